What follows belongs to an exercise in optimizing a design on an open flow for a short achievable clock period and few clock cycles per item; a production flow would make more cautious choices.
At most, simulation tests tie the RTL to the original design; equivalence was not proved.
The runs stand in the order in which they began. Some may have run side by side, so a run need not build on the results above it, and the first need not be the original design.
Not every run is shown, and edits may drop behaviour that the tests do not exercise.
No functional check of the RTL was part of runs 4 to 9, 11, 12, 14 and 15.

**flow/config.mk**
```make
export PLATFORM = sky130hd
export DESIGN_NAME = view_tag_record_scanner
export DESIGN_NICKNAME = view_tag_record_scanner
export VERILOG_FILES = /design/flow/design.v
export SDC_FILE = /design/flow/constraint.sdc
export NUM_CORES = 4
export LEC_CHECK = 0
export CAP_MARGIN = 20
export CORE_MARGIN = 2
export CORE_UTILIZATION = 40
export SLEW_MARGIN = 20
```
**flow/constraint.sdc**
```tcl
create_clock -name core_clock -period 4.0 [get_ports {clk_i}]
set_input_delay 0.8000 -clock core_clock [delete_from_list [all_inputs] [get_ports {clk_i}]]
set_output_delay 0.8000 -clock core_clock [all_outputs]
set_load 0.01 [all_outputs]
```
**flow/design.v**
```verilog
package vtrs_pkg;
  localparam logic [7:0] CH_SLASH = 8'h2F;
  localparam logic [7:0] CH_COLON = 8'h3A;
  localparam logic [7:0] CH_QUOTE = 8'h27;
  localparam logic [7:0] CH_SPACE = 8'h20;
  localparam logic [7:0] CH_TAB   = 8'h09;
  localparam logic [7:0] CH_LF    = 8'h0A;
  localparam logic [7:0] CH_CR    = 8'h0D;
  localparam logic [7:0] CH_ZERO  = 8'h30;
  localparam logic [7:0] CH_NINE  = 8'h39;
  localparam logic [1:0] KIND_NAME  = 2'd0;
  localparam logic [1:0] KIND_PARAM = 2'd1;
  localparam logic [1:0] KIND_END   = 2'd2;
  function automatic logic is_letter(input logic [7:0] b, input logic [7:0] lower);
    is_letter = (b == lower) || (b == (lower - 8'd32));
  endfunction
endpackage
module vtrs_ctrl #(
  parameter int TEXT_MAX = 31,
  parameter int NSLOT    = 2,
  localparam int NW      = $clog2(NSLOT + 1),
  localparam int PosW    = $clog2(2 * TEXT_MAX),
  localparam int CntW    = $clog2(TEXT_MAX + 1)
) (
  input  logic            clk_i,
  input  logic            rst_ni,
  input  logic            in_valid_i,
  output logic            in_ready_o,
  input  logic [7:0]      text_byte_i,
  input  logic            end_of_data_i,
  input  logic [NW-1:0]   nfull_i,
  output logic            wr_o,
  output logic [PosW-1:0] wpos_o,
  output logic [7:0]      wchar_o,
  output logic            commit_o,
  output logic [CntW-1:0] commit_nc_o,
  output logic [CntW-1:0] commit_pc_o,
  output logic [31:0]     commit_chan_o,
  output logic            commit_sgn_o,
  output logic            commit_intg_o
);
  localparam logic [CntW-1:0] LenLast = CntW'(TEXT_MAX - 1);
  localparam int S_BEGIN  = 0;
  localparam int S_SVC    = 1;
  localparam int S_VI     = 2;
  localparam int S_VE     = 3;
  localparam int S_VW     = 4;
  localparam int S_SI     = 5;
  localparam int S_SG     = 6;
  localparam int S_SN     = 7;
  localparam int S_CO     = 8;
  localparam int S_CN     = 9;
  localparam int S_CT     = 10;
  localparam int S_CR     = 11;
  localparam int S_CO2    = 12;
  localparam int S_CL     = 13;
  localparam int S_COLON  = 14;
  localparam int S_NAME   = 15;
  localparam int S_SKIPP  = 16;   
  localparam int S_SKIPQ  = 17;   
  localparam int S_SKIPN  = 18;   
  localparam int S_PARAM  = 19;
  localparam int S_NUMBER = 20;
  localparam int NST      = 21;
  logic       ready_q;
  logic       v_q, eod_q;
  logic [7:0] b_q;
  logic       slash_q, colon_q, quote_q, sep_q, digit_q, zero_q;
  logic       lv_q, ls_q, lc_q, li_q, le_q, lw_q, lg_q, ln_q, lo_q, lt_q, lr_q, ll_q;
  assign in_ready_o = ready_q;
  always_ff @(posedge clk_i or negedge rst_ni) begin
    if (!rst_ni) begin
      v_q <= 1'b0;
    end else begin
      v_q <= in_valid_i && ready_q;
    end
  end
  always_ff @(posedge clk_i) begin
    b_q     <= text_byte_i;
    eod_q   <= end_of_data_i;
    slash_q <= text_byte_i == vtrs_pkg::CH_SLASH;
    colon_q <= text_byte_i == vtrs_pkg::CH_COLON;
    quote_q <= text_byte_i == vtrs_pkg::CH_QUOTE;
    sep_q   <= (text_byte_i == vtrs_pkg::CH_SPACE) || (text_byte_i == vtrs_pkg::CH_TAB) ||
               (text_byte_i == vtrs_pkg::CH_LF) || (text_byte_i == vtrs_pkg::CH_CR) ||
               (text_byte_i == vtrs_pkg::CH_QUOTE);
    digit_q <= (text_byte_i >= vtrs_pkg::CH_ZERO) && (text_byte_i <= vtrs_pkg::CH_NINE);
    zero_q  <= text_byte_i == 8'h00;
    lv_q    <= vtrs_pkg::is_letter(text_byte_i, 8'h76);
    ls_q    <= vtrs_pkg::is_letter(text_byte_i, 8'h73);
    lc_q    <= vtrs_pkg::is_letter(text_byte_i, 8'h63);
    li_q    <= vtrs_pkg::is_letter(text_byte_i, 8'h69);
    le_q    <= vtrs_pkg::is_letter(text_byte_i, 8'h65);
    lw_q    <= vtrs_pkg::is_letter(text_byte_i, 8'h77);
    lg_q    <= vtrs_pkg::is_letter(text_byte_i, 8'h67);
    ln_q    <= vtrs_pkg::is_letter(text_byte_i, 8'h6E);
    lo_q    <= vtrs_pkg::is_letter(text_byte_i, 8'h6F);
    lt_q    <= vtrs_pkg::is_letter(text_byte_i, 8'h74);
    lr_q    <= vtrs_pkg::is_letter(text_byte_i, 8'h72);
    ll_q    <= vtrs_pkg::is_letter(text_byte_i, 8'h6C);
  end
  logic [NST-1:0]  st_q, st_d;
  logic            sgn_q, intg_q;
  logic [CntW-1:0] nc_q, pc_q;
  logic            nstop_q, pstop_q;
  logic [PosW-1:0] wpos_q;
  logic            bad_q;
  logic [3:0]      sig_q;
  logic [33:0]     acc_s_q, acc_c_q;
  logic            start, name_ch, param_ch, name_wr, param_wr, digit, close;
  always_comb begin
    st_d = '0;
    if (!v_q) begin
      st_d = st_q;
    end else if (eod_q) begin
      st_d[S_BEGIN] = 1'b1;
    end else begin
      st_d[S_BEGIN] = (st_q[S_BEGIN] && !slash_q) ||
                      (st_q[S_SVC] && !(lv_q || ls_q || lc_q)) ||
                      (st_q[S_VI] && !li_q) || (st_q[S_VE] && !le_q) ||
                      (st_q[S_VW] && !lw_q) || (st_q[S_SI] && !li_q) ||
                      (st_q[S_SG] && !lg_q) || (st_q[S_SN] && !ln_q) ||
                      (st_q[S_CO] && !lo_q) || (st_q[S_CN] && !ln_q) ||
                      (st_q[S_CT] && !lt_q) || (st_q[S_CR] && !lr_q) ||
                      (st_q[S_CO2] && !lo_q) || (st_q[S_CL] && !ll_q) ||
                      (st_q[S_COLON] && !colon_q) || (st_q[S_NUMBER] && quote_q);
      st_d[S_SVC]    = st_q[S_BEGIN] && slash_q;
      st_d[S_VI]     = st_q[S_SVC] && lv_q;
      st_d[S_VE]     = st_q[S_VI] && li_q;
      st_d[S_VW]     = st_q[S_VE] && le_q;
      st_d[S_SI]     = st_q[S_SVC] && ls_q;
      st_d[S_SG]     = st_q[S_SI] && li_q;
      st_d[S_SN]     = st_q[S_SG] && lg_q;
      st_d[S_CO]     = st_q[S_SVC] && lc_q;
      st_d[S_CN]     = st_q[S_CO] && lo_q;
      st_d[S_CT]     = st_q[S_CN] && ln_q;
      st_d[S_CR]     = st_q[S_CT] && lt_q;
      st_d[S_CO2]    = st_q[S_CR] && lr_q;
      st_d[S_CL]     = st_q[S_CO2] && lo_q;
      st_d[S_COLON]  = (st_q[S_VW] && lw_q) || (st_q[S_SN] && ln_q) || (st_q[S_CL] && ll_q);
      st_d[S_NAME]   = (st_q[S_COLON] && colon_q) || (st_q[S_NAME] && !sep_q);
      st_d[S_SKIPP]  = (st_q[S_NAME] && sep_q && !intg_q) || (st_q[S_SKIPP] && !quote_q);
      st_d[S_SKIPQ]  = (st_q[S_PARAM] && sep_q && !quote_q) || (st_q[S_SKIPQ] && !quote_q);
      st_d[S_SKIPN]  = (st_q[S_NAME] && sep_q && intg_q) || (st_q[S_PARAM] && quote_q) ||
                       (st_q[S_SKIPQ] && quote_q) || (st_q[S_SKIPN] && !quote_q);
      st_d[S_PARAM]  = (st_q[S_SKIPP] && quote_q) || (st_q[S_PARAM] && !sep_q);
      st_d[S_NUMBER] = (st_q[S_SKIPN] && quote_q) || (st_q[S_NUMBER] && !quote_q);
    end
  end
  assign start    = v_q && st_q[S_COLON] && colon_q;
  assign name_ch  = v_q && st_q[S_NAME] && !sep_q && !nstop_q;
  assign param_ch = v_q && st_q[S_PARAM] && !sep_q && !pstop_q;
  assign name_wr  = name_ch && !zero_q;
  assign param_wr = param_ch && !zero_q;
  assign digit    = v_q && st_q[S_NUMBER] && digit_q;
  assign close    = v_q && st_q[S_NUMBER] && quote_q;
  always_ff @(posedge clk_i or negedge rst_ni) begin
    if (!rst_ni) begin
      st_q <= NST'(1) << S_BEGIN;
    end else begin
      st_q <= st_d;
    end
  end
  always_ff @(posedge clk_i) begin
    if (v_q && st_q[S_SVC]) begin
      sgn_q  <= ls_q;
      intg_q <= lc_q;
    end
  end
  always_ff @(posedge clk_i) begin
    if (start) begin
      nc_q    <= '0;
      pc_q    <= '0;
      nstop_q <= 1'b0;
      pstop_q <= 1'b0;
      wpos_q  <= '0;
    end else begin
      if (name_ch) begin
        if (zero_q || nc_q == LenLast) nstop_q <= 1'b1;
        if (!zero_q) nc_q <= nc_q + CntW'(1);
      end
      if (param_ch) begin
        if (zero_q || pc_q == LenLast) pstop_q <= 1'b1;
        if (!zero_q) pc_q <= pc_q + CntW'(1);
      end
      if (name_wr || param_wr) wpos_q <= wpos_q + PosW'(1);
    end
  end
  always_ff @(posedge clk_i or negedge rst_ni) begin
    if (!rst_ni) begin
      wr_o <= 1'b0;
    end else begin
      wr_o <= name_wr || param_wr;
    end
  end
  always_ff @(posedge clk_i) begin
    wpos_o  <= wpos_q;
    wchar_o <= b_q;
  end
  logic [33:0] op_a, op_b, op_c, op_e, s1, c1, s2, c2;
  assign op_a = {acc_s_q[30:0], 3'b000};
  assign op_b = {acc_s_q[32:0], 1'b0};
  assign op_c = {acc_c_q[30:1], b_q[3:0]};
  assign op_e = {acc_c_q[32:0], 1'b0};
  assign s1   = op_a ^ op_b ^ op_c;
  assign c1   = {((op_a & op_b) | (op_a & op_c) | (op_b & op_c)), 1'b0};
  assign s2   = s1 ^ c1 ^ op_e;
  assign c2   = {((s1 & c1) | (s1 & op_e) | (c1 & op_e)), 1'b0};
  always_ff @(posedge clk_i) begin
    if (start) begin
      acc_s_q <= '0;
      acc_c_q <= '0;
      sig_q   <= '0;
      bad_q   <= 1'b0;
    end else begin
      if (digit) begin
        acc_s_q <= s2;
        acc_c_q <= c2;
        if ((sig_q != 4'd0 || b_q[3:0] != 4'd0) && sig_q != 4'd11) sig_q <= sig_q + 4'd1;
      end
      if (v_q && st_q[S_NUMBER] && !digit_q && !quote_q) bad_q <= 1'b1;
    end
  end
  logic            p1_q, p2_q;
  logic            p1_sgn_q, p1_intg_q, p2_sgn_q, p2_intg_q;
  logic [CntW-1:0] p1_nc_q, p1_pc_q, p2_nc_q, p2_pc_q;
  logic [16:0]     lsum_q;
  logic            cy_q;
  logic [17:0]     lo_sum;
  logic [16:0]     hi_sum;
  assign lo_sum = {1'b0, acc_s_q[16:0]} + {1'b0, acc_c_q[16:0]};
  assign hi_sum = acc_s_q[33:17] + acc_c_q[33:17] + {16'd0, cy_q};
  always_ff @(posedge clk_i or negedge rst_ni) begin
    if (!rst_ni) begin
      p1_q     <= 1'b0;
      p2_q     <= 1'b0;
      commit_o <= 1'b0;
    end else begin
      p1_q     <= close && (nc_q != '0) && !bad_q && (sig_q != 4'd0) && (sig_q <= 4'd10);
      p2_q     <= p1_q;
      commit_o <= p2_q && (hi_sum[16:15] == 2'b00);
    end
  end
  always_ff @(posedge clk_i) begin
    p1_sgn_q      <= sgn_q;
    p1_intg_q     <= intg_q;
    p1_nc_q       <= nc_q;
    p1_pc_q       <= pc_q;
    p2_sgn_q      <= p1_sgn_q;
    p2_intg_q     <= p1_intg_q;
    p2_nc_q       <= p1_nc_q;
    p2_pc_q       <= p1_pc_q;
    lsum_q          <= lo_sum[16:0];
    cy_q          <= lo_sum[17];
    commit_nc_o   <= p2_nc_q;
    commit_pc_o   <= p2_pc_q;
    commit_chan_o <= {hi_sum[14:0], lsum_q};
    commit_sgn_o  <= p2_sgn_q;
    commit_intg_o <= p2_intg_q;
  end
  logic near_colon;
  logic [NW+1:0] busy;
  assign near_colon = st_q[S_VE] || st_q[S_VW] || st_q[S_SG] || st_q[S_SN] ||
                      st_q[S_CO2] || st_q[S_CL] || st_q[S_COLON];
  assign busy = (NW+2)'(nfull_i) + (NW+2)'(p1_q) + (NW+2)'(p2_q) + (NW+2)'(commit_o);
  always_ff @(posedge clk_i or negedge rst_ni) begin
    if (!rst_ni) begin
      ready_q <= 1'b1;
    end else begin
      ready_q <= !near_colon || (busy < (NW+2)'(NSLOT));
    end
  end
endmodule
module vtrs_dp #(
  parameter int TEXT_MAX = 31,
  parameter int NSLOT    = 2,
  localparam int NW      = $clog2(NSLOT + 1),
  localparam int PosW    = $clog2(2 * TEXT_MAX),
  localparam int CntW    = $clog2(TEXT_MAX + 1)
) (
  input  logic            clk_i,
  input  logic            rst_ni,
  input  logic            wr_i,
  input  logic [PosW-1:0] wpos_i,
  input  logic [7:0]      wchar_i,
  input  logic            commit_i,
  input  logic [CntW-1:0] commit_nc_i,
  input  logic [CntW-1:0] commit_pc_i,
  input  logic [31:0]     commit_chan_i,
  input  logic            commit_sgn_i,
  input  logic            commit_intg_i,
  output logic [NW-1:0]   nfull_o,
  input  logic            out_ready_i,
  output logic            out_valid_o,
  output logic [1:0]      item_kind_o,
  output logic [7:0]      char_code_o,
  output logic [31:0]     channel_o,
  output logic            is_signed_o,
  output logic            is_integer_o,
  output logic            last_o
);
  localparam int NENT = 2 * TEXT_MAX;
  logic [7:0]      ent_q  [NSLOT][NENT];
  logic [CntW-1:0] nrem_q [NSLOT];
  logic [CntW-1:0] prem_q [NSLOT];
  logic [31:0]     chan_q [NSLOT];
  logic            sgn_q  [NSLOT];
  logic            intg_q [NSLOT];
  logic [NSLOT-1:0] full_q;
  logic [NSLOT-1:0] wsel_q, rsel_q;    
  logic [NW-1:0]   nfull_q;
  logic            ov_q;
  logic [1:0]      kind_q;
  logic [7:0]      char_q;
  logic [31:0]     ochan_q;
  logic            osgn_q, ointg_q, last_q;
  logic            adv, push, done;
  logic [NSLOT-1:0] nz_n, nz_p;
  logic            r_nz_n, r_nz_p, r_full, r_sgn, r_intg;
  logic [7:0]      r_char;
  logic [31:0]     r_chan;
  always_comb begin
    r_full = 1'b0;
    r_nz_n = 1'b0;
    r_nz_p = 1'b0;
    r_sgn  = 1'b0;
    r_intg = 1'b0;
    r_char = '0;
    r_chan = '0;
    for (int r = 0; r < NSLOT; r++) begin
      nz_n[r] = nrem_q[r] != '0;
      nz_p[r] = prem_q[r] != '0;
      if (rsel_q[r]) begin
        r_full = full_q[r];
        r_nz_n = nz_n[r];
        r_nz_p = nz_p[r];
        r_sgn  = sgn_q[r];
        r_intg = intg_q[r];
        r_char = ent_q[r][0];
        r_chan = chan_q[r];
      end
    end
  end
  assign adv  = !ov_q || out_ready_i;
  assign push = adv && r_full;
  assign done = push && !r_nz_n && !r_nz_p;
  always_ff @(posedge clk_i) begin
    for (int r = 0; r < NSLOT; r++) begin
      for (int i = 0; i < NENT; i++) begin
        if (wr_i && wsel_q[r] && wpos_i == PosW'(i)) begin
          ent_q[r][i] <= wchar_i;
        end else if (push && rsel_q[r] && i < NENT - 1) begin
          ent_q[r][i] <= ent_q[r][(i < NENT - 1) ? i + 1 : i];
        end
      end
      if (commit_i && wsel_q[r]) begin
        nrem_q[r] <= commit_nc_i;
        prem_q[r] <= commit_pc_i;
        chan_q[r] <= commit_chan_i;
        sgn_q[r]  <= commit_sgn_i;
        intg_q[r] <= commit_intg_i;
      end else if (push && rsel_q[r]) begin
        if (nz_n[r]) begin
          nrem_q[r] <= nrem_q[r] - CntW'(1);
        end else if (nz_p[r]) begin
          prem_q[r] <= prem_q[r] - CntW'(1);
        end
      end
    end
  end
  always_ff @(posedge clk_i or negedge rst_ni) begin
    if (!rst_ni) begin
      full_q  <= '0;
      wsel_q  <= NSLOT'(1);
      rsel_q  <= NSLOT'(1);
      nfull_q <= '0;
    end else begin
      for (int r = 0; r < NSLOT; r++) begin
        if (commit_i && wsel_q[r]) full_q[r] <= 1'b1;
        else if (done && rsel_q[r]) full_q[r] <= 1'b0;
      end
      if (commit_i) wsel_q <= {wsel_q[NSLOT-2:0], wsel_q[NSLOT-1]};
      if (done) rsel_q <= {rsel_q[NSLOT-2:0], rsel_q[NSLOT-1]};
      nfull_q <= nfull_q + NW'(commit_i) - NW'(done);
    end
  end
  assign nfull_o = nfull_q;
  always_ff @(posedge clk_i or negedge rst_ni) begin
    if (!rst_ni) begin
      ov_q <= 1'b0;
    end else if (adv) begin
      ov_q <= r_full;
    end
  end
  always_ff @(posedge clk_i) begin
    if (push) begin
      kind_q  <= r_nz_n ? vtrs_pkg::KIND_NAME : r_nz_p ? vtrs_pkg::KIND_PARAM : vtrs_pkg::KIND_END;
      char_q  <= (r_nz_n || r_nz_p) ? r_char : 8'd0;
      ochan_q <= (r_nz_n || r_nz_p) ? 32'd0 : r_chan;
      osgn_q  <= r_sgn;
      ointg_q <= r_intg;
      last_q  <= !(r_nz_n || r_nz_p);
    end
  end
  assign out_valid_o  = ov_q;
  assign item_kind_o  = kind_q;
  assign char_code_o  = char_q;
  assign channel_o    = ochan_q;
  assign is_signed_o  = osgn_q;
  assign is_integer_o = ointg_q;
  assign last_o       = last_q;
endmodule
module view_tag_record_scanner #(
  parameter int TEXT_MAX = 31
) (
  input  logic        clk_i,
  input  logic        rst_ni,
  input  logic        in_valid_i,
  output logic        in_ready_o,
  input  logic [7:0]  in_text_byte_i,
  input  logic        in_end_of_data_i,
  output logic        out_valid_o,
  input  logic        out_ready_i,
  output logic [1:0]  out_item_kind_o,
  output logic [7:0]  out_char_code_o,
  output logic [31:0] out_channel_o,
  output logic        out_is_signed_o,
  output logic        out_is_integer_o,
  output logic        out_last_o
);
  localparam int NSLOT = 2;
  localparam int NW    = $clog2(NSLOT + 1);
  localparam int PosW  = $clog2(2 * TEXT_MAX);
  localparam int CntW  = $clog2(TEXT_MAX + 1);
  logic            wr;
  logic [PosW-1:0] wpos;
  logic [7:0]      wchar;
  logic            commit;
  logic [CntW-1:0] commit_nc, commit_pc;
  logic [31:0]     commit_chan;
  logic            commit_sgn, commit_intg;
  logic [NW-1:0]   nfull;
  vtrs_ctrl #(
    .TEXT_MAX (TEXT_MAX),
    .NSLOT    (NSLOT)
  ) u_ctrl (
    .clk_i         (clk_i),
    .rst_ni        (rst_ni),
    .in_valid_i    (in_valid_i),
    .in_ready_o    (in_ready_o),
    .text_byte_i   (in_text_byte_i),
    .end_of_data_i (in_end_of_data_i),
    .nfull_i       (nfull),
    .wr_o          (wr),
    .wpos_o        (wpos),
    .wchar_o       (wchar),
    .commit_o      (commit),
    .commit_nc_o   (commit_nc),
    .commit_pc_o   (commit_pc),
    .commit_chan_o (commit_chan),
    .commit_sgn_o  (commit_sgn),
    .commit_intg_o (commit_intg)
  );
  vtrs_dp #(
    .TEXT_MAX (TEXT_MAX),
    .NSLOT    (NSLOT)
  ) u_dp (
    .clk_i         (clk_i),
    .rst_ni        (rst_ni),
    .wr_i          (wr),
    .wpos_i        (wpos),
    .wchar_i       (wchar),
    .commit_i      (commit),
    .commit_nc_i   (commit_nc),
    .commit_pc_i   (commit_pc),
    .commit_chan_i (commit_chan),
    .commit_sgn_i  (commit_sgn),
    .commit_intg_i (commit_intg),
    .nfull_o       (nfull),
    .out_ready_i   (out_ready_i),
    .out_valid_o   (out_valid_o),
    .item_kind_o   (out_item_kind_o),
    .char_code_o   (out_char_code_o),
    .channel_o     (out_channel_o),
    .is_signed_o   (out_is_signed_o),
    .is_integer_o  (out_is_integer_o),
    .last_o        (out_last_o)
  );
endmodule
```
**flow/run.sh**
```bash
#!/bin/bash
# synth_recipe.tcl (not shown) runs the flow's synth.tcl, then flattens the netlist and writes it again
# the make line also repeats each setting of config.mk as NAME=value (left out here)
make -C /OpenROAD-flow-scripts/flow DESIGN_CONFIG=/design/flow/config.mk WORK_HOME=/design/flow/orfs CLKGATE_MAP_FILE= SYNTH_SCRIPT=/design/flow/synth_recipe.tcl finish
```
==> results of run 1 <==
-- placed cells by master, fill, tap and decap left out, types with 14 or more instances in the layout --
| master | instances |
|---|---|
| a21oi_1 | 105 |
| a22oi_1 | 41 |
| buf_4 | 53 |
| clkbuf_1 | 33 |
| clkbuf_16 | 148 |
| clkdlybuf4s50_1 | 58 |
| clkinv_1 | 20 |
| clkinv_2 | 24 |
| dfrtp_1 | 31 |
| dfxtp_1 | 207 |
| edfxtp_1 | 1127 |
| fa_1 | 61 |
| ha_1 | 56 |
| inv_1 | 69 |
| mux2_1 | 16 |
| mux2_2 | 963 |
| nand2_1 | 307 |
| nand3_1 | 25 |
| nor2_1 | 147 |
| nor2_2 | 56 |
| nor2b_1 | 14 |
| nor3_1 | 21 |
| o21ai_0 | 49 |
| o21ai_1 | 42 |
| xnor2_1 | 40 |
| xor2_1 | 18 |
-- worst max-delay path by stage --
stage | startpoint | cells after the start | end
2_1_floorplan | out_ready_i | 5 | u_dp.ent_q[11][0]
3_3_place_gp | out_ready_i | 6 | u_dp.ent_q[109][5]
3_5_place_dp | out_ready_i | 6 | u_dp.ent_q[75][0]
4_1_cts | u_dp.nrem_q[0][0] | 14 | u_dp.nfull_q[1]
5_1_grt | u_dp.nrem_q[0][0] | 14 | u_dp.nfull_q[1]
6_report | u_dp.nrem_q[0][0] | 14 | u_dp.nfull_q[1]
-- flip-flops by register name, summed over array words and instances (netlist names), 6 cells and up --
name                  flops
u_dp.ochan_q             32
u_ctrl.b_q                8
u_dp.char_q               8
u_ctrl.acc_c_q           31
u_ctrl.commit_chan_o     32
u_dp.chan_q              64
u_ctrl.wpos_o             6
u_ctrl.wpos_q             6
u_dp.ent_q              992
u_ctrl.st_q              21
u_ctrl.acc_s_q           34
u_dp.prem_q              10
u_dp.nrem_q              10
u_ctrl.wchar_o            8
u_ctrl.lsum_q            17
-- through the flow --
| stage | utilization, % | hold WS, ns | worst slack, ns |
|---|---|---|---|
| 3_3_place_gp | 42.1 | 0.310 | 0.773 |
| 6_report | 45.5 | 0.137 | 0.796 |
| 4_1_cts | 45.5 | 0.102 | 0.765 |
| 3_5_place_dp | 42.1 | 0.312 | 0.721 |
| 5_1_grt | 45.5 | 0.152 | 0.507 |
| 2_1_floorplan | - | 0.310 | 0.372 |
-- kinds of logic after synthesis --
group,count (synthesis)
DFF,1378
adders and majority gates,117
buffers and inverters,267
and+or+nand+nor,640
muxes,982
xor gates and xnor gates,58
AOI/OAI and AO/OA,312
-- routing by layer --
layer	vias to the layer above	part of all wire, %	GRT usage [%]
met3	178	4.4	3.23
met1	15215	46	21.7
met2	529	47	25.6
met5	-	0.025	0
met4	4	2.4	4.77
li1	14175	-	-
-- worst max-delay path, stage by stage, from the launching register on --
cell and delay, ns:
edfxtp_1 0.38, inv_1 0.08, ha_1 0.20, nor4b_4 0.14, nand4b_1 0.11, a21oi_1 0.10
a31oi_4 0.80, inv_4 0.23, nand2_1 0.20, inv_1 0.06, ha_1 0.28, inv_1 0.04
ha_1 0.18, xnor2_1 0.17, xnor2_1 0.14
-- area by class of cell --
class                      count  share of cell area [%]
tap                         1917                    3.63
multi-input combinational   2109                    27.8
clock inverter                74                    1.30
timing repair buffer         121                    1.73
clock buffer                 191                    6.00
sequential                  1378                    59.2
inverter                      70                   0.401
==> impl_metrics.json, run 1 <==
{
  "synthTopCellsByCount": "edfxtp_1, mux2_2, nand2_1",
  "n_antenna_cell": 0,
  "grt_pass1_vias": 31643,
  "syn_nets": 3884,
  "initial_core_util_pct": 40.2,
  "ff2ff_setup_slack_ns": 0.80,
  "hold_path.class": "input port to async pin",
  "timing.rr.start": "u_dp.nrem_q[0][0]",
  "die_h_um": 386,
  "ys_types": 77,
  "ys_seq_area_share_pct": 66.9,
  "clk_pin_slew_ns": 0.06,
  "grt_usage_pct": 15.9,
  "ys_top_cells_by_area": "edfxtp_1, mux2_2, dfxtp_1",
  "worst_slew_pin_slew_ns": 1.13,
  "placement.io_buffers": 59,
  "yosys-mux-area-fraction_pct": 18.9,
  "num-nets-final": 3957,
  "worstPathMaxFanout": 36,
  "insertion_delay_ns": 0.78,
  "post_drt_wl_per_cell_um": 20.1,
  "skew_ns": 0.0248,
  "fill_cells": 12497,
  "clk_path_buf_depth": 3,
  "avgSynthCellArea_um2": 15.6,
  "grt_max_degree": 125,
  "yosysTopAreaCellShare_pct": 58.0,
  "clock-sinks": 1378,
  "hpwl_um": 71400,
  "rr_worst_depth": 14,
  "area_growth_pct": 13.2,
  "die_w_um": 386,
  "antenna_found_initial": 2,
  "layout.cells.non_filler": 5860,
  "yosysWarnings": 8,
  "antenna_left": 0,
  "max_slew_margin_pct": 24.5,
  "drive_above_1_share_pct": 33.9,
  "dr.first_iter.drc_count": 1902,
  "post_cts_buffers": 0,
  "io_pins": 60,
  "design_area_mm2": 0.0661,
  "max_clock_freq_mhz": 312,
  "finalCritPeriodShare_pct": 80.1,
  "htreeDepth": 4,
  "drc_errors": 0,
  "hold_viol": 0,
  "placed_area_mm2": 0.0612,
  "vias_per_cell": 5.14,
  "maxSlewViolCount": 0,
  "end_kind": "register",
  "worstPathArrival_ns": 3.91,
  "core_area_mm2": 0.145,
  "area.sequential_mm2": 0.0391,
  "synthXorXnorAreaFrac_pct": 0.870,
  "synthAdderAreaFrac_pct": 3.29,
  "rsz0062_at_grt": "no",
  "synth_top_cell_by_area": "edfxtp_1",
  "grt_overflow": 0,
  "synth_seq_cells": 1378,
  "critPathRequiredTime_ns": 4.70,
  "start_kind": "register",
  "grt_pass1_wl_um": 184000,
  "synth_comb_area_leader": "multiplexers",
  "ctsHoldBuffers": 0,
  "fin_crit_ns": 3.20,
  "timing.rr.end": "u_dp.nfull_q[1]",
  "place_congestion": 0.772,
  "outcome": "no timing/DRC/antenna violations",
  "synthesis.area_mm2": 0.0584,
  "dr.pass1.iters": 5,
  "synthArstFlopShare_pct": 2.61,
  "critical_path_class": "register to register",
  "synth_compound_area_share_pct": 3.25,
  "placementRows": 140,
  "cts_tree": "done",
  "cts_resized": 0,
  "wl_um": 118000,
  "synthSimpleGateAreaFrac_pct": 4.99,
  "multi_input_area_mm2": 0.0184,
  "drv_cap": 0,
  "ys.flop_type": "edfxtp_1",
  "setup_violations": 0,
  "clockRootBuffer": "clkbuf_16",
  "synthCells": 3754,
  "setup_tns_ns": 0,
  "synth-edff-count": 1127,
  "placed_cells": 5591,
  "cts_inserted_buffers": 147,
  "dieArea_mm2": 0.149,
  "vias": 30101,
  "yosysMostFrequentCell": "edfxtp_1"
}
Testbench counts, summed over its fixed seeds: cycles 41,028, bytes 40,918.
Power of run 1 is not shown: the default activity estimate is doubtful for this run.
==> run 2, diff against run 1 <==
--- a/flow/config.mk
+++ b/flow/config.mk
@@ -5,7 +5,9 @@
 export SDC_FILE = /design/flow/constraint.sdc
 export NUM_CORES = 4
 export LEC_CHECK = 0
+export ABC_CLOCK_PERIOD_IN_PS = 1800
 export CAP_MARGIN = 20
 export CORE_MARGIN = 2
 export CORE_UTILIZATION = 40
+export SETUP_SLACK_MARGIN = 2.2
 export SLEW_MARGIN = 20
==> impl_metrics.json, run 2 <==
{
  "die_w_um": 386,
  "num-nets-final": 4606,
  "wl_um": 154000,
  "initial_core_util_pct": 40.2,
  "synth-edff-count": 1127,
  "dieArea_mm2": 0.149,
  "fin_crit_ns": 2.54,
  "finalCritPeriodShare_pct": 63.5,
  "hold_path.class": "input port to async pin",
  "max_slew_margin_pct": 38.1,
  "area_growth_pct": 40.5,
  "yosysMostFrequentCell": "edfxtp_1",
  "clk_path_buf_depth": 3,
  "worstPathMaxFanout": 3,
  "timing.rr.start": "u_ctrl.acc_c_q[17]",
  "core_area_mm2": 0.145,
  "ys_top_cells_by_area": "edfxtp_1, mux2_2, dfxtp_1",
  "setup_ws_ns": 1.46,
  "htreeDepth": 4,
  "post_drt_wl_per_cell_um": 23.7,
  "critical_path_class": "register to register",
  "final_common_cell": "edfxtp_1",
  "setup_violations": 0,
  "start_kind": "register",
  "rsz0062_at_grt": "yes",
  "layout_common_cells": "edfxtp_1, mux2_4, mux2_2",
  "vias_per_cell": 5.32,
  "antenna_found_initial": 4,
  "hold_viol": 0,
  "antenna_left": 0,
  "grt_usage_pct": 19.6,
  "hpwl_um": 71100,
  "cts_tree": "done",
  "place_congestion": 0.760,
  "synthCells": 3754,
  "placementRows": 140,
  "synthesis.area_mm2": 0.0584,
  "rr_worst_depth": 10,
  "die_h_um": 386,
  "clockRootBuffer": "clkbuf_16",
  "io_pins": 60,
  "yosysWarnings": 8,
  "max_flop_register": "u_dp.ent_q",
  "outcome": "no timing/DRC/antenna violations",
  "placement.io_buffers": 59,
  "setup_tns_ns": 0,
  "worst_slew_pin_slew_ns": 0.928,
  "cts_inserted_buffers": 148,
  "clock-sinks": 1378,
  "timing.rr.end": "u_ctrl.commit_o",
  "synthArstFlopShare_pct": 2.61,
  "worstPathArrival_ns": 3.19,
  "ys.flop_type": "edfxtp_1",
  "largest_reg_flops": 992,
  "dr.pass1.iters": 5,
  "grt_max_degree": 125,
  "grt_pass1_vias": 35330,
  "skew_ns": 0.0397,
  "end_kind": "register",
  "synth_top_cell_by_area": "edfxtp_1",
  "drive_above_1_share_pct": 53.1,
  "grt_pass1_wl_um": 221000,
  "worstSetupStartpoint": "u_ctrl.acc_c_q[17]",
  "dr.first_iter.drc_count": 2333,
  "clk_pin_slew_ns": 0.06,
  "syn_nets": 3884,
  "yosysTopAreaCellShare_pct": 58.0,
  "crit_path_end": "u_ctrl.commit_o",
  "maxSlewViolCount": 0,
  "synthTopCellsByCount": "edfxtp_1, mux2_2, nand2_1",
  "grt_overflow": 0,
  "insertion_delay_ns": 0.77,
  "ff2ff_setup_slack_ns": 1.46,
  "max_clock_freq_mhz": 394,
  "ys_types": 77,
  "avgSynthCellArea_um2": 15.6,
  "pre_cts_ws_ns": 0.847,
  "ys_seq_area_share_pct": 66.9,
  "critPathRequiredTime_ns": 4.65,
  "synth_seq_cells": 1378,
  "largestRegisters": "u_dp.ent_q x992, u_dp.chan_q x64, u_ctrl.acc_s_q x34",
  "vias": 34674,
  "drc_errors": 0,
  "drv_cap": 0
}
## run 2: cell counts after synthesis
No cell type changed its count.
## run 2: critical path, cell delays in order, from the launching register on
cell,delay [ns]
dfxtp_4,0.35
inv_4,0.05
fa_2,0.20
inv_2,0.04
fa_2,0.35
a211o_1,0.29
a2111o_1,0.44
a31oi_4,0.20
o31ai_2,0.08
xnor2_1,0.13
a311oi_1,0.28
## run 2: how the worst min path moves through the flow
stage | from | endpoint | cells after the start
2_1_floorplan | u_ctrl.lsum_q[0] | u_ctrl.commit_chan_o[0] | 0
3_3_place_gp | u_ctrl.b_q[6] | u_ctrl.wchar_o[6] | 0
3_5_place_dp | u_ctrl.b_q[4] | u_ctrl.wchar_o[4] | 0
4_1_cts | rst_ni | u_ctrl.st_q[8] | 1
5_1_grt | rst_ni | u_ctrl.st_q[1] | 1
6_report | rst_ni | u_ctrl.st_q[1] | 1
## run 2: area by class of cell
class | instances | area (um^2)
antenna | 2 | 5.00
clock buffer | 201 | 4000
clock inverter | 66 | 677
fill | 10620 | 63200
inverter | 70 | 288
multi-input combinational | 2172 | 25900
sequential | 1378 | 39200
tap | 1917 | 2400
timing repair buffer | 706 | 9600
## run 2: per-stage QoR
step / hold WS, ns / area (um^2) / instances / utilization, %
floorplan: 0.310 / 58800 / 3754 / -
global placement: 0.309 / 61600 / 5592 / 42.4
detailed placement: 0.312 / 61600 / 5592 / 42.4
CTS: 0.157 / 77300 / 6323 / 53.2
global route: 0.211 / 82000 / 6511 / 56.5
finish: 0.174 / 82000 / 6512 / 56.5
## run 2: routing by layer
metal,up-vias,track usage (%),part of all wire [%]
met2,963,31.5,49
met5,-,0,0
met4,0,6.66,2.9
li1,15635,-,-
met3,271,3.90,5.5
met1,17805,26.5,43
## run 2: what timing repair did
item	in CTS	in global routing
resized for setup	1527	608
pin swaps	151	254
hold buffers	0	0
gates cloned	66	24
setup buffers	398	163
setup endpoints to repair	2272	2199
endpoints found under the hold margin	0	0
## run 2: cells by family after synthesis
family	Yosys count	share of synthesized area [%]
simple gates	640	4.99
compound gates	312	3.25
mux	982	18.9
buf+inv	267	1.78
fa+ha+maj	117	3.29
flops	1378	66.9
xor+xnor	58	0.870
Power of run 2 is not shown: the default activity estimate is doubtful for this run.
==> run 3, diff against run 2 <==
--- a/flow/config.mk
+++ b/flow/config.mk
@@ -8,6 +8,7 @@
 export ABC_CLOCK_PERIOD_IN_PS = 1800
 export CAP_MARGIN = 20
 export CORE_MARGIN = 2
-export CORE_UTILIZATION = 40
+export CORE_UTILIZATION = 55
 export SETUP_SLACK_MARGIN = 2.2
 export SLEW_MARGIN = 20
+export TNS_END_PERCENT = 100
==> impl_metrics.json, run 3 <==
{
  "drc_errors": 0,
  "hpwl_um": 77500,
  "clockRootBuffer": "clkbuf_16",
  "hold_path.class": "input port to async pin",
  "clk_pin_slew_ns": 0.06,
  "clock-sinks": 1378,
  "ctsHoldBuffers": 0,
  "max_flop_register": "u_dp.ent_q",
  "ys_top_cells_by_area": "edfxtp_1, mux2_2, dfxtp_1",
  "rsz0062_at_grt": "yes",
  "finalCritPeriodShare_pct": 62.5,
  "core_area_mm2": 0.105,
  "setup_violations": 0,
  "clk_path_buf_depth": 3,
  "worstPathMaxFanout": 3,
  "synth_top_cell_by_area": "edfxtp_1",
  "ys.flop_type": "edfxtp_1",
  "final_common_cell": "edfxtp_1",
  "outcome": "no timing/DRC/antenna violations",
  "htreeDepth": 4,
  "grt_usage_pct": 28.0,
  "maxSlewViolCount": 0,
  "hold_viol": 0,
  "syn_nets": 3884,
  "die_h_um": 330,
  "max_clock_freq_mhz": 400,
  "synthArstFlopShare_pct": 2.61,
  "start_kind": "register",
  "vias_per_cell": 5.93,
  "grt_overflow": 0,
  "yosysWarnings": 8,
  "max_slew_margin_pct": 39.4,
  "insertion_delay_ns": 0.76,
  "die_w_um": 330,
  "area_growth_pct": 40.5,
  "critical_path_class": "register to register",
  "grt_pass1_wl_um": 226000,
  "wl_um": 164000,
  "post_drt_wl_per_cell_um": 27.0,
  "yosysMostFrequentCell": "edfxtp_1",
  "skew_ns": 0.0197,
  "ys_seq_area_share_pct": 66.9,
  "cts_inserted_buffers": 144,
  "antenna_left": 0,
  "synth_seq_cells": 1378,
  "place_congestion": 0.794,
  "num-nets-final": 4686,
  "dr.pass1.iters": 5,
  "n_antenna_cell": 0,
  "ys_types": 77,
  "largest_reg_flops": 992,
  "drive_above_1_share_pct": 53.7,
  "placementRows": 119,
  "critPathRequiredTime_ns": 4.64,
  "drv_cap": 0,
  "dr.first_iter.drc_count": 2812,
  "grt_max_degree": 89,
  "worst_slew_pin_slew_ns": 0.908,
  "initial_core_util_pct": 55.5,
  "grt_pass1_vias": 35918,
  "synth-edff-count": 1127,
  "yosysTopAreaCellShare_pct": 58.0,
  "vias": 35979,
  "cts_tree": "done",
  "layout_common_cells": "edfxtp_1, mux2_4, mux2_2",
  "antenna_found_initial": 3,
  "synthesis.area_mm2": 0.0584,
  "largestRegisters": "u_dp.ent_q x992, u_dp.chan_q x64, u_ctrl.acc_s_q x34",
  "avgSynthCellArea_um2": 15.6,
  "worstPathArrival_ns": 3.14,
  "placement.io_buffers": 59,
  "dieArea_mm2": 0.109,
  "setup_tns_ns": 0,
  "io_pins": 60,
  "fin_crit_ns": 2.50,
  "synthCells": 3754,
  "end_kind": "register",
  "synthTopCellsByCount": "edfxtp_1, mux2_2, nand2_1"
}
## run 3: cell counts after synthesis
No cell type changed its count.
## run 3: critical path: stages (launching register included)
cell and delay (ns):
dfxtp_4 0.34, inv_2 0.05, fa_2 0.21, inv_2 0.04, fa_2 0.35, a211o_1 0.30
a2111o_1 0.44, a31oi_4 0.21, o31ai_2 0.09, xnor2_1 0.13, a311oi_1 0.25
## run 3: area by class of cell
type	count	area, um^2
Sequential cell	1378	39200
Multi-Input combinational cell	2167	25600
Fill cell	5491	23200
Timing Repair Buffer	795	10600
Clock buffer	196	4030
Tap cell	1391	1740
Clock inverter	67	616
Inverter	70	278
## run 3: cell families after synthesis
kind of cell	after synthesis	share of synthesized area, %
AOI/OAI and AO/OA	312	3.25
xor gates and xnor gates	58	0.870
adders and majority gates	117	3.29
buffers and inverters	267	1.78
DFF	1378	66.9
muxes	982	18.9
and+or+nand+nor	640	4.99
## run 3: worst paths after layout
check                      depth (start not counted)                     to          startpoint  slack [ns]
max                                               10        u_ctrl.commit_o  u_ctrl.acc_c_q[17]        1.50
min in group core_clock                            0  u_ctrl.commit_nc_o[0]   u_ctrl.p2_nc_q[0]        0.32
max in group asynchronous                          1         u_dp.rsel_q[1]              rst_ni        3.15
max reg2reg                                       10        u_ctrl.commit_o  u_ctrl.acc_c_q[17]        1.50
min                                                1              u_dp.ov_q              rst_ni        0.18
min reg2reg                                        0  u_ctrl.commit_nc_o[0]   u_ctrl.p2_nc_q[0]        0.32
## run 3: per-layer routing
metal	track usage [%]	up-vias	share of wire, %	wire (um)
li1	-	15763	-	-
met1	37.7	18626	41	66500
met2	46.0	1296	50	81200
met3	5.09	294	6.1	10100
met4	9.65	0	3.7	5990
met5	0	-	0	0
## run 3: timing repair
action,in CTS,in global routing
pin swaps,154,208
resized for setup,1506,542
endpoints found under the setup margin,2235,2188
cloned,61,32
setup buffers,401,234
## run 3: metrics by stage
step	utilization (%)	hold slack [ns]	instance area [um^2]	worst slack [ns]	std cells
global route	77.9	0.218	82000	1.38	6064
detailed placement	57.9	0.312	60900	0.709	5073
CTS	72.9	0.168	76700	1.39	5798
finish	77.9	0.184	82000	1.50	6064
global placement	57.9	0.310	60900	0.789	5073
floorplan	-	0.310	58800	1.21	3754
Power of run 3 is not shown: the default activity estimate is doubtful for this run.
==> run 4, diff against run 3 <==
--- a/flow/design.v
+++ b/flow/design.v
@@ -28,7 +28,7 @@
   output logic            in_ready_o,
   input  logic [7:0]      text_byte_i,
   input  logic            end_of_data_i,
-  input  logic [NW-1:0]   nfull_i,
+  input  logic [NSLOT-1:0] full_i,
   output logic            wr_o,
   output logic [PosW-1:0] wpos_o,
   output logic [7:0]      wchar_o,
@@ -221,24 +221,27 @@
       if (v_q && st_q[S_NUMBER] && !digit_q && !quote_q) bad_q <= 1'b1;
     end
   end
-  logic            p1_q, p2_q;
-  logic            p1_sgn_q, p1_intg_q, p2_sgn_q, p2_intg_q;
-  logic [CntW-1:0] p1_nc_q, p1_pc_q, p2_nc_q, p2_pc_q;
-  logic [16:0]     lsum_q;
-  logic            cy_q;
-  logic [17:0]     lo_sum;
-  logic [16:0]     hi_sum;
-  assign lo_sum = {1'b0, acc_s_q[16:0]} + {1'b0, acc_c_q[16:0]};
-  assign hi_sum = acc_s_q[33:17] + acc_c_q[33:17] + {16'd0, cy_q};
+  logic            p1_q, p2_q, p3_q;
+  logic            p1_sgn_q, p1_intg_q, p2_sgn_q, p2_intg_q, p3_sgn_q, p3_intg_q;
+  logic [CntW-1:0] p1_nc_q, p1_pc_q, p2_nc_q, p2_pc_q, p3_nc_q, p3_pc_q;
+  logic [11:0]     sum_a_q, sum_b_q;
+  logic            cy_a_q, cy_b_q;
+  logic [12:0]     add_a, add_b;
+  logic [9:0]      add_c;
+  assign add_a = {1'b0, acc_s_q[11:0]} + {1'b0, acc_c_q[11:0]};
+  assign add_b = {1'b0, acc_s_q[23:12]} + {1'b0, acc_c_q[23:12]} + {12'd0, cy_a_q};
+  assign add_c = acc_s_q[33:24] + acc_c_q[33:24] + {9'd0, cy_b_q};
   always_ff @(posedge clk_i or negedge rst_ni) begin
     if (!rst_ni) begin
       p1_q     <= 1'b0;
       p2_q     <= 1'b0;
+      p3_q     <= 1'b0;
       commit_o <= 1'b0;
     end else begin
       p1_q     <= close && (nc_q != '0) && !bad_q && (sig_q != 4'd0) && (sig_q <= 4'd10);
       p2_q     <= p1_q;
-      commit_o <= p2_q && (hi_sum[16:15] == 2'b00);
+      p3_q     <= p2_q;
+      commit_o <= p3_q && (add_c[9:8] == 2'b00);
     end
   end
   always_ff @(posedge clk_i) begin
@@ -250,24 +253,32 @@
     p2_intg_q     <= p1_intg_q;
     p2_nc_q       <= p1_nc_q;
     p2_pc_q       <= p1_pc_q;
-    lsum_q          <= lo_sum[16:0];
-    cy_q          <= lo_sum[17];
-    commit_nc_o   <= p2_nc_q;
-    commit_pc_o   <= p2_pc_q;
-    commit_chan_o <= {hi_sum[14:0], lsum_q};
-    commit_sgn_o  <= p2_sgn_q;
-    commit_intg_o <= p2_intg_q;
+    p3_sgn_q      <= p2_sgn_q;
+    p3_intg_q     <= p2_intg_q;
+    p3_nc_q       <= p2_nc_q;
+    p3_pc_q       <= p2_pc_q;
+    sum_a_q       <= add_a[11:0];
+    cy_a_q        <= add_a[12];
+    sum_b_q       <= add_b[11:0];
+    cy_b_q        <= add_b[12];
+    commit_nc_o   <= p3_nc_q;
+    commit_pc_o   <= p3_pc_q;
+    commit_chan_o <= {add_c[7:0], sum_b_q, sum_a_q};
+    commit_sgn_o  <= p3_sgn_q;
+    commit_intg_o <= p3_intg_q;
   end
   logic near_colon;
-  logic [NW+1:0] busy;
+  logic [NW+2:0] busy;
+  logic [NSLOT+3:0] busy_v;
   assign near_colon = st_q[S_VE] || st_q[S_VW] || st_q[S_SG] || st_q[S_SN] ||
                       st_q[S_CO2] || st_q[S_CL] || st_q[S_COLON];
-  assign busy = (NW+2)'(nfull_i) + (NW+2)'(p1_q) + (NW+2)'(p2_q) + (NW+2)'(commit_o);
+  assign busy_v = {full_i, p1_q, p2_q, p3_q, commit_o};
+  assign busy   = (NW+3)'($countones(busy_v));
   always_ff @(posedge clk_i or negedge rst_ni) begin
     if (!rst_ni) begin
       ready_q <= 1'b1;
     end else begin
-      ready_q <= !near_colon || (busy < (NW+2)'(NSLOT));
+      ready_q <= !near_colon || (busy < (NW+3)'(NSLOT));
     end
   end
 endmodule
@@ -289,7 +300,7 @@
   input  logic [31:0]     commit_chan_i,
   input  logic            commit_sgn_i,
   input  logic            commit_intg_i,
-  output logic [NW-1:0]   nfull_o,
+  output logic [NSLOT-1:0] full_o,
   input  logic            out_ready_i,
   output logic            out_valid_o,
   output logic [1:0]      item_kind_o,
@@ -303,19 +314,18 @@
   logic [7:0]      ent_q  [NSLOT][NENT];
   logic [CntW-1:0] nrem_q [NSLOT];
   logic [CntW-1:0] prem_q [NSLOT];
+  logic [NSLOT-1:0] nz_n, nz_p;        
   logic [31:0]     chan_q [NSLOT];
   logic            sgn_q  [NSLOT];
   logic            intg_q [NSLOT];
   logic [NSLOT-1:0] full_q;
   logic [NSLOT-1:0] wsel_q, rsel_q;    
-  logic [NW-1:0]   nfull_q;
   logic            ov_q;
   logic [1:0]      kind_q;
   logic [7:0]      char_q;
   logic [31:0]     ochan_q;
   logic            osgn_q, ointg_q, last_q;
   logic            adv, push, done;
-  logic [NSLOT-1:0] nz_n, nz_p;
   logic            r_nz_n, r_nz_p, r_full, r_sgn, r_intg;
   logic [7:0]      r_char;
   logic [31:0]     r_chan;
@@ -328,8 +338,6 @@
     r_char = '0;
     r_chan = '0;
     for (int r = 0; r < NSLOT; r++) begin
-      nz_n[r] = nrem_q[r] != '0;
-      nz_p[r] = prem_q[r] != '0;
       if (rsel_q[r]) begin
         r_full = full_q[r];
         r_nz_n = nz_n[r];
@@ -356,14 +364,18 @@
       if (commit_i && wsel_q[r]) begin
         nrem_q[r] <= commit_nc_i;
         prem_q[r] <= commit_pc_i;
+        nz_n[r]   <= commit_nc_i != '0;
+        nz_p[r]   <= commit_pc_i != '0;
         chan_q[r] <= commit_chan_i;
         sgn_q[r]  <= commit_sgn_i;
         intg_q[r] <= commit_intg_i;
       end else if (push && rsel_q[r]) begin
         if (nz_n[r]) begin
           nrem_q[r] <= nrem_q[r] - CntW'(1);
+          nz_n[r]   <= nrem_q[r] != CntW'(1);
         end else if (nz_p[r]) begin
           prem_q[r] <= prem_q[r] - CntW'(1);
+          nz_p[r]   <= prem_q[r] != CntW'(1);
         end
       end
     end
@@ -373,7 +385,6 @@
       full_q  <= '0;
       wsel_q  <= NSLOT'(1);
       rsel_q  <= NSLOT'(1);
-      nfull_q <= '0;
     end else begin
       for (int r = 0; r < NSLOT; r++) begin
         if (commit_i && wsel_q[r]) full_q[r] <= 1'b1;
@@ -381,10 +392,9 @@
       end
       if (commit_i) wsel_q <= {wsel_q[NSLOT-2:0], wsel_q[NSLOT-1]};
       if (done) rsel_q <= {rsel_q[NSLOT-2:0], rsel_q[NSLOT-1]};
-      nfull_q <= nfull_q + NW'(commit_i) - NW'(done);
     end
   end
-  assign nfull_o = nfull_q;
+  assign full_o = full_q;
   always_ff @(posedge clk_i or negedge rst_ni) begin
     if (!rst_ni) begin
       ov_q <= 1'b0;
@@ -439,7 +449,7 @@
   logic [CntW-1:0] commit_nc, commit_pc;
   logic [31:0]     commit_chan;
   logic            commit_sgn, commit_intg;
-  logic [NW-1:0]   nfull;
+  logic [NSLOT-1:0] full;
   vtrs_ctrl #(
     .TEXT_MAX (TEXT_MAX),
     .NSLOT    (NSLOT)
@@ -450,7 +460,7 @@
     .in_ready_o    (in_ready_o),
     .text_byte_i   (in_text_byte_i),
     .end_of_data_i (in_end_of_data_i),
-    .nfull_i       (nfull),
+    .full_i        (full),
     .wr_o          (wr),
     .wpos_o        (wpos),
     .wchar_o       (wchar),
@@ -476,7 +486,7 @@
     .commit_chan_i (commit_chan),
     .commit_sgn_i  (commit_sgn),
     .commit_intg_i (commit_intg),
-    .nfull_o       (nfull),
+    .full_o        (full),
     .out_ready_i   (out_ready_i),
     .out_valid_o   (out_valid_o),
     .item_kind_o   (out_item_kind_o),
--- a/flow/config.mk
+++ b/flow/config.mk
@@ -5,10 +5,10 @@
 export SDC_FILE = /design/flow/constraint.sdc
 export NUM_CORES = 4
 export LEC_CHECK = 0
-export ABC_CLOCK_PERIOD_IN_PS = 1800
+export ABC_CLOCK_PERIOD_IN_PS = 1600
 export CAP_MARGIN = 20
 export CORE_MARGIN = 2
 export CORE_UTILIZATION = 55
-export SETUP_SLACK_MARGIN = 2.2
+export SETUP_SLACK_MARGIN = 2.4
 export SLEW_MARGIN = 20
 export TNS_END_PERCENT = 100
==> impl_metrics.json, run 4 <==
{
  "dr.first_iter.drc_count": 2912,
  "skew_ns": 0.0367,
  "synthCells": 3761,
  "antenna_found_initial": 2,
  "post_drt_wl_per_cell_um": 27.6,
  "antenna_left": 0,
  "synth_top_cell_by_area": "edfxtp_1",
  "placement.io_buffers": 59,
  "maxSlewViolCount": 0,
  "synth_compound_area_share_pct": 2.99,
  "drc_errors": 0,
  "n_antenna_cell": 0,
  "final_common_cell": "edfxtp_1",
  "worst_slew_pin_slew_ns": 0.908,
  "wl_um": 168000,
  "grt_overflow": 0,
  "clk_path_buf_depth": 3,
  "outcome": "no timing/DRC/antenna violations",
  "largest_reg_flops": 992,
  "avgSynthCellArea_um2": 15.6,
  "initial_core_util_pct": 55.7,
  "grt_max_degree": 96,
  "end_kind": "register",
  "grt_pass1_vias": 36147,
  "yosys-mux-area-fraction_pct": 18.8,
  "worstPathArrival_ns": 2.79,
  "setup_violations": 0,
  "grt_pass1_wl_um": 232000,
  "die_h_um": 331,
  "vias_per_cell": 5.95,
  "synth-edff-count": 1131,
  "fin_util_pct": 79.5,
  "synth_comb_area_leader": "multiplexers",
  "htreeDepth": 4,
  "drive_above_1_share_pct": 56.5,
  "ys_seq_area_share_pct": 67.3,
  "synthArstFlopShare_pct": 2.50,
  "fill_cells": 5402,
  "rsz0062_at_grt": "yes",
  "cts_tree": "done",
  "pre_cts_ws_ns": 0.777,
  "layout_common_cells": "edfxtp_1, mux2_4, mux2_2",
  "area_growth_pct": 42.9,
  "ys_types": 69,
  "syn_nets": 3891,
  "synthSimpleGateAreaFrac_pct": 5.01,
  "fin_crit_ns": 2.29,
  "io_pins": 60,
  "hold_path.class": "input port to async pin",
  "setup_ws_ns": 1.71,
  "clk_pin_slew_ns": 0.06,
  "place_congestion": 0.791,
  "die_w_um": 331,
  "worstPathMaxFanout": 6,
  "synthTopCellsByCount": "edfxtp_1, mux2_2, nand2_1",
  "clock-sinks": 1401,
  "ctsHoldBuffers": 0,
  "start_kind": "register",
  "ys.flop_type": "edfxtp_1",
  "placementRows": 119,
  "synthXorXnorAreaFrac_pct": 0.820,
  "yosysMostFrequentCell": "edfxtp_1",
  "yosysWarnings": 8,
  "core_area_mm2": 0.106,
  "synthAdderAreaFrac_pct": 3.31,
  "dieArea_mm2": 0.109,
  "grt_usage_pct": 28.7,
  "critical_path_class": "register to register",
  "critPathRequiredTime_ns": 4.50,
  "hpwl_um": 76600,
  "drv_cap": 0,
  "multi_input_area_mm2": 0.0259,
  "area.sequential_mm2": 0.0398,
  "clockRootBuffer": "clkbuf_16",
  "hold_viol": 0,
  "cts_inserted_buffers": 148,
  "ys_top_cells_by_area": "edfxtp_1, mux2_2, dfxtp_1",
  "finalCritPeriodShare_pct": 57.4,
  "num-nets-final": 4709,
  "yosysTopAreaCellShare_pct": 57.8,
  "vias": 36269,
  "insertion_delay_ns": 0.78,
  "rr_worst_depth": 11,
  "max_clock_freq_mhz": 436,
  "largestRegisters": "u_dp.ent_q x992, u_dp.chan_q x64, u_ctrl.acc_s_q x34",
  "max_flop_register": "u_dp.ent_q",
  "synth_seq_cells": 1401,
  "dr.pass1.iters": 5,
  "max_slew_margin_pct": 39.5,
  "setup_tns_ns": 0,
  "synthesis.area_mm2": 0.0588,
  "hold_ws_ns": 0.156
}
run 4: changes by cell type after synthesis, moves of 5 or more:
cell | before | now
dfxtp_1 | 215 | 235
nor2_1 | 147 | 136
nand2_2 | 0 | 10
xnor2_1 | 40 | 31
buf_2 | 22 | 30
mux2_2 | 963 | 955
clkbuf_1 | 169 | 162
o21ai_0 | 89 | 96
xor2_1 | 18 | 24
mux2_1 | 16 | 21
nand3b_1 | 4 | 9
run 4: cell families (layout without fill, tap and decap cells):
kind of cell | count (synthesis) | after routing
buffers and inverters | 270 | 1148
muxes | 979 | 979
xor gates and xnor gates | 55 | 55
AOI/OAI and AO/OA | 298 | 298
DFF | 1401 | 1401
adders and majority gates | 117 | 117
and+or+nand+nor | 641 | 704
run 4: final cells by class:
cell class	instances	share of cell area [%]
repair buffers	802	13.3
flip-flops and latches	1401	47.4
inverters	72	0.349
clock inverters	76	1.06
clock buffers	197	4.90
well taps	1391	2.07
repair inverters	1	0.0134
multi-input cells	2153	30.9
run 4: per-stage QoR:
step                cells  area, um^2
finish               6093       84000
global route         6093       84000
CTS                  5826       78200
detailed placement   5076       61800
global placement     5076       61800
floorplan            3761       59700
run 4: path summary, 6_finish.rpt:
check                                          to  slack [ns]               from
max in group asynchronous              u_ctrl.v_q        3.20             rst_ni
worst max-delay path            u_dp.ent_q[38][3]        1.71     u_dp.wsel_q[0]
worst min register to register  u_ctrl.p3_nc_q[2]        0.32  u_ctrl.p2_nc_q[2]
min in group core_clock         u_ctrl.p3_nc_q[2]        0.32  u_ctrl.p2_nc_q[2]
worst max register to register  u_dp.ent_q[38][3]        1.71     u_dp.wsel_q[0]
worst min-delay path               u_dp.wsel_q[1]        0.16             rst_ni
run 4: critical path, stage by stage (launching register included):
cell and delay (ns):
dfstp_2 0.60, buf_12 0.12, buf_6 0.09, nand2_4 0.05
buf_6 0.12, nor2_4 0.17, buf_12 0.14, buf_16 0.13
buf_12 0.11, nand2_8 0.06, buf_6 0.14, mux2_2 0.26
run 4: metal layers:
metal / vias to the layer above / GRT usage [%] / routed length, um / part of all wire (%)
met2: 1305 / 48.1 / 83400 / 50
met1: 18837 / 38.5 / 67900 / 40
met5: - / 0 / 0 / 0
li1: 15800 / - / - / -
met4: 0 / 10.3 / 6870 / 4.1
met3: 327 / 4.08 / 10100 / 6.0
run 4: timing repair:
item                        CTS  global route
hold endpoints to repair      0             0
gates cloned                 65            46
setup buffers               412           221
pin swaps                   230           299
setup endpoints to repair  2336          2326
resized for setup          1560           627
Power of run 4 is not shown: the default activity estimate is doubtful for this run.
==> run 5, diff against run 4 <==
--- a/flow/design.v
+++ b/flow/design.v
@@ -19,7 +19,6 @@
   parameter int TEXT_MAX = 31,
   parameter int NSLOT    = 2,
   localparam int NW      = $clog2(NSLOT + 1),
-  localparam int PosW    = $clog2(2 * TEXT_MAX),
   localparam int CntW    = $clog2(TEXT_MAX + 1)
 ) (
   input  logic            clk_i,
@@ -29,9 +28,10 @@
   input  logic [7:0]      text_byte_i,
   input  logic            end_of_data_i,
   input  logic [NSLOT-1:0] full_i,
+  input  logic            space_i,
   output logic            wr_o,
-  output logic [PosW-1:0] wpos_o,
   output logic [7:0]      wchar_o,
+  output logic            discard_o,
   output logic            commit_o,
   output logic [CntW-1:0] commit_nc_o,
   output logic [CntW-1:0] commit_pc_o,
@@ -103,7 +103,6 @@
   logic            sgn_q, intg_q;
   logic [CntW-1:0] nc_q, pc_q;
   logic            nstop_q, pstop_q;
-  logic [PosW-1:0] wpos_q;
   logic            bad_q;
   logic [3:0]      sig_q;
   logic [33:0]     acc_s_q, acc_c_q;
@@ -173,7 +172,6 @@
       pc_q    <= '0;
       nstop_q <= 1'b0;
       pstop_q <= 1'b0;
-      wpos_q  <= '0;
     end else begin
       if (name_ch) begin
         if (zero_q || nc_q == LenLast) nstop_q <= 1'b1;
@@ -183,7 +181,6 @@
         if (zero_q || pc_q == LenLast) pstop_q <= 1'b1;
         if (!zero_q) pc_q <= pc_q + CntW'(1);
       end
-      if (name_wr || param_wr) wpos_q <= wpos_q + PosW'(1);
     end
   end
   always_ff @(posedge clk_i or negedge rst_ni) begin
@@ -194,7 +191,6 @@
     end
   end
   always_ff @(posedge clk_i) begin
-    wpos_o  <= wpos_q;
     wchar_o <= b_q;
   end
   logic [33:0] op_a, op_b, op_c, op_e, s1, c1, s2, c2;
@@ -221,52 +217,50 @@
       if (v_q && st_q[S_NUMBER] && !digit_q && !quote_q) bad_q <= 1'b1;
     end
   end
-  logic            p1_q, p2_q, p3_q;
-  logic            p1_sgn_q, p1_intg_q, p2_sgn_q, p2_intg_q, p3_sgn_q, p3_intg_q;
-  logic [CntW-1:0] p1_nc_q, p1_pc_q, p2_nc_q, p2_pc_q, p3_nc_q, p3_pc_q;
-  logic [11:0]     sum_a_q, sum_b_q;
-  logic            cy_a_q, cy_b_q;
-  logic [12:0]     add_a, add_b;
-  logic [9:0]      add_c;
+  logic        p1_q, p2_q, p3_q;
+  logic        p1_sgn_q, p1_intg_q;
+  logic [11:0] sum_a_q, sum_b_q;
+  logic [9:0]  sum_c_q;
+  logic        cy_a_q, cy_b_q;
+  logic [12:0] add_a, add_b;
+  logic        in_record, drop_now;
   assign add_a = {1'b0, acc_s_q[11:0]} + {1'b0, acc_c_q[11:0]};
   assign add_b = {1'b0, acc_s_q[23:12]} + {1'b0, acc_c_q[23:12]} + {12'd0, cy_a_q};
-  assign add_c = acc_s_q[33:24] + acc_c_q[33:24] + {9'd0, cy_b_q};
+  assign in_record = st_q[S_NAME] || st_q[S_SKIPP] || st_q[S_SKIPQ] || st_q[S_SKIPN] ||
+                     st_q[S_PARAM] || st_q[S_NUMBER];
+  assign drop_now  = start || (v_q && eod_q && in_record && !close) ||
+                     (close && !((nc_q != '0) && !bad_q && (sig_q != 4'd0) && (sig_q <= 4'd10)));
   always_ff @(posedge clk_i or negedge rst_ni) begin
     if (!rst_ni) begin
-      p1_q     <= 1'b0;
-      p2_q     <= 1'b0;
-      p3_q     <= 1'b0;
-      commit_o <= 1'b0;
+      p1_q      <= 1'b0;
+      p2_q      <= 1'b0;
+      p3_q      <= 1'b0;
+      commit_o  <= 1'b0;
+      discard_o <= 1'b0;
     end else begin
-      p1_q     <= close && (nc_q != '0) && !bad_q && (sig_q != 4'd0) && (sig_q <= 4'd10);
-      p2_q     <= p1_q;
-      p3_q     <= p2_q;
-      commit_o <= p3_q && (add_c[9:8] == 2'b00);
+      p1_q      <= close && (nc_q != '0) && !bad_q && (sig_q != 4'd0) && (sig_q <= 4'd10);
+      p2_q      <= p1_q;
+      p3_q      <= p2_q;
+      commit_o  <= p3_q && (sum_c_q[9:8] == 2'b00);
+      discard_o <= drop_now || (p3_q && (sum_c_q[9:8] != 2'b00));
     end
   end
   always_ff @(posedge clk_i) begin
-    p1_sgn_q      <= sgn_q;
-    p1_intg_q     <= intg_q;
-    p1_nc_q       <= nc_q;
-    p1_pc_q       <= pc_q;
-    p2_sgn_q      <= p1_sgn_q;
-    p2_intg_q     <= p1_intg_q;
-    p2_nc_q       <= p1_nc_q;
-    p2_pc_q       <= p1_pc_q;
-    p3_sgn_q      <= p2_sgn_q;
-    p3_intg_q     <= p2_intg_q;
-    p3_nc_q       <= p2_nc_q;
-    p3_pc_q       <= p2_pc_q;
-    sum_a_q       <= add_a[11:0];
-    cy_a_q        <= add_a[12];
-    sum_b_q       <= add_b[11:0];
-    cy_b_q        <= add_b[12];
-    commit_nc_o   <= p3_nc_q;
-    commit_pc_o   <= p3_pc_q;
-    commit_chan_o <= {add_c[7:0], sum_b_q, sum_a_q};
-    commit_sgn_o  <= p3_sgn_q;
-    commit_intg_o <= p3_intg_q;
-  end
+    if (close) begin
+      p1_sgn_q  <= sgn_q;
+      p1_intg_q <= intg_q;
+    end
+    sum_a_q <= add_a[11:0];
+    cy_a_q  <= add_a[12];
+    sum_b_q <= add_b[11:0];
+    cy_b_q  <= add_b[12];
+    sum_c_q <= acc_s_q[33:24] + acc_c_q[33:24] + {9'd0, cy_b_q};
+  end
+  assign commit_nc_o   = nc_q;
+  assign commit_pc_o   = pc_q;
+  assign commit_chan_o = {sum_c_q[7:0], sum_b_q, sum_a_q};
+  assign commit_sgn_o  = p1_sgn_q;
+  assign commit_intg_o = p1_intg_q;
   logic near_colon;
   logic [NW+2:0] busy;
   logic [NSLOT+3:0] busy_v;
@@ -278,22 +272,20 @@
     if (!rst_ni) begin
       ready_q <= 1'b1;
     end else begin
-      ready_q <= !near_colon || (busy < (NW+3)'(NSLOT));
+      ready_q <= space_i && (!near_colon || (busy < (NW+3)'(NSLOT)));
     end
   end
 endmodule
 module vtrs_dp #(
   parameter int TEXT_MAX = 31,
   parameter int NSLOT    = 2,
-  localparam int NW      = $clog2(NSLOT + 1),
-  localparam int PosW    = $clog2(2 * TEXT_MAX),
   localparam int CntW    = $clog2(TEXT_MAX + 1)
 ) (
   input  logic            clk_i,
   input  logic            rst_ni,
   input  logic            wr_i,
-  input  logic [PosW-1:0] wpos_i,
   input  logic [7:0]      wchar_i,
+  input  logic            discard_i,
   input  logic            commit_i,
   input  logic [CntW-1:0] commit_nc_i,
   input  logic [CntW-1:0] commit_pc_i,
@@ -301,6 +293,7 @@
   input  logic            commit_sgn_i,
   input  logic            commit_intg_i,
   output logic [NSLOT-1:0] full_o,
+  output logic            space_o,
   input  logic            out_ready_i,
   output logic            out_valid_o,
   output logic [1:0]      item_kind_o,
@@ -310,32 +303,33 @@
   output logic            is_integer_o,
   output logic            last_o
 );
-  localparam int NENT = 2 * TEXT_MAX;
-  logic [7:0]      ent_q  [NSLOT][NENT];
-  logic [CntW-1:0] nrem_q [NSLOT];
-  logic [CntW-1:0] prem_q [NSLOT];
-  logic [NSLOT-1:0] nz_n, nz_p;        
-  logic [31:0]     chan_q [NSLOT];
-  logic            sgn_q  [NSLOT];
-  logic            intg_q [NSLOT];
+  localparam int QCAP = 2 * TEXT_MAX + 4;
+  localparam int QW   = $clog2(QCAP + 1);
+  logic [7:0]       q_q [QCAP];
+  logic [QW-1:0]    n_all_q, n_com_q;    
+  logic [QCAP-1:0]  at_end;              
+  logic [CntW-1:0]  nrem_q [NSLOT];
+  logic [CntW-1:0]  prem_q [NSLOT];
+  logic [NSLOT-1:0] nz_n, nz_p;          
+  logic [31:0]      chan_q [NSLOT];
+  logic             sgn_q  [NSLOT];
+  logic             intg_q [NSLOT];
   logic [NSLOT-1:0] full_q;
-  logic [NSLOT-1:0] wsel_q, rsel_q;    
-  logic            ov_q;
-  logic [1:0]      kind_q;
-  logic [7:0]      char_q;
-  logic [31:0]     ochan_q;
-  logic            osgn_q, ointg_q, last_q;
-  logic            adv, push, done;
-  logic            r_nz_n, r_nz_p, r_full, r_sgn, r_intg;
-  logic [7:0]      r_char;
-  logic [31:0]     r_chan;
+  logic [NSLOT-1:0] wsel_q, rsel_q;      
+  logic             ov_q;
+  logic [1:0]       kind_q;
+  logic [7:0]       char_q;
+  logic [31:0]      ochan_q;
+  logic             osgn_q, ointg_q, last_q;
+  logic             adv, push, pop, done;
+  logic             r_nz_n, r_nz_p, r_full, r_sgn, r_intg;
+  logic [31:0]      r_chan;
   always_comb begin
     r_full = 1'b0;
     r_nz_n = 1'b0;
     r_nz_p = 1'b0;
     r_sgn  = 1'b0;
     r_intg = 1'b0;
-    r_char = '0;
     r_chan = '0;
     for (int r = 0; r < NSLOT; r++) begin
       if (rsel_q[r]) begin
@@ -344,23 +338,46 @@
         r_nz_p = nz_p[r];
         r_sgn  = sgn_q[r];
         r_intg = intg_q[r];
-        r_char = ent_q[r][0];
         r_chan = chan_q[r];
       end
     end
   end
   assign adv  = !ov_q || out_ready_i;
   assign push = adv && r_full;
+  assign pop  = push && (r_nz_n || r_nz_p);
   assign done = push && !r_nz_n && !r_nz_p;
+  always_comb begin
+    for (int i = 0; i < QCAP; i++) at_end[i] = n_all_q == QW'(i);
+  end
   always_ff @(posedge clk_i) begin
-    for (int r = 0; r < NSLOT; r++) begin
-      for (int i = 0; i < NENT; i++) begin
-        if (wr_i && wsel_q[r] && wpos_i == PosW'(i)) begin
-          ent_q[r][i] <= wchar_i;
-        end else if (push && rsel_q[r] && i < NENT - 1) begin
-          ent_q[r][i] <= ent_q[r][(i < NENT - 1) ? i + 1 : i];
-        end
+    for (int i = 0; i < QCAP; i++) begin
+      if (wr_i && (pop ? ((i < QCAP - 1) && at_end[(i < QCAP - 1) ? i + 1 : i]) : at_end[i])) begin
+        q_q[i] <= wchar_i;
+      end else if (pop && i < QCAP - 1) begin
+        q_q[i] <= q_q[(i < QCAP - 1) ? i + 1 : i];
       end
+    end
+  end
+  always_ff @(posedge clk_i or negedge rst_ni) begin
+    if (!rst_ni) begin
+      n_all_q <= '0;
+      n_com_q <= '0;
+    end else begin
+      if (discard_i) begin
+        n_all_q <= n_com_q - QW'(pop);
+      end else begin
+        n_all_q <= n_all_q + QW'(wr_i) - QW'(pop);
+      end
+      if (commit_i) begin
+        n_com_q <= n_all_q - QW'(pop);
+      end else begin
+        n_com_q <= n_com_q - QW'(pop);
+      end
+    end
+  end
+  assign space_o = n_all_q <= QW'(QCAP - 4);
+  always_ff @(posedge clk_i) begin
+    for (int r = 0; r < NSLOT; r++) begin
       if (commit_i && wsel_q[r]) begin
         nrem_q[r] <= commit_nc_i;
         prem_q[r] <= commit_pc_i;
@@ -382,9 +399,9 @@
   end
   always_ff @(posedge clk_i or negedge rst_ni) begin
     if (!rst_ni) begin
-      full_q  <= '0;
-      wsel_q  <= NSLOT'(1);
-      rsel_q  <= NSLOT'(1);
+      full_q <= '0;
+      wsel_q <= NSLOT'(1);
+      rsel_q <= NSLOT'(1);
     end else begin
       for (int r = 0; r < NSLOT; r++) begin
         if (commit_i && wsel_q[r]) full_q[r] <= 1'b1;
@@ -405,7 +422,7 @@
   always_ff @(posedge clk_i) begin
     if (push) begin
       kind_q  <= r_nz_n ? vtrs_pkg::KIND_NAME : r_nz_p ? vtrs_pkg::KIND_PARAM : vtrs_pkg::KIND_END;
-      char_q  <= (r_nz_n || r_nz_p) ? r_char : 8'd0;
+      char_q  <= (r_nz_n || r_nz_p) ? q_q[0] : 8'd0;
       ochan_q <= (r_nz_n || r_nz_p) ? 32'd0 : r_chan;
       osgn_q  <= r_sgn;
       ointg_q <= r_intg;
@@ -438,13 +455,13 @@
   output logic        out_is_integer_o,
   output logic        out_last_o
 );
-  localparam int NSLOT = 2;
+  localparam int NSLOT = 3;
   localparam int NW    = $clog2(NSLOT + 1);
-  localparam int PosW  = $clog2(2 * TEXT_MAX);
   localparam int CntW  = $clog2(TEXT_MAX + 1);
   logic            wr;
-  logic [PosW-1:0] wpos;
   logic [7:0]      wchar;
+  logic            discard;
+  logic            space;
   logic            commit;
   logic [CntW-1:0] commit_nc, commit_pc;
   logic [31:0]     commit_chan;
@@ -461,9 +478,10 @@
     .text_byte_i   (in_text_byte_i),
     .end_of_data_i (in_end_of_data_i),
     .full_i        (full),
+    .space_i       (space),
     .wr_o          (wr),
-    .wpos_o        (wpos),
     .wchar_o       (wchar),
+    .discard_o     (discard),
     .commit_o      (commit),
     .commit_nc_o   (commit_nc),
     .commit_pc_o   (commit_pc),
@@ -478,8 +496,8 @@
     .clk_i         (clk_i),
     .rst_ni        (rst_ni),
     .wr_i          (wr),
-    .wpos_i        (wpos),
     .wchar_i       (wchar),
+    .discard_i     (discard),
     .commit_i      (commit),
     .commit_nc_i   (commit_nc),
     .commit_pc_i   (commit_pc),
@@ -487,6 +505,7 @@
     .commit_sgn_i  (commit_sgn),
     .commit_intg_i (commit_intg),
     .full_o        (full),
+    .space_o       (space),
     .out_ready_i   (out_ready_i),
     .out_valid_o   (out_valid_o),
     .item_kind_o   (out_item_kind_o),
==> impl_metrics.json, run 5 <==
{
  "ff2ff_setup_slack_ns": 1.09,
  "placement.io_buffers": 59,
  "critical_path.max_stage_delay_ns": 0.62,
  "layout.cells.non_filler": 5287,
  "num-nets-final": 4323,
  "initial_core_util_pct": 55.7,
  "timing.rr.end": "u_dp.q_q[60][1]",
  "grt_pass1_wl_um": 227000,
  "critical_path_class": "register to register",
  "insertion_delay_ns": 0.69,
  "wl_um": 169000,
  "yosysTopAreaCellShare_pct": 49.6,
  "yosysMostFrequentCell": "edfxtp_1",
  "dr.first_iter.drc_count": 4973,
  "vias": 37056,
  "yosysWarnings": 8,
  "outcome": "no timing/DRC/antenna violations",
  "synth_seq_cells": 921,
  "clk_pin_slew_ns": 0.06,
  "placed_cells": 4685,
  "rr_worst_depth": 13,
  "htreeDepth": 3,
  "clockRootBuffer": "clkbuf_16",
  "timing.rr.start": "u_dp.rsel_q[0]",
  "fin_util_pct": 80.3,
  "ys_seq_area_share_pct": 59.7,
  "ys.flop_type": "edfxtp_1",
  "cts_inserted_buffers": 97,
  "avgSynthCellArea_um2": 11.7,
  "crit_chain": "nand3b_4 > a211oi_4 > o21ai_4 > buf_8 > buf_6 > buf_6 > buf_8 > buf_16 > nand2_8 > buf_6 > buf_16 > nor2_1 > a221o_1",
  "drv_cap": 0,
  "cts_tree": "done",
  "largest_reg_flops": 528,
  "synthArstFlopShare_pct": 5.75,
  "synthCells": 3705,
  "final_common_cell": "edfxtp_1",
  "worstPathMaxFanout": 7,
  "placementRows": 102,
  "end_kind": "register",
  "grt_overflow": 0,
  "setup_violations": 0,
  "rsz0062_at_grt": "yes",
  "largestRegisters": "u_dp.q_q x528, u_dp.chan_q x96, u_ctrl.acc_s_q x34",
  "max_clock_freq_mhz": 344,
  "clock-sinks": 921,
  "dr.pass1.iters": 7,
  "hpwl_um": 79200,
  "max_slew_margin_pct": 31.7,
  "hold_path.class": "input port to async pin",
  "synth-edff-count": 715,
  "core_area_mm2": 0.0777,
  "dieArea_mm2": 0.0810,
  "die_h_um": 285,
  "layout_common_cells": "edfxtp_1, a221o_1, nor2_4",
  "max_flop_register": "u_dp.q_q",
  "skew_ns": 0.0352,
  "die_w_um": 285,
  "ys_types": 72,
  "place_congestion": 0.875,
  "finalCritPeriodShare_pct": 72.7,
  "vias_per_cell": 7.01,
  "synthTopCellsByCount": "edfxtp_1, nor2_1, a221o_1",
  "maxSlewViolCount": 0,
  "antenna_left": 0,
  "worst_slew_pin_slew_ns": 1.03,
  "synth_top_cell_by_area": "edfxtp_1",
  "grt_pass1_vias": 34805,
  "hold_viol": 0,
  "crit_top_cell": "buf_6",
  "fin_crit_ns": 2.91,
  "fill_cells": 4077,
  "grt_max_degree": 61,
  "grt_usage_pct": 37.7,
  "clk_path_buf_depth": 3,
  "critPathRequiredTime_ns": 4.42,
  "area_growth_pct": 44.0,
  "synthesis.area_mm2": 0.0433,
  "drive_above_1_share_pct": 41.2,
  "syn_nets": 3864,
  "drc_errors": 0,
  "post_drt_wl_per_cell_um": 32.1,
  "antenna_found_initial": 5,
  "io_pins": 60,
  "ys_top_cells_by_area": "edfxtp_1, a221o_1, dfxtp_1",
  "worst_path_max_delay_cell": "dfstp_2",
  "start_kind": "register",
  "worstPathArrival_ns": 3.33
}
-- run 5: how the worst max path moves through the flow --
| stage | startpoint | end |
|---|---|---|
| global placement | out_ready_i | u_dp.q_q[31][3] |
| floorplan | out_ready_i | u_dp.n_all_q[6] |
| CTS | u_dp.rsel_q[0] | u_dp.q_q[31][3] |
| finish | u_dp.rsel_q[0] | u_dp.q_q[60][1] |
| detailed placement | out_ready_i | u_dp.q_q[56][5] |
| global route | u_dp.rsel_q[0] | u_dp.n_all_q[6] |
-- run 5: worst max-delay path: cells and delay by family (launching register included) --
| kind | cells | cell delay, ns |
|---|---|---|
| compound gates | 3 | 0.72 |
| buf+inv | 7 | 0.96 |
| flops | 1 | 0.62 |
| simple gates | 3 | 0.36 |
-- run 5: cell families (layout without fill, tap and decap cells) --
| group | Yosys count | in the layout | share of synthesized area, % |
|---|---|---|---|
| AOI/OAI and AO/OA | 847 | 847 | 16.3 |
| xor gates and xnor gates | 69 | 69 | 1.39 |
| adders and majority gates | 146 | 146 | 5.36 |
| other | 0 | 1 | 0 |
| and+or+nand+nor | 1237 | 1244 | 11.8 |
| muxes | 51 | 51 | 1.37 |
| buffers and inverters | 434 | 968 | 4.01 |
| DFF | 921 | 921 | 59.7 |
-- run 5: metal layers --
metal | vias to the layer above | GRT usage (%) | part of all wire (%)
met5 | - | 0.119 | 0.045
met4 | 4 | 19.6 | 7.9
met3 | 984 | 10.7 | 14
met2 | 2923 | 55.9 | 43
met1 | 18204 | 50.6 | 35
li1 | 14941 | - | -
-- run 5: final cells by class --
class / instances / area, um^2 / share of cell area (%)
repair buffers: 621 / 8690 / 13.9
inverters: 166 / 632 / 1.01
clock buffers: 121 / 2660 / 4.27
flip-flops and latches: 921 / 26000 / 41.7
clock inverters: 60 / 708 / 1.14
multi-input cells: 2357 / 22300 / 35.8
well taps: 1040 / 1300 / 2.09
diodes: 1 / 2.50 / 0.00401
-- run 5: what timing repair did --
action | in CTS | in global routing
gates resized for setup | 1448 | 722
pin swaps | 372 | 287
gates cloned | 102 | 7
hold buffers | 0 | 0
setup buffers | 193 | 118
hold endpoints to repair | 0 | 0
endpoints found under the setup margin | 1456 | 1440
-- run 5: per-stage QoR --
step                      area (um^2)  worst slack, ns  TNS [ns]  hold WS (ns)
final                           62400             1.09         0         0.291
after global placement          45600            0.362         0         0.314
after CTS                       58000             1.18         0         0.306
after floorplan                 43400           -0.419    -0.774         0.310
after global routing            62400             1.06         0         0.329
after detailed placement        45600            0.354         0         0.312
Power of run 5 is not shown: the default activity estimate is doubtful for this run.
==> run 6, diff against run 5 <==
--- a/flow/design.v
+++ b/flow/design.v
@@ -316,6 +316,15 @@
   logic             intg_q [NSLOT];
   logic [NSLOT-1:0] full_q;
   logic [NSLOT-1:0] wsel_q, rsel_q;      
+  logic             sv_q;
+  logic [1:0]       s_kind_q;
+  logic [7:0]       s_char_q;
+  logic [31:0]      s_chan_q;
+  logic             s_sgn_q, s_intg_q, s_last_q;
+  logic [1:0]       b_kind;
+  logic [7:0]       b_char;
+  logic [31:0]      b_chan;
+  logic             b_last;
   logic             ov_q;
   logic [1:0]       kind_q;
   logic [7:0]       char_q;
@@ -343,7 +352,7 @@
     end
   end
   assign adv  = !ov_q || out_ready_i;
-  assign push = adv && r_full;
+  assign push = !sv_q && r_full;
   assign pop  = push && (r_nz_n || r_nz_p);
   assign done = push && !r_nz_n && !r_nz_p;
   always_comb begin
@@ -412,21 +421,48 @@
     end
   end
   assign full_o = full_q;
+  assign b_kind = r_nz_n ? vtrs_pkg::KIND_NAME : r_nz_p ? vtrs_pkg::KIND_PARAM : vtrs_pkg::KIND_END;
+  assign b_char = (r_nz_n || r_nz_p) ? q_q[0] : 8'd0;
+  assign b_chan = (r_nz_n || r_nz_p) ? 32'd0 : r_chan;
+  assign b_last = !(r_nz_n || r_nz_p);
   always_ff @(posedge clk_i or negedge rst_ni) begin
     if (!rst_ni) begin
       ov_q <= 1'b0;
-    end else if (adv) begin
-      ov_q <= r_full;
+      sv_q <= 1'b0;
+    end else begin
+      if (adv) begin
+        ov_q <= sv_q || push;
+        sv_q <= 1'b0;
+      end else if (push) begin
+        sv_q <= 1'b1;
+      end
     end
   end
   always_ff @(posedge clk_i) begin
-    if (push) begin
-      kind_q  <= r_nz_n ? vtrs_pkg::KIND_NAME : r_nz_p ? vtrs_pkg::KIND_PARAM : vtrs_pkg::KIND_END;
-      char_q  <= (r_nz_n || r_nz_p) ? q_q[0] : 8'd0;
-      ochan_q <= (r_nz_n || r_nz_p) ? 32'd0 : r_chan;
-      osgn_q  <= r_sgn;
-      ointg_q <= r_intg;
-      last_q  <= !(r_nz_n || r_nz_p);
+    if (!adv && push) begin
+      s_kind_q <= b_kind;
+      s_char_q <= b_char;
+      s_chan_q <= b_chan;
+      s_sgn_q  <= r_sgn;
+      s_intg_q <= r_intg;
+      s_last_q <= b_last;
+    end
+    if (adv) begin
+      if (sv_q) begin
+        kind_q  <= s_kind_q;
+        char_q  <= s_char_q;
+        ochan_q <= s_chan_q;
+        osgn_q  <= s_sgn_q;
+        ointg_q <= s_intg_q;
+        last_q  <= s_last_q;
+      end else if (push) begin
+        kind_q  <= b_kind;
+        char_q  <= b_char;
+        ochan_q <= b_chan;
+        osgn_q  <= r_sgn;
+        ointg_q <= r_intg;
+        last_q  <= b_last;
+      end
     end
   end
   assign out_valid_o  = ov_q;
==> impl_metrics.json, run 6 <==
{
  "rsz0062_at_grt": "yes",
  "yosysWarnings": 8,
  "area.sequential_mm2": 0.0274,
  "avgSynthCellArea_um2": 11.9,
  "crit_chain": "nand3b_1 > a31oi_4 > o21ai_4 > buf_4 > buf_6 > buf_12 > buf_8 > buf_16 > buf_8 > nand2_8 > buf_12 > buf_12 > buf_16 > o221ai_4",
  "synth_top_cell_by_area": "edfxtp_1",
  "syn_nets": 3889,
  "finalCritPeriodShare_pct": 72.8,
  "drv_cap": 0,
  "dr.pass1.iters": 6,
  "cts_tree": "done",
  "dr.first_iter.drc_count": 4778,
  "clock-sinks": 965,
  "ys_seq_area_share_pct": 61.1,
  "core_area_mm2": 0.0803,
  "max_flop_register": "u_dp.q_q",
  "vias": 36697,
  "skew_ns": 0.0383,
  "yosysTopAreaCellShare_pct": 51.2,
  "synthTopCellsByCount": "nand2_1, edfxtp_1, o221ai_1",
  "worstPathArrival_ns": 3.30,
  "synth_seq_cells": 965,
  "critical_path_class": "register to register",
  "cts_inserted_buffers": 102,
  "vias_per_cell": 6.99,
  "io_pins": 60,
  "critPathRequiredTime_ns": 4.39,
  "drc_errors": 0,
  "insertion_delay_ns": 0.70,
  "yosysMostFrequentCell": "nand2_1",
  "ctsHoldBuffers": 0,
  "place_congestion": 0.871,
  "antenna_found_initial": 1,
  "hold_path.class": "input port to async pin",
  "layout_common_cells": "edfxtp_1, o221ai_2, nand2_2",
  "synth-edff-count": 758,
  "worst_slew_pin_slew_ns": 1.03,
  "crit_top_cell": "buf_12",
  "ys.flop_type": "edfxtp_1",
  "hpwl_um": 77300,
  "hold_viol": 0,
  "area_growth_pct": 45.5,
  "setup_violations": 0,
  "synthArstFlopShare_pct": 5.60,
  "placementRows": 104,
  "clk_path_buf_depth": 3,
  "htreeDepth": 3,
  "largestRegisters": "u_dp.q_q x528, u_dp.chan_q x96, u_ctrl.acc_s_q x34",
  "multi_input_area_mm2": 0.0243,
  "num-nets-final": 4265,
  "maxSlewViolCount": 0,
  "antenna_left": 0,
  "grt_pass1_vias": 35146,
  "grt_max_degree": 74,
  "wl_um": 169000,
  "end_kind": "register",
  "drive_above_1_share_pct": 54.4,
  "max_slew_margin_pct": 31.2,
  "synthCells": 3729,
  "ys_top_cells_by_area": "edfxtp_1, o221ai_1, dfxtp_1",
  "dieArea_mm2": 0.0832,
  "critical_path.max_stage_delay_ns": 0.47,
  "worst_path_max_delay_cell": "dfrtp_2",
  "final_common_cell": "edfxtp_1",
  "post_drt_wl_per_cell_um": 32.3,
  "die_w_um": 288,
  "worstPathMaxFanout": 8,
  "grt_usage_pct": 37.6,
  "start_kind": "register",
  "ys_types": 73,
  "die_h_um": 288,
  "clk_pin_slew_ns": 0.07,
  "largest_reg_flops": 528,
  "fin_crit_ns": 2.91,
  "outcome": "no timing/DRC/antenna violations",
  "grt_pass1_wl_um": 230000,
  "fill_cells": 4067,
  "setup_tns_ns": 0,
  "initial_core_util_pct": 55.4,
  "clockRootBuffer": "clkbuf_16",
  "grt_overflow": 0,
  "placement.io_buffers": 59,
  "synthesis.area_mm2": 0.0445,
  "max_clock_freq_mhz": 343
}
## run 6: changes by cell type after synthesis, sizes merged, moves of 13 or more
cell and delta:
nand2 +461, nor2 -512, clkbuf +40, o31ai +32, a221o -420, edfxtp +43
mux2 +66, nand3 +43, o221ai +415, a31oi -52, inv -65, o21ai +13
## run 6: worst paths after layout
| check | startpoint | end | slack (ns) | cells after the start |
|---|---|---|---|---|
| min in group core_clock | u_ctrl.b_q[5] | u_ctrl.wchar_o[5] | 0.33 | 0 |
| worst max register to register | u_dp.rsel_q[1] | u_dp.q_q[18][2] | 1.09 | 14 |
| worst max-delay path | u_dp.rsel_q[1] | u_dp.q_q[18][2] | 1.09 | 14 |
| max in group asynchronous | rst_ni | u_dp.wsel_q[0] | 2.87 | 2 |
| worst min-delay path | rst_ni | u_ctrl.st_q[3] | 0.25 | 1 |
| worst min register to register | u_ctrl.b_q[5] | u_ctrl.wchar_o[5] | 0.33 | 0 |
## run 6: cell type report
class,count,share of cell area [%]
tap,1060,2.05
clock inverter,63,0.825
timing repair buffer,566,12.4
timing repair inverter,3,0.0348
antenna,1,0.00387
sequential,965,42.3
multi-input combinational,2366,37.5
clock buffer,127,4.25
inverter,101,0.622
## run 6: timing repair
item / CTS / global route
cloned: 93 / 12
setup endpoints to repair: 1543 / 1503
setup buffers: 249 / 61
resized for setup: 1700 / 757
pin swaps: 492 / 331
## run 6: logic make-up (layout without fill, tap and decap cells)
logic type | count (synthesis) | count (layout) | share of synthesized area (%)
and+or+nand+nor | 1198 | 1203 | 11.1
xor gates and xnor gates | 72 | 72 | 1.42
other | 0 | 1 | 0
adders and majority gates | 147 | 147 | 5.25
AOI/OAI and AO/OA | 826 | 826 | 14.5
DFF | 965 | 965 | 61.1
muxes | 118 | 118 | 2.96
buffers and inverters | 403 | 860 | 3.63
## run 6: per-stage QoR
stage	util (%)	std cells	hold WS (ns)	cell area, um^2	setup slack, ns
3_5_place_dp	57.9	4646	0.317	46500	0.960
2_1_floorplan	-	3729	0.310	45200	1.15
4_1_cts	75.4	5178	0.274	60500	1.26
6_report	80.6	5252	0.253	64700	1.09
5_1_grt	80.6	5251	0.326	64700	1.06
3_3_place_gp	57.9	4646	0.315	46500	1.04
## run 6: critical path, delay by kind of cell, from the launching register on
family / cells / cell delay (ns)
DFF: 1 / 0.47
buffers and inverters: 9 / 1.21
and+or+nand+nor: 2 / 0.42
AOI/OAI and AO/OA: 3 / 0.49
## run 6: metal layers
| metal | track usage (%) | vias up | routed length (um) |
|---|---|---|---|
| met3 | 13.0 | 794 | 22300 |
| met5 | 0.909 | - | 123 |
| met2 | 55.2 | 2644 | 74800 |
| met1 | 50.4 | 18216 | 62300 |
| met4 | 17.1 | 4 | 9970 |
| li1 | - | 15039 | - |
Power of run 6 is not shown: the default activity estimate is doubtful for this run.
==> run 7, diff against run 6 <==
--- a/flow/design.v
+++ b/flow/design.v
@@ -14,6 +14,26 @@
   function automatic logic is_letter(input logic [7:0] b, input logic [7:0] lower);
     is_letter = (b == lower) || (b == (lower - 8'd32));
   endfunction
+  function automatic logic [12:0] add12(input logic [11:0] a, input logic [11:0] b,
+                                        input logic cin);
+    logic [11:0] g, p, gn, pn;
+    logic [12:0] c;
+    g = a & b;
+    p = a ^ b;
+    g[0] = g[0] | (p[0] & cin);
+    for (int d = 1; d < 12; d = d * 2) begin
+      gn = g;
+      pn = p;
+      for (int i = d; i < 12; i++) begin
+        gn[i] = g[i] | (p[i] & g[i-d]);
+        pn[i] = p[i] & p[i-d];
+      end
+      g = gn;
+      p = pn;
+    end
+    c = {g, cin};
+    add12 = {c[12], (a ^ b) ^ c[11:0]};
+  endfunction
 endpackage
 module vtrs_ctrl #(
   parameter int TEXT_MAX = 31,
@@ -224,8 +244,10 @@
   logic        cy_a_q, cy_b_q;
   logic [12:0] add_a, add_b;
   logic        in_record, drop_now;
-  assign add_a = {1'b0, acc_s_q[11:0]} + {1'b0, acc_c_q[11:0]};
-  assign add_b = {1'b0, acc_s_q[23:12]} + {1'b0, acc_c_q[23:12]} + {12'd0, cy_a_q};
+  logic [12:0] add_c;
+  assign add_a = vtrs_pkg::add12(acc_s_q[11:0], acc_c_q[11:0], 1'b0);
+  assign add_b = vtrs_pkg::add12(acc_s_q[23:12], acc_c_q[23:12], cy_a_q);
+  assign add_c = vtrs_pkg::add12({2'b00, acc_s_q[33:24]}, {2'b00, acc_c_q[33:24]}, cy_b_q);
   assign in_record = st_q[S_NAME] || st_q[S_SKIPP] || st_q[S_SKIPQ] || st_q[S_SKIPN] ||
                      st_q[S_PARAM] || st_q[S_NUMBER];
   assign drop_now  = start || (v_q && eod_q && in_record && !close) ||
@@ -254,7 +276,7 @@
     cy_a_q  <= add_a[12];
     sum_b_q <= add_b[11:0];
     cy_b_q  <= add_b[12];
-    sum_c_q <= acc_s_q[33:24] + acc_c_q[33:24] + {9'd0, cy_b_q};
+    sum_c_q <= add_c[9:0];
   end
   assign commit_nc_o   = nc_q;
   assign commit_pc_o   = pc_q;
@@ -278,30 +300,30 @@
 endmodule
 module vtrs_dp #(
   parameter int TEXT_MAX = 31,
-  parameter int NSLOT    = 2,
+  parameter int NSLOT    = 3,
   localparam int CntW    = $clog2(TEXT_MAX + 1)
 ) (
-  input  logic            clk_i,
-  input  logic            rst_ni,
-  input  logic            wr_i,
-  input  logic [7:0]      wchar_i,
-  input  logic            discard_i,
-  input  logic            commit_i,
-  input  logic [CntW-1:0] commit_nc_i,
-  input  logic [CntW-1:0] commit_pc_i,
-  input  logic [31:0]     commit_chan_i,
-  input  logic            commit_sgn_i,
-  input  logic            commit_intg_i,
+  input  logic             clk_i,
+  input  logic             rst_ni,
+  input  logic             wr_i,
+  input  logic [7:0]       wchar_i,
+  input  logic             discard_i,
+  input  logic             commit_i,
+  input  logic [CntW-1:0]  commit_nc_i,
+  input  logic [CntW-1:0]  commit_pc_i,
+  input  logic [31:0]      commit_chan_i,
+  input  logic             commit_sgn_i,
+  input  logic             commit_intg_i,
   output logic [NSLOT-1:0] full_o,
-  output logic            space_o,
-  input  logic            out_ready_i,
-  output logic            out_valid_o,
-  output logic [1:0]      item_kind_o,
-  output logic [7:0]      char_code_o,
-  output logic [31:0]     channel_o,
-  output logic            is_signed_o,
-  output logic            is_integer_o,
-  output logic            last_o
+  output logic             space_o,
+  input  logic             out_ready_i,
+  output logic             out_valid_o,
+  output logic [1:0]       item_kind_o,
+  output logic [7:0]       char_code_o,
+  output logic [31:0]      channel_o,
+  output logic             is_signed_o,
+  output logic             is_integer_o,
+  output logic             last_o
 );
   localparam int QCAP = 2 * TEXT_MAX + 4;
   localparam int QW   = $clog2(QCAP + 1);
@@ -312,10 +334,10 @@
   logic [CntW-1:0]  prem_q [NSLOT];
   logic [NSLOT-1:0] nz_n, nz_p;          
   logic [31:0]      chan_q [NSLOT];
-  logic             sgn_q  [NSLOT];
-  logic             intg_q [NSLOT];
-  logic [NSLOT-1:0] full_q;
-  logic [NSLOT-1:0] wsel_q, rsel_q;      
+  logic [NSLOT-1:0] sgn_q, intg_q;
+  logic [NSLOT-1:0] full_q;              
+  logic [NSLOT-1:0] first_free;          
+  logic [NSLOT-1:0] put;                 
   logic             sv_q;
   logic [1:0]       s_kind_q;
   logic [7:0]       s_char_q;
@@ -331,30 +353,10 @@
   logic [31:0]      ochan_q;
   logic             osgn_q, ointg_q, last_q;
   logic             adv, push, pop, done;
-  logic             r_nz_n, r_nz_p, r_full, r_sgn, r_intg;
-  logic [31:0]      r_chan;
-  always_comb begin
-    r_full = 1'b0;
-    r_nz_n = 1'b0;
-    r_nz_p = 1'b0;
-    r_sgn  = 1'b0;
-    r_intg = 1'b0;
-    r_chan = '0;
-    for (int r = 0; r < NSLOT; r++) begin
-      if (rsel_q[r]) begin
-        r_full = full_q[r];
-        r_nz_n = nz_n[r];
-        r_nz_p = nz_p[r];
-        r_sgn  = sgn_q[r];
-        r_intg = intg_q[r];
-        r_chan = chan_q[r];
-      end
-    end
-  end
   assign adv  = !ov_q || out_ready_i;
-  assign push = !sv_q && r_full;
-  assign pop  = push && (r_nz_n || r_nz_p);
-  assign done = push && !r_nz_n && !r_nz_p;
+  assign push = !sv_q && full_q[0];
+  assign pop  = push && (nz_n[0] || nz_p[0]);
+  assign done = push && !nz_n[0] && !nz_p[0];
   always_comb begin
     for (int i = 0; i < QCAP; i++) at_end[i] = n_all_q == QW'(i);
   end
@@ -385,9 +387,18 @@
     end
   end
   assign space_o = n_all_q <= QW'(QCAP - 4);
+  always_comb begin
+    for (int r = 0; r < NSLOT; r++) begin
+      first_free[r] = !full_q[r] && (r == 0 || full_q[(r > 0) ? r - 1 : 0]);
+    end
+    for (int r = 0; r < NSLOT; r++) begin
+      put[r] = commit_i && (done ? ((r < NSLOT - 1) && first_free[(r < NSLOT - 1) ? r + 1 : r])
+                                 : first_free[r]);
+    end
+  end
   always_ff @(posedge clk_i) begin
     for (int r = 0; r < NSLOT; r++) begin
-      if (commit_i && wsel_q[r]) begin
+      if (put[r]) begin
         nrem_q[r] <= commit_nc_i;
         prem_q[r] <= commit_pc_i;
         nz_n[r]   <= commit_nc_i != '0;
@@ -395,13 +406,23 @@
         chan_q[r] <= commit_chan_i;
         sgn_q[r]  <= commit_sgn_i;
         intg_q[r] <= commit_intg_i;
-      end else if (push && rsel_q[r]) begin
-        if (nz_n[r]) begin
-          nrem_q[r] <= nrem_q[r] - CntW'(1);
-          nz_n[r]   <= nrem_q[r] != CntW'(1);
-        end else if (nz_p[r]) begin
-          prem_q[r] <= prem_q[r] - CntW'(1);
-          nz_p[r]   <= prem_q[r] != CntW'(1);
+      end else if (done) begin
+        if (r < NSLOT - 1) begin
+          nrem_q[r] <= nrem_q[(r < NSLOT - 1) ? r + 1 : r];
+          prem_q[r] <= prem_q[(r < NSLOT - 1) ? r + 1 : r];
+          nz_n[r]   <= nz_n[(r < NSLOT - 1) ? r + 1 : r];
+          nz_p[r]   <= nz_p[(r < NSLOT - 1) ? r + 1 : r];
+          chan_q[r] <= chan_q[(r < NSLOT - 1) ? r + 1 : r];
+          sgn_q[r]  <= sgn_q[(r < NSLOT - 1) ? r + 1 : r];
+          intg_q[r] <= intg_q[(r < NSLOT - 1) ? r + 1 : r];
+        end
+      end else if (pop && r == 0) begin
+        if (nz_n[0]) begin
+          nrem_q[0] <= nrem_q[0] - CntW'(1);
+          nz_n[0]   <= nrem_q[0] != CntW'(1);
+        end else begin
+          prem_q[0] <= prem_q[0] - CntW'(1);
+          nz_p[0]   <= prem_q[0] != CntW'(1);
         end
       end
     end
@@ -409,22 +430,21 @@
   always_ff @(posedge clk_i or negedge rst_ni) begin
     if (!rst_ni) begin
       full_q <= '0;
-      wsel_q <= NSLOT'(1);
-      rsel_q <= NSLOT'(1);
     end else begin
       for (int r = 0; r < NSLOT; r++) begin
-        if (commit_i && wsel_q[r]) full_q[r] <= 1'b1;
-        else if (done && rsel_q[r]) full_q[r] <= 1'b0;
+        if (put[r]) begin
+          full_q[r] <= 1'b1;
+        end else if (done) begin
+          full_q[r] <= (r < NSLOT - 1) && full_q[(r < NSLOT - 1) ? r + 1 : r];
+        end
       end
-      if (commit_i) wsel_q <= {wsel_q[NSLOT-2:0], wsel_q[NSLOT-1]};
-      if (done) rsel_q <= {rsel_q[NSLOT-2:0], rsel_q[NSLOT-1]};
     end
   end
   assign full_o = full_q;
-  assign b_kind = r_nz_n ? vtrs_pkg::KIND_NAME : r_nz_p ? vtrs_pkg::KIND_PARAM : vtrs_pkg::KIND_END;
-  assign b_char = (r_nz_n || r_nz_p) ? q_q[0] : 8'd0;
-  assign b_chan = (r_nz_n || r_nz_p) ? 32'd0 : r_chan;
-  assign b_last = !(r_nz_n || r_nz_p);
+  assign b_kind = nz_n[0] ? vtrs_pkg::KIND_NAME : nz_p[0] ? vtrs_pkg::KIND_PARAM : vtrs_pkg::KIND_END;
+  assign b_char = (nz_n[0] || nz_p[0]) ? q_q[0] : 8'd0;
+  assign b_chan = (nz_n[0] || nz_p[0]) ? 32'd0 : chan_q[0];
+  assign b_last = !(nz_n[0] || nz_p[0]);
   always_ff @(posedge clk_i or negedge rst_ni) begin
     if (!rst_ni) begin
       ov_q <= 1'b0;
@@ -443,8 +463,8 @@
       s_kind_q <= b_kind;
       s_char_q <= b_char;
       s_chan_q <= b_chan;
-      s_sgn_q  <= r_sgn;
-      s_intg_q <= r_intg;
+      s_sgn_q  <= sgn_q[0];
+      s_intg_q <= intg_q[0];
       s_last_q <= b_last;
     end
     if (adv) begin
@@ -459,8 +479,8 @@
         kind_q  <= b_kind;
         char_q  <= b_char;
         ochan_q <= b_chan;
-        osgn_q  <= r_sgn;
-        ointg_q <= r_intg;
+        osgn_q  <= sgn_q[0];
+        ointg_q <= intg_q[0];
         last_q  <= b_last;
       end
     end
==> impl_metrics.json, run 7 <==
{
  "worst_slew_pin_slew_ns": 1.08,
  "ys_seq_area_share_pct": 63.9,
  "setup_tns_ns": 0,
  "ys.flop_type": "edfxtp_1",
  "setup_violations": 0,
  "max_flop_register": "u_dp.q_q",
  "worst_path_max_delay_cell": "edfxtp_1",
  "layout_common_cells": "edfxtp_1, mux2_4, nand2_1",
  "max_clock_freq_mhz": 373,
  "clk_path_buf_depth": 3,
  "area_growth_pct": 38.3,
  "dr.first_iter.drc_count": 2190,
  "maxSlewViolCount": 0,
  "place_congestion": 0.814,
  "grt_pass1_wl_um": 163000,
  "finalCritPeriodShare_pct": 67.0,
  "placement.io_buffers": 59,
  "yosysWarnings": 6,
  "placed_cells": 3878,
  "final_common_cell": "edfxtp_1",
  "critical_path_class": "register to register",
  "synthTopCellsByCount": "edfxtp_1, mux2_2, nand2_1",
  "largest_reg_flops": 528,
  "grt_pass1_vias": 26317,
  "core_area_mm2": 0.0761,
  "pre_cts_ws_ns": 0.620,
  "hold_viol": 0,
  "synth_top_cell_by_area": "edfxtp_1",
  "n_antenna_cell": 0,
  "outcome": "no timing/DRC/antenna violations",
  "grt_usage_pct": 27.3,
  "fin_util_pct": 76.9,
  "hpwl_um": 57000,
  "clock-sinks": 959,
  "antenna_left": 0,
  "worstPathArrival_ns": 3.10,
  "vias_per_cell": 5.83,
  "antenna_found_initial": 0,
  "cts_tree": "done",
  "vias": 26266,
  "synthesis.area_mm2": 0.0423,
  "layout.cells.non_filler": 4502,
  "drc_errors": 0,
  "htreeDepth": 3,
  "insertion_delay_ns": 0.67,
  "clockRootBuffer": "clkbuf_16",
  "rsz0062_at_grt": "yes",
  "dieArea_mm2": 0.0791,
  "initial_core_util_pct": 55.6,
  "drive_above_1_share_pct": 52.9,
  "die_h_um": 281,
  "synthCells": 2897,
  "max_slew_margin_pct": 27.9,
  "grt_max_degree": 83,
  "avgSynthCellArea_um2": 14.6,
  "hold_path.class": "input port to async pin",
  "skew_ns": 0.0276,
  "synthArstFlopShare_pct": 5.01,
  "io_pins": 60,
  "end_kind": "register",
  "wl_um": 113000,
  "critPathRequiredTime_ns": 4.42,
  "ys_types": 74,
  "ys_top_cells_by_area": "edfxtp_1, mux2_2, dfxtp_1",
  "post_drt_wl_per_cell_um": 25.1,
  "start_kind": "register",
  "synth-edff-count": 758,
  "grt_overflow": 0,
  "drv_cap": 0,
  "clk_pin_slew_ns": 0.07,
  "yosysTopAreaCellShare_pct": 53.8,
  "largestRegisters": "u_dp.q_q x528, u_dp.chan_q x96, u_ctrl.acc_s_q x34",
  "crit_chain": "or2_4 > nand2_8 > inv_12 > buf_12 > buf_8 > xnor2_4 > buf_12 > buf_8 > nand2_8 > nor2_4 > buf_6 > mux2_4",
  "setup_ws_ns": 1.32,
  "num-nets-final": 3539,
  "worstPathMaxFanout": 7,
  "placementRows": 101,
  "die_w_um": 281,
  "yosysMostFrequentCell": "edfxtp_1",
  "critical_path.max_stage_delay_ns": 0.45,
  "dr.pass1.iters": 5,
  "fin_crit_ns": 2.68,
  "synth_seq_cells": 959,
  "syn_nets": 3050,
  "cts_inserted_buffers": 100
}
[run 7: path summary, 6_finish.rpt]
kind / startpoint / endpoint / slack [ns] / cells past startpoint
hold reg to reg: u_ctrl.b_q[6] / u_ctrl.wchar_o[6] / 0.32 / 0
setup / recovery: u_dp.nz_n[0] / u_dp.q_q[16][2] / 1.32 / 12
max in group asynchronous: rst_ni / u_dp.n_all_q[0] / 3.10 / 2
min in group core_clock: u_ctrl.b_q[6] / u_ctrl.wchar_o[6] / 0.32 / 0
setup reg to reg: u_dp.nz_n[0] / u_dp.q_q[16][2] / 1.32 / 12
hold / removal: rst_ni / u_ctrl.st_q[4] / 0.05 / 1
[run 7: worst max-delay path: cells and delay by family, from the launching register on]
kind          cells  cell delay, ns
xor+xnor          1            0.22
mux               1            0.32
buf+inv           6            0.74
flops             1            0.45
simple gates      4            0.68
[run 7: cell families (layout without fill, tap and decap cells)]
kind of cell	after synthesis	after routing	share of synthesized area [%]
buf+inv	225	749	2.11
xor+xnor	62	62	1.33
fa+ha+maj	140	140	5.31
flops	959	959	63.9
mux	615	615	16.3
simple gates	636	677	7.38
compound gates	260	270	3.62
[run 7: layer usage]
metal  vias up  track usage (%)  share of wire [%]
met5         -                0                  0
met4         0             7.49                2.5
met3       178             4.76                5.8
met2       826             42.4                 47
met1     13569             39.8                 45
li1      11693                -                  -
[run 7: what timing repair did]
item,in CTS,in global routing
hold buffers,0,0
pin swaps,245,198
setup buffers,245,98
gates cloned,72,21
hold endpoints to repair,0,0
setup endpoints to repair,1582,1583
gates resized for setup,895,358
[run 7: area by class of cell]
| cell class | instances | area (um^2) |
|---|---|---|
| timing repair inverter | 2 | 41.3 |
| clock inverter | 58 | 646 |
| tap | 1030 | 1290 |
| multi-input combinational | 1764 | 19900 |
| clock buffer | 130 | 2760 |
| timing repair buffer | 477 | 6320 |
| sequential | 959 | 27200 |
| fill | 4333 | 17600 |
| inverter | 82 | 343 |
[run 7: per-stage QoR]
stage | hold slack (ns) | cell area [um^2]
2_1_floorplan | 0.310 | 44500
3_3_place_gp | 0.313 | 45900
3_5_place_dp | 0.313 | 45900
4_1_cts | 0.0273 | 55800
5_1_grt | 0.0568 | 58500
6_report | 0.0523 | 58500
Power of run 7 is not shown: the default activity estimate is doubtful for this run.
==> run 8, diff against run 7 <==
--- a/flow/design.v
+++ b/flow/design.v
@@ -38,7 +38,6 @@
 module vtrs_ctrl #(
   parameter int TEXT_MAX = 31,
   parameter int NSLOT    = 2,
-  localparam int NW      = $clog2(NSLOT + 1),
   localparam int CntW    = $clog2(TEXT_MAX + 1)
 ) (
   input  logic            clk_i,
@@ -283,19 +282,13 @@
   assign commit_chan_o = {sum_c_q[7:0], sum_b_q, sum_a_q};
   assign commit_sgn_o  = p1_sgn_q;
   assign commit_intg_o = p1_intg_q;
-  logic near_colon;
-  logic [NW+2:0] busy;
-  logic [NSLOT+3:0] busy_v;
+  logic near_colon, pend, room;
   assign near_colon = st_q[S_VE] || st_q[S_VW] || st_q[S_SG] || st_q[S_SN] ||
                       st_q[S_CO2] || st_q[S_CL] || st_q[S_COLON];
-  assign busy_v = {full_i, p1_q, p2_q, p3_q, commit_o};
-  assign busy   = (NW+3)'($countones(busy_v));
-  always_ff @(posedge clk_i or negedge rst_ni) begin
-    if (!rst_ni) begin
-      ready_q <= 1'b1;
-    end else begin
-      ready_q <= space_i && (!near_colon || (busy < (NW+3)'(NSLOT)));
-    end
+  assign pend = p1_q || p2_q || p3_q || commit_o;
+  assign room = !full_i[NSLOT-1] && !(full_i[NSLOT-2] && pend);
+  always_ff @(posedge clk_i) begin
+    ready_q <= space_i && (!near_colon || room);
   end
 endmodule
 module vtrs_dp #(
@@ -326,10 +319,8 @@
   output logic             last_o
 );
   localparam int QCAP = 2 * TEXT_MAX + 4;
-  localparam int QW   = $clog2(QCAP + 1);
   logic [7:0]       q_q [QCAP];
-  logic [QW-1:0]    n_all_q, n_com_q;    
-  logic [QCAP-1:0]  at_end;              
+  logic [QCAP:0]    n_all_q, n_com_q, n_all_d, n_com_d;
   logic [CntW-1:0]  nrem_q [NSLOT];
   logic [CntW-1:0]  prem_q [NSLOT];
   logic [NSLOT-1:0] nz_n, nz_p;          
@@ -352,41 +343,57 @@
   logic [7:0]       char_q;
   logic [31:0]      ochan_q;
   logic             osgn_q, ointg_q, last_q;
-  logic             adv, push, pop, done;
-  assign adv  = !ov_q || out_ready_i;
-  assign push = !sv_q && full_q[0];
-  assign pop  = push && (nz_n[0] || nz_p[0]);
-  assign done = push && !nz_n[0] && !nz_p[0];
-  always_comb begin
-    for (int i = 0; i < QCAP; i++) at_end[i] = n_all_q == QW'(i);
+  logic             adv;
+  logic             push, pop, done;         
+  logic             sv_d;
+  logic [NSLOT-1:0] full_d, nz_n_d, nz_p_d;
+  assign adv = !ov_q || out_ready_i;
+  always_ff @(posedge clk_i or negedge rst_ni) begin
+    if (!rst_ni) begin
+      push <= 1'b0;
+      pop  <= 1'b0;
+      done <= 1'b0;
+    end else begin
+      push <= !sv_d && full_d[0];
+      pop  <= !sv_d && full_d[0] && (nz_n_d[0] || nz_p_d[0]);
+      done <= !sv_d && full_d[0] && !nz_n_d[0] && !nz_p_d[0];
+    end
   end
   always_ff @(posedge clk_i) begin
     for (int i = 0; i < QCAP; i++) begin
-      if (wr_i && (pop ? ((i < QCAP - 1) && at_end[(i < QCAP - 1) ? i + 1 : i]) : at_end[i])) begin
+      if (wr_i && (pop ? ((i < QCAP - 1) && n_all_q[i + 1]) : n_all_q[i])) begin
         q_q[i] <= wchar_i;
       end else if (pop && i < QCAP - 1) begin
         q_q[i] <= q_q[(i < QCAP - 1) ? i + 1 : i];
       end
     end
   end
+  always_comb begin
+    if (discard_i) begin
+      n_all_d = pop ? (n_com_q >> 1) : n_com_q;
+    end else if (wr_i && !pop) begin
+      n_all_d = n_all_q << 1;
+    end else if (!wr_i && pop) begin
+      n_all_d = n_all_q >> 1;
+    end else begin
+      n_all_d = n_all_q;
+    end
+    if (commit_i) begin
+      n_com_d = pop ? (n_all_q >> 1) : n_all_q;
+    end else begin
+      n_com_d = pop ? (n_com_q >> 1) : n_com_q;
+    end
+  end
   always_ff @(posedge clk_i or negedge rst_ni) begin
     if (!rst_ni) begin
-      n_all_q <= '0;
-      n_com_q <= '0;
+      n_all_q <= (QCAP + 1)'(1);
+      n_com_q <= (QCAP + 1)'(1);
     end else begin
-      if (discard_i) begin
-        n_all_q <= n_com_q - QW'(pop);
-      end else begin
-        n_all_q <= n_all_q + QW'(wr_i) - QW'(pop);
-      end
-      if (commit_i) begin
-        n_com_q <= n_all_q - QW'(pop);
-      end else begin
-        n_com_q <= n_com_q - QW'(pop);
-      end
+      n_all_q <= n_all_d;
+      n_com_q <= n_com_d;
     end
   end
-  assign space_o = n_all_q <= QW'(QCAP - 4);
+  assign space_o = !(|n_all_q[QCAP:QCAP-3]);
   always_comb begin
     for (int r = 0; r < NSLOT; r++) begin
       first_free[r] = !full_q[r] && (r == 0 || full_q[(r > 0) ? r - 1 : 0]);
@@ -401,8 +408,6 @@
       if (put[r]) begin
         nrem_q[r] <= commit_nc_i;
         prem_q[r] <= commit_pc_i;
-        nz_n[r]   <= commit_nc_i != '0;
-        nz_p[r]   <= commit_pc_i != '0;
         chan_q[r] <= commit_chan_i;
         sgn_q[r]  <= commit_sgn_i;
         intg_q[r] <= commit_intg_i;
@@ -410,8 +415,6 @@
         if (r < NSLOT - 1) begin
           nrem_q[r] <= nrem_q[(r < NSLOT - 1) ? r + 1 : r];
           prem_q[r] <= prem_q[(r < NSLOT - 1) ? r + 1 : r];
-          nz_n[r]   <= nz_n[(r < NSLOT - 1) ? r + 1 : r];
-          nz_p[r]   <= nz_p[(r < NSLOT - 1) ? r + 1 : r];
           chan_q[r] <= chan_q[(r < NSLOT - 1) ? r + 1 : r];
           sgn_q[r]  <= sgn_q[(r < NSLOT - 1) ? r + 1 : r];
           intg_q[r] <= intg_q[(r < NSLOT - 1) ? r + 1 : r];
@@ -419,25 +422,47 @@
       end else if (pop && r == 0) begin
         if (nz_n[0]) begin
           nrem_q[0] <= nrem_q[0] - CntW'(1);
-          nz_n[0]   <= nrem_q[0] != CntW'(1);
         end else begin
           prem_q[0] <= prem_q[0] - CntW'(1);
-          nz_p[0]   <= prem_q[0] != CntW'(1);
         end
       end
     end
   end
+  always_comb begin
+    for (int r = 0; r < NSLOT; r++) begin
+      if (put[r]) begin
+        full_d[r] = 1'b1;
+        nz_n_d[r] = commit_nc_i != '0;
+        nz_p_d[r] = commit_pc_i != '0;
+      end else if (done) begin
+        full_d[r] = (r < NSLOT - 1) && full_q[(r < NSLOT - 1) ? r + 1 : r];
+        nz_n_d[r] = (r < NSLOT - 1) && nz_n[(r < NSLOT - 1) ? r + 1 : r];
+        nz_p_d[r] = (r < NSLOT - 1) && nz_p[(r < NSLOT - 1) ? r + 1 : r];
+      end else if (pop && r == 0) begin
+        full_d[r] = full_q[r];
+        nz_n_d[r] = nz_n[r] && nrem_q[r] != CntW'(1);
+        nz_p_d[r] = nz_p[r] && (nz_n[r] || prem_q[r] != CntW'(1));
+      end else begin
+        full_d[r] = full_q[r];
+        nz_n_d[r] = nz_n[r];
+        nz_p_d[r] = nz_p[r];
+      end
+    end
+    if (adv) begin
+      sv_d = 1'b0;
+    end else begin
+      sv_d = sv_q || push;
+    end
+  end
   always_ff @(posedge clk_i or negedge rst_ni) begin
     if (!rst_ni) begin
       full_q <= '0;
+      nz_n   <= '0;
+      nz_p   <= '0;
     end else begin
-      for (int r = 0; r < NSLOT; r++) begin
-        if (put[r]) begin
-          full_q[r] <= 1'b1;
-        end else if (done) begin
-          full_q[r] <= (r < NSLOT - 1) && full_q[(r < NSLOT - 1) ? r + 1 : r];
-        end
-      end
+      full_q <= full_d;
+      nz_n   <= nz_n_d;
+      nz_p   <= nz_p_d;
     end
   end
   assign full_o = full_q;
@@ -452,10 +477,8 @@
     end else begin
       if (adv) begin
         ov_q <= sv_q || push;
-        sv_q <= 1'b0;
-      end else if (push) begin
-        sv_q <= 1'b1;
       end
+      sv_q <= sv_d;
     end
   end
   always_ff @(posedge clk_i) begin
@@ -467,24 +490,15 @@
       s_intg_q <= intg_q[0];
       s_last_q <= b_last;
     end
-    if (adv) begin
-      if (sv_q) begin
-        kind_q  <= s_kind_q;
-        char_q  <= s_char_q;
-        ochan_q <= s_chan_q;
-        osgn_q  <= s_sgn_q;
-        ointg_q <= s_intg_q;
-        last_q  <= s_last_q;
-      end else if (push) begin
-        kind_q  <= b_kind;
-        char_q  <= b_char;
-        ochan_q <= b_chan;
-        osgn_q  <= sgn_q[0];
-        ointg_q <= intg_q[0];
-        last_q  <= b_last;
-      end
-    end
   end
+  logic [44:0] o_q, o_new, o_d;
+  assign o_new = sv_q ? {s_kind_q, s_char_q, s_chan_q, s_sgn_q, s_intg_q, s_last_q}
+                      : {b_kind, b_char, b_chan, sgn_q[0], intg_q[0], b_last};
+  assign o_d   = ({45{adv}} & o_new) | ({45{!adv}} & o_q);
+  always_ff @(posedge clk_i) begin
+    o_q <= o_d;
+  end
+  assign {kind_q, char_q, ochan_q, osgn_q, ointg_q, last_q} = o_q;
   assign out_valid_o  = ov_q;
   assign item_kind_o  = kind_q;
   assign char_code_o  = char_q;
@@ -512,7 +526,6 @@
   output logic        out_last_o
 );
   localparam int NSLOT = 3;
-  localparam int NW    = $clog2(NSLOT + 1);
   localparam int CntW  = $clog2(TEXT_MAX + 1);
   logic            wr;
   logic [7:0]      wchar;
==> impl_metrics.json, run 8 <==
{
  "max_clock_freq_mhz": 455,
  "synthCells": 3584,
  "largestRegisters": "u_dp.q_q x528, u_dp.chan_q x96",
  "insertion_delay_ns": 0.71,
  "hpwl_um": 62100,
  "layout_common_cells": "edfxtp_1, mux2_4, nand2_1",
  "synthTopCellsByCount": "edfxtp_1, mux2_2, nand2_1",
  "critPathRequiredTime_ns": 4.62,
  "grt_pass1_wl_um": 201000,
  "synth_top_cell_by_area": "edfxtp_1",
  "start_kind": "register",
  "grt_max_degree": 74,
  "vias": 31805,
  "outcome": "no timing/DRC/antenna violations",
  "place_congestion": 0.818,
  "antenna_found_initial": 2,
  "drc_errors": 0,
  "setup_violations": 0,
  "end_kind": "register",
  "yosysMostFrequentCell": "edfxtp_1",
  "final_common_cell": "edfxtp_1",
  "synthArstFlopShare_pct": 16.3,
  "clk_path_buf_depth": 3,
  "worstPathMaxFanout": 8,
  "grt_pass1_vias": 32052,
  "synthesis.area_mm2": 0.0490,
  "core_area_mm2": 0.0884,
  "rsz0062_at_grt": "yes",
  "yosysTopAreaCellShare_pct": 46.1,
  "maxSlewViolCount": 0,
  "ys_types": 72,
  "largest_reg_flops": 528,
  "cts_inserted_buffers": 114,
  "n_antenna_cell": 0,
  "area_growth_pct": 35.5,
  "vias_per_cell": 5.98,
  "syn_nets": 3706,
  "die_h_um": 302,
  "grt_usage_pct": 28.7,
  "ctsHoldBuffers": 0,
  "antenna_left": 0,
  "avgSynthCellArea_um2": 13.7,
  "finalCritPeriodShare_pct": 55.0,
  "io_pins": 60,
  "htreeDepth": 3,
  "ys_seq_area_share_pct": 61.4,
  "max_slew_margin_pct": 36.1,
  "drive_above_1_share_pct": 48.8,
  "hold_path.class": "input port to async pin",
  "grt_overflow": 0,
  "hold_viol": 0,
  "placement.io_buffers": 59,
  "yosysWarnings": 6,
  "setup_tns_ns": 0,
  "clk_pin_slew_ns": 0.06,
  "num-nets-final": 4176,
  "clock-sinks": 1082,
  "drv_cap": 0,
  "synth_seq_cells": 1082,
  "ys_top_cells_by_area": "edfxtp_1, mux2_2, dfrtp_1",
  "ys.flop_type": "edfxtp_1",
  "dr.first_iter.drc_count": 2748,
  "worst_slew_pin_slew_ns": 0.959,
  "cts_tree": "done",
  "max_flop_register": "u_dp.q_q",
  "worstPathArrival_ns": 2.81,
  "skew_ns": 0.0212,
  "clockRootBuffer": "clkbuf_16",
  "post_drt_wl_per_cell_um": 25.4,
  "dr.pass1.iters": 6,
  "initial_core_util_pct": 55.4,
  "wl_um": 135000,
  "dieArea_mm2": 0.0915,
  "rr_worst_depth": 12,
  "fin_crit_ns": 2.20,
  "critical_path_class": "register to register",
  "die_w_um": 302,
  "synth-edff-count": 752,
  "placementRows": 109
}
run 8: changes by cell type after synthesis, sizes merged, moves of 27 or more:
cell    delta
a21oi     +94
nand2    +106
nand2b    +98
dfrtp    +127
o21ai     +55
mux2     +127
mux2i     +66
nor2      +30
ha        -27
buf       +72
run 8: routing by layer:
metal | global-route usage [%] | part of all wire [%] | up-vias
met4 | 8.28 | 2.8 | 0
met1 | 41.5 | 44 | 16359
met3 | 4.40 | 5.8 | 263
met5 | 0 | 0 | -
met2 | 45.4 | 48 | 1126
li1 | - | - | 14057
run 8: cells by family (layout without fill, tap and decap cells):
kind of cell               Yosys count  in the layout  share of synthesized area [%]
adders and majority gates          109            109                           3.73
muxes                              809            809                           18.4
xor gates and xnor gates            45             45                          0.805
AOI/OAI and AO/OA                  431            433                           4.89
buffers and inverters              272            768                           2.50
DFF                               1082           1082                           61.4
and+or+nand+nor                    836            909                           8.24
run 8: area by class of cell:
type | count | area, um^2
Multi-Input combinational cell | 2305 | 24100
Clock inverter | 66 | 554
Tap cell | 1165 | 1460
Fill cell | 5218 | 22000
Timing Repair inverter | 1 | 7.51
Clock buffer | 151 | 3120
Sequential cell | 1082 | 30300
Timing Repair Buffer | 487 | 6610
Inverter | 63 | 258
run 8: metrics by stage:
step / hold WS, ns / std cells / worst slack [ns] / instance area [um^2] / util [%]
final: 0.0989 / 5320 / 1.80 / 66400 / 75.1
after global routing: 0.144 / 5320 / 1.79 / 66400 / 75.1
after CTS: 0.110 / 5225 / 1.84 / 63800 / 72.1
after detailed placement: 0.312 / 4639 / 1.22 / 52000 / 58.9
after global placement: 0.316 / 4639 / 1.28 / 52000 / 58.9
after floorplan: 0.310 / 3584 / 1.65 / 50700 / -
run 8: final timing paths:
kind                                from                 to  slack (ns)
max in group asynchronous         rst_ni        u_ctrl.wr_o        2.82
hold reg to reg            u_ctrl.b_q[6]  u_ctrl.wchar_o[6]        0.33
min in group core_clock    u_ctrl.b_q[6]  u_ctrl.wchar_o[6]        0.33
setup / recovery                u_dp.pop   u_dp.n_all_q[41]        1.80
setup reg to reg                u_dp.pop   u_dp.n_all_q[41]        1.80
hold / removal                    rst_ni   u_dp.n_com_q[51]         0.1
run 8: timing repair:
item / 4_1_cts / 5_1_grt
cloned: 136 / 14
setup buffers: 233 / 81
pin swaps: 225 / 231
setup endpoints to repair: 1719 / 1550
gates resized for setup: 1270 / 444
run 8: critical path, stage by stage (launching register included):
cell and delay (ns):
dfrtp_4 0.50, buf_12 0.15, buf_12 0.13, buf_6 0.12, nor2b_4 0.14, buf_6 0.14, nor3_4 0.05, buf_6 0.15
buf_12 0.13, buf_12 0.14, buf_12 0.13, buf_16 0.15, o21ai_2 0.17
Power of run 8 is not shown: the default activity estimate is doubtful for this run.
==> run 9, diff against run 8 <==
--- a/flow/design.v
+++ b/flow/design.v
@@ -14,17 +14,17 @@
   function automatic logic is_letter(input logic [7:0] b, input logic [7:0] lower);
     is_letter = (b == lower) || (b == (lower - 8'd32));
   endfunction
-  function automatic logic [12:0] add12(input logic [11:0] a, input logic [11:0] b,
-                                        input logic cin);
-    logic [11:0] g, p, gn, pn;
-    logic [12:0] c;
+  function automatic logic [6:0] add6(input logic [5:0] a, input logic [5:0] b,
+                                      input logic cin);
+    logic [5:0] g, p, gn, pn;
+    logic [6:0] c;
     g = a & b;
     p = a ^ b;
     g[0] = g[0] | (p[0] & cin);
-    for (int d = 1; d < 12; d = d * 2) begin
+    for (int d = 1; d < 6; d = d * 2) begin
       gn = g;
       pn = p;
-      for (int i = d; i < 12; i++) begin
+      for (int i = d; i < 6; i++) begin
         gn[i] = g[i] | (p[i] & g[i-d]);
         pn[i] = p[i] & p[i-d];
       end
@@ -32,7 +32,7 @@
       p = pn;
     end
     c = {g, cin};
-    add12 = {c[12], (a ^ b) ^ c[11:0]};
+    add6 = {c[6], (a ^ b) ^ c[5:0]};
   endfunction
 endpackage
 module vtrs_ctrl #(
@@ -124,6 +124,8 @@
   logic            nstop_q, pstop_q;
   logic            bad_q;
   logic [3:0]      sig_q;
+  logic [3:0]      bcd_q [10];        
+  logic            big_q;             
   logic [33:0]     acc_s_q, acc_c_q;
   logic            start, name_ch, param_ch, name_wr, param_wr, digit, close;
   always_comb begin
@@ -236,56 +238,78 @@
       if (v_q && st_q[S_NUMBER] && !digit_q && !quote_q) bad_q <= 1'b1;
     end
   end
-  logic        p1_q, p2_q, p3_q;
-  logic        p1_sgn_q, p1_intg_q;
-  logic [11:0] sum_a_q, sum_b_q;
-  logic [9:0]  sum_c_q;
-  logic        cy_a_q, cy_b_q;
-  logic [12:0] add_a, add_b;
-  logic        in_record, drop_now;
-  logic [12:0] add_c;
-  assign add_a = vtrs_pkg::add12(acc_s_q[11:0], acc_c_q[11:0], 1'b0);
-  assign add_b = vtrs_pkg::add12(acc_s_q[23:12], acc_c_q[23:12], cy_a_q);
-  assign add_c = vtrs_pkg::add12({2'b00, acc_s_q[33:24]}, {2'b00, acc_c_q[33:24]}, cy_b_q);
+  localparam logic [39:0] MaxDig = {4'd4, 4'd2, 4'd9, 4'd4, 4'd9, 4'd6, 4'd7, 4'd2, 4'd9, 4'd5};
+  logic big_gt, big_eq;
+  always_ff @(posedge clk_i) begin
+    if (digit && (sig_q != 4'd0 || b_q[3:0] != 4'd0) && sig_q < 4'd10) begin
+      bcd_q[0] <= b_q[3:0];
+      for (int j = 1; j < 10; j++) bcd_q[j] <= bcd_q[j-1];
+    end
+  end
+  always_comb begin
+    big_gt = 1'b0;
+    big_eq = 1'b1;
+    for (int j = 9; j >= 0; j--) begin
+      big_gt = big_gt || (big_eq && bcd_q[j] > MaxDig[4*j +: 4]);
+      big_eq = big_eq && bcd_q[j] == MaxDig[4*j +: 4];
+    end
+  end
+  always_ff @(posedge clk_i) begin
+    big_q <= big_gt;
+  end
+  localparam int NP = 6;
+  logic [NP:1]     p_q;
+  logic            p_sgn_q, p_intg_q;
+  logic [CntW-1:0] p_nc_q, p_pc_q;
+  logic [5:0]      sum_q [NP];
+  logic [NP-1:0]   cy_q;
+  logic            in_record, fast_ok;
   assign in_record = st_q[S_NAME] || st_q[S_SKIPP] || st_q[S_SKIPQ] || st_q[S_SKIPN] ||
                      st_q[S_PARAM] || st_q[S_NUMBER];
-  assign drop_now  = start || (v_q && eod_q && in_record && !close) ||
-                     (close && !((nc_q != '0) && !bad_q && (sig_q != 4'd0) && (sig_q <= 4'd10)));
+  assign fast_ok   = (nc_q != '0) && !bad_q && (sig_q != 4'd0) && (sig_q <= 4'd10);
   always_ff @(posedge clk_i or negedge rst_ni) begin
     if (!rst_ni) begin
-      p1_q      <= 1'b0;
-      p2_q      <= 1'b0;
-      p3_q      <= 1'b0;
+      p_q       <= '0;
       commit_o  <= 1'b0;
       discard_o <= 1'b0;
     end else begin
-      p1_q      <= close && (nc_q != '0) && !bad_q && (sig_q != 4'd0) && (sig_q <= 4'd10);
-      p2_q      <= p1_q;
-      p3_q      <= p2_q;
-      commit_o  <= p3_q && (sum_c_q[9:8] == 2'b00);
-      discard_o <= drop_now || (p3_q && (sum_c_q[9:8] != 2'b00));
+      p_q[1]    <= close && fast_ok;
+      p_q[2]    <= p_q[1] && !(sig_q == 4'd10 && big_q);
+      for (int k = 3; k <= NP; k++) p_q[k] <= p_q[k-1];
+      commit_o  <= p_q[NP];
+      discard_o <= (v_q && eod_q && in_record && !close) || (close && !fast_ok) ||
+                   (p_q[1] && sig_q == 4'd10 && big_q);
+    end
+  end
+  logic [6:0] sum [NP];
+  always_comb begin
+    for (int k = 0; k < NP; k++) begin
+      sum[k] = vtrs_pkg::add6((k == NP - 1) ? {2'b00, acc_s_q[33:30]} : acc_s_q[6*k +: 6],
+                              (k == NP - 1) ? {2'b00, acc_c_q[33:30]} : acc_c_q[6*k +: 6],
+                              (k == 0) ? 1'b0 : cy_q[(k == 0) ? 0 : k - 1]);
     end
   end
   always_ff @(posedge clk_i) begin
     if (close) begin
-      p1_sgn_q  <= sgn_q;
-      p1_intg_q <= intg_q;
+      p_sgn_q  <= sgn_q;
+      p_intg_q <= intg_q;
+      p_nc_q   <= nc_q;
+      p_pc_q   <= pc_q;
+    end
+    for (int k = 0; k < NP; k++) begin
+      sum_q[k] <= sum[k][5:0];
+      cy_q[k]  <= sum[k][6];
     end
-    sum_a_q <= add_a[11:0];
-    cy_a_q  <= add_a[12];
-    sum_b_q <= add_b[11:0];
-    cy_b_q  <= add_b[12];
-    sum_c_q <= add_c[9:0];
-  end
-  assign commit_nc_o   = nc_q;
-  assign commit_pc_o   = pc_q;
-  assign commit_chan_o = {sum_c_q[7:0], sum_b_q, sum_a_q};
-  assign commit_sgn_o  = p1_sgn_q;
-  assign commit_intg_o = p1_intg_q;
+  end
+  assign commit_nc_o   = p_nc_q;
+  assign commit_pc_o   = p_pc_q;
+  assign commit_chan_o = {sum_q[5][1:0], sum_q[4], sum_q[3], sum_q[2], sum_q[1], sum_q[0]};
+  assign commit_sgn_o  = p_sgn_q;
+  assign commit_intg_o = p_intg_q;
   logic near_colon, pend, room;
   assign near_colon = st_q[S_VE] || st_q[S_VW] || st_q[S_SG] || st_q[S_SN] ||
                       st_q[S_CO2] || st_q[S_CL] || st_q[S_COLON];
-  assign pend = p1_q || p2_q || p3_q || commit_o;
+  assign pend = (|p_q) || commit_o;
   assign room = !full_i[NSLOT-1] && !(full_i[NSLOT-2] && pend);
   always_ff @(posedge clk_i) begin
     ready_q <= space_i && (!near_colon || room);
@@ -318,9 +342,9 @@
   output logic             is_integer_o,
   output logic             last_o
 );
-  localparam int QCAP = 2 * TEXT_MAX + 4;
+  localparam int QCAP = 2 * TEXT_MAX + 6;
   logic [7:0]       q_q [QCAP];
-  logic [QCAP:0]    n_all_q, n_com_q, n_all_d, n_com_d;
+  logic [QCAP-1:0]  wp_q, cp_q, rp_q;    
   logic [CntW-1:0]  nrem_q [NSLOT];
   logic [CntW-1:0]  prem_q [NSLOT];
   logic [NSLOT-1:0] nz_n, nz_p;          
@@ -343,6 +367,7 @@
   logic [7:0]       char_q;
   logic [31:0]      ochan_q;
   logic             osgn_q, ointg_q, last_q;
+  logic [7:0]       q_head;
   logic             adv;
   logic             push, pop, done;         
   logic             sv_d;
@@ -361,39 +386,32 @@
   end
   always_ff @(posedge clk_i) begin
     for (int i = 0; i < QCAP; i++) begin
-      if (wr_i && (pop ? ((i < QCAP - 1) && n_all_q[i + 1]) : n_all_q[i])) begin
-        q_q[i] <= wchar_i;
-      end else if (pop && i < QCAP - 1) begin
-        q_q[i] <= q_q[(i < QCAP - 1) ? i + 1 : i];
-      end
-    end
-  end
-  always_comb begin
-    if (discard_i) begin
-      n_all_d = pop ? (n_com_q >> 1) : n_com_q;
-    end else if (wr_i && !pop) begin
-      n_all_d = n_all_q << 1;
-    end else if (!wr_i && pop) begin
-      n_all_d = n_all_q >> 1;
-    end else begin
-      n_all_d = n_all_q;
-    end
-    if (commit_i) begin
-      n_com_d = pop ? (n_all_q >> 1) : n_all_q;
-    end else begin
-      n_com_d = pop ? (n_com_q >> 1) : n_com_q;
+      if (wr_i && wp_q[i]) q_q[i] <= wchar_i;
     end
   end
   always_ff @(posedge clk_i or negedge rst_ni) begin
     if (!rst_ni) begin
-      n_all_q <= (QCAP + 1)'(1);
-      n_com_q <= (QCAP + 1)'(1);
-    end else begin
-      n_all_q <= n_all_d;
-      n_com_q <= n_com_d;
+      wp_q <= QCAP'(1);
+      cp_q <= QCAP'(1);
+      rp_q <= QCAP'(1);
+    end else begin
+      if (discard_i) begin
+        wp_q <= cp_q;
+      end else if (wr_i) begin
+        wp_q <= {wp_q[QCAP-2:0], wp_q[QCAP-1]};
+      end
+      if (commit_i) cp_q <= wp_q;
+      if (pop) rp_q <= {rp_q[QCAP-2:0], rp_q[QCAP-1]};
     end
   end
-  assign space_o = !(|n_all_q[QCAP:QCAP-3]);
+  assign space_o = !(|(rp_q & {wp_q[QCAP-2:0], wp_q[QCAP-1]})) &&
+                   !(|(rp_q & {wp_q[QCAP-3:0], wp_q[QCAP-1:QCAP-2]})) &&
+                   !(|(rp_q & {wp_q[QCAP-4:0], wp_q[QCAP-1:QCAP-3]})) &&
+                   !(|(rp_q & {wp_q[QCAP-5:0], wp_q[QCAP-1:QCAP-4]}));
+  always_comb begin
+    q_head = '0;
+    for (int i = 0; i < QCAP; i++) q_head = q_head | ({8{rp_q[i]}} & q_q[i]);
+  end
   always_comb begin
     for (int r = 0; r < NSLOT; r++) begin
       first_free[r] = !full_q[r] && (r == 0 || full_q[(r > 0) ? r - 1 : 0]);
@@ -467,7 +485,7 @@
   end
   assign full_o = full_q;
   assign b_kind = nz_n[0] ? vtrs_pkg::KIND_NAME : nz_p[0] ? vtrs_pkg::KIND_PARAM : vtrs_pkg::KIND_END;
-  assign b_char = (nz_n[0] || nz_p[0]) ? q_q[0] : 8'd0;
+  assign b_char = (nz_n[0] || nz_p[0]) ? q_head : 8'd0;
   assign b_chan = (nz_n[0] || nz_p[0]) ? 32'd0 : chan_q[0];
   assign b_last = !(nz_n[0] || nz_p[0]);
   always_ff @(posedge clk_i or negedge rst_ni) begin
==> impl_metrics.json, run 9 <==
{
  "place_congestion": 1.06,
  "drv_cap": 0,
  "max_clock_freq_mhz": 392,
  "grt_max_degree": 98,
  "synth-edff-count": 818,
  "vias": 34442,
  "clk_pin_slew_ns": 0.06,
  "synthCells": 3311,
  "synthTopCellsByCount": "edfxtp_1, nand2_1, dfrtp_1",
  "ys_seq_area_share_pct": 70.4,
  "final_common_cell": "edfxtp_1",
  "clockRootBuffer": "clkbuf_16",
  "largestRegisters": "u_dp.q_q x544, u_dp.chan_q x96",
  "synth_seq_cells": 1219,
  "dr.first_iter.drc_count": 5555,
  "dieArea_mm2": 0.0898,
  "max_flop_register": "u_dp.q_q",
  "drive_above_1_share_pct": 37.3,
  "worstPathArrival_ns": 3.05,
  "critPathRequiredTime_ns": 4.50,
  "dr.pass1.iters": 6,
  "setup_violations": 0,
  "clock-sinks": 1219,
  "drc_errors": 0,
  "fin_util_pct": 70.3,
  "cts_inserted_buffers": 130,
  "layout_common_cells": "edfxtp_1, nand2_1, buf_4",
  "clk_path_buf_depth": 3,
  "largest_reg_flops": 544,
  "antenna_found_initial": 13,
  "skew_ns": 0.0253,
  "rsz0062_at_grt": "yes",
  "hold_viol": 0,
  "htreeDepth": 4,
  "ys_top_cells_by_area": "edfxtp_1, dfrtp_1, dfxtp_1",
  "avgSynthCellArea_um2": 14.5,
  "maxSlewViolCount": 0,
  "die_h_um": 300,
  "post_drt_wl_per_cell_um": 38.9,
  "grt_pass1_vias": 33074,
  "outcome": "no timing/DRC/antenna violations",
  "setup_tns_ns": 0,
  "ys.flop_type": "edfxtp_1",
  "initial_core_util_pct": 55.4,
  "placementRows": 108,
  "area_growth_pct": 26.8,
  "placement.io_buffers": 59,
  "grt_pass1_wl_um": 257000,
  "vias_per_cell": 6.90,
  "yosysTopAreaCellShare_pct": 51.1,
  "grt_overflow": 0,
  "worst_slew_pin_slew_ns": 1.06,
  "timing.rr.start": "u_dp.rp_q[27]",
  "insertion_delay_ns": 0.75,
  "yosysWarnings": 9,
  "ys_types": 65,
  "hpwl_um": 115000,
  "yosysMostFrequentCell": "edfxtp_1",
  "max_slew_margin_pct": 29.6,
  "num-nets-final": 3844,
  "synthesis.area_mm2": 0.0481,
  "grt_usage_pct": 41.9,
  "io_pins": 60,
  "cts_tree": "done",
  "worstSetupStartpoint": "u_dp.rp_q[27]",
  "die_w_um": 300,
  "start_kind": "register",
  "wl_um": 194000,
  "synthArstFlopShare_pct": 20.4,
  "synth_top_cell_by_area": "edfxtp_1",
  "worstPathMaxFanout": 13,
  "fin_crit_ns": 2.55,
  "finalCritPeriodShare_pct": 63.7,
  "end_kind": "register",
  "hold_path.class": "input port to async pin",
  "syn_nets": 3428,
  "core_area_mm2": 0.0868,
  "critical_path_class": "register to register",
  "antenna_left": 0
}
run 9: final timing paths:
kind / slack, ns / to / cells after the start
worst min-delay path: 0.11 / u_ctrl.st_q[7] / 1
worst max register to register: 1.45 / register / 5
max in group asynchronous: 2.84 / u_dp.rp_q[55] / 2
worst max-delay path: 1.45 / register / 5
min in group core_clock: 0.33 / u_ctrl.wchar_o[7] / 0
worst min register to register: 0.33 / u_ctrl.wchar_o[7] / 0
run 9: layout make-up:
cell class / instances / area [um^2]
tap: 1155 / 1450
antenna: 2 / 5.00
multi-input combinational: 1858 / 15700
inverter: 77 / 312
clock inverter: 65 / 774
timing repair buffer: 441 / 4760
clock buffer: 175 / 3660
sequential: 1219 / 34300
fill: 5502 / 25800
run 9: kinds of logic after synthesis:
family	count (synthesis)	synth area share, %
compound gates	731	10.6
xor+xnor	40	0.729
buf+inv	251	2.09
fa+ha+maj	104	3.69
mux	223	5.20
simple gates	743	7.33
flops	1219	70.4
run 9: per-stage QoR:
step                worst slack (ns)  hold WS [ns]  instance area [um^2]  std cells
floorplan                       1.65         0.310                 48700       3311
global route                    1.48         0.151                 61000       4991
detailed placement             0.781         0.312                 50400       4411
finish                          1.45         0.113                 61000       4992
CTS                             1.58         0.121                 58900       4903
global placement               0.819         0.312                 50400       4411
run 9: per-layer routing:
metal	share of wire, %	global-route usage (%)
met4	7.0	23.6
met1	35	55.9
met3	14	13.2
met5	0.014	0
met2	43	61.2
run 9: critical path, stage by stage (launching register included):
cell and delay, ns:
dfrtp_1 0.67, a22o_1 0.39, a221oi_1 0.57, nand4_1 0.27
nor3_4 0.29, o21ai_1 0.09
run 9: repair_timing:
action | 4_1_cts | 5_1_grt
gates resized for setup | 818 | 272
setup buffers | 220 | 73
hold buffers | 0 | 0
pin swaps | 174 | 139
cloned | 32 | 14
endpoints found under the setup margin | 1493 | 662
Power of run 9 is not shown: the default activity estimate is doubtful for this run.
==> run 10, diff against run 9 <==
--- a/flow/design.v
+++ b/flow/design.v
@@ -342,9 +342,9 @@
   output logic             is_integer_o,
   output logic             last_o
 );
-  localparam int QCAP = 2 * TEXT_MAX + 6;
+  localparam int QCAP = 2 * TEXT_MAX + 4;
   logic [7:0]       q_q [QCAP];
-  logic [QCAP-1:0]  wp_q, cp_q, rp_q;    
+  logic [QCAP:0]    n_all_q, n_com_q, n_all_d, n_com_d;
   logic [CntW-1:0]  nrem_q [NSLOT];
   logic [CntW-1:0]  prem_q [NSLOT];
   logic [NSLOT-1:0] nz_n, nz_p;          
@@ -367,7 +367,6 @@
   logic [7:0]       char_q;
   logic [31:0]      ochan_q;
   logic             osgn_q, ointg_q, last_q;
-  logic [7:0]       q_head;
   logic             adv;
   logic             push, pop, done;         
   logic             sv_d;
@@ -386,32 +385,39 @@
   end
   always_ff @(posedge clk_i) begin
     for (int i = 0; i < QCAP; i++) begin
-      if (wr_i && wp_q[i]) q_q[i] <= wchar_i;
+      if (wr_i && (pop ? ((i < QCAP - 1) && n_all_q[i + 1]) : n_all_q[i])) begin
+        q_q[i] <= wchar_i;
+      end else if (pop && i < QCAP - 1) begin
+        q_q[i] <= q_q[(i < QCAP - 1) ? i + 1 : i];
+      end
+    end
+  end
+  always_comb begin
+    if (discard_i) begin
+      n_all_d = pop ? (n_com_q >> 1) : n_com_q;
+    end else if (wr_i && !pop) begin
+      n_all_d = n_all_q << 1;
+    end else if (!wr_i && pop) begin
+      n_all_d = n_all_q >> 1;
+    end else begin
+      n_all_d = n_all_q;
+    end
+    if (commit_i) begin
+      n_com_d = pop ? (n_all_q >> 1) : n_all_q;
+    end else begin
+      n_com_d = pop ? (n_com_q >> 1) : n_com_q;
     end
   end
   always_ff @(posedge clk_i or negedge rst_ni) begin
     if (!rst_ni) begin
-      wp_q <= QCAP'(1);
-      cp_q <= QCAP'(1);
-      rp_q <= QCAP'(1);
-    end else begin
-      if (discard_i) begin
-        wp_q <= cp_q;
-      end else if (wr_i) begin
-        wp_q <= {wp_q[QCAP-2:0], wp_q[QCAP-1]};
-      end
-      if (commit_i) cp_q <= wp_q;
-      if (pop) rp_q <= {rp_q[QCAP-2:0], rp_q[QCAP-1]};
+      n_all_q <= (QCAP + 1)'(1);
+      n_com_q <= (QCAP + 1)'(1);
+    end else begin
+      n_all_q <= n_all_d;
+      n_com_q <= n_com_d;
     end
   end
-  assign space_o = !(|(rp_q & {wp_q[QCAP-2:0], wp_q[QCAP-1]})) &&
-                   !(|(rp_q & {wp_q[QCAP-3:0], wp_q[QCAP-1:QCAP-2]})) &&
-                   !(|(rp_q & {wp_q[QCAP-4:0], wp_q[QCAP-1:QCAP-3]})) &&
-                   !(|(rp_q & {wp_q[QCAP-5:0], wp_q[QCAP-1:QCAP-4]}));
-  always_comb begin
-    q_head = '0;
-    for (int i = 0; i < QCAP; i++) q_head = q_head | ({8{rp_q[i]}} & q_q[i]);
-  end
+  assign space_o = !(|n_all_q[QCAP:QCAP-3]);
   always_comb begin
     for (int r = 0; r < NSLOT; r++) begin
       first_free[r] = !full_q[r] && (r == 0 || full_q[(r > 0) ? r - 1 : 0]);
@@ -485,7 +491,7 @@
   end
   assign full_o = full_q;
   assign b_kind = nz_n[0] ? vtrs_pkg::KIND_NAME : nz_p[0] ? vtrs_pkg::KIND_PARAM : vtrs_pkg::KIND_END;
-  assign b_char = (nz_n[0] || nz_p[0]) ? q_head : 8'd0;
+  assign b_char = (nz_n[0] || nz_p[0]) ? q_q[0] : 8'd0;
   assign b_chan = (nz_n[0] || nz_p[0]) ? 32'd0 : chan_q[0];
   assign b_last = !(nz_n[0] || nz_p[0]);
   always_ff @(posedge clk_i or negedge rst_ni) begin
==> impl_metrics.json, run 10 <==
{
  "vias_per_cell": 5.90,
  "clk_path_buf_depth": 3,
  "grt_usage_pct": 25.5,
  "max_slew_margin_pct": 28.9,
  "path_buf_inv": 7,
  "area_growth_pct": 32.9,
  "ys_top_cells_by_area": "edfxtp_1, mux2_2, dfrtp_1",
  "synthesis.area_mm2": 0.0508,
  "worstPathMaxFanout": 6,
  "finalCritPeriodShare_pct": 54.4,
  "clockRootBuffer": "clkbuf_16",
  "hpwl_um": 61700,
  "layout_common_cells": "edfxtp_1, mux2_4, nand2_1",
  "placement.io_buffers": 59,
  "fin_crit_ns": 2.18,
  "yosysTopAreaCellShare_pct": 47.4,
  "cts_inserted_buffers": 116,
  "synth_seq_cells": 1133,
  "grt_pass1_wl_um": 188000,
  "vias": 31188,
  "drv_cap": 0,
  "largestRegisters": "u_dp.q_q x528, u_dp.chan_q x96",
  "ys.flop_type": "edfxtp_1",
  "hold_viol": 0,
  "crit_chain": "buf_12 > buf_16 > buf_12 > nor2b_4 > nor3_4 > buf_6 > buf_8 > buf_12 > buf_16 > nand2_1 > o21ai_1",
  "hold_ws_ns": 0.0546,
  "worst_path_max_delay_cell": "dfrtp_4",
  "synthXorXnorAreaFrac_pct": 0.603,
  "ctsHoldBuffers": 0,
  "ys_seq_area_share_pct": 62.2,
  "wl_um": 125000,
  "num-nets-final": 4114,
  "clock-sinks": 1133,
  "dr.first_iter.drc_count": 2386,
  "syn_nets": 3677,
  "largest_reg_flops": 528,
  "yosysMostFrequentCell": "edfxtp_1",
  "antenna_found_initial": 1,
  "crit_top_cell": "buf_12",
  "setup_tns_ns": 0,
  "synth_compound_area_share_pct": 4.47,
  "synth-edff-count": 802,
  "antenna_left": 0,
  "outcome": "no timing/DRC/antenna violations",
  "fill_cells": 5680,
  "grt_max_degree": 77,
  "worst_slew_pin_slew_ns": 1.07,
  "critPathRequiredTime_ns": 4.60,
  "dieArea_mm2": 0.0948,
  "grt_overflow": 0,
  "placed_area_mm2": 0.0534,
  "synth_comb_area_leader": "multiplexers",
  "synthTopCellsByCount": "edfxtp_1, mux2_2, nand2_1",
  "die_w_um": 308,
  "drc_errors": 0,
  "max_flop_register": "u_dp.q_q",
  "setup_violations": 0,
  "clk_pin_slew_ns": 0.07,
  "n_antenna_cell": 0,
  "drive_above_1_share_pct": 48.9,
  "critical_path.max_stage_delay_ns": 0.55,
  "synthArstFlopShare_pct": 15.8,
  "die_h_um": 308,
  "hold_path.class": "input port to async pin",
  "placementRows": 111,
  "design_area_mm2": 0.0675,
  "synth_top_cell_by_area": "edfxtp_1",
  "start_kind": "register",
  "core_area_mm2": 0.0917,
  "maxSlewViolCount": 0,
  "yosys-mux-area-fraction_pct": 19.1,
  "synthCells": 3560,
  "synthSimpleGateAreaFrac_pct": 7.46,
  "end_kind": "register",
  "place_congestion": 0.772,
  "yosysWarnings": 9,
  "avgSynthCellArea_um2": 14.3,
  "rsz0062_at_grt": "yes",
  "skew_ns": 0.0220,
  "synthAdderAreaFrac_pct": 3.49,
  "worstPathArrival_ns": 2.78,
  "insertion_delay_ns": 0.70,
  "cts_tree": "done",
  "io_pins": 60,
  "post_drt_wl_per_cell_um": 23.7,
  "ys_types": 74,
  "initial_core_util_pct": 55.4,
  "htreeDepth": 3,
  "grt_pass1_vias": 31734,
  "critical_path_class": "register to register",
  "final_common_cell": "edfxtp_1",
  "max_clock_freq_mhz": 459,
  "cp_top_family": "buffers and inverters",
  "dr.pass1.iters": 5
}
[run 10: cell count changes after synthesis, sizes merged, moves of 59 or more]
cell,change
mux2,+499
a221oi,-114
a22o,-112
a22oi,-111
nand2b,+104
dfrtp,-69
nand2,+65
buf,+60
and2,-59
[run 10: final cells by class]
cell class                 instances  area (um^2)  share of cell area [%]
timing repair buffer             449         6180                    9.16
sequential                      1133        31900                    47.2
clock inverter                    68          684                    1.01
clock buffer                     154         3200                    4.73
tap                             1186         1480                    2.20
multi-input combinational       2209        23800                    35.2
inverter                          88          342                   0.506
[run 10: final timing paths]
path,start,end,slack (ns),depth (start not counted)
worst min register to register,u_ctrl.b_q[6],u_ctrl.wchar_o[6],0.32,0
min in group core_clock,u_ctrl.b_q[6],u_ctrl.wchar_o[6],0.32,0
max in group asynchronous,rst_ni,u_dp.pop,3.01,2
worst max-delay path,u_dp.pop,u_dp.n_all_q[27],1.82,11
worst max register to register,u_dp.pop,u_dp.n_all_q[27],1.82,11
worst min-delay path,rst_ni,u_ctrl.st_q[9],0.05,1
[run 10: metal layers]
layer  share of wire (%)  vias up  GRT usage [%]
li1                    -    14083              -
met1                  45    16044           36.6
met2                  48      865           39.8
met3                 5.0      196           4.65
met4                 2.2        0           7.62
met5                   0        -              0
[run 10: repair_timing]
item | CTS | global route
setup buffers | 190 | 90
gates cloned | 119 | 23
pin swaps | 169 | 163
setup endpoints to repair | 1719 | 1595
gates resized for setup | 1157 | 589
[run 10: through the flow]
stage                     utilization [%]  setup slack [ns]  std cells
after floorplan                         -              1.65       3560
after global placement               58.2              1.25       4643
after detailed placement             58.2              1.21       4643
after CTS                            70.1              1.91       5174
after global routing                 73.7              1.76       5287
final                                73.7              1.82       5287
[run 10: cells by family (layout without fill, tap and decap cells)]
family,Yosys count,count (layout)
AO/OA/AOI/OAI,401,401
multiplexers,811,811
AND/OR/NAND/NOR,784,858
adder cells (fa/ha/maj),104,104
XOR/XNOR,35,35
flip-flops,1133,1133
buffers and inverters,292,759
[run 10: worst reg2reg max path, delay by kind of cell, from the launching register on]
family          cells  cell delay, ns
simple gates        3            0.45
buf+inv             7            0.99
compound gates      1            0.12
flops               1            0.55
Testbench counts for the RTL of run 10, summed over its fixed seeds: cycles 41,030, bytes 40,918.
Power of run 10 is not shown: the default activity estimate is doubtful for this run.
==> run 11, diff against run 10 <==
--- a/flow/design.v
+++ b/flow/design.v
@@ -14,26 +14,6 @@
   function automatic logic is_letter(input logic [7:0] b, input logic [7:0] lower);
     is_letter = (b == lower) || (b == (lower - 8'd32));
   endfunction
-  function automatic logic [6:0] add6(input logic [5:0] a, input logic [5:0] b,
-                                      input logic cin);
-    logic [5:0] g, p, gn, pn;
-    logic [6:0] c;
-    g = a & b;
-    p = a ^ b;
-    g[0] = g[0] | (p[0] & cin);
-    for (int d = 1; d < 6; d = d * 2) begin
-      gn = g;
-      pn = p;
-      for (int i = d; i < 6; i++) begin
-        gn[i] = g[i] | (p[i] & g[i-d]);
-        pn[i] = p[i] & p[i-d];
-      end
-      g = gn;
-      p = pn;
-    end
-    c = {g, cin};
-    add6 = {c[6], (a ^ b) ^ c[5:0]};
-  endfunction
 endpackage
 module vtrs_ctrl #(
   parameter int TEXT_MAX = 31,
@@ -257,16 +237,38 @@
   always_ff @(posedge clk_i) begin
     big_q <= big_gt;
   end
-  localparam int NP = 6;
-  logic [NP:1]     p_q;
+  localparam int NG = 6;                
+  logic [3:1]      p_q;
   logic            p_sgn_q, p_intg_q;
   logic [CntW-1:0] p_nc_q, p_pc_q;
-  logic [5:0]      sum_q [NP];
-  logic [NP-1:0]   cy_q;
+  logic [35:0]     x_s, x_c, x_p, x_g;
+  logic [NG-1:0]   grp_g, grp_p, grp_g_q, grp_p_q, cin, cin_q;
+  logic [35:0]     bit_c;
+  logic [33:0]     sum_q;
   logic            in_record, fast_ok;
   assign in_record = st_q[S_NAME] || st_q[S_SKIPP] || st_q[S_SKIPQ] || st_q[S_SKIPN] ||
                      st_q[S_PARAM] || st_q[S_NUMBER];
   assign fast_ok   = (nc_q != '0) && !bad_q && (sig_q != 4'd0) && (sig_q <= 4'd10);
+  assign x_s = {2'b00, acc_s_q};
+  assign x_c = {2'b00, acc_c_q};
+  assign x_p = x_s ^ x_c;
+  assign x_g = x_s & x_c;
+  always_comb begin
+    for (int k = 0; k < NG; k++) begin
+      logic g, p;
+      g = 1'b0;
+      p = 1'b1;
+      for (int i = 0; i < 6; i++) begin
+        bit_c[6*k+i] = g || (p && cin_q[k]);
+        g = x_g[6*k+i] || (x_p[6*k+i] && g);
+        p = p && x_p[6*k+i];
+      end
+      grp_g[k] = g;
+      grp_p[k] = p;
+    end
+    cin[0] = 1'b0;
+    for (int k = 1; k < NG; k++) cin[k] = grp_g_q[k-1] || (grp_p_q[k-1] && cin[k-1]);
+  end
   always_ff @(posedge clk_i or negedge rst_ni) begin
     if (!rst_ni) begin
       p_q       <= '0;
@@ -275,20 +277,12 @@
     end else begin
       p_q[1]    <= close && fast_ok;
       p_q[2]    <= p_q[1] && !(sig_q == 4'd10 && big_q);
-      for (int k = 3; k <= NP; k++) p_q[k] <= p_q[k-1];
-      commit_o  <= p_q[NP];
+      p_q[3]    <= p_q[2];
+      commit_o  <= p_q[3];
       discard_o <= (v_q && eod_q && in_record && !close) || (close && !fast_ok) ||
                    (p_q[1] && sig_q == 4'd10 && big_q);
     end
   end
-  logic [6:0] sum [NP];
-  always_comb begin
-    for (int k = 0; k < NP; k++) begin
-      sum[k] = vtrs_pkg::add6((k == NP - 1) ? {2'b00, acc_s_q[33:30]} : acc_s_q[6*k +: 6],
-                              (k == NP - 1) ? {2'b00, acc_c_q[33:30]} : acc_c_q[6*k +: 6],
-                              (k == 0) ? 1'b0 : cy_q[(k == 0) ? 0 : k - 1]);
-    end
-  end
   always_ff @(posedge clk_i) begin
     if (close) begin
       p_sgn_q  <= sgn_q;
@@ -296,14 +290,14 @@
       p_nc_q   <= nc_q;
       p_pc_q   <= pc_q;
     end
-    for (int k = 0; k < NP; k++) begin
-      sum_q[k] <= sum[k][5:0];
-      cy_q[k]  <= sum[k][6];
-    end
+    grp_g_q <= grp_g;
+    grp_p_q <= grp_p;
+    if (p_q[1]) cin_q <= cin;
+    if (p_q[2]) sum_q <= x_p[33:0] ^ bit_c[33:0];
   end
   assign commit_nc_o   = p_nc_q;
   assign commit_pc_o   = p_pc_q;
-  assign commit_chan_o = {sum_q[5][1:0], sum_q[4], sum_q[3], sum_q[2], sum_q[1], sum_q[0]};
+  assign commit_chan_o = sum_q[31:0];
   assign commit_sgn_o  = p_sgn_q;
   assign commit_intg_o = p_intg_q;
   logic near_colon, pend, room;
@@ -342,9 +336,9 @@
   output logic             is_integer_o,
   output logic             last_o
 );
-  localparam int QCAP = 2 * TEXT_MAX + 4;
+  localparam int QCAP = 2 * TEXT_MAX + 6;
   logic [7:0]       q_q [QCAP];
-  logic [QCAP:0]    n_all_q, n_com_q, n_all_d, n_com_d;
+  logic [QCAP-1:0]  wp_q, cp_q, rp_q;    
   logic [CntW-1:0]  nrem_q [NSLOT];
   logic [CntW-1:0]  prem_q [NSLOT];
   logic [NSLOT-1:0] nz_n, nz_p;          
@@ -367,6 +361,7 @@
   logic [7:0]       char_q;
   logic [31:0]      ochan_q;
   logic             osgn_q, ointg_q, last_q;
+  logic [7:0]       q_head;
   logic             adv;
   logic             push, pop, done;         
   logic             sv_d;
@@ -385,39 +380,41 @@
   end
   always_ff @(posedge clk_i) begin
     for (int i = 0; i < QCAP; i++) begin
-      if (wr_i && (pop ? ((i < QCAP - 1) && n_all_q[i + 1]) : n_all_q[i])) begin
-        q_q[i] <= wchar_i;
-      end else if (pop && i < QCAP - 1) begin
-        q_q[i] <= q_q[(i < QCAP - 1) ? i + 1 : i];
-      end
+      if (wr_i && wp_q[i]) q_q[i] <= wchar_i;
     end
   end
-  always_comb begin
-    if (discard_i) begin
-      n_all_d = pop ? (n_com_q >> 1) : n_com_q;
-    end else if (wr_i && !pop) begin
-      n_all_d = n_all_q << 1;
-    end else if (!wr_i && pop) begin
-      n_all_d = n_all_q >> 1;
-    end else begin
-      n_all_d = n_all_q;
-    end
-    if (commit_i) begin
-      n_com_d = pop ? (n_all_q >> 1) : n_all_q;
-    end else begin
-      n_com_d = pop ? (n_com_q >> 1) : n_com_q;
+  always_ff @(posedge clk_i or negedge rst_ni) begin
+    if (!rst_ni) begin
+      wp_q <= QCAP'(1);
+      cp_q <= QCAP'(1);
+      rp_q <= QCAP'(1);
+    end else begin
+      if (discard_i) begin
+        wp_q <= cp_q;
+      end else if (wr_i) begin
+        wp_q <= {wp_q[QCAP-2:0], wp_q[QCAP-1]};
+      end
+      if (commit_i) cp_q <= wp_q;
+      if (pop) rp_q <= {rp_q[QCAP-2:0], rp_q[QCAP-1]};
     end
   end
+  logic space_q;
   always_ff @(posedge clk_i or negedge rst_ni) begin
     if (!rst_ni) begin
-      n_all_q <= (QCAP + 1)'(1);
-      n_com_q <= (QCAP + 1)'(1);
+      space_q <= 1'b1;
     end else begin
-      n_all_q <= n_all_d;
-      n_com_q <= n_com_d;
+      space_q <= !(|(rp_q & ({wp_q[QCAP-2:0], wp_q[QCAP-1]} |
+                             {wp_q[QCAP-3:0], wp_q[QCAP-1:QCAP-2]} |
+                             {wp_q[QCAP-4:0], wp_q[QCAP-1:QCAP-3]} |
+                             {wp_q[QCAP-5:0], wp_q[QCAP-1:QCAP-4]} |
+                             {wp_q[QCAP-6:0], wp_q[QCAP-1:QCAP-5]})));
     end
   end
-  assign space_o = !(|n_all_q[QCAP:QCAP-3]);
+  assign space_o = space_q;
+  always_comb begin
+    q_head = '0;
+    for (int i = 0; i < QCAP; i++) q_head = q_head | ({8{rp_q[i]}} & q_q[i]);
+  end
   always_comb begin
     for (int r = 0; r < NSLOT; r++) begin
       first_free[r] = !full_q[r] && (r == 0 || full_q[(r > 0) ? r - 1 : 0]);
@@ -491,7 +488,7 @@
   end
   assign full_o = full_q;
   assign b_kind = nz_n[0] ? vtrs_pkg::KIND_NAME : nz_p[0] ? vtrs_pkg::KIND_PARAM : vtrs_pkg::KIND_END;
-  assign b_char = (nz_n[0] || nz_p[0]) ? q_q[0] : 8'd0;
+  assign b_char = (nz_n[0] || nz_p[0]) ? q_head : 8'd0;
   assign b_chan = (nz_n[0] || nz_p[0]) ? 32'd0 : chan_q[0];
   assign b_last = !(nz_n[0] || nz_p[0]);
   always_ff @(posedge clk_i or negedge rst_ni) begin
==> impl_metrics.json, run 11 <==
{
  "clock-sinks": 1226,
  "grt_max_degree": 80,
  "grt_pass1_vias": 31151,
  "drive_above_1_share_pct": 36.7,
  "max_clock_freq_mhz": 369,
  "num-nets-final": 3781,
  "insertion_delay_ns": 0.75,
  "worst_slew_pin_slew_ns": 1.02,
  "die_h_um": 300,
  "core_area_mm2": 0.0869,
  "avgSynthCellArea_um2": 14.7,
  "ys_seq_area_share_pct": 71.0,
  "critical_path_class": "register to register",
  "io_pins": 60,
  "busiest_layer": "met1",
  "yosysWarnings": 7,
  "synthTopCellsByCount": "edfxtp_1, nand2_1, dfrtp_1",
  "yosysTopAreaCellShare_pct": 53.1,
  "clk_path_buf_depth": 3,
  "outcome": "failed layout checks",
  "setup_tns_ns": 0,
  "largest_reg_flops": 544,
  "antenna_found_initial": 8,
  "placementRows": 108,
  "largestRegisters": "u_dp.q_q x544, u_dp.chan_q x96",
  "dieArea_mm2": 0.0903,
  "area.sequential_mm2": 0.0348,
  "layout.cells.non_filler": 4932,
  "placement.io_buffers": 59,
  "die_w_um": 300,
  "fin_crit_ns": 2.71,
  "antenna_left": 1,
  "multi_input_area_mm2": 0.0157,
  "wl_um": 175000,
  "final_common_cell": "edfxtp_1",
  "ys.flop_type": "edfxtp_1",
  "initial_core_util_pct": 55.6,
  "drv_cap": 0,
  "worstPathArrival_ns": 3.20,
  "clk_pin_slew_ns": 0.06,
  "synth_top_cell_by_area": "edfxtp_1",
  "dr.first_iter.drc_count": 4647,
  "placed_cells": 4380,
  "vias_per_cell": 6.66,
  "fill_cells": 5599,
  "grt_usage_pct": 37.6,
  "finalCritPeriodShare_pct": 67.8,
  "hpwl_um": 100000,
  "ys_top_cells_by_area": "edfxtp_1, dfrtp_1, dfxtp_1",
  "setup_violations": 0,
  "synth-edff-count": 855,
  "hold_path.class": "input port to async pin",
  "end_kind": "register",
  "grt_pass1_wl_um": 236000,
  "cts_inserted_buffers": 130,
  "layout_common_cells": "edfxtp_1, nand2_1, buf_4",
  "so_faults": "antenna violations",
  "gr-usage-met3_pct": 11.0,
  "grt_overflow": 0,
  "post_drt_wl_per_cell_um": 35.5,
  "synth_seq_cells": 1226,
  "htreeDepth": 4,
  "synthArstFlopShare_pct": 20.1,
  "ys_types": 65,
  "critPathRequiredTime_ns": 4.49,
  "synthCells": 3300,
  "area_growth_pct": 25.1,
  "worstPathMaxFanout": 4,
  "dr.pass1.iters": 6,
  "clockRootBuffer": "clkbuf_16",
  "max_slew_margin_pct": 32.1,
  "use_met2_pct": 53.4,
  "hold_viol": 0,
  "skew_ns": 0.0413,
  "yosysMostFrequentCell": "edfxtp_1",
  "max_flop_register": "u_dp.q_q",
  "maxSlewViolCount": 0,
  "drc_errors": 0,
  "start_kind": "register",
  "place_congestion": 0.946,
  "ctsHoldBuffers": 0,
  "vias": 32856,
  "synthesis.area_mm2": 0.0483,
  "syn_nets": 3416,
  "rsz0062_at_grt": "yes",
  "grt_use_met1_pct": 54.2,
  "cts_tree": "done"
}
[run 11: cell count changes in the layout (fill, tap and decap cells not counted), moves of 54 or more]
cell	change
buf_4	+76
a22oi_1	+107
nand2b_4	-58
buf_6	-61
nand2_8	-66
nand2_4	-80
mux4_2	-54
dfrtp_2	+54
a22o_1	+72
mux2_4	-537
o21ai_0	+88
[run 11: per-layer routing]
layer  share of wire [%]  vias to the layer above
met2                  43                     2310
met1                  39                    16870
li1                    -                    13230
met5               0.024                        -
met4                 5.2                        6
met3                  13                      440
[run 11: final timing paths]
kind	from	end	slack [ns]	cells past startpoint
min in group core_clock	u_ctrl.b_q[6]	u_ctrl.wchar_o[6]	0.32	0
worst max register to register	u_dp.rp_q[44]	register	1.29	6
max in group asynchronous	rst_ni	u_dp.rp_q[35]	2.76	2
worst max-delay path	u_dp.rp_q[44]	register	1.29	6
worst min-delay path	rst_ni	u_dp.cp_q[36]	0.07	1
worst min register to register	u_ctrl.b_q[6]	u_ctrl.wchar_o[6]	0.32	0
[run 11: metrics by stage]
| step | worst slack (ns) | hold WS, ns | area, um^2 | utilization, % |
|---|---|---|---|---|
| after detailed placement | 0.451 | 0.317 | 50500 | 58.1 |
| after global routing | 1.27 | 0.114 | 60400 | 69.6 |
| after floorplan | 1.65 | 0.310 | 49000 | - |
| final | 1.29 | 0.0728 | 60500 | 69.6 |
| after global placement | 0.398 | 0.312 | 50500 | 58.1 |
| after CTS | 1.34 | 0.107 | 58300 | 67.1 |
[run 11: cell type report]
class	instances	share of cell area (%)
multi-input combinational	1847	25.9
clock buffer	179	6.10
clock inverter	55	0.842
sequential	1226	57.5
timing repair buffer	384	6.75
inverter	76	0.480
tap	1155	2.39
antenna	10	0.0414
[run 11: critical path, cell delays in order (launching register included)]
cell	delay, ns
dfrtp_4	0.55
a22o_4	0.29
a221oi_4	0.32
nand4_1	0.36
or4_4	0.58
nor4_4	0.27
o31ai_2	0.09
[run 11: cell families (layout without fill, tap and decap cells)]
| kind of cell | after synthesis | in the layout | synth area share [%] |
|---|---|---|---|
| muxes | 224 | 224 | 5.19 |
| adders and majority gates | 103 | 103 | 3.60 |
| buffers and inverters | 250 | 694 | 2.14 |
| and+or+nand+nor | 769 | 792 | 7.80 |
| DFF | 1226 | 1226 | 71.0 |
| other | 0 | 10 | 0 |
| AOI/OAI and AO/OA | 685 | 685 | 9.46 |
| xor gates and xnor gates | 43 | 43 | 0.779 |
[run 11: repair_timing]
item | 4_1_cts | 5_1_grt
endpoints found under the hold margin | 0 | 0
setup buffers | 183 | 74
setup endpoints to repair | 1329 | 621
cloned | 29 | 22
pin swaps | 130 | 139
gates resized for setup | 791 | 307
Power of run 11 is not shown: the default activity estimate is doubtful for this run.
==> run 12, diff against run 11 <==
--- a/flow/config.mk
+++ b/flow/config.mk
@@ -9,6 +9,6 @@
 export CAP_MARGIN = 20
 export CORE_MARGIN = 2
 export CORE_UTILIZATION = 55
-export SETUP_SLACK_MARGIN = 2.4
+export SETUP_SLACK_MARGIN = 2.0
 export SLEW_MARGIN = 20
 export TNS_END_PERCENT = 100
==> impl_metrics.json, run 12 <==
{
  "outcome": "no timing/DRC/antenna violations",
  "gr-usage-met3_pct": 10.2,
  "clk_path_buf_depth": 3,
  "synthSimpleGateAreaFrac_pct": 7.80,
  "core_area_mm2": 0.0869,
  "place_congestion": 0.944,
  "hold_path.class": "input port to async pin",
  "synth_top_cell_by_area": "edfxtp_1",
  "insertion_delay_ns": 0.74,
  "synthXorXnorAreaFrac_pct": 0.779,
  "grt_overflow": 0,
  "worstPathArrival_ns": 3.12,
  "vias": 31759,
  "antenna_found_initial": 6,
  "cts_tree": "done",
  "synthesis.area_mm2": 0.0483,
  "antenna_left": 0,
  "clockRootBuffer": "clkbuf_16",
  "end_kind": "register",
  "post_drt_wl_per_cell_um": 34.4,
  "placementRows": 108,
  "dr.first_iter.drc_count": 4882,
  "synthArstFlopShare_pct": 20.1,
  "critical_path.max_stage_delay_ns": 0.64,
  "synth-edff-count": 855,
  "max_slew_margin_pct": 13.6,
  "yosysMostFrequentCell": "edfxtp_1",
  "setup_violations": 0,
  "synth_compound_area_share_pct": 9.46,
  "area.sequential_mm2": 0.0346,
  "ys_seq_area_share_pct": 71.0,
  "rsz0062_at_grt": "yes",
  "clock-sinks": 1226,
  "setup_tns_ns": 0,
  "largest_reg_flops": 544,
  "placement.io_buffers": 59,
  "vias_per_cell": 6.61,
  "grt_use_met1_pct": 54.2,
  "yosysWarnings": 7,
  "grt_usage_pct": 36.7,
  "num-nets-final": 3669,
  "drc_errors": 0,
  "largestRegisters": "u_dp.q_q x544, u_dp.chan_q x96",
  "multi_input_area_mm2": 0.0141,
  "worst_slew_pin_slew_ns": 1.30,
  "dr.pass1.iters": 6,
  "yosys-mux-area-fraction_pct": 5.19,
  "use_met2_pct": 52.1,
  "maxSlewViolCount": 0,
  "dieArea_mm2": 0.0903,
  "grt_pass1_vias": 30258,
  "crit_chain": "a22o_1 > a221oi_4 > nand4_1 > or4_4 > nor4_4 > o31ai_1",
  "grt_max_degree": 92,
  "hold_viol": 0,
  "synth_seq_cells": 1226,
  "ctsHoldBuffers": 0,
  "hpwl_um": 105000,
  "synthCells": 3300,
  "busiest_layer": "met1",
  "final_common_cell": "edfxtp_1",
  "io_pins": 60,
  "ys_top_cells_by_area": "edfxtp_1, dfrtp_1, dfxtp_1",
  "worst_path_max_delay_cell": "or4_4",
  "finalCritPeriodShare_pct": 66.9,
  "critPathRequiredTime_ns": 4.44,
  "avgSynthCellArea_um2": 14.7,
  "max_flop_register": "u_dp.q_q",
  "clk_pin_slew_ns": 0.06,
  "max_clock_freq_mhz": 374,
  "ys.flop_type": "edfxtp_1",
  "drv_cap": 0,
  "ys_types": 65,
  "fill_cells": 6126,
  "critical_path_class": "register to register",
  "layout_common_cells": "edfxtp_1, nand2_1, mux2_2",
  "area_growth_pct": 18.4,
  "start_kind": "register",
  "synth_comb_area_leader": "compound AO/OA/AOI/OAI gates",
  "die_h_um": 300,
  "worstPathMaxFanout": 5,
  "synthAdderAreaFrac_pct": 3.60,
  "drive_above_1_share_pct": 27.2,
  "htreeDepth": 4,
  "cts_inserted_buffers": 130,
  "fin_crit_ns": 2.68,
  "synthTopCellsByCount": "edfxtp_1, nand2_1, dfrtp_1",
  "grt_pass1_wl_um": 230000,
  "syn_nets": 3416,
  "wl_um": 166000,
  "skew_ns": 0.0307,
  "yosysTopAreaCellShare_pct": 53.1,
  "initial_core_util_pct": 55.6,
  "die_w_um": 300
}
## run 12: stage by stage
| step | cells | hold WS (ns) | setup WS [ns] | util [%] | instance area, um^2 |
|---|---|---|---|---|---|
| after floorplan | 3300 | 0.310 | 1.65 | - | 48400 |
| after global placement | 4410 | 0.312 | 0.595 | 57.9 | 50300 |
| after detailed placement | 4411 | 0.314 | 0.647 | 57.9 | 50300 |
| after CTS | 4753 | 0.174 | 1.37 | 64.8 | 56300 |
| after global routing | 4807 | 0.165 | 1.32 | 65.9 | 57200 |
| final | 4808 | 0.115 | 1.32 | 65.9 | 57200 |
## run 12: path summary, 6_finish.rpt
path	slack, ns	depth (start not counted)	start	endpoint
setup reg to reg	1.32	6	u_dp.rp_q[1]	register
max in group asynchronous	2.87	2	rst_ni	u_dp.rp_q[39]
min in group core_clock	0.32	0	u_ctrl.b_q[5]	u_ctrl.wchar_o[5]
setup / recovery	1.32	6	u_dp.rp_q[1]	register
hold reg to reg	0.32	0	u_ctrl.b_q[5]	u_ctrl.wchar_o[5]
hold / removal	0.11	1	rst_ni	u_dp.rp_q[1]
## run 12: final cells by class
class / count / share of cell area, %
flip-flops and latches: 1226 / 60.4
clock inverters: 47 / 0.789
multi-input cells: 1830 / 24.7
clock buffers: 184 / 6.51
inverters: 76 / 0.503
well taps: 1155 / 2.52
repair buffers: 289 / 4.58
diodes: 1 / 0.00437
## run 12: layer usage
metal / vias to the layer above / wire length (um)
li1: 12969 / -
met1: 16252 / 66800
met2: 2179 / 70600
met3: 359 / 21300
met4: 0 / 6860
met5: - / 0
## run 12: worst max-delay path, delay by kind of cell (launching register included)
family          cells  cell delay (ns)
compound gates      3             0.63
flops               1             0.55
simple gates        3             1.21
## run 12: cells by family (layout without fill, tap and decap cells)
kind of cell | count (synthesis) | count (layout)
xor+xnor | 43 | 43
mux | 224 | 224
fa+ha+maj | 103 | 103
simple gates | 769 | 775
flops | 1226 | 1226
compound gates | 685 | 685
other cells | 0 | 1
buf+inv | 250 | 596
## run 12: timing repair
action,CTS,global route
setup buffers,104,48
pin swaps,41,33
gates cloned,7,6
setup endpoints to repair,884,353
resized for setup,499,127
Power of run 12 is not shown: the default activity estimate is doubtful for this run.
==> run 13, diff against run 12 <==
--- a/flow/design.v
+++ b/flow/design.v
@@ -411,9 +411,17 @@
     end
   end
   assign space_o = space_q;
+  logic [7:0] q_at, q_after;
   always_comb begin
-    q_head = '0;
-    for (int i = 0; i < QCAP; i++) q_head = q_head | ({8{rp_q[i]}} & q_q[i]);
+    q_at    = '0;
+    q_after = '0;
+    for (int i = 0; i < QCAP; i++) begin
+      q_at    = q_at | ({8{rp_q[i]}} & q_q[i]);
+      q_after = q_after | ({8{rp_q[(i == 0) ? QCAP - 1 : i - 1]}} & q_q[i]);
+    end
+  end
+  always_ff @(posedge clk_i) begin
+    q_head <= pop ? q_after : q_at;
   end
   always_comb begin
     for (int r = 0; r < NSLOT; r++) begin
--- a/flow/config.mk
+++ b/flow/config.mk
@@ -9,6 +9,8 @@
 export CAP_MARGIN = 20
 export CORE_MARGIN = 2
 export CORE_UTILIZATION = 55
-export SETUP_SLACK_MARGIN = 2.0
+export CTS_CLUSTER_DIAMETER = 80
+export CTS_CLUSTER_SIZE = 24
+export SETUP_SLACK_MARGIN = 2.2
 export SLEW_MARGIN = 20
 export TNS_END_PERCENT = 100
==> impl_metrics.json, run 13 <==
{
  "outcome": "no timing/DRC/antenna violations",
  "clockRootBuffer": "clkbuf_16",
  "worst_path_max_delay_cell": "dfrtp_2",
  "path_buf_inv": 1,
  "insertion_delay_ns": 0.75,
  "placementRows": 111,
  "grt_usage_pct": 43.6,
  "dr.first_iter.drc_count": 7823,
  "skew_ns": 0.0717,
  "synth_top_cell_by_area": "edfxtp_1",
  "final_common_cell": "edfxtp_1",
  "setup_ws_ns": 1.89,
  "rsz0062_at_grt": "yes",
  "num-nets-final": 4125,
  "dr.pass1.iters": 9,
  "critical_path.max_stage_delay_ns": 0.46,
  "hpwl_um": 126000,
  "fin_crit_ns": 2.11,
  "timing.rr.start": "u_dp.wp_q[64]",
  "drive_above_1_share_pct": 27.8,
  "yosysMostFrequentCell": "edfxtp_1",
  "clk_path_buf_depth": 3,
  "antenna_found_initial": 15,
  "core_area_mm2": 0.0919,
  "drc_errors": 0,
  "vias": 38796,
  "max_flop_register": "u_dp.q_q",
  "timing.rr.end": "u_dp.space_q",
  "synthTopCellsByCount": "edfxtp_1, nand2_1, dfrtp_1",
  "initial_core_util_pct": 55.7,
  "end_kind": "output pin",
  "worstPathArrival_ns": 1.31,
  "clk_pin_slew_ns": 0.10,
  "wl_um": 210000,
  "critPathRequiredTime_ns": 3.20,
  "crit_chain": "buf_6",
  "max_clock_freq_mhz": 474,
  "grt_max_degree": 79,
  "finalCritPeriodShare_pct": 52.7,
  "start_kind": "register",
  "ys.flop_type": "edfxtp_1",
  "syn_nets": 3813,
  "htreeDepth": 2,
  "fin_util_pct": 65.6,
  "pre_cts_ws_ns": 1.25,
  "worst_slew_pin_slew_ns": 0.811,
  "avgSynthCellArea_um2": 13.8,
  "vias_per_cell": 7.30,
  "io_pins": 60,
  "grt_pass1_wl_um": 285000,
  "hold_path.class": "input port to async pin",
  "maxSlewViolCount": 0,
  "ys_types": 64,
  "yosysTopAreaCellShare_pct": 50.1,
  "antenna_left": 0,
  "setup_violations": 0,
  "place_congestion": 1.04,
  "rr_worst_depth": 6,
  "die_h_um": 309,
  "grt_overflow": 0,
  "largestRegisters": "u_dp.q_q x544, u_dp.chan_q x96",
  "clock-sinks": 1234,
  "cp_top_family": "flip-flops",
  "synth_seq_cells": 1234,
  "synthesis.area_mm2": 0.0512,
  "ys_top_cells_by_area": "edfxtp_1, dfrtp_1, dfxtp_1",
  "worstPathMaxFanout": 2,
  "setup_tns_ns": 0,
  "ctsHoldBuffers": 0,
  "placement.io_buffers": 59,
  "path_depth": 1,
  "die_w_um": 309,
  "cts_inserted_buffers": 60,
  "area_growth_pct": 17.8,
  "largest_reg_flops": 544,
  "yosysWarnings": 7,
  "synthCells": 3697,
  "critical_path_class": "register to output pin",
  "ys_seq_area_share_pct": 67.4,
  "dieArea_mm2": 0.0955,
  "hold_ws_ns": 0.0304,
  "drv_cap": 0,
  "hold_viol": 0,
  "synth-edff-count": 855,
  "ff2ff_setup_slack_ns": 1.91,
  "max_slew_margin_pct": 45.9,
  "post_drt_wl_per_cell_um": 39.5,
  "synthArstFlopShare_pct": 20.0,
  "cts_tree": "done",
  "grt_pass1_vias": 36425,
  "layout_common_cells": "edfxtp_1, nand2_1, buf_4"
}
-- run 13: cell types whose count changed after synthesis, sizes merged, moves of 9 or more --
| cell | change |
|---|---|
| nand4 | +71 |
| a22o | +55 |
| a21oi | +13 |
| o21ai | -14 |
| or4 | -17 |
| nand2 | +9 |
| a22oi | +123 |
| buf | -11 |
| inv | -16 |
| a222oi | +16 |
| nand3 | -21 |
| clkbuf | +79 |
| a221oi | +62 |
-- run 13: layout make-up --
| cell class | count | area, um^2 |
|---|---|---|
| Antenna cell | 8 | 20.0 |
| Clock buffer | 103 | 1780 |
| Clock inverter | 11 | 143 |
| Fill cell | 6743 | 31600 |
| Inverter | 60 | 240 |
| Multi-Input combinational cell | 2174 | 16900 |
| Sequential cell | 1234 | 34800 |
| Tap cell | 1243 | 1560 |
| Timing Repair Buffer | 475 | 4780 |
| Timing Repair inverter | 4 | 30.0 |
-- run 13: per-layer routing --
metal  up-vias  part of all wire, %  track usage (%)
li1      14929                    -                -
met1     19275                   36             58.3
met2      3627                   39             57.6
met3       949                   17             20.7
met4        16                  7.7             25.5
met5         -                 0.10            0.556
-- run 13: metrics by stage --
| step | instance area [um^2] | instances |
|---|---|---|
| 2_1_floorplan | 51300 | 3697 |
| 3_3_place_gp | 53500 | 4888 |
| 3_5_place_dp | 53600 | 4889 |
| 4_1_cts | 59300 | 5262 |
| 5_1_grt | 60300 | 5306 |
| 6_report | 60300 | 5312 |
-- run 13: cells by family (layout without fill, tap and decap cells) --
kind of cell               count (synthesis)  count (layout)  share of synthesized area (%)
DFF                                     1234            1234                           67.4
AOI/OAI and AO/OA                        947             947                           13.1
and+or+nand+nor                          836             849                           8.10
buffers and inverters                    302             653                           2.24
muxes                                    232             232                           5.08
adders and majority gates                103             103                           3.40
xor gates and xnor gates                  43              43                          0.736
other                                      0               8                              0
-- run 13: timing repair --
item,in CTS,in global routing
pin swaps,70,54
setup endpoints to repair,1047,540
resized for setup,629,147
gates cloned,20,5
setup buffers,239,36
-- run 13: how the worst max path moves through the flow --
stage / startpoint / to / slack (ns)
2_1_floorplan: out_ready_i / u_dp.s_chan_q[0] / 1.65
3_5_place_dp: out_ready_i / u_dp.s_chan_q[12] / 1.25
4_1_cts: u_dp.ov_q / out_valid_o / 1.84
6_report: u_dp.ov_q / out_valid_o / 1.89
3_3_place_gp: out_ready_i / u_dp.s_chan_q[9] / 1.32
5_1_grt: register / out_channel_o[4] / 1.84
Testbench counts for the RTL of run 13, summed over its fixed seeds: cycles 41,006, bytes 40,918.
Power of run 13 is not shown: the default activity estimate is doubtful for this run.
==> run 14, diff against run 13 <==
--- a/flow/design.v
+++ b/flow/design.v
@@ -336,7 +336,9 @@
   output logic             is_integer_o,
   output logic             last_o
 );
-  localparam int QCAP = 2 * TEXT_MAX + 6;
+  localparam int QCAP = 2 * TEXT_MAX + 7;
+  localparam int NGRP = 4;                           
+  localparam int GSZ  = (QCAP + NGRP - 1) / NGRP;
   logic [7:0]       q_q [QCAP];
   logic [QCAP-1:0]  wp_q, cp_q, rp_q;    
   logic [CntW-1:0]  nrem_q [NSLOT];
@@ -398,30 +400,53 @@
       if (pop) rp_q <= {rp_q[QCAP-2:0], rp_q[QCAP-1]};
     end
   end
-  logic space_q;
+  logic [QCAP-1:0] near_wp;
+  logic [NGRP-1:0] clash_q;
+  logic            space_q;
+  always_comb begin
+    near_wp = '0;
+    for (int k = 1; k <= 6; k++) near_wp = near_wp | ((wp_q << k) | (wp_q >> (QCAP - k)));
+  end
   always_ff @(posedge clk_i or negedge rst_ni) begin
     if (!rst_ni) begin
+      clash_q <= '0;
       space_q <= 1'b1;
     end else begin
-      space_q <= !(|(rp_q & ({wp_q[QCAP-2:0], wp_q[QCAP-1]} |
-                             {wp_q[QCAP-3:0], wp_q[QCAP-1:QCAP-2]} |
-                             {wp_q[QCAP-4:0], wp_q[QCAP-1:QCAP-3]} |
-                             {wp_q[QCAP-5:0], wp_q[QCAP-1:QCAP-4]} |
-                             {wp_q[QCAP-6:0], wp_q[QCAP-1:QCAP-5]})));
+      for (int g = 0; g < NGRP; g++) begin
+        clash_q[g] <= |(rp_q[g*GSZ +: GSZ] & near_wp[g*GSZ +: GSZ]);
+      end
+      space_q <= !(|clash_q);
     end
   end
   assign space_o = space_q;
-  logic [7:0] q_at, q_after;
+  logic [3*NGRP*8-1:0] part, part_q;
+  logic                pop_q;
+  logic [7:0]          pick [3];
   always_comb begin
-    q_at    = '0;
-    q_after = '0;
-    for (int i = 0; i < QCAP; i++) begin
-      q_at    = q_at | ({8{rp_q[i]}} & q_q[i]);
-      q_after = q_after | ({8{rp_q[(i == 0) ? QCAP - 1 : i - 1]}} & q_q[i]);
+    part = '0;
+    for (int k = 0; k < 3; k++) begin
+      for (int g = 0; g < NGRP; g++) begin
+        for (int i = g * GSZ; i < (g + 1) * GSZ && i < QCAP; i++) begin
+          part[(k*NGRP+g)*8 +: 8] = part[(k*NGRP+g)*8 +: 8] |
+                                    ({8{rp_q[(i + QCAP - k) % QCAP]}} & q_q[i]);
+        end
+      end
+    end
+    for (int k = 0; k < 3; k++) begin
+      pick[k] = '0;
+      for (int g = 0; g < NGRP; g++) pick[k] = pick[k] | part_q[(k*NGRP+g)*8 +: 8];
+    end
+  end
+  always_ff @(posedge clk_i or negedge rst_ni) begin
+    if (!rst_ni) begin
+      pop_q <= 1'b0;
+    end else begin
+      pop_q <= pop;
     end
   end
   always_ff @(posedge clk_i) begin
-    q_head <= pop ? q_after : q_at;
+    part_q <= part;
+    q_head <= (pop && pop_q) ? pick[2] : (pop || pop_q) ? pick[1] : pick[0];
   end
   always_comb begin
     for (int r = 0; r < NSLOT; r++) begin
==> impl_metrics.json, run 14 <==
{
  "timing.rr.end": "u_dp.clash_q[1]",
  "path_depth": 1,
  "synthesis.area_mm2": 0.0568,
  "clk_pin_slew_ns": 0.10,
  "worst_path_max_delay_cell": "edfxtp_1",
  "die_w_um": 325,
  "timing.rr.start": "u_dp.wp_q[23]",
  "yosysTopAreaCellShare_pct": 45.7,
  "drive_above_1_share_pct": 20.9,
  "outcome": "no timing/DRC/antenna violations",
  "post_drt_wl_per_cell_um": 30.7,
  "worstPathMaxFanout": 1,
  "yosysWarnings": 10,
  "drv_cap": 0,
  "core_area_mm2": 0.102,
  "multi_input_area_mm2": 0.0196,
  "grt_pass1_vias": 38022,
  "start_kind": "register",
  "die_h_um": 325,
  "critical_path_class": "register to output pin",
  "ys_top_cells_by_area": "edfxtp_1, dfrtp_1, dfxtp_1",
  "max_clock_freq_mhz": 493,
  "clockRootBuffer": "clkbuf_16",
  "dr.first_iter.drc_count": 6568,
  "antenna_left": 0,
  "hpwl_um": 103000,
  "synthCells": 4211,
  "finalCritPeriodShare_pct": 50.7,
  "io_pins": 60,
  "fin_crit_ns": 2.03,
  "grt_max_degree": 70,
  "rr_worst_depth": 5,
  "dieArea_mm2": 0.106,
  "critPathRequiredTime_ns": 3.20,
  "hold_path.class": "input port to async pin",
  "end_kind": "output pin",
  "place_congestion": 0.946,
  "cp_top_family": "flip-flops",
  "synth_top_cell_by_area": "edfxtp_1",
  "ys.flop_type": "edfxtp_1",
  "syn_nets": 4327,
  "area.sequential_mm2": 0.0371,
  "num-nets-final": 4391,
  "crit_path_end": "out_channel_o[0]",
  "drc_errors": 0,
  "grt_overflow": 0,
  "vias_per_cell": 7.04,
  "vias": 40118,
  "dr.pass1.iters": 11,
  "worst_slew_pin_slew_ns": 1.01,
  "hold_viol": 0,
  "initial_core_util_pct": 55.6,
  "avgSynthCellArea_um2": 13.5,
  "cts_inserted_buffers": 68,
  "yosysMostFrequentCell": "edfxtp_1",
  "cts_tree": "done",
  "area_growth_pct": 12.4,
  "maxSlewViolCount": 0,
  "setup_tns_ns": 0,
  "ys_types": 69,
  "synth-edff-count": 863,
  "insertion_delay_ns": 0.68,
  "synthTopCellsByCount": "edfxtp_1, nand2_1, a22oi_1",
  "skew_ns": 0.0253,
  "max_slew_margin_pct": 32.3,
  "ys_seq_area_share_pct": 64.9,
  "path_buf_inv": 1,
  "clock-sinks": 1346,
  "largest_reg_flops": 552,
  "final_common_cell": "edfxtp_1",
  "antenna_found_initial": 7,
  "ff2ff_setup_slack_ns": 2.00,
  "rsz0062_at_grt": "yes",
  "critical_path.max_stage_delay_ns": 0.41,
  "placementRows": 117,
  "setup_violations": 0,
  "layout_common_cells": "edfxtp_1, nand2_1, a22oi_1",
  "synthArstFlopShare_pct": 18.9,
  "grt_usage_pct": 31.6,
  "placement.io_buffers": 59,
  "max_flop_register": "u_dp.q_q",
  "fill_cells": 7648,
  "clk_path_buf_depth": 3,
  "largestRegisters": "u_dp.q_q x552, u_dp.chan_q x96, u_dp.part_q x96",
  "wl_um": 175000,
  "synth_seq_cells": 1346,
  "htreeDepth": 3,
  "worstPathArrival_ns": 1.23,
  "crit_chain": "buf_2",
  "grt_pass1_wl_um": 251000
}
## run 14: how the worst min path moves through the flow
stage / from / endpoint / slack (ns) / cells after the start
finish: rst_ni / u_dp.rp_q[23] / 0.04 / 1
global route: rst_ni / u_dp.rp_q[24] / 0.09 / 1
CTS: rst_ni / u_dp.rp_q[24] / 0.06 / 1
detailed placement: u_ctrl.b_q[7] / u_ctrl.wchar_o[7] / 0.32 / 0
global placement: u_ctrl.b_q[4] / u_ctrl.wchar_o[4] / 0.32 / 0
floorplan: u_ctrl.b_q[4] / u_ctrl.wchar_o[4] / 0.31 / 0
## run 14: repair_timing
action / in CTS / in global routing
hold buffers: 0 / 0
gates cloned: 16 / 10
endpoints found under the setup margin: 1184 / 445
setup buffers: 79 / 67
gates resized for setup: 459 / 185
endpoints found under the hold margin: 0 / 0
pin swaps: 20 / 41
## run 14: layout make-up
class                      count  share of cell area, %
clock inverter                12                  0.198
clock buffer                 111                   3.15
timing repair inverter         1                 0.0118
tap                         1368                   2.68
timing repair buffer         292                   4.66
inverter                      66                  0.402
antenna                        3                 0.0118
multi-input combinational   2500                   30.7
sequential                  1346                   58.1
## run 14: stage by stage
stage	util, %	hold slack, ns	instances	setup WS (ns)	area, um^2
floorplan	-	0.310	4211	1.65	56900
global placement	57.4	0.320	5399	1.23	58600
CTS	61.0	0.0571	5619	1.90	62300
finish	62.5	0.0448	5699	1.97	63800
detailed placement	57.5	0.316	5401	1.19	58600
global route	62.5	0.0861	5696	1.91	63800
## run 14: metal layers
layer | wire, um | GRT usage (%)
met2 | 74000 | 45.5
met5 | 33 | 0
met1 | 71900 | 47.9
met3 | 22200 | 6.89
met4 | 6610 | 10.2
## run 14: logic make-up after synthesis
family | count (synthesis) | synth area share, %
flip-flops | 1346 | 64.9
AO/OA/AOI/OAI | 1225 | 16.3
AND/OR/NAND/NOR | 880 | 7.87
buffers and inverters | 380 | 2.55
multiplexers | 232 | 4.59
adder cells (fa/ha/maj) | 103 | 3.06
XOR/XNOR | 44 | 0.679
other | 1 | 0.00661
## run 14: worst reg2reg max path, delay by kind of cell, from the launching register on
| kind | cells | cell delay [ns] |
|---|---|---|
| and+or+nand+nor | 4 | 1.15 |
| AOI/OAI and AO/OA | 1 | 0.25 |
| DFF | 1 | 0.45 |
Power of run 14 is not shown: the default activity estimate is doubtful for this run.
==> run 15, diff against run 14 <==
--- a/flow/config.mk
+++ b/flow/config.mk
@@ -8,9 +8,10 @@
 export ABC_CLOCK_PERIOD_IN_PS = 1600
 export CAP_MARGIN = 20
 export CORE_MARGIN = 2
-export CORE_UTILIZATION = 55
+export CORE_UTILIZATION = 60
 export CTS_CLUSTER_DIAMETER = 80
 export CTS_CLUSTER_SIZE = 24
+export GPL_TIMING_DRIVEN = 1
 export SETUP_SLACK_MARGIN = 2.2
 export SLEW_MARGIN = 20
 export TNS_END_PERCENT = 100
==> impl_metrics.json, run 15 <==
{
  "final_common_cell": "edfxtp_1",
  "max_slew_margin_pct": 34.8,
  "core_area_mm2": 0.0935,
  "max_clock_freq_mhz": 496,
  "synth_seq_cells": 1346,
  "wl_um": 172000,
  "drive_above_1_share_pct": 21.7,
  "htreeDepth": 3,
  "ys_top_cells_by_area": "edfxtp_1, dfrtp_1, dfxtp_1",
  "largest_reg_flops": 552,
  "worst_path_max_delay_cell": "edfxtp_1",
  "clk_pin_slew_ns": 0.09,
  "critPathRequiredTime_ns": 3.20,
  "hpwl_um": 101000,
  "rr_worst_depth": 2,
  "antenna_found_initial": 9,
  "grt_overflow": 0,
  "die_w_um": 312,
  "synthCells": 4211,
  "yosysMostFrequentCell": "edfxtp_1",
  "outcome": "no timing/DRC/antenna violations",
  "placed_cells": 5285,
  "vias": 40471,
  "insertion_delay_ns": 0.67,
  "grt_pass1_vias": 38315,
  "grt_pass1_wl_um": 248000,
  "die_h_um": 312,
  "place_congestion": 1.05,
  "post_drt_wl_per_cell_um": 30.6,
  "ys_seq_area_share_pct": 64.9,
  "max_flop_register": "u_dp.q_q",
  "setup_violations": 0,
  "cp_top_family": "flip-flops",
  "initial_core_util_pct": 60.7,
  "grt_max_degree": 84,
  "area_growth_pct": 12.2,
  "worst_slew_pin_slew_ns": 0.978,
  "end_kind": "output pin",
  "vias_per_cell": 7.20,
  "path_buf_inv": 1,
  "fill_cells": 6479,
  "syn_nets": 4327,
  "dr.first_iter.drc_count": 7268,
  "num-nets-final": 4421,
  "drv_cap": 0,
  "antenna_left": 0,
  "yosysWarnings": 10,
  "io_pins": 60,
  "avgSynthCellArea_um2": 13.5,
  "clk_path_buf_depth": 3,
  "placement.io_buffers": 59,
  "largestRegisters": "u_dp.q_q x552, u_dp.chan_q x96, u_dp.part_q x96",
  "hold_path.class": "input port to async pin",
  "layout.cells.non_filler": 5619,
  "maxSlewViolCount": 0,
  "fin_crit_ns": 2.02,
  "layout_common_cells": "edfxtp_1, nand2_1, a22oi_1",
  "synthArstFlopShare_pct": 18.9,
  "yosysTopAreaCellShare_pct": 45.7,
  "drc_errors": 0,
  "rsz0062_at_grt": "yes",
  "synth_top_cell_by_area": "edfxtp_1",
  "critical_path.max_stage_delay_ns": 0.41,
  "setup_tns_ns": 0,
  "path_depth": 1,
  "skew_ns": 0.0284,
  "ys.flop_type": "edfxtp_1",
  "synthTopCellsByCount": "edfxtp_1, nand2_1, a22oi_1",
  "placementRows": 112,
  "fin_util_pct": 68.1,
  "worstPathArrival_ns": 1.22,
  "finalCritPeriodShare_pct": 50.4,
  "critical_path_class": "register to output pin",
  "grt_usage_pct": 33.9,
  "cts_inserted_buffers": 67,
  "crit_chain": "buf_2",
  "hold_viol": 0,
  "cts_tree": "done",
  "ys_types": 69,
  "dr.pass1.iters": 10,
  "synthesis.area_mm2": 0.0568,
  "synth-edff-count": 863,
  "clock-sinks": 1346,
  "dieArea_mm2": 0.0971,
  "worstPathMaxFanout": 1,
  "clockRootBuffer": "clkbuf_16",
  "start_kind": "register"
}
## run 15: cell types whose count changed in the layout (fill, tap and decap cells not counted), sizes merged
cell,delta
and2,+1
buf,+28
bufbuf,+5
bufinv,-2
clkbuf,+6
clkinvlp,-2
diode,+3
nand2,-2
nand2b,-5
nor2,+1
o21ai,+1
## run 15: timing repair
action,4_1_cts,5_1_grt
resized for setup,441,154
setup buffers,104,72
setup endpoints to repair,1272,419
pin swaps,32,47
hold buffers,0,0
cloned,20,9
## run 15: metrics by stage
step	setup WS [ns]	instance area (um^2)	hold WS (ns)
2_1_floorplan	1.65	56900	0.310
5_1_grt	1.93	63700	0.131
4_1_cts	1.94	62300	0.124
3_3_place_gp	1.31	58400	0.315
6_report	1.98	63700	0.0746
3_5_place_dp	1.27	58400	0.313
## run 15: area by class of cell
type / instances / area, um^2 / area share (%)
Timing Repair inverter: 1 / 7.51 / 0.0118
Antenna cell: 6 / 15.0 / 0.0236
Timing Repair Buffer: 327 / 3210 / 5.03
Inverter: 66 / 259 / 0.407
Tap cell: 1254 / 1570 / 2.46
Multi-Input combinational cell: 2496 / 19500 / 30.6
Clock inverter: 8 / 57.6 / 0.0904
Sequential cell: 1346 / 37100 / 58.3
Clock buffer: 115 / 2010 / 3.15
## run 15: worst paths after layout
kind / from / to / slack (ns)
worst min register to register: u_ctrl.b_q[7] / u_ctrl.wchar_o[7] / 0.33
worst max-delay path: register / out_channel_o[7] / 1.98
worst max register to register: u_ctrl.wr_o / u_dp.q_q[31][6] / 2.01
min in group core_clock: u_ctrl.b_q[7] / u_ctrl.wchar_o[7] / 0.33
max in group asynchronous: rst_ni / u_ctrl.st_q[0] / 2.96
worst min-delay path: rst_ni / u_dp.rp_q[27] / 0.07
## run 15: worst reg2reg max path, delay by kind of cell (launching register included)
| kind | cells | cell delay, ns |
|---|---|---|
| simple gates | 1 | 0.75 |
| buf+inv | 1 | 0.26 |
| flops | 1 | 0.62 |
## run 15: metal layers
layer  track usage (%)  wire, um  vias to the layer above
li1                  -         -                    16766
met1              48.9     67200                    19927
met2              49.6     73100                     3110
met3              9.74     23600                      660
met4              12.0      8080                        8
met5                 0        60                        -
## run 15: cell families (layout without fill, tap and decap cells)
| family | Yosys count | after routing | synth area share (%) |
|---|---|---|---|
| buf+inv | 380 | 517 | 2.55 |
| mux | 232 | 232 | 4.59 |
| simple gates | 880 | 890 | 7.87 |
| fa+ha+maj | 103 | 103 | 3.06 |
| other cells | 1 | 7 | 0.00661 |
| xor+xnor | 44 | 44 | 0.679 |
| flops | 1346 | 1346 | 64.9 |
| compound gates | 1225 | 1226 | 16.3 |
Power of run 15 is not shown: the default activity estimate is doubtful for this run.
==> run 16, diff against run 15 <==
--- a/flow/design.v
+++ b/flow/design.v
@@ -413,7 +413,10 @@
       space_q <= 1'b1;
     end else begin
       for (int g = 0; g < NGRP; g++) begin
-        clash_q[g] <= |(rp_q[g*GSZ +: GSZ] & near_wp[g*GSZ +: GSZ]);
+        logic c;
+        c = 1'b0;
+        for (int i = g * GSZ; i < (g + 1) * GSZ && i < QCAP; i++) c = c | (rp_q[i] & near_wp[i]);
+        clash_q[g] <= c;
       end
       space_q <= !(|clash_q);
     end
==> impl_metrics.json, run 16 <==
{
  "outcome": "no timing/DRC/antenna violations",
  "dr.first_iter.drc_count": 6405,
  "grt_usage_pct": 33.0,
  "num-nets-final": 4386,
  "avgSynthCellArea_um2": 13.5,
  "critical_path_class": "register to output pin",
  "synthTopCellsByCount": "edfxtp_1, nand2_1, a22oi_1",
  "cts_tree": "done",
  "setup_tns_ns": 0,
  "syn_nets": 4349,
  "hold_viol": 0,
  "vias_per_cell": 7.08,
  "critPathRequiredTime_ns": 3.20,
  "grt_use_met1_pct": 50.9,
  "grt_pass1_wl_um": 241000,
  "ys_seq_area_share_pct": 64.7,
  "antenna_left": 0,
  "synth_comb_area_leader": "compound AO/OA/AOI/OAI gates",
  "crit_chain": "buf_2",
  "gr-usage-met3_pct": 8.00,
  "n_antenna_cell": 0,
  "worstPathArrival_ns": 1.24,
  "setup_ws_ns": 1.96,
  "clock-sinks": 1346,
  "drive_above_1_share_pct": 19.0,
  "largest_reg_flops": 552,
  "yosysMostFrequentCell": "edfxtp_1",
  "place_congestion": 0.914,
  "synth_seq_cells": 1346,
  "clockRootBuffer": "clkbuf_16",
  "cp_top_family": "flip-flops",
  "placement.io_buffers": 59,
  "skew_ns": 0.0309,
  "end_kind": "output pin",
  "yosysWarnings": 8,
  "initial_core_util_pct": 60.2,
  "ys.flop_type": "edfxtp_1",
  "wl_um": 167000,
  "die_w_um": 312,
  "critical_path.max_stage_delay_ns": 0.43,
  "io_pins": 60,
  "synth-edff-count": 863,
  "largestRegisters": "u_dp.q_q x552, u_dp.chan_q x96, u_dp.part_q x96",
  "worst_path_max_delay_cell": "edfxtp_1",
  "rr_worst_depth": 5,
  "placementRows": 113,
  "setup_violations": 0,
  "yosys-mux-area-fraction_pct": 4.55,
  "dr.pass1.iters": 9,
  "clk_pin_slew_ns": 0.10,
  "yosysTopAreaCellShare_pct": 45.5,
  "hold_path.class": "input port to async pin",
  "synthCells": 4233,
  "synthArstFlopShare_pct": 18.9,
  "maxSlewViolCount": 0,
  "vias": 39564,
  "ys_top_cells_by_area": "edfxtp_1, dfrtp_1, dfxtp_1",
  "synth_compound_area_share_pct": 16.5,
  "max_flop_register": "u_dp.q_q",
  "synth_top_cell_by_area": "edfxtp_1",
  "dieArea_mm2": 0.0974,
  "drc_errors": 0,
  "grt_max_degree": 91,
  "die_h_um": 312,
  "grt_overflow": 0,
  "area_growth_pct": 10.5,
  "worstPathMaxFanout": 1,
  "insertion_delay_ns": 0.68,
  "start_kind": "register",
  "ys_types": 72,
  "synthesis.area_mm2": 0.0570,
  "antenna_found_initial": 7,
  "final_common_cell": "edfxtp_1",
  "grt_pass1_vias": 36657,
  "rsz0062_at_grt": "yes",
  "htreeDepth": 3,
  "synthXorXnorAreaFrac_pct": 0.676,
  "use_met2_pct": 46.0,
  "max_slew_margin_pct": 31.8,
  "cts_inserted_buffers": 67,
  "busiest_layer": "met1",
  "path_depth": 1,
  "synthAdderAreaFrac_pct": 3.05,
  "finalCritPeriodShare_pct": 51.0,
  "post_drt_wl_per_cell_um": 29.8,
  "core_area_mm2": 0.0946,
  "fin_crit_ns": 2.04,
  "synthSimpleGateAreaFrac_pct": 7.97,
  "hpwl_um": 99800,
  "max_clock_freq_mhz": 491,
  "layout_common_cells": "edfxtp_1, nand2_1, a22oi_1",
  "worst_slew_pin_slew_ns": 1.02,
  "path_buf_inv": 1,
  "ctsHoldBuffers": 0,
  "drv_cap": 0,
  "clk_path_buf_depth": 3,
  "pre_cts_ws_ns": 1.47
}
-- run 16: cell count changes after synthesis, sizes merged, moves of 3 or more --
cell    change
clkbuf     +10
inv         +4
buf        -12
or3         +3
nand4       +5
o31ai       +9
-- run 16: logic make-up after synthesis --
family                     Yosys count
muxes                              231
buffers and inverters              381
xor gates and xnor gates            44
DFF                               1346
and+or+nand+nor                    887
adders and majority gates          103
AOI/OAI and AO/OA                 1241
-- run 16: cell type report --
cell class	instances	area, um^2
clock buffer	116	2030
clock inverter	7	62.6
fill	6881	31600
inverter	69	265
multi-input combinational	2514	19500
sequential	1346	37100
tap	1265	1580
timing repair buffer	271	2480
timing repair inverter	1	7.51
-- run 16: timing repair --
action	in CTS	in global routing
gates resized for setup	377	168
pin swaps	22	34
setup buffers	64	54
setup endpoints to repair	1188	458
cloned	7	7
hold endpoints to repair	0	0
-- run 16: metal layers --
metal / up-vias / part of all wire [%]
met5: - / 0.019
met4: 4 / 3.6
met3: 436 / 12
met2: 2811 / 42
met1: 19557 / 42
li1: 16756 / -
-- run 16: metrics by stage --
stage	instances	area, um^2	hold slack (ns)	util (%)
after floorplan	4233	57100	0.310	-
after global placement	5334	58800	0.318	62.1
after detailed placement	5334	58800	0.313	62.1
after CTS	5528	61700	0.208	65.3
after global routing	5589	63000	0.207	66.6
final	5589	63000	0.162	66.6
-- run 16: path summary, 6_finish.rpt --
path / from / end / slack, ns
min in group core_clock: u_ctrl.b_q[7] / u_ctrl.wchar_o[7] / 0.33
setup reg to reg: u_dp.wp_q[32] / u_dp.clash_q[1] / 1.97
max in group asynchronous: rst_ni / u_dp.wp_q[62] / 2.76
setup / recovery: register / out_channel_o[31] / 1.96
hold / removal: rst_ni / u_dp.pop_q / 0.16
hold reg to reg: u_ctrl.b_q[7] / u_ctrl.wchar_o[7] / 0.33
Testbench counts for the RTL of run 16, summed over its fixed seeds: cycles 41,006, bytes 40,918.
Power of run 16 is not shown: the default activity estimate is doubtful for this run.
==> run 17, diff against run 16 <==
--- a/flow/design.v
+++ b/flow/design.v
@@ -339,6 +339,8 @@
   localparam int QCAP = 2 * TEXT_MAX + 7;
   localparam int NGRP = 4;                           
   localparam int GSZ  = (QCAP + NGRP - 1) / NGRP;
+  localparam int NCG  = 8;                           
+  localparam int CSZ  = (QCAP + NCG - 1) / NCG;
   logic [7:0]       q_q [QCAP];
   logic [QCAP-1:0]  wp_q, cp_q, rp_q;    
   logic [CntW-1:0]  nrem_q [NSLOT];
@@ -401,7 +403,7 @@
     end
   end
   logic [QCAP-1:0] near_wp;
-  logic [NGRP-1:0] clash_q;
+  logic [NCG-1:0]  clash_q;
   logic            space_q;
   always_comb begin
     near_wp = '0;
@@ -412,10 +414,10 @@
       clash_q <= '0;
       space_q <= 1'b1;
     end else begin
-      for (int g = 0; g < NGRP; g++) begin
+      for (int g = 0; g < NCG; g++) begin
         logic c;
         c = 1'b0;
-        for (int i = g * GSZ; i < (g + 1) * GSZ && i < QCAP; i++) c = c | (rp_q[i] & near_wp[i]);
+        for (int i = g * CSZ; i < (g + 1) * CSZ && i < QCAP; i++) c = c | (rp_q[i] & near_wp[i]);
         clash_q[g] <= c;
       end
       space_q <= !(|clash_q);
--- a/flow/config.mk
+++ b/flow/config.mk
@@ -8,10 +8,9 @@
 export ABC_CLOCK_PERIOD_IN_PS = 1600
 export CAP_MARGIN = 20
 export CORE_MARGIN = 2
-export CORE_UTILIZATION = 60
+export CORE_UTILIZATION = 55
 export CTS_CLUSTER_DIAMETER = 80
 export CTS_CLUSTER_SIZE = 24
-export GPL_TIMING_DRIVEN = 1
 export SETUP_SLACK_MARGIN = 2.2
 export SLEW_MARGIN = 20
 export TNS_END_PERCENT = 100
==> impl_metrics.json, run 17 <==
{
  "placementRows": 118,
  "placement.io_buffers": 59,
  "maxSlewViolCount": 0,
  "yosysTopAreaCellShare_pct": 45.2,
  "critical_path.max_stage_delay_ns": 0.44,
  "ctsHoldBuffers": 0,
  "grt_overflow": 0,
  "ys_top_cells_by_area": "edfxtp_1, dfrtp_1, dfxtp_1",
  "cts_tree": "done",
  "initial_core_util_pct": 55.4,
  "die_h_um": 327,
  "skew_ns": 0.0191,
  "place_congestion": 0.906,
  "syn_nets": 4416,
  "final_common_cell": "edfxtp_1",
  "synthArstFlopShare_pct": 19.2,
  "ys_types": 69,
  "dr.first_iter.drc_count": 5720,
  "vias": 39937,
  "vias_per_cell": 6.89,
  "setup_tns_ns": 0,
  "end_kind": "output pin",
  "dieArea_mm2": 0.107,
  "finalCritPeriodShare_pct": 51.7,
  "insertion_delay_ns": 0.67,
  "cts_inserted_buffers": 68,
  "setup_violations": 0,
  "max_clock_freq_mhz": 484,
  "synthesis.area_mm2": 0.0573,
  "avgSynthCellArea_um2": 13.3,
  "num-nets-final": 4480,
  "layout_common_cells": "edfxtp_1, nand2_1, a22oi_1",
  "crit_chain": "buf_2",
  "antenna_found_initial": 6,
  "critPathRequiredTime_ns": 3.20,
  "worstPathMaxFanout": 1,
  "ys.flop_type": "edfxtp_1",
  "synth_seq_cells": 1350,
  "yosysMostFrequentCell": "edfxtp_1",
  "area_growth_pct": 11.5,
  "cp_top_family": "flip-flops",
  "drive_above_1_share_pct": 20.0,
  "start_kind": "register",
  "outcome": "no timing/DRC/antenna violations",
  "io_pins": 60,
  "antenna_left": 0,
  "core_area_mm2": 0.103,
  "fin_crit_ns": 2.07,
  "synth-edff-count": 863,
  "drc_errors": 0,
  "wl_um": 173000,
  "clk_path_buf_depth": 3,
  "post_drt_wl_per_cell_um": 29.9,
  "grt_pass1_vias": 37010,
  "clock-sinks": 1350,
  "worst_slew_pin_slew_ns": 1.01,
  "worstPathArrival_ns": 1.27,
  "worst_path_max_delay_cell": "edfxtp_1",
  "fill_cells": 8027,
  "synthCells": 4300,
  "ys_seq_area_share_pct": 64.5,
  "grt_pass1_wl_um": 248000,
  "clk_pin_slew_ns": 0.09,
  "grt_max_degree": 89,
  "hold_viol": 0,
  "htreeDepth": 3,
  "hpwl_um": 104000,
  "rsz0062_at_grt": "yes",
  "synthTopCellsByCount": "edfxtp_1, nand2_1, a22oi_1",
  "dr.pass1.iters": 10,
  "grt_usage_pct": 31.1,
  "hold_path.class": "input port to async pin",
  "drv_cap": 0,
  "die_w_um": 327,
  "clockRootBuffer": "clkbuf_16",
  "yosysWarnings": 8,
  "critical_path_class": "register to output pin",
  "path_buf_inv": 1,
  "largest_reg_flops": 552,
  "synth_top_cell_by_area": "edfxtp_1",
  "largestRegisters": "u_dp.q_q x552, u_dp.chan_q x96, u_dp.part_q x96",
  "max_flop_register": "u_dp.q_q",
  "max_slew_margin_pct": 32.5
}
run 17: cell types whose count changed after synthesis, sizes merged, moves of 12 or more:
cell / previous run / this run
buf: 46 / 65
inv: 68 / 56
o21ai: 107 / 126
o41ai: 24 / 4
nand2: 340 / 358
nor2: 84 / 113
or4: 23 / 41
clkbuf: 266 / 252
run 17: area by class of cell:
cell class	instances	area, um^2	share of cell area [%]
multi-input cells	2585	19800	31.0
well taps	1380	1730	2.70
repair inverters	1	7.51	0.0118
clock buffers	114	1980	3.10
repair buffers	300	2750	4.30
clock inverters	10	128	0.200
inverters	58	234	0.366
diodes	1	2.50	0.00392
flip-flops and latches	1350	37200	58.3
run 17: per-layer routing:
metal | routed length (um) | global-route usage [%]
met1 | 72500 | 46.5
met5 | 13 | 0
met3 | 19700 | 7.46
met2 | 74200 | 44.3
met4 | 6850 | 11.4
run 17: final timing paths:
check,slack [ns],start,depth (start not counted),to
max reg2reg,2.09,u_dp.wp_q[43],4,u_dp.clash_q[5]
max in group asynchronous,2.91,rst_ni,2,u_dp.wp_q[44]
min in group core_clock,0.36,u_ctrl.b_q[6],0,u_ctrl.wchar_o[6]
max,1.93,register,1,out_channel_o[31]
min reg2reg,0.36,u_ctrl.b_q[6],0,u_ctrl.wchar_o[6]
min,0.17,rst_ni,1,u_dp.rp_q[27]
run 17: kinds of logic after synthesis:
family,after synthesis,synth area share (%)
simple gates,947,8.39
flops,1350,64.5
compound gates,1258,16.5
fa+ha+maj,103,3.04
buf+inv,375,2.50
mux,233,4.57
xor+xnor,34,0.520
run 17: metrics by stage:
stage | worst slack (ns) | std cells | hold slack [ns] | utilization, % | instance area [um^2]
detailed placement | 1.45 | 5520 | 0.349 | 57.4 | 59300
finish | 1.93 | 5799 | 0.170 | 61.8 | 63800
floorplan | 1.65 | 4300 | 0.310 | - | 57400
global placement | 1.47 | 5520 | 0.351 | 57.4 | 59300
global route | 1.87 | 5798 | 0.191 | 61.8 | 63800
CTS | 1.86 | 5726 | 0.179 | 60.4 | 62400
run 17: what timing repair did:
action | 4_1_cts | 5_1_grt
gates resized for setup | 413 | 191
setup buffers | 73 | 65
setup endpoints to repair | 1158 | 659
pin swaps | 21 | 30
cloned | 9 | 7
Testbench counts for the RTL of run 17, summed over its fixed seeds: cycles 41,006, bytes 40,918.
Power of run 17 is not shown: the default activity estimate is doubtful for this run.
==> run 18, diff against run 17 <==
--- a/flow/config.mk
+++ b/flow/config.mk
@@ -9,8 +9,8 @@
 export CAP_MARGIN = 20
 export CORE_MARGIN = 2
 export CORE_UTILIZATION = 55
-export CTS_CLUSTER_DIAMETER = 80
-export CTS_CLUSTER_SIZE = 24
+export CTS_CLUSTER_DIAMETER = 90
+export CTS_CLUSTER_SIZE = 28
 export SETUP_SLACK_MARGIN = 2.2
 export SLEW_MARGIN = 20
 export TNS_END_PERCENT = 100
==> impl_metrics.json, run 18 <==
{
  "max_slew_margin_pct": 34.0,
  "start_kind": "register",
  "placed_cells": 5520,
  "layout.cells.non_filler": 5804,
  "ys_top_cells_by_area": "edfxtp_1, dfrtp_1, dfxtp_1",
  "ys_seq_area_share_pct": 64.5,
  "initial_core_util_pct": 55.4,
  "clock-sinks": 1350,
  "area_growth_pct": 11.2,
  "grt_usage_pct": 31.3,
  "drc_errors": 0,
  "synthesis.area_mm2": 0.0573,
  "critPathRequiredTime_ns": 3.20,
  "synth_seq_cells": 1350,
  "synthCells": 4300,
  "setup_ws_ns": 1.90,
  "setup_violations": 0,
  "cp_top_family": "flip-flops",
  "clk_path_buf_depth": 3,
  "ctsHoldBuffers": 0,
  "clk_pin_slew_ns": 0.11,
  "yosysTopAreaCellShare_pct": 45.2,
  "place_congestion": 0.906,
  "synth-edff-count": 863,
  "core_area_mm2": 0.103,
  "vias_per_cell": 6.91,
  "finalCritPeriodShare_pct": 52.5,
  "synthTopCellsByCount": "edfxtp_1, nand2_1, a22oi_1",
  "clockRootBuffer": "clkbuf_16",
  "vias": 40088,
  "pre_cts_ws_ns": 1.45,
  "drv_cap": 0,
  "max_flop_register": "u_dp.q_q",
  "largest_reg_flops": 552,
  "maxSlewViolCount": 0,
  "synth_compound_area_share_pct": 16.5,
  "grt_pass1_vias": 37174,
  "critical_path_class": "register to output pin",
  "worstPathMaxFanout": 1,
  "wl_um": 174000,
  "synthAdderAreaFrac_pct": 3.04,
  "placed_area_mm2": 0.0593,
  "placementRows": 118,
  "critical_path.max_stage_delay_ns": 0.44,
  "worstPathArrival_ns": 1.30,
  "synthSimpleGateAreaFrac_pct": 8.39,
  "crit_chain": "buf_2",
  "synthArstFlopShare_pct": 19.2,
  "cts_tree": "done",
  "fin_crit_ns": 2.10,
  "worst_path_max_delay_cell": "edfxtp_1",
  "post_drt_wl_per_cell_um": 30.0,
  "outcome": "no timing/DRC/antenna violations",
  "path_buf_inv": 1,
  "largestRegisters": "u_dp.q_q x552, u_dp.chan_q x96, u_dp.part_q x96",
  "ys_types": 69,
  "cts_inserted_buffers": 56,
  "setup_tns_ns": 0,
  "ys.flop_type": "edfxtp_1",
  "yosys-mux-area-fraction_pct": 4.57,
  "rr_worst_depth": 4,
  "io_pins": 60,
  "path_depth": 1,
  "final_common_cell": "edfxtp_1",
  "grt_pass1_wl_um": 250000,
  "hold_path.class": "input port to async pin",
  "dieArea_mm2": 0.107,
  "antenna_found_initial": 6,
  "dr.first_iter.drc_count": 6057,
  "die_w_um": 327,
  "end_kind": "output pin",
  "yosysWarnings": 8,
  "timing.rr.start": "u_dp.wp_q[43]",
  "hpwl_um": 104000,
  "synth_top_cell_by_area": "edfxtp_1",
  "design_area_mm2": 0.0637,
  "htreeDepth": 2,
  "max_clock_freq_mhz": 476,
  "antenna_left": 0,
  "hold_viol": 0,
  "dr.pass1.iters": 7,
  "worst_slew_pin_slew_ns": 0.990,
  "avgSynthCellArea_um2": 13.3,
  "synth_comb_area_leader": "compound AO/OA/AOI/OAI gates",
  "rsz0062_at_grt": "yes",
  "grt_overflow": 0,
  "skew_ns": 0.0365,
  "layout_common_cells": "edfxtp_1, nand2_1, a22oi_1",
  "syn_nets": 4416,
  "placement.io_buffers": 59,
  "insertion_delay_ns": 0.72,
  "die_h_um": 327,
  "drive_above_1_share_pct": 20.4,
  "num-nets-final": 4490,
  "grt_max_degree": 89,
  "synthXorXnorAreaFrac_pct": 0.520,
  "yosysMostFrequentCell": "edfxtp_1"
}
[run 18: cell counts after synthesis]
No cell type changed its count.
[run 18: layer usage]
metal,vias up,wire [um],GRT usage [%],part of all wire [%]
met3,457,19700,6.75,11
met1,19952,73400,47.0,42
li1,17053,-,-,-
met2,2624,74500,45.0,43
met5,-,22,0,0.013
met4,2,6630,11.2,3.8
[run 18: cells by family after synthesis]
family,Yosys count
buf+inv,375
mux,233
xor+xnor,34
fa+ha+maj,103
compound gates,1258
simple gates,947
flops,1350
[run 18: path summary, 6_finish.rpt]
path | endpoint | slack [ns]
min in group core_clock | u_ctrl.wchar_o[4] | 0.36
min reg2reg | u_ctrl.wchar_o[4] | 0.36
max reg2reg | u_dp.clash_q[5] | 2.08
max | out_channel_o[31] | 1.90
min | u_dp.rp_q[27] | 0.07
max in group asynchronous | u_dp.wp_q[44] | 2.95
[run 18: final cells by class]
cell class | instances | area (um^2)
timing repair buffer | 319 | 2910
timing repair inverter | 1 | 7.51
tap | 1380 | 1730
clock inverter | 11 | 109
antenna | 2 | 5.00
sequential | 1350 | 37200
clock buffer | 95 | 1590
fill | 8049 | 39700
multi-input combinational | 2588 | 19900
inverter | 58 | 234
[run 18: through the flow]
stage               hold slack, ns  util, %
global placement             0.351     57.4
global route                 0.120     61.6
finish                      0.0695     61.6
CTS                          0.124     60.4
floorplan                    0.310        -
detailed placement           0.349     57.4
[run 18: timing repair]
action                                   CTS  global route
pin swaps                                 22            29
endpoints found under the setup margin  1181           582
gates resized for setup                  461           174
cloned                                    14             5
hold endpoints to repair                   0             0
setup buffers                             91            66
[run 18: worst reg2reg max path: stages (launching register included)]
cell and delay (ns):
dfrtp_2 0.44, or4_1 0.51, or3_1 0.33, a222oi_1 0.35
nand4_1 0.16
Power of run 18 is not shown: the default activity estimate is doubtful for this run.
==> run 19, diff against run 18 <==
--- a/flow/design.v
+++ b/flow/design.v
@@ -554,8 +554,12 @@
   assign o_new = sv_q ? {s_kind_q, s_char_q, s_chan_q, s_sgn_q, s_intg_q, s_last_q}
                       : {b_kind, b_char, b_chan, sgn_q[0], intg_q[0], b_last};
   assign o_d   = ({45{adv}} & o_new) | ({45{!adv}} & o_q);
-  always_ff @(posedge clk_i) begin
-    o_q <= o_d;
+  always_ff @(posedge clk_i or negedge rst_ni) begin
+    if (!rst_ni) begin
+      o_q <= '0;
+    end else begin
+      o_q <= o_d;
+    end
   end
   assign {kind_q, char_q, ochan_q, osgn_q, ointg_q, last_q} = o_q;
   assign out_valid_o  = ov_q;
--- a/flow/config.mk
+++ b/flow/config.mk
@@ -9,8 +9,8 @@
 export CAP_MARGIN = 20
 export CORE_MARGIN = 2
 export CORE_UTILIZATION = 55
-export CTS_CLUSTER_DIAMETER = 90
-export CTS_CLUSTER_SIZE = 28
+export CTS_CLUSTER_DIAMETER = 80
+export CTS_CLUSTER_SIZE = 24
 export SETUP_SLACK_MARGIN = 2.2
 export SLEW_MARGIN = 20
 export TNS_END_PERCENT = 100
==> impl_metrics.json, run 19 <==
{
  "vias": 40888,
  "initial_core_util_pct": 55.4,
  "setup_tns_ns": 0,
  "synthesis.area_mm2": 0.0574,
  "synth_seq_cells": 1350,
  "antenna_left": 0,
  "layout_common_cells": "edfxtp_1, nand2_1, a22oi_1",
  "htreeDepth": 3,
  "skew_ns": 0.0275,
  "drv_cap": 0,
  "yosysTopAreaCellShare_pct": 42.9,
  "hpwl_um": 106000,
  "largestRegisters": "u_dp.q_q x552, u_dp.chan_q x96, u_dp.part_q x96",
  "placementRows": 118,
  "final_common_cell": "edfxtp_1",
  "clock-sinks": 1350,
  "max_clock_freq_mhz": 468,
  "cts_inserted_buffers": 68,
  "rsz0062_at_grt": "yes",
  "grt_overflow": 0,
  "layout.cells.non_filler": 5964,
  "synthAdderAreaFrac_pct": 3.03,
  "finalCritPeriodShare_pct": 53.4,
  "insertion_delay_ns": 0.68,
  "worstPathMaxFanout": 2,
  "vias_per_cell": 6.86,
  "drc_errors": 0,
  "dieArea_mm2": 0.107,
  "place_congestion": 0.915,
  "ys_top_cells_by_area": "edfxtp_1, dfrtp_1, dfxtp_1",
  "placement.io_buffers": 59,
  "grt_max_degree": 88,
  "yosys-mux-area-fraction_pct": 4.48,
  "hold_path.class": "input port to async pin",
  "ys_types": 65,
  "synth-edff-count": 819,
  "syn_nets": 4514,
  "worstPathArrival_ns": 1.34,
  "synthCells": 4398,
  "io_pins": 60,
  "drive_above_1_share_pct": 21.1,
  "max_flop_register": "u_dp.q_q",
  "antenna_found_initial": 11,
  "synthArstFlopShare_pct": 22.4,
  "grt_usage_pct": 31.7,
  "synthTopCellsByCount": "edfxtp_1, nand2_1, a22oi_1",
  "setup_violations": 0,
  "synth_comb_area_leader": "compound AO/OA/AOI/OAI gates",
  "area_growth_pct": 13.7,
  "synth_compound_area_share_pct": 16.7,
  "largest_reg_flops": 552,
  "dr.pass1.iters": 8,
  "fin_crit_ns": 2.14,
  "worst_slew_pin_slew_ns": 1.08,
  "ys_seq_area_share_pct": 64.1,
  "synthSimpleGateAreaFrac_pct": 8.67,
  "pre_cts_ws_ns": 1.36,
  "clk_path_buf_depth": 3,
  "ys.flop_type": "edfxtp_1",
  "start_kind": "register",
  "placed_cells": 5609,
  "post_drt_wl_per_cell_um": 29.5,
  "maxSlewViolCount": 0,
  "die_h_um": 327,
  "synthXorXnorAreaFrac_pct": 0.519,
  "clk_pin_slew_ns": 0.09,
  "cts_tree": "done",
  "ctsHoldBuffers": 0,
  "core_area_mm2": 0.103,
  "max_slew_margin_pct": 28.0,
  "yosysMostFrequentCell": "edfxtp_1",
  "dr.first_iter.drc_count": 6737,
  "num-nets-final": 4643,
  "die_w_um": 327,
  "outcome": "no timing/DRC/antenna violations",
  "setup_ws_ns": 1.86,
  "grt_pass1_vias": 36740,
  "critical_path_class": "register to output pin",
  "hold_viol": 0,
  "yosysWarnings": 8,
  "clockRootBuffer": "clkbuf_16",
  "end_kind": "output pin",
  "critPathRequiredTime_ns": 3.20,
  "wl_um": 176000,
  "grt_pass1_wl_um": 253000,
  "avgSynthCellArea_um2": 13.0,
  "synth_top_cell_by_area": "edfxtp_1"
}
## run 19: cell types whose count changed after synthesis, moves of 12 or more
cell,before,now
mux2_2,226,183
edfxtp_1,863,819
mux2i_1,7,51
o21ai_0,125,179
or3_1,7,19
dfrtp_1,254,298
or4_1,41,23
nand2_1,358,399
o31ai_1,46,24
## run 19: through the flow
stage          area, um^2  utilization [%]  hold WS [ns]
6_report            65200             63.0        0.0245
3_3_place_gp        59400             57.3         0.314
3_5_place_dp        59400             57.4         0.312
2_1_floorplan       57500                -         0.310
4_1_cts             63300             61.2        0.0606
5_1_grt             65200             63.0        0.0531
## run 19: layer usage
layer | track usage, % | vias to the layer above | part of all wire, %
met5 | 0 | - | 0.015
met1 | 50.2 | 20344 | 43
met4 | 8.80 | 4 | 3.1
met3 | 6.49 | 418 | 12
li1 | - | 17457 | -
met2 | 44.2 | 2665 | 42
## run 19: repair_timing
| item | 4_1_cts | 5_1_grt |
|---|---|---|
| setup buffers | 120 | 83 |
| cloned | 14 | 11 |
| pin swaps | 27 | 64 |
| setup endpoints to repair | 1183 | 402 |
| gates resized for setup | 501 | 215 |
## run 19: critical path: stages (launching register included)
cell	delay, ns
dfrtp_2	0.43
buf_6	0.13
buf_6	0.11
## run 19: path summary, 6_finish.rpt
| check | start | to | slack (ns) | cells after the start |
|---|---|---|---|---|
| setup / recovery | register | out_last_o | 1.86 | 2 |
| hold / removal | rst_ni | u_dp.rp_q[31] | 0.02 | 1 |
| setup reg to reg | u_dp.wp_q[35] | u_dp.clash_q[4] | 2.02 | 5 |
| hold reg to reg | u_ctrl.b_q[7] | u_ctrl.wchar_o[7] | 0.33 | 0 |
| max in group asynchronous | rst_ni | u_dp.cp_q[0] | 2.90 | 2 |
| min in group core_clock | u_ctrl.b_q[7] | u_ctrl.wchar_o[7] | 0.33 | 0 |
## run 19: cell families (layout without fill, tap and decap cells)
group | Yosys count | after routing
other cells | 0 | 5
xor+xnor | 34 | 34
compound gates | 1299 | 1299
mux | 234 | 234
buf+inv | 382 | 549
simple gates | 996 | 1010
fa+ha+maj | 103 | 103
flops | 1350 | 1350
## run 19: layout make-up
type	instances	area, um^2
Antenna cell	5	12.5
Clock buffer	110	1930
Clock inverter	12	133
Fill cell	7949	38300
Inverter	56	213
Multi-Input combinational cell	2680	20400
Sequential cell	1350	37000
Tap cell	1380	1730
Timing Repair Buffer	371	3810
Testbench counts for the RTL of run 19, summed over its fixed seeds: cycles 41,006, bytes 40,918.
Power of run 19 is not shown: the default activity estimate is doubtful for this run.

==> afterwards: timing with drivers on the ports <==
No port has a modelled driver above. Below, the same layouts with a new extraction and two added sets of constraints. Step 1 assumes that a clkbuf_16 drives the clock port and a buf_2 every other input. Step 2 also shifts input and output timing later by t, the mid clock arrival at the registers, as if the neighbouring blocks saw the same clock. Three values: no drivers, after step 1, after step 2; two values: the first two.
run | shift t [ns] | setup slack, ns | worst setup path after step 2 | latest minus earliest clock arrival (ns) | worst register clock-pin slew, ns
run 1 | 0.841 | 0.796 / 0.796 / 0.688 | input to register | 0.030 / 0.029 | 0.06 / 0.06
run 2 | 0.836 | 1.460 / 1.460 / 1.164 | input to register | 0.055 / 0.055 | 0.07 / 0.07
run 3 | 0.815 | 1.501 / 1.501 / 1.243 | input to register | 0.023 / 0.024 | 0.07 / 0.07
run 4 | 0.839 | 1.706 / 1.675 / 1.140 | input to register | 0.037 / 0.037 | 0.07 / 0.07
run 5 | 0.744 | 1.092 / 1.092 / 0.410 | input to register | 0.036 / 0.037 | 0.07 / 0.07
run 6 | 0.754 | 1.086 / 1.086 / 1.086 | register to register | 0.044 / 0.044 | 0.07 / 0.07
run 7 | 0.724 | 1.320 / 1.320 / 1.320 | register to register | 0.028 / 0.028 | 0.07 / 0.07
run 8 | 0.776 | 1.802 / 1.774 / 1.681 | input to register | 0.026 / 0.026 | 0.07 / 0.07
run 9 | 0.814 | 1.452 / 1.452 / 1.452 | register to register | 0.029 / 0.030 | 0.07 / 0.07
run 10 | 0.754 | 1.822 / 1.822 / 1.771 | input to register | 0.027 / 0.027 | 0.07 / 0.07
run 11 | 0.808 | 1.286 / 1.286 / 1.286 | register to register | 0.043 / 0.042 | 0.07 / 0.07
run 12 | 0.800 | 1.324 / 1.324 / 1.324 | register to register | 0.034 / 0.035 | 0.06 / 0.06
run 13 | 0.783 | 1.892 / 1.822 / 1.491 | input to register | 0.075 / 0.075 | 0.11 / 0.11
run 14 | 0.736 | 1.971 / 1.896 / 1.618 | input to register | 0.030 / 0.030 | 0.10 / 0.10
run 15 | 0.723 | 1.983 / 1.916 / 1.567 | input to register | 0.036 / 0.036 | 0.10 / 0.10
run 16 | 0.728 | 1.961 / 1.892 / 1.554 | input to register | 0.035 / 0.035 | 0.10 / 0.10
run 17 | 0.737 | 1.933 / 1.858 / 1.609 | input to register | 0.024 / 0.024 | 0.10 / 0.10
run 18 | 0.782 | 1.899 / 1.824 / 1.607 | input to register | 0.044 / 0.044 | 0.12 / 0.12
run 19 | 0.740 | 1.863 / 1.790 / 1.640 | input to register | 0.033 / 0.033 | 0.10 / 0.10
The setup slack of run 5, which loses most, moves by 0.000 ns with the drivers and by -0.682 ns with both steps.
